This design comes from an exercise in tuning for a short achievable clock period and few clock cycles per item on the open sky130 flow, not from production work. In this exercise RTL edits were held to simulation tests only and were not proved equivalent to the original. The runs stand in the order in which they began. Some may have run side by side, so a run need not build on the results above it, and the first need not be the original design. Not every run is shown, and edits may drop behaviour that the tests do not exercise. No activity file was given, so power comes from the tool's default toggle rates.

**flow/design.v**
```verilog
module muldiv_seq #(
   parameter int XLEN = 32
) (
   input  logic            clk,
   input  logic            rst,
   input  logic            start_i,
   input  logic [2:0]      op_i,
   input  logic [XLEN-1:0] rs1_i,
   input  logic [XLEN-1:0] rs2_i,
   input  logic            flush_i,
   output logic            stall_o,
   output logic            busy_o,
   output logic            done_o,
   output logic [XLEN-1:0] result_o
);
   logic busy_q, done_q, norm_q, iter_q;
   logic [2:0] cnt_q;
   logic accept, quick, is_mul, last_iter;
   assign accept    = ~busy_q & start_i & ~flush_i;
   assign is_mul    = ~op_i[2];
   assign last_iter = (cnt_q == '0);
   always_ff @(posedge clk or negedge rst) begin
      if (!rst) begin
         busy_q <= 1'b0;
         done_q <= 1'b0;
         norm_q <= 1'b0;
         iter_q <= 1'b0;
      end else begin
         if (!busy_q) begin
            busy_q <= accept;
            done_q <= accept & (is_mul | quick);
            norm_q <= accept & ~is_mul & ~quick;
            iter_q <= 1'b0;
         end else if (done_q) begin
            busy_q <= 1'b0;
            done_q <= 1'b0;
         end else if (flush_i) begin
            busy_q <= 1'b0;
            norm_q <= 1'b0;
            iter_q <= 1'b0;
         end else begin
            done_q <= iter_q & last_iter;
            norm_q <= 1'b0;
            iter_q <= norm_q | (iter_q & ~last_iter);
         end
      end
   end
   assign stall_o = rst & (busy_q ? ~done_q : (start_i & ~flush_i));
   assign busy_o  = busy_q;
   assign done_o  = done_q;
   logic        sgn_op, sA, sB;
   logic [32:0] a33, b33;
   assign sgn_op = ~op_i[0];                       
   assign sA     = sgn_op & rs1_i[31];
   assign sB     = sgn_op & rs2_i[31];
   assign a33    = {sA, rs1_i};
   assign b33    = {sB, rs2_i};
   logic [35:0] XA, YB, t1, t2, t3, t4, s3a, c3a, z3;
   logic        nsb, div_zero, div_ovf;
   assign nsb = ~sB;
   assign XA  = {{3{a33[32]}}, a33} ^ {36{sA}};
   assign YB  = {{3{b33[32]}}, b33} ^ {36{nsb}};
   function automatic logic [35:0] add3c(input logic [35:0] x, input logic [35:0] y, input logic [35:0] z, input logic cin);
      logic [35:0] s, c;
      s = x ^ y ^ z;
      c = {((x[34:0] & y[34:0]) | (x[34:0] & z[34:0]) | (y[34:0] & z[34:0])), cin};
      add3c = s + c;
   endfunction
   assign t1  = add3c(XA, YB, {35'd0, sA}, nsb);                               
   assign t2  = add3c(XA, {YB[34:0], sA}, {34'd0, nsb, 1'b0}, 1'b0);           
   assign z3  = {YB[34:0], sA};
   assign s3a = XA ^ YB ^ z3;
   assign c3a = {((XA[34:0] & YB[34:0]) | (XA[34:0] & z3[34:0]) | (YB[34:0] & z3[34:0])), nsb};
   assign t3  = add3c(s3a, c3a, {34'd0, nsb, 1'b0}, 1'b0);
   assign t4  = add3c(XA, {YB[33:0], 1'b0, sA}, {33'd0, nsb, 2'b00}, 1'b0);     
   assign div_zero = (rs2_i == '0);
   assign div_ovf  = sgn_op & (rs1_i == 32'h8000_0000) & (rs2_i == 32'hFFFF_FFFF);
   assign quick    = div_zero | div_ovf | t4[35];
   logic        op_mul_q, op_low_q, op_rem_q, sA_q, sAB_q, dz_q, ov_q, ge1_q, ge2_q, ge3_q;
   logic [31:0] a_q, t1_q, t2_q, t3_q, absA_q, absB_q;
   always_ff @(posedge clk) begin
      if (!busy_q) begin
         op_mul_q <= is_mul;
         op_low_q <= (op_i[1:0] == 2'b00);
         op_rem_q <= op_i[1];
         sA_q     <= sA;
         sAB_q    <= sA ^ sB;
         dz_q     <= div_zero;
         ov_q     <= div_ovf;
         ge1_q    <= ~t1[35];
         ge2_q    <= ~t2[35];
         ge3_q    <= ~t3[35];
         a_q      <= rs1_i;
         t1_q     <= t1[31:0];
         t2_q     <= t2[31:0];
         t3_q     <= t3[31:0];
         absA_q   <= XA[31:0] + {31'd0, sA};
         absB_q   <= (rs2_i ^ {32{sB}}) + {31'd0, sB};
      end
   end
   logic [31:0] quick_res;
   logic        quick_neg;
   always_comb begin
      quick_neg = 1'b0;
      if (dz_q)          quick_res = op_rem_q ? a_q : 32'hFFFF_FFFF;
      else if (ov_q)     quick_res = op_rem_q ? 32'd0 : 32'h8000_0000;
      else if (op_rem_q) begin            
         if (ge3_q)      begin quick_res = t3_q; quick_neg = sA_q; end
         else if (ge2_q) begin quick_res = t2_q; quick_neg = sA_q; end
         else if (ge1_q) begin quick_res = t1_q; quick_neg = sA_q; end
         else                  quick_res = a_q;
      end else begin                      
         quick_res = {30'd0, ge2_q, ge1_q & ~(ge2_q & ~ge3_q)};
         quick_neg = sAB_q;
      end
   end
   function automatic logic [5:0] clz32(input logic [31:0] v);
      clz32 = 6'd32;
      for (int i = 0; i < 32; i++) if (v[i]) clz32 = 6'(31 - i);
   endfunction
   logic [5:0]  clzA, clzB, sdiff;
   logic [2:0]  nblk;                          
   logic [31:0] R0;
   logic [35:0] X0;
   assign clzA  = clz32(absA_q);
   assign clzB  = clz32(absB_q);
   assign sdiff = clzB - clzA;                   
   always_comb begin
      case (sdiff[4:0])
         5'd0: nblk = 3'd0;
         5'd1: nblk = 3'd0;
         5'd2: nblk = 3'd0;
         5'd3: nblk = 3'd0;
         5'd4: nblk = 3'd0;
         5'd5: nblk = 3'd0;
         5'd6: nblk = 3'd1;
         5'd7: nblk = 3'd1;
         5'd8: nblk = 3'd1;
         5'd9: nblk = 3'd1;
         5'd10: nblk = 3'd1;
         5'd11: nblk = 3'd1;
         5'd12: nblk = 3'd2;
         5'd13: nblk = 3'd2;
         5'd14: nblk = 3'd2;
         5'd15: nblk = 3'd2;
         5'd16: nblk = 3'd2;
         5'd17: nblk = 3'd2;
         5'd18: nblk = 3'd3;
         5'd19: nblk = 3'd3;
         5'd20: nblk = 3'd3;
         5'd21: nblk = 3'd3;
         5'd22: nblk = 3'd3;
         5'd23: nblk = 3'd3;
         5'd24: nblk = 3'd4;
         5'd25: nblk = 3'd4;
         5'd26: nblk = 3'd4;
         5'd27: nblk = 3'd4;
         5'd28: nblk = 3'd4;
         5'd29: nblk = 3'd4;
         5'd30: nblk = 3'd5;
         5'd31: nblk = 3'd5;
         default: nblk = '0;
      endcase
      case (nblk)
         3'd0: begin R0 = 32'(absA_q >> 6); X0 = 36'({36'(absA_q)} << 30); end
         3'd1: begin R0 = 32'(absA_q >> 12); X0 = 36'({36'(absA_q)} << 24); end
         3'd2: begin R0 = 32'(absA_q >> 18); X0 = 36'({36'(absA_q)} << 18); end
         3'd3: begin R0 = 32'(absA_q >> 24); X0 = 36'({36'(absA_q)} << 12); end
         3'd4: begin R0 = 32'(absA_q >> 30); X0 = 36'({36'(absA_q)} << 6); end
         3'd5: begin R0 = 32'd0; X0 = 36'({36'(absA_q)} << 0); end
         default: begin R0 = 32'd0; X0 = '0; end
      endcase
   end
   logic [37:0] bq;
   logic [2431:0] Mn, M_q;      
   assign bq = 38'(absB_q);
   assign Mn[37:0] = '0;
   function automatic logic [37:0] csa_s(input logic [37:0] x, input logic [37:0] y, input logic [37:0] z);
      csa_s = x ^ y ^ z;
   endfunction
   function automatic logic [37:0] csa_c(input logic [37:0] x, input logic [37:0] y, input logic [37:0] z, input logic cin);
      csa_c = {((x[36:0] & y[36:0]) | (x[36:0] & z[36:0]) | (y[36:0] & z[36:0])), cin};
   endfunction
   assign Mn[38 +: 38] = bq;
   assign Mn[76 +: 38] = (bq << 1);
   assign Mn[114 +: 38] = bq + (bq << 1);
   assign Mn[152 +: 38] = (bq << 2);
   assign Mn[190 +: 38] = bq + (bq << 2);
   assign Mn[228 +: 38] = (bq << 1) + (bq << 2);
   assign Mn[266 +: 38] = (bq << 3) - bq;
   assign Mn[304 +: 38] = (bq << 3);
   assign Mn[342 +: 38] = bq + (bq << 3);
   assign Mn[380 +: 38] = (bq << 1) + (bq << 3);
   assign Mn[418 +: 38] = csa_s(bq, (bq << 1), (bq << 3)) + csa_c(bq, (bq << 1), (bq << 3), 1'b0);
   assign Mn[456 +: 38] = (bq << 2) + (bq << 3);
   assign Mn[494 +: 38] = csa_s(bq, (bq << 2), (bq << 3)) + csa_c(bq, (bq << 2), (bq << 3), 1'b0);
   assign Mn[532 +: 38] = (bq << 4) - (bq << 1);
   assign Mn[570 +: 38] = (bq << 4) - bq;
   assign Mn[608 +: 38] = (bq << 4);
   assign Mn[646 +: 38] = bq + (bq << 4);
   assign Mn[684 +: 38] = (bq << 1) + (bq << 4);
   assign Mn[722 +: 38] = csa_s(bq, (bq << 1), (bq << 4)) + csa_c(bq, (bq << 1), (bq << 4), 1'b0);
   assign Mn[760 +: 38] = (bq << 2) + (bq << 4);
   assign Mn[798 +: 38] = csa_s(bq, (bq << 2), (bq << 4)) + csa_c(bq, (bq << 2), (bq << 4), 1'b0);
   assign Mn[836 +: 38] = csa_s((bq << 1), (bq << 2), (bq << 4)) + csa_c((bq << 1), (bq << 2), (bq << 4), 1'b0);
   assign Mn[874 +: 38] = csa_s((bq << 3), (bq << 4), ~bq) + csa_c((bq << 3), (bq << 4), ~bq, 1'b1);
   assign Mn[912 +: 38] = (bq << 3) + (bq << 4);
   assign Mn[950 +: 38] = csa_s(bq, (bq << 3), (bq << 4)) + csa_c(bq, (bq << 3), (bq << 4), 1'b0);
   assign Mn[988 +: 38] = csa_s((bq << 1), (bq << 3), (bq << 4)) + csa_c((bq << 1), (bq << 3), (bq << 4), 1'b0);
   logic [37:0] m27s, m27c;
   assign m27s = csa_s(bq, (bq << 1), (bq << 3));
   assign m27c = csa_c(bq, (bq << 1), (bq << 3), 1'b0);
   assign Mn[1026 +: 38] = csa_s(m27s, m27c, (bq << 4)) + csa_c(m27s, m27c, (bq << 4), 1'b0);
   assign Mn[1064 +: 38] = (bq << 5) - (bq << 2);
   assign Mn[1102 +: 38] = csa_s(bq, (bq << 5), ~(bq << 2)) + csa_c(bq, (bq << 5), ~(bq << 2), 1'b1);
   assign Mn[1140 +: 38] = (bq << 5) - (bq << 1);
   assign Mn[1178 +: 38] = (bq << 5) - bq;
   assign Mn[1216 +: 38] = (bq << 5);
   assign Mn[1254 +: 38] = bq + (bq << 5);
   assign Mn[1292 +: 38] = (bq << 1) + (bq << 5);
   assign Mn[1330 +: 38] = csa_s(bq, (bq << 1), (bq << 5)) + csa_c(bq, (bq << 1), (bq << 5), 1'b0);
   assign Mn[1368 +: 38] = (bq << 2) + (bq << 5);
   assign Mn[1406 +: 38] = csa_s(bq, (bq << 2), (bq << 5)) + csa_c(bq, (bq << 2), (bq << 5), 1'b0);
   assign Mn[1444 +: 38] = csa_s((bq << 1), (bq << 2), (bq << 5)) + csa_c((bq << 1), (bq << 2), (bq << 5), 1'b0);
   assign Mn[1482 +: 38] = csa_s((bq << 3), (bq << 5), ~bq) + csa_c((bq << 3), (bq << 5), ~bq, 1'b1);
   assign Mn[1520 +: 38] = (bq << 3) + (bq << 5);
   assign Mn[1558 +: 38] = csa_s(bq, (bq << 3), (bq << 5)) + csa_c(bq, (bq << 3), (bq << 5), 1'b0);
   assign Mn[1596 +: 38] = csa_s((bq << 1), (bq << 3), (bq << 5)) + csa_c((bq << 1), (bq << 3), (bq << 5), 1'b0);
   logic [37:0] m43s, m43c;
   assign m43s = csa_s(bq, (bq << 1), (bq << 3));
   assign m43c = csa_c(bq, (bq << 1), (bq << 3), 1'b0);
   assign Mn[1634 +: 38] = csa_s(m43s, m43c, (bq << 5)) + csa_c(m43s, m43c, (bq << 5), 1'b0);
   assign Mn[1672 +: 38] = csa_s((bq << 2), (bq << 3), (bq << 5)) + csa_c((bq << 2), (bq << 3), (bq << 5), 1'b0);
   logic [37:0] m45s, m45c;
   assign m45s = csa_s(bq, (bq << 2), (bq << 3));
   assign m45c = csa_c(bq, (bq << 2), (bq << 3), 1'b0);
   assign Mn[1710 +: 38] = csa_s(m45s, m45c, (bq << 5)) + csa_c(m45s, m45c, (bq << 5), 1'b0);
   assign Mn[1748 +: 38] = csa_s((bq << 4), (bq << 5), ~(bq << 1)) + csa_c((bq << 4), (bq << 5), ~(bq << 1), 1'b1);
   assign Mn[1786 +: 38] = csa_s((bq << 4), (bq << 5), ~bq) + csa_c((bq << 4), (bq << 5), ~bq, 1'b1);
   assign Mn[1824 +: 38] = (bq << 4) + (bq << 5);
   assign Mn[1862 +: 38] = csa_s(bq, (bq << 4), (bq << 5)) + csa_c(bq, (bq << 4), (bq << 5), 1'b0);
   assign Mn[1900 +: 38] = csa_s((bq << 1), (bq << 4), (bq << 5)) + csa_c((bq << 1), (bq << 4), (bq << 5), 1'b0);
   logic [37:0] m51s, m51c;
   assign m51s = csa_s(bq, (bq << 1), (bq << 4));
   assign m51c = csa_c(bq, (bq << 1), (bq << 4), 1'b0);
   assign Mn[1938 +: 38] = csa_s(m51s, m51c, (bq << 5)) + csa_c(m51s, m51c, (bq << 5), 1'b0);
   assign Mn[1976 +: 38] = csa_s((bq << 2), (bq << 4), (bq << 5)) + csa_c((bq << 2), (bq << 4), (bq << 5), 1'b0);
   logic [37:0] m53s, m53c;
   assign m53s = csa_s(bq, (bq << 2), (bq << 4));
   assign m53c = csa_c(bq, (bq << 2), (bq << 4), 1'b0);
   assign Mn[2014 +: 38] = csa_s(m53s, m53c, (bq << 5)) + csa_c(m53s, m53c, (bq << 5), 1'b0);
   logic [37:0] m54s, m54c;
   assign m54s = csa_s((bq << 1), (bq << 2), (bq << 4));
   assign m54c = csa_c((bq << 1), (bq << 2), (bq << 4), 1'b0);
   assign Mn[2052 +: 38] = csa_s(m54s, m54c, (bq << 5)) + csa_c(m54s, m54c, (bq << 5), 1'b0);
   logic [37:0] m55s, m55c;
   assign m55s = csa_s((bq << 3), (bq << 4), (bq << 5));
   assign m55c = csa_c((bq << 3), (bq << 4), (bq << 5), 1'b0);
   assign Mn[2090 +: 38] = csa_s(m55s, m55c, ~bq) + csa_c(m55s, m55c, ~bq, 1'b1);
   assign Mn[2128 +: 38] = (bq << 6) - (bq << 3);
   assign Mn[2166 +: 38] = csa_s(bq, (bq << 6), ~(bq << 3)) + csa_c(bq, (bq << 6), ~(bq << 3), 1'b1);
   assign Mn[2204 +: 38] = csa_s((bq << 1), (bq << 6), ~(bq << 3)) + csa_c((bq << 1), (bq << 6), ~(bq << 3), 1'b1);
   logic [37:0] m59s, m59c;
   assign m59s = csa_s(bq, (bq << 1), (bq << 6));
   assign m59c = csa_c(bq, (bq << 1), (bq << 6), 1'b0);
   assign Mn[2242 +: 38] = csa_s(m59s, m59c, ~(bq << 3)) + csa_c(m59s, m59c, ~(bq << 3), 1'b1);
   assign Mn[2280 +: 38] = (bq << 6) - (bq << 2);
   assign Mn[2318 +: 38] = csa_s(bq, (bq << 6), ~(bq << 2)) + csa_c(bq, (bq << 6), ~(bq << 2), 1'b1);
   assign Mn[2356 +: 38] = (bq << 6) - (bq << 1);
   assign Mn[2394 +: 38] = (bq << 6) - bq;
   logic [37:0] rp;
   logic [64:0] ge;
   logic [2047:0] df;
   logic [31:0] rn;
   logic [5:0] dg;
   logic [31:0] R_q, Q_q, res_q;
   logic [35:0] X_q;
   logic        neg_q, slow_q;
   logic [2:0] cnt_nxt;
   assign rp = {R_q, X_q[35:30]};
   always_comb begin
      ge = '0;
      ge[0] = 1'b1;
      df[31:0] = rp[31:0];
      for (int k = 1; k <= 63; k++) begin
         logic [38:0] dd;
         dd = {1'b0, rp} - {1'b0, M_q[k*38 +: 38]};
         ge[k] = ~dd[38];
         df[k*32 +: 32] = dd[31:0];
      end
      rn = '0;
      dg = '0;
      for (int k = 0; k <= 63; k++) begin
         rn = rn | (df[k*32 +: 32] & {32{ge[k] & ~ge[k+1]}});
         dg = dg | (6'(k) & {6{ge[k] & ~ge[k+1]}});
      end
   end
   assign cnt_nxt = cnt_q - 1'b1;
   always_ff @(posedge clk) begin
      if (!busy_q) slow_q <= 1'b0;
      if (norm_q) begin
         R_q   <= R0;
         X_q   <= X0;
         Q_q   <= 32'd0;
         cnt_q <= nblk;
         M_q   <= Mn;
      end
      if (iter_q) begin
         R_q   <= rn;
         X_q   <= {X_q[29:0], 6'd0};
         Q_q   <= {Q_q[25:0], dg};
         cnt_q <= cnt_nxt;
         if (last_iter) begin
            res_q  <= op_rem_q ? rn : {Q_q[25:0], dg};
            neg_q  <= op_rem_q ? sA_q : sAB_q;
            slow_q <= 1'b1;
         end
      end
   end
   logic [32:0] mx, my;
   assign mx = {(op_i[1:0] != 2'b11) & rs1_i[31], rs1_i};    
   assign my = {~op_i[1] & rs2_i[31], rs2_i};                
   localparam int MCW = 187;
   logic [MCW-1:0] mc_d, mc_q;
   logic [63:0] mS, mC;
   logic [34:0] m_x1, m_x2;
   assign m_x1 = {{2{mx[32]}}, mx};
   assign m_x2 = {mx[32], mx, 1'b0};
   logic [33:0] m_y;
   assign m_y = {my[32], my};
   logic bs1_0, bs2_0, bn_0; logic [34:0] bp_0;
   assign bs1_0 = m_y[0] ^ 1'b0;
   assign bs2_0 = (m_y[1] & ~m_y[0] & ~1'b0) | (~m_y[1] & m_y[0] & 1'b0);
   assign bn_0 = m_y[1];
   assign bp_0 = (({35{bs1_0}} & m_x1) | ({35{bs2_0}} & m_x2)) ^ {35{bn_0}};
   logic bs1_1, bs2_1, bn_1; logic [34:0] bp_1;
   assign bs1_1 = m_y[2] ^ m_y[1];
   assign bs2_1 = (m_y[3] & ~m_y[2] & ~m_y[1]) | (~m_y[3] & m_y[2] & m_y[1]);
   assign bn_1 = m_y[3];
   assign bp_1 = (({35{bs1_1}} & m_x1) | ({35{bs2_1}} & m_x2)) ^ {35{bn_1}};
   logic bs1_2, bs2_2, bn_2; logic [34:0] bp_2;
   assign bs1_2 = m_y[4] ^ m_y[3];
   assign bs2_2 = (m_y[5] & ~m_y[4] & ~m_y[3]) | (~m_y[5] & m_y[4] & m_y[3]);
   assign bn_2 = m_y[5];
   assign bp_2 = (({35{bs1_2}} & m_x1) | ({35{bs2_2}} & m_x2)) ^ {35{bn_2}};
   logic bs1_3, bs2_3, bn_3; logic [34:0] bp_3;
   assign bs1_3 = m_y[6] ^ m_y[5];
   assign bs2_3 = (m_y[7] & ~m_y[6] & ~m_y[5]) | (~m_y[7] & m_y[6] & m_y[5]);
   assign bn_3 = m_y[7];
   assign bp_3 = (({35{bs1_3}} & m_x1) | ({35{bs2_3}} & m_x2)) ^ {35{bn_3}};
   logic bs1_4, bs2_4, bn_4; logic [34:0] bp_4;
   assign bs1_4 = m_y[8] ^ m_y[7];
   assign bs2_4 = (m_y[9] & ~m_y[8] & ~m_y[7]) | (~m_y[9] & m_y[8] & m_y[7]);
   assign bn_4 = m_y[9];
   assign bp_4 = (({35{bs1_4}} & m_x1) | ({35{bs2_4}} & m_x2)) ^ {35{bn_4}};
   logic bs1_5, bs2_5, bn_5; logic [34:0] bp_5;
   assign bs1_5 = m_y[10] ^ m_y[9];
   assign bs2_5 = (m_y[11] & ~m_y[10] & ~m_y[9]) | (~m_y[11] & m_y[10] & m_y[9]);
   assign bn_5 = m_y[11];
   assign bp_5 = (({35{bs1_5}} & m_x1) | ({35{bs2_5}} & m_x2)) ^ {35{bn_5}};
   logic bs1_6, bs2_6, bn_6; logic [34:0] bp_6;
   assign bs1_6 = m_y[12] ^ m_y[11];
   assign bs2_6 = (m_y[13] & ~m_y[12] & ~m_y[11]) | (~m_y[13] & m_y[12] & m_y[11]);
   assign bn_6 = m_y[13];
   assign bp_6 = (({35{bs1_6}} & m_x1) | ({35{bs2_6}} & m_x2)) ^ {35{bn_6}};
   logic bs1_7, bs2_7, bn_7; logic [34:0] bp_7;
   assign bs1_7 = m_y[14] ^ m_y[13];
   assign bs2_7 = (m_y[15] & ~m_y[14] & ~m_y[13]) | (~m_y[15] & m_y[14] & m_y[13]);
   assign bn_7 = m_y[15];
   assign bp_7 = (({35{bs1_7}} & m_x1) | ({35{bs2_7}} & m_x2)) ^ {35{bn_7}};
   logic bs1_8, bs2_8, bn_8; logic [34:0] bp_8;
   assign bs1_8 = m_y[16] ^ m_y[15];
   assign bs2_8 = (m_y[17] & ~m_y[16] & ~m_y[15]) | (~m_y[17] & m_y[16] & m_y[15]);
   assign bn_8 = m_y[17];
   assign bp_8 = (({35{bs1_8}} & m_x1) | ({35{bs2_8}} & m_x2)) ^ {35{bn_8}};
   logic bs1_9, bs2_9, bn_9; logic [34:0] bp_9;
   assign bs1_9 = m_y[18] ^ m_y[17];
   assign bs2_9 = (m_y[19] & ~m_y[18] & ~m_y[17]) | (~m_y[19] & m_y[18] & m_y[17]);
   assign bn_9 = m_y[19];
   assign bp_9 = (({35{bs1_9}} & m_x1) | ({35{bs2_9}} & m_x2)) ^ {35{bn_9}};
   logic bs1_10, bs2_10, bn_10; logic [34:0] bp_10;
   assign bs1_10 = m_y[20] ^ m_y[19];
   assign bs2_10 = (m_y[21] & ~m_y[20] & ~m_y[19]) | (~m_y[21] & m_y[20] & m_y[19]);
   assign bn_10 = m_y[21];
   assign bp_10 = (({35{bs1_10}} & m_x1) | ({35{bs2_10}} & m_x2)) ^ {35{bn_10}};
   logic bs1_11, bs2_11, bn_11; logic [34:0] bp_11;
   assign bs1_11 = m_y[22] ^ m_y[21];
   assign bs2_11 = (m_y[23] & ~m_y[22] & ~m_y[21]) | (~m_y[23] & m_y[22] & m_y[21]);
   assign bn_11 = m_y[23];
   assign bp_11 = (({35{bs1_11}} & m_x1) | ({35{bs2_11}} & m_x2)) ^ {35{bn_11}};
   logic bs1_12, bs2_12, bn_12; logic [34:0] bp_12;
   assign bs1_12 = m_y[24] ^ m_y[23];
   assign bs2_12 = (m_y[25] & ~m_y[24] & ~m_y[23]) | (~m_y[25] & m_y[24] & m_y[23]);
   assign bn_12 = m_y[25];
   assign bp_12 = (({35{bs1_12}} & m_x1) | ({35{bs2_12}} & m_x2)) ^ {35{bn_12}};
   logic bs1_13, bs2_13, bn_13; logic [34:0] bp_13;
   assign bs1_13 = m_y[26] ^ m_y[25];
   assign bs2_13 = (m_y[27] & ~m_y[26] & ~m_y[25]) | (~m_y[27] & m_y[26] & m_y[25]);
   assign bn_13 = m_y[27];
   assign bp_13 = (({35{bs1_13}} & m_x1) | ({35{bs2_13}} & m_x2)) ^ {35{bn_13}};
   logic bs1_14, bs2_14, bn_14; logic [34:0] bp_14;
   assign bs1_14 = m_y[28] ^ m_y[27];
   assign bs2_14 = (m_y[29] & ~m_y[28] & ~m_y[27]) | (~m_y[29] & m_y[28] & m_y[27]);
   assign bn_14 = m_y[29];
   assign bp_14 = (({35{bs1_14}} & m_x1) | ({35{bs2_14}} & m_x2)) ^ {35{bn_14}};
   logic bs1_15, bs2_15, bn_15; logic [34:0] bp_15;
   assign bs1_15 = m_y[30] ^ m_y[29];
   assign bs2_15 = (m_y[31] & ~m_y[30] & ~m_y[29]) | (~m_y[31] & m_y[30] & m_y[29]);
   assign bn_15 = m_y[31];
   assign bp_15 = (({35{bs1_15}} & m_x1) | ({35{bs2_15}} & m_x2)) ^ {35{bn_15}};
   logic bs1_16, bs2_16, bn_16; logic [34:0] bp_16;
   assign bs1_16 = m_y[32] ^ m_y[31];
   assign bs2_16 = (m_y[33] & ~m_y[32] & ~m_y[31]) | (~m_y[33] & m_y[32] & m_y[31]);
   assign bn_16 = m_y[33];
   assign bp_16 = (({35{bs1_16}} & m_x1) | ({35{bs2_16}} & m_x2)) ^ {35{bn_16}};
   logic hs1, hc2;
   assign hs1 = bp_0[24] ^ bp_1[22];
   assign hc2 = bp_0[24] & bp_1[22];
   logic hs3, hc4;
   assign hs3 = bp_0[25] ^ bp_1[23];
   assign hc4 = bp_0[25] & bp_1[23];
   logic fs5, fc6;
   assign fs5 = bp_0[26] ^ bp_1[24] ^ bp_2[22];
   assign fc6 = (bp_0[26] & bp_1[24]) | (bp_0[26] & bp_2[22]) | (bp_1[24] & bp_2[22]);
   logic hs7, hc8;
   assign hs7 = bp_3[20] ^ bp_4[18];
   assign hc8 = bp_3[20] & bp_4[18];
   logic fs9, fc10;
   assign fs9 = bp_0[27] ^ bp_1[25] ^ bp_2[23];
   assign fc10 = (bp_0[27] & bp_1[25]) | (bp_0[27] & bp_2[23]) | (bp_1[25] & bp_2[23]);
   logic hs11, hc12;
   assign hs11 = bp_3[21] ^ bp_4[19];
   assign hc12 = bp_3[21] & bp_4[19];
   logic fs13, fc14;
   assign fs13 = bp_0[28] ^ bp_1[26] ^ bp_2[24];
   assign fc14 = (bp_0[28] & bp_1[26]) | (bp_0[28] & bp_2[24]) | (bp_1[26] & bp_2[24]);
   logic fs15, fc16;
   assign fs15 = bp_3[22] ^ bp_4[20] ^ bp_5[18];
   assign fc16 = (bp_3[22] & bp_4[20]) | (bp_3[22] & bp_5[18]) | (bp_4[20] & bp_5[18]);
   logic hs17, hc18;
   assign hs17 = bp_6[16] ^ bp_7[14];
   assign hc18 = bp_6[16] & bp_7[14];
   logic fs19, fc20;
   assign fs19 = bp_0[29] ^ bp_1[27] ^ bp_2[25];
   assign fc20 = (bp_0[29] & bp_1[27]) | (bp_0[29] & bp_2[25]) | (bp_1[27] & bp_2[25]);
   logic fs21, fc22;
   assign fs21 = bp_3[23] ^ bp_4[21] ^ bp_5[19];
   assign fc22 = (bp_3[23] & bp_4[21]) | (bp_3[23] & bp_5[19]) | (bp_4[21] & bp_5[19]);
   logic hs23, hc24;
   assign hs23 = bp_6[17] ^ bp_7[15];
   assign hc24 = bp_6[17] & bp_7[15];
   logic fs25, fc26;
   assign fs25 = bp_0[30] ^ bp_1[28] ^ bp_2[26];
   assign fc26 = (bp_0[30] & bp_1[28]) | (bp_0[30] & bp_2[26]) | (bp_1[28] & bp_2[26]);
   logic fs27, fc28;
   assign fs27 = bp_3[24] ^ bp_4[22] ^ bp_5[20];
   assign fc28 = (bp_3[24] & bp_4[22]) | (bp_3[24] & bp_5[20]) | (bp_4[22] & bp_5[20]);
   logic fs29, fc30;
   assign fs29 = bp_6[18] ^ bp_7[16] ^ bp_8[14];
   assign fc30 = (bp_6[18] & bp_7[16]) | (bp_6[18] & bp_8[14]) | (bp_7[16] & bp_8[14]);
   logic hs31, hc32;
   assign hs31 = bp_9[12] ^ bp_10[10];
   assign hc32 = bp_9[12] & bp_10[10];
   logic fs33, fc34;
   assign fs33 = bp_0[31] ^ bp_1[29] ^ bp_2[27];
   assign fc34 = (bp_0[31] & bp_1[29]) | (bp_0[31] & bp_2[27]) | (bp_1[29] & bp_2[27]);
   logic fs35, fc36;
   assign fs35 = bp_3[25] ^ bp_4[23] ^ bp_5[21];
   assign fc36 = (bp_3[25] & bp_4[23]) | (bp_3[25] & bp_5[21]) | (bp_4[23] & bp_5[21]);
   logic fs37, fc38;
   assign fs37 = bp_6[19] ^ bp_7[17] ^ bp_8[15];
   assign fc38 = (bp_6[19] & bp_7[17]) | (bp_6[19] & bp_8[15]) | (bp_7[17] & bp_8[15]);
   logic hs39, hc40;
   assign hs39 = bp_9[13] ^ bp_10[11];
   assign hc40 = bp_9[13] & bp_10[11];
   logic fs41, fc42;
   assign fs41 = bp_0[32] ^ bp_1[30] ^ bp_2[28];
   assign fc42 = (bp_0[32] & bp_1[30]) | (bp_0[32] & bp_2[28]) | (bp_1[30] & bp_2[28]);
   logic fs43, fc44;
   assign fs43 = bp_3[26] ^ bp_4[24] ^ bp_5[22];
   assign fc44 = (bp_3[26] & bp_4[24]) | (bp_3[26] & bp_5[22]) | (bp_4[24] & bp_5[22]);
   logic fs45, fc46;
   assign fs45 = bp_6[20] ^ bp_7[18] ^ bp_8[16];
   assign fc46 = (bp_6[20] & bp_7[18]) | (bp_6[20] & bp_8[16]) | (bp_7[18] & bp_8[16]);
   logic fs47, fc48;
   assign fs47 = bp_9[14] ^ bp_10[12] ^ bp_11[10];
   assign fc48 = (bp_9[14] & bp_10[12]) | (bp_9[14] & bp_11[10]) | (bp_10[12] & bp_11[10]);
   logic hs49, hc50;
   assign hs49 = bp_12[8] ^ bp_13[6];
   assign hc50 = bp_12[8] & bp_13[6];
   logic fs51, fc52;
   assign fs51 = bp_0[33] ^ bp_1[31] ^ bp_2[29];
   assign fc52 = (bp_0[33] & bp_1[31]) | (bp_0[33] & bp_2[29]) | (bp_1[31] & bp_2[29]);
   logic fs53, fc54;
   assign fs53 = bp_3[27] ^ bp_4[25] ^ bp_5[23];
   assign fc54 = (bp_3[27] & bp_4[25]) | (bp_3[27] & bp_5[23]) | (bp_4[25] & bp_5[23]);
   logic fs55, fc56;
   assign fs55 = bp_6[21] ^ bp_7[19] ^ bp_8[17];
   assign fc56 = (bp_6[21] & bp_7[19]) | (bp_6[21] & bp_8[17]) | (bp_7[19] & bp_8[17]);
   logic fs57, fc58;
   assign fs57 = bp_9[15] ^ bp_10[13] ^ bp_11[11];
   assign fc58 = (bp_9[15] & bp_10[13]) | (bp_9[15] & bp_11[11]) | (bp_10[13] & bp_11[11]);
   logic hs59, hc60;
   assign hs59 = bp_12[9] ^ bp_13[7];
   assign hc60 = bp_12[9] & bp_13[7];
   logic fs61, fc62;
   assign fs61 = ~bp_0[34] ^ bp_1[32] ^ bp_2[30];
   assign fc62 = (~bp_0[34] & bp_1[32]) | (~bp_0[34] & bp_2[30]) | (bp_1[32] & bp_2[30]);
   logic fs63, fc64;
   assign fs63 = bp_3[28] ^ bp_4[26] ^ bp_5[24];
   assign fc64 = (bp_3[28] & bp_4[26]) | (bp_3[28] & bp_5[24]) | (bp_4[26] & bp_5[24]);
   logic fs65, fc66;
   assign fs65 = bp_6[22] ^ bp_7[20] ^ bp_8[18];
   assign fc66 = (bp_6[22] & bp_7[20]) | (bp_6[22] & bp_8[18]) | (bp_7[20] & bp_8[18]);
   logic fs67, fc68;
   assign fs67 = bp_9[16] ^ bp_10[14] ^ bp_11[12];
   assign fc68 = (bp_9[16] & bp_10[14]) | (bp_9[16] & bp_11[12]) | (bp_10[14] & bp_11[12]);
   logic fs69, fc70;
   assign fs69 = bp_12[10] ^ bp_13[8] ^ bp_14[6];
   assign fc70 = (bp_12[10] & bp_13[8]) | (bp_12[10] & bp_14[6]) | (bp_13[8] & bp_14[6]);
   logic fs71, fc72;
   assign fs71 = bp_1[33] ^ bp_2[31] ^ bp_3[29];
   assign fc72 = (bp_1[33] & bp_2[31]) | (bp_1[33] & bp_3[29]) | (bp_2[31] & bp_3[29]);
   logic fs73, fc74;
   assign fs73 = bp_4[27] ^ bp_5[25] ^ bp_6[23];
   assign fc74 = (bp_4[27] & bp_5[25]) | (bp_4[27] & bp_6[23]) | (bp_5[25] & bp_6[23]);
   logic fs75, fc76;
   assign fs75 = bp_7[21] ^ bp_8[19] ^ bp_9[17];
   assign fc76 = (bp_7[21] & bp_8[19]) | (bp_7[21] & bp_9[17]) | (bp_8[19] & bp_9[17]);
   logic fs77, fc78;
   assign fs77 = bp_10[15] ^ bp_11[13] ^ bp_12[11];
   assign fc78 = (bp_10[15] & bp_11[13]) | (bp_10[15] & bp_12[11]) | (bp_11[13] & bp_12[11]);
   logic hs79, hc80;
   assign hs79 = bp_13[9] ^ bp_14[7];
   assign hc80 = bp_13[9] & bp_14[7];
   logic fs81, fc82;
   assign fs81 = ~bp_1[34] ^ bp_2[32] ^ bp_3[30];
   assign fc82 = (~bp_1[34] & bp_2[32]) | (~bp_1[34] & bp_3[30]) | (bp_2[32] & bp_3[30]);
   logic fs83, fc84;
   assign fs83 = bp_4[28] ^ bp_5[26] ^ bp_6[24];
   assign fc84 = (bp_4[28] & bp_5[26]) | (bp_4[28] & bp_6[24]) | (bp_5[26] & bp_6[24]);
   logic fs85, fc86;
   assign fs85 = bp_7[22] ^ bp_8[20] ^ bp_9[18];
   assign fc86 = (bp_7[22] & bp_8[20]) | (bp_7[22] & bp_9[18]) | (bp_8[20] & bp_9[18]);
   logic fs87, fc88;
   assign fs87 = bp_10[16] ^ bp_11[14] ^ bp_12[12];
   assign fc88 = (bp_10[16] & bp_11[14]) | (bp_10[16] & bp_12[12]) | (bp_11[14] & bp_12[12]);
   logic fs89, fc90;
   assign fs89 = bp_2[33] ^ bp_3[31] ^ bp_4[29];
   assign fc90 = (bp_2[33] & bp_3[31]) | (bp_2[33] & bp_4[29]) | (bp_3[31] & bp_4[29]);
   logic fs91, fc92;
   assign fs91 = bp_5[27] ^ bp_6[25] ^ bp_7[23];
   assign fc92 = (bp_5[27] & bp_6[25]) | (bp_5[27] & bp_7[23]) | (bp_6[25] & bp_7[23]);
   logic fs93, fc94;
   assign fs93 = bp_8[21] ^ bp_9[19] ^ bp_10[17];
   assign fc94 = (bp_8[21] & bp_9[19]) | (bp_8[21] & bp_10[17]) | (bp_9[19] & bp_10[17]);
   logic hs95, hc96;
   assign hs95 = bp_11[15] ^ bp_12[13];
   assign hc96 = bp_11[15] & bp_12[13];
   logic fs97, fc98;
   assign fs97 = ~bp_2[34] ^ bp_3[32] ^ bp_4[30];
   assign fc98 = (~bp_2[34] & bp_3[32]) | (~bp_2[34] & bp_4[30]) | (bp_3[32] & bp_4[30]);
   logic fs99, fc100;
   assign fs99 = bp_5[28] ^ bp_6[26] ^ bp_7[24];
   assign fc100 = (bp_5[28] & bp_6[26]) | (bp_5[28] & bp_7[24]) | (bp_6[26] & bp_7[24]);
   logic fs101, fc102;
   assign fs101 = bp_8[22] ^ bp_9[20] ^ bp_10[18];
   assign fc102 = (bp_8[22] & bp_9[20]) | (bp_8[22] & bp_10[18]) | (bp_9[20] & bp_10[18]);
   logic fs103, fc104;
   assign fs103 = bp_3[33] ^ bp_4[31] ^ bp_5[29];
   assign fc104 = (bp_3[33] & bp_4[31]) | (bp_3[33] & bp_5[29]) | (bp_4[31] & bp_5[29]);
   logic fs105, fc106;
   assign fs105 = bp_6[27] ^ bp_7[25] ^ bp_8[23];
   assign fc106 = (bp_6[27] & bp_7[25]) | (bp_6[27] & bp_8[23]) | (bp_7[25] & bp_8[23]);
   logic hs107, hc108;
   assign hs107 = bp_9[21] ^ bp_10[19];
   assign hc108 = bp_9[21] & bp_10[19];
   logic fs109, fc110;
   assign fs109 = ~bp_3[34] ^ bp_4[32] ^ bp_5[30];
   assign fc110 = (~bp_3[34] & bp_4[32]) | (~bp_3[34] & bp_5[30]) | (bp_4[32] & bp_5[30]);
   logic fs111, fc112;
   assign fs111 = bp_6[28] ^ bp_7[26] ^ bp_8[24];
   assign fc112 = (bp_6[28] & bp_7[26]) | (bp_6[28] & bp_8[24]) | (bp_7[26] & bp_8[24]);
   logic fs113, fc114;
   assign fs113 = bp_4[33] ^ bp_5[31] ^ bp_6[29];
   assign fc114 = (bp_4[33] & bp_5[31]) | (bp_4[33] & bp_6[29]) | (bp_5[31] & bp_6[29]);
   logic hs115, hc116;
   assign hs115 = bp_7[27] ^ bp_8[25];
   assign hc116 = bp_7[27] & bp_8[25];
   logic fs117, fc118;
   assign fs117 = ~bp_4[34] ^ bp_5[32] ^ bp_6[30];
   assign fc118 = (~bp_4[34] & bp_5[32]) | (~bp_4[34] & bp_6[30]) | (bp_5[32] & bp_6[30]);
   logic hs119, hc120;
   assign hs119 = bp_5[33] ^ bp_6[31];
   assign hc120 = bp_5[33] & bp_6[31];
   logic hs121, hc122;
   assign hs121 = bp_0[16] ^ bp_1[14];
   assign hc122 = bp_0[16] & bp_1[14];
   logic hs123, hc124;
   assign hs123 = bp_0[17] ^ bp_1[15];
   assign hc124 = bp_0[17] & bp_1[15];
   logic fs125, fc126;
   assign fs125 = bp_0[18] ^ bp_1[16] ^ bp_2[14];
   assign fc126 = (bp_0[18] & bp_1[16]) | (bp_0[18] & bp_2[14]) | (bp_1[16] & bp_2[14]);
   logic hs127, hc128;
   assign hs127 = bp_3[12] ^ bp_4[10];
   assign hc128 = bp_3[12] & bp_4[10];
   logic fs129, fc130;
   assign fs129 = bp_0[19] ^ bp_1[17] ^ bp_2[15];
   assign fc130 = (bp_0[19] & bp_1[17]) | (bp_0[19] & bp_2[15]) | (bp_1[17] & bp_2[15]);
   logic hs131, hc132;
   assign hs131 = bp_3[13] ^ bp_4[11];
   assign hc132 = bp_3[13] & bp_4[11];
   logic fs133, fc134;
   assign fs133 = bp_0[20] ^ bp_1[18] ^ bp_2[16];
   assign fc134 = (bp_0[20] & bp_1[18]) | (bp_0[20] & bp_2[16]) | (bp_1[18] & bp_2[16]);
   logic fs135, fc136;
   assign fs135 = bp_3[14] ^ bp_4[12] ^ bp_5[10];
   assign fc136 = (bp_3[14] & bp_4[12]) | (bp_3[14] & bp_5[10]) | (bp_4[12] & bp_5[10]);
   logic hs137, hc138;
   assign hs137 = bp_6[8] ^ bp_7[6];
   assign hc138 = bp_6[8] & bp_7[6];
   logic fs139, fc140;
   assign fs139 = bp_0[21] ^ bp_1[19] ^ bp_2[17];
   assign fc140 = (bp_0[21] & bp_1[19]) | (bp_0[21] & bp_2[17]) | (bp_1[19] & bp_2[17]);
   logic fs141, fc142;
   assign fs141 = bp_3[15] ^ bp_4[13] ^ bp_5[11];
   assign fc142 = (bp_3[15] & bp_4[13]) | (bp_3[15] & bp_5[11]) | (bp_4[13] & bp_5[11]);
   logic hs143, hc144;
   assign hs143 = bp_6[9] ^ bp_7[7];
   assign hc144 = bp_6[9] & bp_7[7];
   logic fs145, fc146;
   assign fs145 = bp_0[22] ^ bp_1[20] ^ bp_2[18];
   assign fc146 = (bp_0[22] & bp_1[20]) | (bp_0[22] & bp_2[18]) | (bp_1[20] & bp_2[18]);
   logic fs147, fc148;
   assign fs147 = bp_3[16] ^ bp_4[14] ^ bp_5[12];
   assign fc148 = (bp_3[16] & bp_4[14]) | (bp_3[16] & bp_5[12]) | (bp_4[14] & bp_5[12]);
   logic fs149, fc150;
   assign fs149 = bp_6[10] ^ bp_7[8] ^ bp_8[6];
   assign fc150 = (bp_6[10] & bp_7[8]) | (bp_6[10] & bp_8[6]) | (bp_7[8] & bp_8[6]);
   logic hs151, hc152;
   assign hs151 = bp_9[4] ^ bp_10[2];
   assign hc152 = bp_9[4] & bp_10[2];
   logic fs153, fc154;
   assign fs153 = bp_0[23] ^ bp_1[21] ^ bp_2[19];
   assign fc154 = (bp_0[23] & bp_1[21]) | (bp_0[23] & bp_2[19]) | (bp_1[21] & bp_2[19]);
   logic fs155, fc156;
   assign fs155 = bp_3[17] ^ bp_4[15] ^ bp_5[13];
   assign fc156 = (bp_3[17] & bp_4[15]) | (bp_3[17] & bp_5[13]) | (bp_4[15] & bp_5[13]);
   logic fs157, fc158;
   assign fs157 = bp_6[11] ^ bp_7[9] ^ bp_8[7];
   assign fc158 = (bp_6[11] & bp_7[9]) | (bp_6[11] & bp_8[7]) | (bp_7[9] & bp_8[7]);
   logic hs159, hc160;
   assign hs159 = bp_9[5] ^ bp_10[3];
   assign hc160 = bp_9[5] & bp_10[3];
   logic fs161, fc162;
   assign fs161 = bp_2[20] ^ bp_3[18] ^ bp_4[16];
   assign fc162 = (bp_2[20] & bp_3[18]) | (bp_2[20] & bp_4[16]) | (bp_3[18] & bp_4[16]);
   logic fs163, fc164;
   assign fs163 = bp_5[14] ^ bp_6[12] ^ bp_7[10];
   assign fc164 = (bp_5[14] & bp_6[12]) | (bp_5[14] & bp_7[10]) | (bp_6[12] & bp_7[10]);
   logic fs165, fc166;
   assign fs165 = bp_8[8] ^ bp_9[6] ^ bp_10[4];
   assign fc166 = (bp_8[8] & bp_9[6]) | (bp_8[8] & bp_10[4]) | (bp_9[6] & bp_10[4]);
   logic fs167, fc168;
   assign fs167 = bp_11[2] ^ bp_12[0] ^ bn_12;
   assign fc168 = (bp_11[2] & bp_12[0]) | (bp_11[2] & bn_12) | (bp_12[0] & bn_12);
   logic fs169, fc170;
   assign fs169 = bp_2[21] ^ bp_3[19] ^ bp_4[17];
   assign fc170 = (bp_2[21] & bp_3[19]) | (bp_2[21] & bp_4[17]) | (bp_3[19] & bp_4[17]);
   logic fs171, fc172;
   assign fs171 = bp_5[15] ^ bp_6[13] ^ bp_7[11];
   assign fc172 = (bp_5[15] & bp_6[13]) | (bp_5[15] & bp_7[11]) | (bp_6[13] & bp_7[11]);
   logic fs173, fc174;
   assign fs173 = bp_8[9] ^ bp_9[7] ^ bp_10[5];
   assign fc174 = (bp_8[9] & bp_9[7]) | (bp_8[9] & bp_10[5]) | (bp_9[7] & bp_10[5]);
   logic fs175, fc176;
   assign fs175 = bp_11[3] ^ bp_12[1] ^ hc2;
   assign fc176 = (bp_11[3] & bp_12[1]) | (bp_11[3] & hc2) | (bp_12[1] & hc2);
   logic fs177, fc178;
   assign fs177 = bp_5[16] ^ bp_6[14] ^ bp_7[12];
   assign fc178 = (bp_5[16] & bp_6[14]) | (bp_5[16] & bp_7[12]) | (bp_6[14] & bp_7[12]);
   logic fs179, fc180;
   assign fs179 = bp_8[10] ^ bp_9[8] ^ bp_10[6];
   assign fc180 = (bp_8[10] & bp_9[8]) | (bp_8[10] & bp_10[6]) | (bp_9[8] & bp_10[6]);
   logic fs181, fc182;
   assign fs181 = bp_11[4] ^ bp_12[2] ^ bp_13[0];
   assign fc182 = (bp_11[4] & bp_12[2]) | (bp_11[4] & bp_13[0]) | (bp_12[2] & bp_13[0]);
   logic fs183, fc184;
   assign fs183 = bn_13 ^ hc4 ^ fs5;
   assign fc184 = (bn_13 & hc4) | (bn_13 & fs5) | (hc4 & fs5);
   logic fs185, fc186;
   assign fs185 = bp_5[17] ^ bp_6[15] ^ bp_7[13];
   assign fc186 = (bp_5[17] & bp_6[15]) | (bp_5[17] & bp_7[13]) | (bp_6[15] & bp_7[13]);
   logic fs187, fc188;
   assign fs187 = bp_8[11] ^ bp_9[9] ^ bp_10[7];
   assign fc188 = (bp_8[11] & bp_9[9]) | (bp_8[11] & bp_10[7]) | (bp_9[9] & bp_10[7]);
   logic fs189, fc190;
   assign fs189 = bp_11[5] ^ bp_12[3] ^ bp_13[1];
   assign fc190 = (bp_11[5] & bp_12[3]) | (bp_11[5] & bp_13[1]) | (bp_12[3] & bp_13[1]);
   logic fs191, fc192;
   assign fs191 = fc6 ^ hc8 ^ fs9;
   assign fc192 = (fc6 & hc8) | (fc6 & fs9) | (hc8 & fs9);
   logic fs193, fc194;
   assign fs193 = bp_8[12] ^ bp_9[10] ^ bp_10[8];
   assign fc194 = (bp_8[12] & bp_9[10]) | (bp_8[12] & bp_10[8]) | (bp_9[10] & bp_10[8]);
   logic fs195, fc196;
   assign fs195 = bp_11[6] ^ bp_12[4] ^ bp_13[2];
   assign fc196 = (bp_11[6] & bp_12[4]) | (bp_11[6] & bp_13[2]) | (bp_12[4] & bp_13[2]);
   logic fs197, fc198;
   assign fs197 = bp_14[0] ^ bn_14 ^ fc10;
   assign fc198 = (bp_14[0] & bn_14) | (bp_14[0] & fc10) | (bn_14 & fc10);
   logic fs199, fc200;
   assign fs199 = hc12 ^ fs13 ^ fs15;
   assign fc200 = (hc12 & fs13) | (hc12 & fs15) | (fs13 & fs15);
   logic fs201, fc202;
   assign fs201 = bp_8[13] ^ bp_9[11] ^ bp_10[9];
   assign fc202 = (bp_8[13] & bp_9[11]) | (bp_8[13] & bp_10[9]) | (bp_9[11] & bp_10[9]);
   logic fs203, fc204;
   assign fs203 = bp_11[7] ^ bp_12[5] ^ bp_13[3];
   assign fc204 = (bp_11[7] & bp_12[5]) | (bp_11[7] & bp_13[3]) | (bp_12[5] & bp_13[3]);
   logic fs205, fc206;
   assign fs205 = bp_14[1] ^ fc14 ^ fc16;
   assign fc206 = (bp_14[1] & fc14) | (bp_14[1] & fc16) | (fc14 & fc16);
   logic fs207, fc208;
   assign fs207 = hc18 ^ fs19 ^ fs21;
   assign fc208 = (hc18 & fs19) | (hc18 & fs21) | (fs19 & fs21);
   logic fs209, fc210;
   assign fs209 = bp_11[8] ^ bp_12[6] ^ bp_13[4];
   assign fc210 = (bp_11[8] & bp_12[6]) | (bp_11[8] & bp_13[4]) | (bp_12[6] & bp_13[4]);
   logic fs211, fc212;
   assign fs211 = bp_14[2] ^ bp_15[0] ^ bn_15;
   assign fc212 = (bp_14[2] & bp_15[0]) | (bp_14[2] & bn_15) | (bp_15[0] & bn_15);
   logic fs213, fc214;
   assign fs213 = fc20 ^ fc22 ^ hc24;
   assign fc214 = (fc20 & fc22) | (fc20 & hc24) | (fc22 & hc24);
   logic fs215, fc216;
   assign fs215 = fs25 ^ fs27 ^ fs29;
   assign fc216 = (fs25 & fs27) | (fs25 & fs29) | (fs27 & fs29);
   logic fs217, fc218;
   assign fs217 = bp_11[9] ^ bp_12[7] ^ bp_13[5];
   assign fc218 = (bp_11[9] & bp_12[7]) | (bp_11[9] & bp_13[5]) | (bp_12[7] & bp_13[5]);
   logic fs219, fc220;
   assign fs219 = bp_14[3] ^ bp_15[1] ^ fc26;
   assign fc220 = (bp_14[3] & bp_15[1]) | (bp_14[3] & fc26) | (bp_15[1] & fc26);
   logic fs221, fc222;
   assign fs221 = fc28 ^ fc30 ^ hc32;
   assign fc222 = (fc28 & fc30) | (fc28 & hc32) | (fc30 & hc32);
   logic fs223, fc224;
   assign fs223 = fs33 ^ fs35 ^ fs37;
   assign fc224 = (fs33 & fs35) | (fs33 & fs37) | (fs35 & fs37);
   logic fs225, fc226;
   assign fs225 = bp_14[4] ^ bp_15[2] ^ bp_16[0];
   assign fc226 = (bp_14[4] & bp_15[2]) | (bp_14[4] & bp_16[0]) | (bp_15[2] & bp_16[0]);
   logic fs227, fc228;
   assign fs227 = bn_16 ^ fc34 ^ fc36;
   assign fc228 = (bn_16 & fc34) | (bn_16 & fc36) | (fc34 & fc36);
   logic fs229, fc230;
   assign fs229 = fc38 ^ hc40 ^ fs41;
   assign fc230 = (fc38 & hc40) | (fc38 & fs41) | (hc40 & fs41);
   logic fs231, fc232;
   assign fs231 = fs43 ^ fs45 ^ fs47;
   assign fc232 = (fs43 & fs45) | (fs43 & fs47) | (fs45 & fs47);
   logic fs233, fc234;
   assign fs233 = bp_14[5] ^ bp_15[3] ^ bp_16[1];
   assign fc234 = (bp_14[5] & bp_15[3]) | (bp_14[5] & bp_16[1]) | (bp_15[3] & bp_16[1]);
   logic fs235, fc236;
   assign fs235 = fc42 ^ fc44 ^ fc46;
   assign fc236 = (fc42 & fc44) | (fc42 & fc46) | (fc44 & fc46);
   logic fs237, fc238;
   assign fs237 = fc48 ^ hc50 ^ fs51;
   assign fc238 = (fc48 & hc50) | (fc48 & fs51) | (hc50 & fs51);
   logic fs239, fc240;
   assign fs239 = fs53 ^ fs55 ^ fs57;
   assign fc240 = (fs53 & fs55) | (fs53 & fs57) | (fs55 & fs57);
   logic fs241, fc242;
   assign fs241 = bp_15[4] ^ bp_16[2] ^ 1'b1;
   assign fc242 = (bp_15[4] & bp_16[2]) | (bp_15[4] & 1'b1) | (bp_16[2] & 1'b1);
   logic fs243, fc244;
   assign fs243 = fc52 ^ fc54 ^ fc56;
   assign fc244 = (fc52 & fc54) | (fc52 & fc56) | (fc54 & fc56);
   logic fs245, fc246;
   assign fs245 = fc58 ^ hc60 ^ fs61;
   assign fc246 = (fc58 & hc60) | (fc58 & fs61) | (hc60 & fs61);
   logic fs247, fc248;
   assign fs247 = fs63 ^ fs65 ^ fs67;
   assign fc248 = (fs63 & fs65) | (fs63 & fs67) | (fs65 & fs67);
   logic fs249, fc250;
   assign fs249 = bp_15[5] ^ bp_16[3] ^ 1'b1;
   assign fc250 = (bp_15[5] & bp_16[3]) | (bp_15[5] & 1'b1) | (bp_16[3] & 1'b1);
   logic fs251, fc252;
   assign fs251 = fc62 ^ fc64 ^ fc66;
   assign fc252 = (fc62 & fc64) | (fc62 & fc66) | (fc64 & fc66);
   logic fs253, fc254;
   assign fs253 = fc68 ^ fc70 ^ fs71;
   assign fc254 = (fc68 & fc70) | (fc68 & fs71) | (fc70 & fs71);
   logic fs255, fc256;
   assign fs255 = fs73 ^ fs75 ^ fs77;
   assign fc256 = (fs73 & fs75) | (fs73 & fs77) | (fs75 & fs77);
   logic fs257, fc258;
   assign fs257 = bp_13[10] ^ bp_14[8] ^ bp_15[6];
   assign fc258 = (bp_13[10] & bp_14[8]) | (bp_13[10] & bp_15[6]) | (bp_14[8] & bp_15[6]);
   logic fs259, fc260;
   assign fs259 = bp_16[4] ^ fc72 ^ fc74;
   assign fc260 = (bp_16[4] & fc72) | (bp_16[4] & fc74) | (fc72 & fc74);
   logic fs261, fc262;
   assign fs261 = fc76 ^ fc78 ^ hc80;
   assign fc262 = (fc76 & fc78) | (fc76 & hc80) | (fc78 & hc80);
   logic fs263, fc264;
   assign fs263 = fs81 ^ fs83 ^ fs85;
   assign fc264 = (fs81 & fs83) | (fs81 & fs85) | (fs83 & fs85);
   logic fs265, fc266;
   assign fs265 = bp_13[11] ^ bp_14[9] ^ bp_15[7];
   assign fc266 = (bp_13[11] & bp_14[9]) | (bp_13[11] & bp_15[7]) | (bp_14[9] & bp_15[7]);
   logic fs267, fc268;
   assign fs267 = bp_16[5] ^ 1'b1 ^ fc82;
   assign fc268 = (bp_16[5] & 1'b1) | (bp_16[5] & fc82) | (1'b1 & fc82);
   logic fs269, fc270;
   assign fs269 = fc84 ^ fc86 ^ fc88;
   assign fc270 = (fc84 & fc86) | (fc84 & fc88) | (fc86 & fc88);
   logic fs271, fc272;
   assign fs271 = fs89 ^ fs91 ^ fs93;
   assign fc272 = (fs89 & fs91) | (fs89 & fs93) | (fs91 & fs93);
   logic fs273, fc274;
   assign fs273 = bp_11[16] ^ bp_12[14] ^ bp_13[12];
   assign fc274 = (bp_11[16] & bp_12[14]) | (bp_11[16] & bp_13[12]) | (bp_12[14] & bp_13[12]);
   logic fs275, fc276;
   assign fs275 = bp_14[10] ^ bp_15[8] ^ bp_16[6];
   assign fc276 = (bp_14[10] & bp_15[8]) | (bp_14[10] & bp_16[6]) | (bp_15[8] & bp_16[6]);
   logic fs277, fc278;
   assign fs277 = fc90 ^ fc92 ^ fc94;
   assign fc278 = (fc90 & fc92) | (fc90 & fc94) | (fc92 & fc94);
   logic fs279, fc280;
   assign fs279 = hc96 ^ fs97 ^ fs99;
   assign fc280 = (hc96 & fs97) | (hc96 & fs99) | (fs97 & fs99);
   logic fs281, fc282;
   assign fs281 = bp_11[17] ^ bp_12[15] ^ bp_13[13];
   assign fc282 = (bp_11[17] & bp_12[15]) | (bp_11[17] & bp_13[13]) | (bp_12[15] & bp_13[13]);
   logic fs283, fc284;
   assign fs283 = bp_14[11] ^ bp_15[9] ^ bp_16[7];
   assign fc284 = (bp_14[11] & bp_15[9]) | (bp_14[11] & bp_16[7]) | (bp_15[9] & bp_16[7]);
   logic fs285, fc286;
   assign fs285 = 1'b1 ^ fc98 ^ fc100;
   assign fc286 = (1'b1 & fc98) | (1'b1 & fc100) | (fc98 & fc100);
   logic fs287, fc288;
   assign fs287 = fc102 ^ fs103 ^ fs105;
   assign fc288 = (fc102 & fs103) | (fc102 & fs105) | (fs103 & fs105);
   logic fs289, fc290;
   assign fs289 = bp_9[22] ^ bp_10[20] ^ bp_11[18];
   assign fc290 = (bp_9[22] & bp_10[20]) | (bp_9[22] & bp_11[18]) | (bp_10[20] & bp_11[18]);
   logic fs291, fc292;
   assign fs291 = bp_12[16] ^ bp_13[14] ^ bp_14[12];
   assign fc292 = (bp_12[16] & bp_13[14]) | (bp_12[16] & bp_14[12]) | (bp_13[14] & bp_14[12]);
   logic fs293, fc294;
   assign fs293 = bp_15[10] ^ bp_16[8] ^ fc104;
   assign fc294 = (bp_15[10] & bp_16[8]) | (bp_15[10] & fc104) | (bp_16[8] & fc104);
   logic fs295, fc296;
   assign fs295 = fc106 ^ hc108 ^ fs109;
   assign fc296 = (fc106 & hc108) | (fc106 & fs109) | (hc108 & fs109);
   logic fs297, fc298;
   assign fs297 = bp_9[23] ^ bp_10[21] ^ bp_11[19];
   assign fc298 = (bp_9[23] & bp_10[21]) | (bp_9[23] & bp_11[19]) | (bp_10[21] & bp_11[19]);
   logic fs299, fc300;
   assign fs299 = bp_12[17] ^ bp_13[15] ^ bp_14[13];
   assign fc300 = (bp_12[17] & bp_13[15]) | (bp_12[17] & bp_14[13]) | (bp_13[15] & bp_14[13]);
   logic fs301, fc302;
   assign fs301 = bp_15[11] ^ bp_16[9] ^ 1'b1;
   assign fc302 = (bp_15[11] & bp_16[9]) | (bp_15[11] & 1'b1) | (bp_16[9] & 1'b1);
   logic fs303, fc304;
   assign fs303 = fc110 ^ fc112 ^ fs113;
   assign fc304 = (fc110 & fc112) | (fc110 & fs113) | (fc112 & fs113);
   logic fs305, fc306;
   assign fs305 = bp_7[28] ^ bp_8[26] ^ bp_9[24];
   assign fc306 = (bp_7[28] & bp_8[26]) | (bp_7[28] & bp_9[24]) | (bp_8[26] & bp_9[24]);
   logic fs307, fc308;
   assign fs307 = bp_10[22] ^ bp_11[20] ^ bp_12[18];
   assign fc308 = (bp_10[22] & bp_11[20]) | (bp_10[22] & bp_12[18]) | (bp_11[20] & bp_12[18]);
   logic fs309, fc310;
   assign fs309 = bp_13[16] ^ bp_14[14] ^ bp_15[12];
   assign fc310 = (bp_13[16] & bp_14[14]) | (bp_13[16] & bp_15[12]) | (bp_14[14] & bp_15[12]);
   logic fs311, fc312;
   assign fs311 = bp_16[10] ^ fc114 ^ hc116;
   assign fc312 = (bp_16[10] & fc114) | (bp_16[10] & hc116) | (fc114 & hc116);
   logic fs313, fc314;
   assign fs313 = bp_7[29] ^ bp_8[27] ^ bp_9[25];
   assign fc314 = (bp_7[29] & bp_8[27]) | (bp_7[29] & bp_9[25]) | (bp_8[27] & bp_9[25]);
   logic fs315, fc316;
   assign fs315 = bp_10[23] ^ bp_11[21] ^ bp_12[19];
   assign fc316 = (bp_10[23] & bp_11[21]) | (bp_10[23] & bp_12[19]) | (bp_11[21] & bp_12[19]);
   logic fs317, fc318;
   assign fs317 = bp_13[17] ^ bp_14[15] ^ bp_15[13];
   assign fc318 = (bp_13[17] & bp_14[15]) | (bp_13[17] & bp_15[13]) | (bp_14[15] & bp_15[13]);
   logic fs319, fc320;
   assign fs319 = bp_16[11] ^ 1'b1 ^ fc118;
   assign fc320 = (bp_16[11] & 1'b1) | (bp_16[11] & fc118) | (1'b1 & fc118);
   logic fs321, fc322;
   assign fs321 = ~bp_5[34] ^ bp_6[32] ^ bp_7[30];
   assign fc322 = (~bp_5[34] & bp_6[32]) | (~bp_5[34] & bp_7[30]) | (bp_6[32] & bp_7[30]);
   logic fs323, fc324;
   assign fs323 = bp_8[28] ^ bp_9[26] ^ bp_10[24];
   assign fc324 = (bp_8[28] & bp_9[26]) | (bp_8[28] & bp_10[24]) | (bp_9[26] & bp_10[24]);
   logic fs325, fc326;
   assign fs325 = bp_11[22] ^ bp_12[20] ^ bp_13[18];
   assign fc326 = (bp_11[22] & bp_12[20]) | (bp_11[22] & bp_13[18]) | (bp_12[20] & bp_13[18]);
   logic fs327, fc328;
   assign fs327 = bp_14[16] ^ bp_15[14] ^ bp_16[12];
   assign fc328 = (bp_14[16] & bp_15[14]) | (bp_14[16] & bp_16[12]) | (bp_15[14] & bp_16[12]);
   logic fs329, fc330;
   assign fs329 = bp_6[33] ^ bp_7[31] ^ bp_8[29];
   assign fc330 = (bp_6[33] & bp_7[31]) | (bp_6[33] & bp_8[29]) | (bp_7[31] & bp_8[29]);
   logic fs331, fc332;
   assign fs331 = bp_9[27] ^ bp_10[25] ^ bp_11[23];
   assign fc332 = (bp_9[27] & bp_10[25]) | (bp_9[27] & bp_11[23]) | (bp_10[25] & bp_11[23]);
   logic fs333, fc334;
   assign fs333 = bp_12[21] ^ bp_13[19] ^ bp_14[17];
   assign fc334 = (bp_12[21] & bp_13[19]) | (bp_12[21] & bp_14[17]) | (bp_13[19] & bp_14[17]);
   logic hs335, hc336;
   assign hs335 = bp_15[15] ^ bp_16[13];
   assign hc336 = bp_15[15] & bp_16[13];
   logic fs337, fc338;
   assign fs337 = ~bp_6[34] ^ bp_7[32] ^ bp_8[30];
   assign fc338 = (~bp_6[34] & bp_7[32]) | (~bp_6[34] & bp_8[30]) | (bp_7[32] & bp_8[30]);
   logic fs339, fc340;
   assign fs339 = bp_9[28] ^ bp_10[26] ^ bp_11[24];
   assign fc340 = (bp_9[28] & bp_10[26]) | (bp_9[28] & bp_11[24]) | (bp_10[26] & bp_11[24]);
   logic fs341, fc342;
   assign fs341 = bp_12[22] ^ bp_13[20] ^ bp_14[18];
   assign fc342 = (bp_12[22] & bp_13[20]) | (bp_12[22] & bp_14[18]) | (bp_13[20] & bp_14[18]);
   logic fs343, fc344;
   assign fs343 = bp_7[33] ^ bp_8[31] ^ bp_9[29];
   assign fc344 = (bp_7[33] & bp_8[31]) | (bp_7[33] & bp_9[29]) | (bp_8[31] & bp_9[29]);
   logic fs345, fc346;
   assign fs345 = bp_10[27] ^ bp_11[25] ^ bp_12[23];
   assign fc346 = (bp_10[27] & bp_11[25]) | (bp_10[27] & bp_12[23]) | (bp_11[25] & bp_12[23]);
   logic hs347, hc348;
   assign hs347 = bp_13[21] ^ bp_14[19];
   assign hc348 = bp_13[21] & bp_14[19];
   logic fs349, fc350;
   assign fs349 = ~bp_7[34] ^ bp_8[32] ^ bp_9[30];
   assign fc350 = (~bp_7[34] & bp_8[32]) | (~bp_7[34] & bp_9[30]) | (bp_8[32] & bp_9[30]);
   logic fs351, fc352;
   assign fs351 = bp_10[28] ^ bp_11[26] ^ bp_12[24];
   assign fc352 = (bp_10[28] & bp_11[26]) | (bp_10[28] & bp_12[24]) | (bp_11[26] & bp_12[24]);
   logic fs353, fc354;
   assign fs353 = bp_8[33] ^ bp_9[31] ^ bp_10[29];
   assign fc354 = (bp_8[33] & bp_9[31]) | (bp_8[33] & bp_10[29]) | (bp_9[31] & bp_10[29]);
   logic hs355, hc356;
   assign hs355 = bp_11[27] ^ bp_12[25];
   assign hc356 = bp_11[27] & bp_12[25];
   logic fs357, fc358;
   assign fs357 = ~bp_8[34] ^ bp_9[32] ^ bp_10[30];
   assign fc358 = (~bp_8[34] & bp_9[32]) | (~bp_8[34] & bp_10[30]) | (bp_9[32] & bp_10[30]);
   logic hs359, hc360;
   assign hs359 = bp_9[33] ^ bp_10[31];
   assign hc360 = bp_9[33] & bp_10[31];
   logic hs361, hc362;
   assign hs361 = bp_0[10] ^ bp_1[8];
   assign hc362 = bp_0[10] & bp_1[8];
   logic hs363, hc364;
   assign hs363 = bp_0[11] ^ bp_1[9];
   assign hc364 = bp_0[11] & bp_1[9];
   logic fs365, fc366;
   assign fs365 = bp_0[12] ^ bp_1[10] ^ bp_2[8];
   assign fc366 = (bp_0[12] & bp_1[10]) | (bp_0[12] & bp_2[8]) | (bp_1[10] & bp_2[8]);
   logic hs367, hc368;
   assign hs367 = bp_3[6] ^ bp_4[4];
   assign hc368 = bp_3[6] & bp_4[4];
   logic fs369, fc370;
   assign fs369 = bp_0[13] ^ bp_1[11] ^ bp_2[9];
   assign fc370 = (bp_0[13] & bp_1[11]) | (bp_0[13] & bp_2[9]) | (bp_1[11] & bp_2[9]);
   logic hs371, hc372;
   assign hs371 = bp_3[7] ^ bp_4[5];
   assign hc372 = bp_3[7] & bp_4[5];
   logic fs373, fc374;
   assign fs373 = bp_0[14] ^ bp_1[12] ^ bp_2[10];
   assign fc374 = (bp_0[14] & bp_1[12]) | (bp_0[14] & bp_2[10]) | (bp_1[12] & bp_2[10]);
   logic fs375, fc376;
   assign fs375 = bp_3[8] ^ bp_4[6] ^ bp_5[4];
   assign fc376 = (bp_3[8] & bp_4[6]) | (bp_3[8] & bp_5[4]) | (bp_4[6] & bp_5[4]);
   logic hs377, hc378;
   assign hs377 = bp_6[2] ^ bp_7[0];
   assign hc378 = bp_6[2] & bp_7[0];
   logic fs379, fc380;
   assign fs379 = bp_0[15] ^ bp_1[13] ^ bp_2[11];
   assign fc380 = (bp_0[15] & bp_1[13]) | (bp_0[15] & bp_2[11]) | (bp_1[13] & bp_2[11]);
   logic fs381, fc382;
   assign fs381 = bp_3[9] ^ bp_4[7] ^ bp_5[5];
   assign fc382 = (bp_3[9] & bp_4[7]) | (bp_3[9] & bp_5[5]) | (bp_4[7] & bp_5[5]);
   logic hs383, hc384;
   assign hs383 = bp_6[3] ^ bp_7[1];
   assign hc384 = bp_6[3] & bp_7[1];
   logic fs385, fc386;
   assign fs385 = bp_2[12] ^ bp_3[10] ^ bp_4[8];
   assign fc386 = (bp_2[12] & bp_3[10]) | (bp_2[12] & bp_4[8]) | (bp_3[10] & bp_4[8]);
   logic fs387, fc388;
   assign fs387 = bp_5[6] ^ bp_6[4] ^ bp_7[2];
   assign fc388 = (bp_5[6] & bp_6[4]) | (bp_5[6] & bp_7[2]) | (bp_6[4] & bp_7[2]);
   logic fs389, fc390;
   assign fs389 = bp_8[0] ^ bn_8 ^ hs121;
   assign fc390 = (bp_8[0] & bn_8) | (bp_8[0] & hs121) | (bn_8 & hs121);
   logic fs391, fc392;
   assign fs391 = bp_2[13] ^ bp_3[11] ^ bp_4[9];
   assign fc392 = (bp_2[13] & bp_3[11]) | (bp_2[13] & bp_4[9]) | (bp_3[11] & bp_4[9]);
   logic fs393, fc394;
   assign fs393 = bp_5[7] ^ bp_6[5] ^ bp_7[3];
   assign fc394 = (bp_5[7] & bp_6[5]) | (bp_5[7] & bp_7[3]) | (bp_6[5] & bp_7[3]);
   logic fs395, fc396;
   assign fs395 = bp_8[1] ^ hc122 ^ hs123;
   assign fc396 = (bp_8[1] & hc122) | (bp_8[1] & hs123) | (hc122 & hs123);
   logic fs397, fc398;
   assign fs397 = bp_5[8] ^ bp_6[6] ^ bp_7[4];
   assign fc398 = (bp_5[8] & bp_6[6]) | (bp_5[8] & bp_7[4]) | (bp_6[6] & bp_7[4]);
   logic fs399, fc400;
   assign fs399 = bp_8[2] ^ bp_9[0] ^ bn_9;
   assign fc400 = (bp_8[2] & bp_9[0]) | (bp_8[2] & bn_9) | (bp_9[0] & bn_9);
   logic fs401, fc402;
   assign fs401 = hc124 ^ fs125 ^ hs127;
   assign fc402 = (hc124 & fs125) | (hc124 & hs127) | (fs125 & hs127);
   logic fs403, fc404;
   assign fs403 = bp_5[9] ^ bp_6[7] ^ bp_7[5];
   assign fc404 = (bp_5[9] & bp_6[7]) | (bp_5[9] & bp_7[5]) | (bp_6[7] & bp_7[5]);
   logic fs405, fc406;
   assign fs405 = bp_8[3] ^ bp_9[1] ^ fc126;
   assign fc406 = (bp_8[3] & bp_9[1]) | (bp_8[3] & fc126) | (bp_9[1] & fc126);
   logic fs407, fc408;
   assign fs407 = hc128 ^ fs129 ^ hs131;
   assign fc408 = (hc128 & fs129) | (hc128 & hs131) | (fs129 & hs131);
   logic fs409, fc410;
   assign fs409 = bp_8[4] ^ bp_9[2] ^ bp_10[0];
   assign fc410 = (bp_8[4] & bp_9[2]) | (bp_8[4] & bp_10[0]) | (bp_9[2] & bp_10[0]);
   logic fs411, fc412;
   assign fs411 = bn_10 ^ fc130 ^ hc132;
   assign fc412 = (bn_10 & fc130) | (bn_10 & hc132) | (fc130 & hc132);
   logic fs413, fc414;
   assign fs413 = fs133 ^ fs135 ^ hs137;
   assign fc414 = (fs133 & fs135) | (fs133 & hs137) | (fs135 & hs137);
   logic fs415, fc416;
   assign fs415 = bp_8[5] ^ bp_9[3] ^ bp_10[1];
   assign fc416 = (bp_8[5] & bp_9[3]) | (bp_8[5] & bp_10[1]) | (bp_9[3] & bp_10[1]);
   logic fs417, fc418;
   assign fs417 = fc134 ^ fc136 ^ hc138;
   assign fc418 = (fc134 & fc136) | (fc134 & hc138) | (fc136 & hc138);
   logic fs419, fc420;
   assign fs419 = fs139 ^ fs141 ^ hs143;
   assign fc420 = (fs139 & fs141) | (fs139 & hs143) | (fs141 & hs143);
   logic fs421, fc422;
   assign fs421 = bp_11[0] ^ bn_11 ^ fc140;
   assign fc422 = (bp_11[0] & bn_11) | (bp_11[0] & fc140) | (bn_11 & fc140);
   logic fs423, fc424;
   assign fs423 = fc142 ^ hc144 ^ fs145;
   assign fc424 = (fc142 & hc144) | (fc142 & fs145) | (hc144 & fs145);
   logic fs425, fc426;
   assign fs425 = fs147 ^ fs149 ^ hs151;
   assign fc426 = (fs147 & fs149) | (fs147 & hs151) | (fs149 & hs151);
   logic fs427, fc428;
   assign fs427 = bp_11[1] ^ fc146 ^ fc148;
   assign fc428 = (bp_11[1] & fc146) | (bp_11[1] & fc148) | (fc146 & fc148);
   logic fs429, fc430;
   assign fs429 = fc150 ^ hc152 ^ fs153;
   assign fc430 = (fc150 & hc152) | (fc150 & fs153) | (hc152 & fs153);
   logic fs431, fc432;
   assign fs431 = fs155 ^ fs157 ^ hs159;
   assign fc432 = (fs155 & fs157) | (fs155 & hs159) | (fs157 & hs159);
   logic fs433, fc434;
   assign fs433 = hs1 ^ fc154 ^ fc156;
   assign fc434 = (hs1 & fc154) | (hs1 & fc156) | (fc154 & fc156);
   logic fs435, fc436;
   assign fs435 = fc158 ^ hc160 ^ fs161;
   assign fc436 = (fc158 & hc160) | (fc158 & fs161) | (hc160 & fs161);
   logic fs437, fc438;
   assign fs437 = fs163 ^ fs165 ^ fs167;
   assign fc438 = (fs163 & fs165) | (fs163 & fs167) | (fs165 & fs167);
   logic fs439, fc440;
   assign fs439 = hs3 ^ fc162 ^ fc164;
   assign fc440 = (hs3 & fc162) | (hs3 & fc164) | (fc162 & fc164);
   logic fs441, fc442;
   assign fs441 = fc166 ^ fc168 ^ fs169;
   assign fc442 = (fc166 & fc168) | (fc166 & fs169) | (fc168 & fs169);
   logic fs443, fc444;
   assign fs443 = fs171 ^ fs173 ^ fs175;
   assign fc444 = (fs171 & fs173) | (fs171 & fs175) | (fs173 & fs175);
   logic fs445, fc446;
   assign fs445 = hs7 ^ fc170 ^ fc172;
   assign fc446 = (hs7 & fc170) | (hs7 & fc172) | (fc170 & fc172);
   logic fs447, fc448;
   assign fs447 = fc174 ^ fc176 ^ fs177;
   assign fc448 = (fc174 & fc176) | (fc174 & fs177) | (fc176 & fs177);
   logic fs449, fc450;
   assign fs449 = fs179 ^ fs181 ^ fs183;
   assign fc450 = (fs179 & fs181) | (fs179 & fs183) | (fs181 & fs183);
   logic fs451, fc452;
   assign fs451 = hs11 ^ fc178 ^ fc180;
   assign fc452 = (hs11 & fc178) | (hs11 & fc180) | (fc178 & fc180);
   logic fs453, fc454;
   assign fs453 = fc182 ^ fc184 ^ fs185;
   assign fc454 = (fc182 & fc184) | (fc182 & fs185) | (fc184 & fs185);
   logic fs455, fc456;
   assign fs455 = fs187 ^ fs189 ^ fs191;
   assign fc456 = (fs187 & fs189) | (fs187 & fs191) | (fs189 & fs191);
   logic fs457, fc458;
   assign fs457 = hs17 ^ fc186 ^ fc188;
   assign fc458 = (hs17 & fc186) | (hs17 & fc188) | (fc186 & fc188);
   logic fs459, fc460;
   assign fs459 = fc190 ^ fc192 ^ fs193;
   assign fc460 = (fc190 & fc192) | (fc190 & fs193) | (fc192 & fs193);
   logic fs461, fc462;
   assign fs461 = fs195 ^ fs197 ^ fs199;
   assign fc462 = (fs195 & fs197) | (fs195 & fs199) | (fs197 & fs199);
   logic fs463, fc464;
   assign fs463 = hs23 ^ fc194 ^ fc196;
   assign fc464 = (hs23 & fc194) | (hs23 & fc196) | (fc194 & fc196);
   logic fs465, fc466;
   assign fs465 = fc198 ^ fc200 ^ fs201;
   assign fc466 = (fc198 & fc200) | (fc198 & fs201) | (fc200 & fs201);
   logic fs467, fc468;
   assign fs467 = fs203 ^ fs205 ^ fs207;
   assign fc468 = (fs203 & fs205) | (fs203 & fs207) | (fs205 & fs207);
   logic fs469, fc470;
   assign fs469 = hs31 ^ fc202 ^ fc204;
   assign fc470 = (hs31 & fc202) | (hs31 & fc204) | (fc202 & fc204);
   logic fs471, fc472;
   assign fs471 = fc206 ^ fc208 ^ fs209;
   assign fc472 = (fc206 & fc208) | (fc206 & fs209) | (fc208 & fs209);
   logic fs473, fc474;
   assign fs473 = fs211 ^ fs213 ^ fs215;
   assign fc474 = (fs211 & fs213) | (fs211 & fs215) | (fs213 & fs215);
   logic fs475, fc476;
   assign fs475 = hs39 ^ fc210 ^ fc212;
   assign fc476 = (hs39 & fc210) | (hs39 & fc212) | (fc210 & fc212);
   logic fs477, fc478;
   assign fs477 = fc214 ^ fc216 ^ fs217;
   assign fc478 = (fc214 & fc216) | (fc214 & fs217) | (fc216 & fs217);
   logic fs479, fc480;
   assign fs479 = fs219 ^ fs221 ^ fs223;
   assign fc480 = (fs219 & fs221) | (fs219 & fs223) | (fs221 & fs223);
   logic fs481, fc482;
   assign fs481 = hs49 ^ fc218 ^ fc220;
   assign fc482 = (hs49 & fc218) | (hs49 & fc220) | (fc218 & fc220);
   logic fs483, fc484;
   assign fs483 = fc222 ^ fc224 ^ fs225;
   assign fc484 = (fc222 & fc224) | (fc222 & fs225) | (fc224 & fs225);
   logic fs485, fc486;
   assign fs485 = fs227 ^ fs229 ^ fs231;
   assign fc486 = (fs227 & fs229) | (fs227 & fs231) | (fs229 & fs231);
   logic fs487, fc488;
   assign fs487 = hs59 ^ fc226 ^ fc228;
   assign fc488 = (hs59 & fc226) | (hs59 & fc228) | (fc226 & fc228);
   logic fs489, fc490;
   assign fs489 = fc230 ^ fc232 ^ fs233;
   assign fc490 = (fc230 & fc232) | (fc230 & fs233) | (fc232 & fs233);
   logic fs491, fc492;
   assign fs491 = fs235 ^ fs237 ^ fs239;
   assign fc492 = (fs235 & fs237) | (fs235 & fs239) | (fs237 & fs239);
   logic fs493, fc494;
   assign fs493 = fs69 ^ fc234 ^ fc236;
   assign fc494 = (fs69 & fc234) | (fs69 & fc236) | (fc234 & fc236);
   logic fs495, fc496;
   assign fs495 = fc238 ^ fc240 ^ fs241;
   assign fc496 = (fc238 & fc240) | (fc238 & fs241) | (fc240 & fs241);
   logic fs497, fc498;
   assign fs497 = fs243 ^ fs245 ^ fs247;
   assign fc498 = (fs243 & fs245) | (fs243 & fs247) | (fs245 & fs247);
   logic fs499, fc500;
   assign fs499 = hs79 ^ fc242 ^ fc244;
   assign fc500 = (hs79 & fc242) | (hs79 & fc244) | (fc242 & fc244);
   logic fs501, fc502;
   assign fs501 = fc246 ^ fc248 ^ fs249;
   assign fc502 = (fc246 & fc248) | (fc246 & fs249) | (fc248 & fs249);
   logic fs503, fc504;
   assign fs503 = fs251 ^ fs253 ^ fs255;
   assign fc504 = (fs251 & fs253) | (fs251 & fs255) | (fs253 & fs255);
   logic fs505, fc506;
   assign fs505 = fs87 ^ fc250 ^ fc252;
   assign fc506 = (fs87 & fc250) | (fs87 & fc252) | (fc250 & fc252);
   logic fs507, fc508;
   assign fs507 = fc254 ^ fc256 ^ fs257;
   assign fc508 = (fc254 & fc256) | (fc254 & fs257) | (fc256 & fs257);
   logic fs509, fc510;
   assign fs509 = fs259 ^ fs261 ^ fs263;
   assign fc510 = (fs259 & fs261) | (fs259 & fs263) | (fs261 & fs263);
   logic fs511, fc512;
   assign fs511 = hs95 ^ fc258 ^ fc260;
   assign fc512 = (hs95 & fc258) | (hs95 & fc260) | (fc258 & fc260);
   logic fs513, fc514;
   assign fs513 = fc262 ^ fc264 ^ fs265;
   assign fc514 = (fc262 & fc264) | (fc262 & fs265) | (fc264 & fs265);
   logic fs515, fc516;
   assign fs515 = fs267 ^ fs269 ^ fs271;
   assign fc516 = (fs267 & fs269) | (fs267 & fs271) | (fs269 & fs271);
   logic fs517, fc518;
   assign fs517 = fs101 ^ fc266 ^ fc268;
   assign fc518 = (fs101 & fc266) | (fs101 & fc268) | (fc266 & fc268);
   logic fs519, fc520;
   assign fs519 = fc270 ^ fc272 ^ fs273;
   assign fc520 = (fc270 & fc272) | (fc270 & fs273) | (fc272 & fs273);
   logic fs521, fc522;
   assign fs521 = fs275 ^ fs277 ^ fs279;
   assign fc522 = (fs275 & fs277) | (fs275 & fs279) | (fs277 & fs279);
   logic fs523, fc524;
   assign fs523 = hs107 ^ fc274 ^ fc276;
   assign fc524 = (hs107 & fc274) | (hs107 & fc276) | (fc274 & fc276);
   logic fs525, fc526;
   assign fs525 = fc278 ^ fc280 ^ fs281;
   assign fc526 = (fc278 & fc280) | (fc278 & fs281) | (fc280 & fs281);
   logic fs527, fc528;
   assign fs527 = fs283 ^ fs285 ^ fs287;
   assign fc528 = (fs283 & fs285) | (fs283 & fs287) | (fs285 & fs287);
   logic fs529, fc530;
   assign fs529 = fs111 ^ fc282 ^ fc284;
   assign fc530 = (fs111 & fc282) | (fs111 & fc284) | (fc282 & fc284);
   logic fs531, fc532;
   assign fs531 = fc286 ^ fc288 ^ fs289;
   assign fc532 = (fc286 & fc288) | (fc286 & fs289) | (fc288 & fs289);
   logic fs533, fc534;
   assign fs533 = fs291 ^ fs293 ^ fs295;
   assign fc534 = (fs291 & fs293) | (fs291 & fs295) | (fs293 & fs295);
   logic fs535, fc536;
   assign fs535 = hs115 ^ fc290 ^ fc292;
   assign fc536 = (hs115 & fc290) | (hs115 & fc292) | (fc290 & fc292);
   logic fs537, fc538;
   assign fs537 = fc294 ^ fc296 ^ fs297;
   assign fc538 = (fc294 & fc296) | (fc294 & fs297) | (fc296 & fs297);
   logic fs539, fc540;
   assign fs539 = fs299 ^ fs301 ^ fs303;
   assign fc540 = (fs299 & fs301) | (fs299 & fs303) | (fs301 & fs303);
   logic fs541, fc542;
   assign fs541 = fs117 ^ fc298 ^ fc300;
   assign fc542 = (fs117 & fc298) | (fs117 & fc300) | (fc298 & fc300);
   logic fs543, fc544;
   assign fs543 = fc302 ^ fc304 ^ fs305;
   assign fc544 = (fc302 & fc304) | (fc302 & fs305) | (fc304 & fs305);
   logic fs545, fc546;
   assign fs545 = fs307 ^ fs309 ^ fs311;
   assign fc546 = (fs307 & fs309) | (fs307 & fs311) | (fs309 & fs311);
   logic fs547, fc548;
   assign fs547 = hs119 ^ fc306 ^ fc308;
   assign fc548 = (hs119 & fc306) | (hs119 & fc308) | (fc306 & fc308);
   logic fs549, fc550;
   assign fs549 = fc310 ^ fc312 ^ fs313;
   assign fc550 = (fc310 & fc312) | (fc310 & fs313) | (fc312 & fs313);
   logic fs551, fc552;
   assign fs551 = fs315 ^ fs317 ^ fs319;
   assign fc552 = (fs315 & fs317) | (fs315 & fs319) | (fs317 & fs319);
   logic fs553, fc554;
   assign fs553 = hc120 ^ fc314 ^ fc316;
   assign fc554 = (hc120 & fc314) | (hc120 & fc316) | (fc314 & fc316);
   logic fs555, fc556;
   assign fs555 = fc318 ^ fc320 ^ fs321;
   assign fc556 = (fc318 & fc320) | (fc318 & fs321) | (fc320 & fs321);
   logic fs557, fc558;
   assign fs557 = fs323 ^ fs325 ^ fs327;
   assign fc558 = (fs323 & fs325) | (fs323 & fs327) | (fs325 & fs327);
   logic fs559, fc560;
   assign fs559 = 1'b1 ^ fc322 ^ fc324;
   assign fc560 = (1'b1 & fc322) | (1'b1 & fc324) | (fc322 & fc324);
   logic fs561, fc562;
   assign fs561 = fc326 ^ fc328 ^ fs329;
   assign fc562 = (fc326 & fc328) | (fc326 & fs329) | (fc328 & fs329);
   logic fs563, fc564;
   assign fs563 = fs331 ^ fs333 ^ hs335;
   assign fc564 = (fs331 & fs333) | (fs331 & hs335) | (fs333 & hs335);
   logic fs565, fc566;
   assign fs565 = bp_15[16] ^ bp_16[14] ^ fc330;
   assign fc566 = (bp_15[16] & bp_16[14]) | (bp_15[16] & fc330) | (bp_16[14] & fc330);
   logic fs567, fc568;
   assign fs567 = fc332 ^ fc334 ^ hc336;
   assign fc568 = (fc332 & fc334) | (fc332 & hc336) | (fc334 & hc336);
   logic fs569, fc570;
   assign fs569 = fs337 ^ fs339 ^ fs341;
   assign fc570 = (fs337 & fs339) | (fs337 & fs341) | (fs339 & fs341);
   logic fs571, fc572;
   assign fs571 = bp_15[17] ^ bp_16[15] ^ 1'b1;
   assign fc572 = (bp_15[17] & bp_16[15]) | (bp_15[17] & 1'b1) | (bp_16[15] & 1'b1);
   logic fs573, fc574;
   assign fs573 = fc338 ^ fc340 ^ fc342;
   assign fc574 = (fc338 & fc340) | (fc338 & fc342) | (fc340 & fc342);
   logic fs575, fc576;
   assign fs575 = fs343 ^ fs345 ^ hs347;
   assign fc576 = (fs343 & fs345) | (fs343 & hs347) | (fs345 & hs347);
   logic fs577, fc578;
   assign fs577 = bp_13[22] ^ bp_14[20] ^ bp_15[18];
   assign fc578 = (bp_13[22] & bp_14[20]) | (bp_13[22] & bp_15[18]) | (bp_14[20] & bp_15[18]);
   logic fs579, fc580;
   assign fs579 = bp_16[16] ^ fc344 ^ fc346;
   assign fc580 = (bp_16[16] & fc344) | (bp_16[16] & fc346) | (fc344 & fc346);
   logic fs581, fc582;
   assign fs581 = hc348 ^ fs349 ^ fs351;
   assign fc582 = (hc348 & fs349) | (hc348 & fs351) | (fs349 & fs351);
   logic fs583, fc584;
   assign fs583 = bp_13[23] ^ bp_14[21] ^ bp_15[19];
   assign fc584 = (bp_13[23] & bp_14[21]) | (bp_13[23] & bp_15[19]) | (bp_14[21] & bp_15[19]);
   logic fs585, fc586;
   assign fs585 = bp_16[17] ^ 1'b1 ^ fc350;
   assign fc586 = (bp_16[17] & 1'b1) | (bp_16[17] & fc350) | (1'b1 & fc350);
   logic fs587, fc588;
   assign fs587 = fc352 ^ fs353 ^ hs355;
   assign fc588 = (fc352 & fs353) | (fc352 & hs355) | (fs353 & hs355);
   logic fs589, fc590;
   assign fs589 = bp_11[28] ^ bp_12[26] ^ bp_13[24];
   assign fc590 = (bp_11[28] & bp_12[26]) | (bp_11[28] & bp_13[24]) | (bp_12[26] & bp_13[24]);
   logic fs591, fc592;
   assign fs591 = bp_14[22] ^ bp_15[20] ^ bp_16[18];
   assign fc592 = (bp_14[22] & bp_15[20]) | (bp_14[22] & bp_16[18]) | (bp_15[20] & bp_16[18]);
   logic fs593, fc594;
   assign fs593 = fc354 ^ hc356 ^ fs357;
   assign fc594 = (fc354 & hc356) | (fc354 & fs357) | (hc356 & fs357);
   logic fs595, fc596;
   assign fs595 = bp_11[29] ^ bp_12[27] ^ bp_13[25];
   assign fc596 = (bp_11[29] & bp_12[27]) | (bp_11[29] & bp_13[25]) | (bp_12[27] & bp_13[25]);
   logic fs597, fc598;
   assign fs597 = bp_14[23] ^ bp_15[21] ^ bp_16[19];
   assign fc598 = (bp_14[23] & bp_15[21]) | (bp_14[23] & bp_16[19]) | (bp_15[21] & bp_16[19]);
   logic fs599, fc600;
   assign fs599 = 1'b1 ^ fc358 ^ hs359;
   assign fc600 = (1'b1 & fc358) | (1'b1 & hs359) | (fc358 & hs359);
   logic fs601, fc602;
   assign fs601 = ~bp_9[34] ^ bp_10[32] ^ bp_11[30];
   assign fc602 = (~bp_9[34] & bp_10[32]) | (~bp_9[34] & bp_11[30]) | (bp_10[32] & bp_11[30]);
   logic fs603, fc604;
   assign fs603 = bp_12[28] ^ bp_13[26] ^ bp_14[24];
   assign fc604 = (bp_12[28] & bp_13[26]) | (bp_12[28] & bp_14[24]) | (bp_13[26] & bp_14[24]);
   logic fs605, fc606;
   assign fs605 = bp_15[22] ^ bp_16[20] ^ hc360;
   assign fc606 = (bp_15[22] & bp_16[20]) | (bp_15[22] & hc360) | (bp_16[20] & hc360);
   logic fs607, fc608;
   assign fs607 = bp_10[33] ^ bp_11[31] ^ bp_12[29];
   assign fc608 = (bp_10[33] & bp_11[31]) | (bp_10[33] & bp_12[29]) | (bp_11[31] & bp_12[29]);
   logic fs609, fc610;
   assign fs609 = bp_13[27] ^ bp_14[25] ^ bp_15[23];
   assign fc610 = (bp_13[27] & bp_14[25]) | (bp_13[27] & bp_15[23]) | (bp_14[25] & bp_15[23]);
   logic hs611, hc612;
   assign hs611 = bp_16[21] ^ 1'b1;
   assign hc612 = bp_16[21] & 1'b1;
   logic fs613, fc614;
   assign fs613 = ~bp_10[34] ^ bp_11[32] ^ bp_12[30];
   assign fc614 = (~bp_10[34] & bp_11[32]) | (~bp_10[34] & bp_12[30]) | (bp_11[32] & bp_12[30]);
   logic fs615, fc616;
   assign fs615 = bp_13[28] ^ bp_14[26] ^ bp_15[24];
   assign fc616 = (bp_13[28] & bp_14[26]) | (bp_13[28] & bp_15[24]) | (bp_14[26] & bp_15[24]);
   logic fs617, fc618;
   assign fs617 = bp_11[33] ^ bp_12[31] ^ bp_13[29];
   assign fc618 = (bp_11[33] & bp_12[31]) | (bp_11[33] & bp_13[29]) | (bp_12[31] & bp_13[29]);
   logic hs619, hc620;
   assign hs619 = bp_14[27] ^ bp_15[25];
   assign hc620 = bp_14[27] & bp_15[25];
   logic fs621, fc622;
   assign fs621 = ~bp_11[34] ^ bp_12[32] ^ bp_13[30];
   assign fc622 = (~bp_11[34] & bp_12[32]) | (~bp_11[34] & bp_13[30]) | (bp_12[32] & bp_13[30]);
   logic hs623, hc624;
   assign hs623 = bp_12[33] ^ bp_13[31];
   assign hc624 = bp_12[33] & bp_13[31];
   logic hs625, hc626;
   assign hs625 = bp_0[6] ^ bp_1[4];
   assign hc626 = bp_0[6] & bp_1[4];
   logic hs627, hc628;
   assign hs627 = bp_0[7] ^ bp_1[5];
   assign hc628 = bp_0[7] & bp_1[5];
   logic fs629, fc630;
   assign fs629 = bp_0[8] ^ bp_1[6] ^ bp_2[4];
   assign fc630 = (bp_0[8] & bp_1[6]) | (bp_0[8] & bp_2[4]) | (bp_1[6] & bp_2[4]);
   logic hs631, hc632;
   assign hs631 = bp_3[2] ^ bp_4[0];
   assign hc632 = bp_3[2] & bp_4[0];
   logic fs633, fc634;
   assign fs633 = bp_0[9] ^ bp_1[7] ^ bp_2[5];
   assign fc634 = (bp_0[9] & bp_1[7]) | (bp_0[9] & bp_2[5]) | (bp_1[7] & bp_2[5]);
   logic hs635, hc636;
   assign hs635 = bp_3[3] ^ bp_4[1];
   assign hc636 = bp_3[3] & bp_4[1];
   logic fs637, fc638;
   assign fs637 = bp_2[6] ^ bp_3[4] ^ bp_4[2];
   assign fc638 = (bp_2[6] & bp_3[4]) | (bp_2[6] & bp_4[2]) | (bp_3[4] & bp_4[2]);
   logic fs639, fc640;
   assign fs639 = bp_5[0] ^ bn_5 ^ hs361;
   assign fc640 = (bp_5[0] & bn_5) | (bp_5[0] & hs361) | (bn_5 & hs361);
   logic fs641, fc642;
   assign fs641 = bp_2[7] ^ bp_3[5] ^ bp_4[3];
   assign fc642 = (bp_2[7] & bp_3[5]) | (bp_2[7] & bp_4[3]) | (bp_3[5] & bp_4[3]);
   logic fs643, fc644;
   assign fs643 = bp_5[1] ^ hc362 ^ hs363;
   assign fc644 = (bp_5[1] & hc362) | (bp_5[1] & hs363) | (hc362 & hs363);
   logic fs645, fc646;
   assign fs645 = bp_5[2] ^ bp_6[0] ^ bn_6;
   assign fc646 = (bp_5[2] & bp_6[0]) | (bp_5[2] & bn_6) | (bp_6[0] & bn_6);
   logic fs647, fc648;
   assign fs647 = hc364 ^ fs365 ^ hs367;
   assign fc648 = (hc364 & fs365) | (hc364 & hs367) | (fs365 & hs367);
   logic fs649, fc650;
   assign fs649 = bp_5[3] ^ bp_6[1] ^ fc366;
   assign fc650 = (bp_5[3] & bp_6[1]) | (bp_5[3] & fc366) | (bp_6[1] & fc366);
   logic fs651, fc652;
   assign fs651 = hc368 ^ fs369 ^ hs371;
   assign fc652 = (hc368 & fs369) | (hc368 & hs371) | (fs369 & hs371);
   logic fs653, fc654;
   assign fs653 = bn_7 ^ fc370 ^ hc372;
   assign fc654 = (bn_7 & fc370) | (bn_7 & hc372) | (fc370 & hc372);
   logic fs655, fc656;
   assign fs655 = fs373 ^ fs375 ^ hs377;
   assign fc656 = (fs373 & fs375) | (fs373 & hs377) | (fs375 & hs377);
   logic fs657, fc658;
   assign fs657 = fc374 ^ fc376 ^ hc378;
   assign fc658 = (fc374 & fc376) | (fc374 & hc378) | (fc376 & hc378);
   logic fs659, fc660;
   assign fs659 = fs379 ^ fs381 ^ hs383;
   assign fc660 = (fs379 & fs381) | (fs379 & hs383) | (fs381 & hs383);
   logic fs661, fc662;
   assign fs661 = fc380 ^ fc382 ^ hc384;
   assign fc662 = (fc380 & fc382) | (fc380 & hc384) | (fc382 & hc384);
   logic fs663, fc664;
   assign fs663 = fs385 ^ fs387 ^ fs389;
   assign fc664 = (fs385 & fs387) | (fs385 & fs389) | (fs387 & fs389);
   logic fs665, fc666;
   assign fs665 = fc386 ^ fc388 ^ fc390;
   assign fc666 = (fc386 & fc388) | (fc386 & fc390) | (fc388 & fc390);
   logic fs667, fc668;
   assign fs667 = fs391 ^ fs393 ^ fs395;
   assign fc668 = (fs391 & fs393) | (fs391 & fs395) | (fs393 & fs395);
   logic fs669, fc670;
   assign fs669 = fc392 ^ fc394 ^ fc396;
   assign fc670 = (fc392 & fc394) | (fc392 & fc396) | (fc394 & fc396);
   logic fs671, fc672;
   assign fs671 = fs397 ^ fs399 ^ fs401;
   assign fc672 = (fs397 & fs399) | (fs397 & fs401) | (fs399 & fs401);
   logic fs673, fc674;
   assign fs673 = fc398 ^ fc400 ^ fc402;
   assign fc674 = (fc398 & fc400) | (fc398 & fc402) | (fc400 & fc402);
   logic fs675, fc676;
   assign fs675 = fs403 ^ fs405 ^ fs407;
   assign fc676 = (fs403 & fs405) | (fs403 & fs407) | (fs405 & fs407);
   logic fs677, fc678;
   assign fs677 = fc404 ^ fc406 ^ fc408;
   assign fc678 = (fc404 & fc406) | (fc404 & fc408) | (fc406 & fc408);
   logic fs679, fc680;
   assign fs679 = fs409 ^ fs411 ^ fs413;
   assign fc680 = (fs409 & fs411) | (fs409 & fs413) | (fs411 & fs413);
   logic fs681, fc682;
   assign fs681 = fc410 ^ fc412 ^ fc414;
   assign fc682 = (fc410 & fc412) | (fc410 & fc414) | (fc412 & fc414);
   logic fs683, fc684;
   assign fs683 = fs415 ^ fs417 ^ fs419;
   assign fc684 = (fs415 & fs417) | (fs415 & fs419) | (fs417 & fs419);
   logic fs685, fc686;
   assign fs685 = fc416 ^ fc418 ^ fc420;
   assign fc686 = (fc416 & fc418) | (fc416 & fc420) | (fc418 & fc420);
   logic fs687, fc688;
   assign fs687 = fs421 ^ fs423 ^ fs425;
   assign fc688 = (fs421 & fs423) | (fs421 & fs425) | (fs423 & fs425);
   logic fs689, fc690;
   assign fs689 = fc422 ^ fc424 ^ fc426;
   assign fc690 = (fc422 & fc424) | (fc422 & fc426) | (fc424 & fc426);
   logic fs691, fc692;
   assign fs691 = fs427 ^ fs429 ^ fs431;
   assign fc692 = (fs427 & fs429) | (fs427 & fs431) | (fs429 & fs431);
   logic fs693, fc694;
   assign fs693 = fc428 ^ fc430 ^ fc432;
   assign fc694 = (fc428 & fc430) | (fc428 & fc432) | (fc430 & fc432);
   logic fs695, fc696;
   assign fs695 = fs433 ^ fs435 ^ fs437;
   assign fc696 = (fs433 & fs435) | (fs433 & fs437) | (fs435 & fs437);
   logic fs697, fc698;
   assign fs697 = fc434 ^ fc436 ^ fc438;
   assign fc698 = (fc434 & fc436) | (fc434 & fc438) | (fc436 & fc438);
   logic fs699, fc700;
   assign fs699 = fs439 ^ fs441 ^ fs443;
   assign fc700 = (fs439 & fs441) | (fs439 & fs443) | (fs441 & fs443);
   logic fs701, fc702;
   assign fs701 = fc440 ^ fc442 ^ fc444;
   assign fc702 = (fc440 & fc442) | (fc440 & fc444) | (fc442 & fc444);
   logic fs703, fc704;
   assign fs703 = fs445 ^ fs447 ^ fs449;
   assign fc704 = (fs445 & fs447) | (fs445 & fs449) | (fs447 & fs449);
   logic fs705, fc706;
   assign fs705 = fc446 ^ fc448 ^ fc450;
   assign fc706 = (fc446 & fc448) | (fc446 & fc450) | (fc448 & fc450);
   logic fs707, fc708;
   assign fs707 = fs451 ^ fs453 ^ fs455;
   assign fc708 = (fs451 & fs453) | (fs451 & fs455) | (fs453 & fs455);
   logic fs709, fc710;
   assign fs709 = fc452 ^ fc454 ^ fc456;
   assign fc710 = (fc452 & fc454) | (fc452 & fc456) | (fc454 & fc456);
   logic fs711, fc712;
   assign fs711 = fs457 ^ fs459 ^ fs461;
   assign fc712 = (fs457 & fs459) | (fs457 & fs461) | (fs459 & fs461);
   logic fs713, fc714;
   assign fs713 = fc458 ^ fc460 ^ fc462;
   assign fc714 = (fc458 & fc460) | (fc458 & fc462) | (fc460 & fc462);
   logic fs715, fc716;
   assign fs715 = fs463 ^ fs465 ^ fs467;
   assign fc716 = (fs463 & fs465) | (fs463 & fs467) | (fs465 & fs467);
   logic fs717, fc718;
   assign fs717 = fc464 ^ fc466 ^ fc468;
   assign fc718 = (fc464 & fc466) | (fc464 & fc468) | (fc466 & fc468);
   logic fs719, fc720;
   assign fs719 = fs469 ^ fs471 ^ fs473;
   assign fc720 = (fs469 & fs471) | (fs469 & fs473) | (fs471 & fs473);
   logic fs721, fc722;
   assign fs721 = fc470 ^ fc472 ^ fc474;
   assign fc722 = (fc470 & fc472) | (fc470 & fc474) | (fc472 & fc474);
   logic fs723, fc724;
   assign fs723 = fs475 ^ fs477 ^ fs479;
   assign fc724 = (fs475 & fs477) | (fs475 & fs479) | (fs477 & fs479);
   logic fs725, fc726;
   assign fs725 = fc476 ^ fc478 ^ fc480;
   assign fc726 = (fc476 & fc478) | (fc476 & fc480) | (fc478 & fc480);
   logic fs727, fc728;
   assign fs727 = fs481 ^ fs483 ^ fs485;
   assign fc728 = (fs481 & fs483) | (fs481 & fs485) | (fs483 & fs485);
   logic fs729, fc730;
   assign fs729 = fc482 ^ fc484 ^ fc486;
   assign fc730 = (fc482 & fc484) | (fc482 & fc486) | (fc484 & fc486);
   logic fs731, fc732;
   assign fs731 = fs487 ^ fs489 ^ fs491;
   assign fc732 = (fs487 & fs489) | (fs487 & fs491) | (fs489 & fs491);
   logic fs733, fc734;
   assign fs733 = fc488 ^ fc490 ^ fc492;
   assign fc734 = (fc488 & fc490) | (fc488 & fc492) | (fc490 & fc492);
   logic fs735, fc736;
   assign fs735 = fs493 ^ fs495 ^ fs497;
   assign fc736 = (fs493 & fs495) | (fs493 & fs497) | (fs495 & fs497);
   logic fs737, fc738;
   assign fs737 = fc494 ^ fc496 ^ fc498;
   assign fc738 = (fc494 & fc496) | (fc494 & fc498) | (fc496 & fc498);
   logic fs739, fc740;
   assign fs739 = fs499 ^ fs501 ^ fs503;
   assign fc740 = (fs499 & fs501) | (fs499 & fs503) | (fs501 & fs503);
   logic fs741, fc742;
   assign fs741 = fc500 ^ fc502 ^ fc504;
   assign fc742 = (fc500 & fc502) | (fc500 & fc504) | (fc502 & fc504);
   logic fs743, fc744;
   assign fs743 = fs505 ^ fs507 ^ fs509;
   assign fc744 = (fs505 & fs507) | (fs505 & fs509) | (fs507 & fs509);
   logic fs745, fc746;
   assign fs745 = fc506 ^ fc508 ^ fc510;
   assign fc746 = (fc506 & fc508) | (fc506 & fc510) | (fc508 & fc510);
   logic fs747, fc748;
   assign fs747 = fs511 ^ fs513 ^ fs515;
   assign fc748 = (fs511 & fs513) | (fs511 & fs515) | (fs513 & fs515);
   logic fs749, fc750;
   assign fs749 = fc512 ^ fc514 ^ fc516;
   assign fc750 = (fc512 & fc514) | (fc512 & fc516) | (fc514 & fc516);
   logic fs751, fc752;
   assign fs751 = fs517 ^ fs519 ^ fs521;
   assign fc752 = (fs517 & fs519) | (fs517 & fs521) | (fs519 & fs521);
   logic fs753, fc754;
   assign fs753 = fc518 ^ fc520 ^ fc522;
   assign fc754 = (fc518 & fc520) | (fc518 & fc522) | (fc520 & fc522);
   logic fs755, fc756;
   assign fs755 = fs523 ^ fs525 ^ fs527;
   assign fc756 = (fs523 & fs525) | (fs523 & fs527) | (fs525 & fs527);
   logic fs757, fc758;
   assign fs757 = fc524 ^ fc526 ^ fc528;
   assign fc758 = (fc524 & fc526) | (fc524 & fc528) | (fc526 & fc528);
   logic fs759, fc760;
   assign fs759 = fs529 ^ fs531 ^ fs533;
   assign fc760 = (fs529 & fs531) | (fs529 & fs533) | (fs531 & fs533);
   logic fs761, fc762;
   assign fs761 = fc530 ^ fc532 ^ fc534;
   assign fc762 = (fc530 & fc532) | (fc530 & fc534) | (fc532 & fc534);
   logic fs763, fc764;
   assign fs763 = fs535 ^ fs537 ^ fs539;
   assign fc764 = (fs535 & fs537) | (fs535 & fs539) | (fs537 & fs539);
   logic fs765, fc766;
   assign fs765 = fc536 ^ fc538 ^ fc540;
   assign fc766 = (fc536 & fc538) | (fc536 & fc540) | (fc538 & fc540);
   logic fs767, fc768;
   assign fs767 = fs541 ^ fs543 ^ fs545;
   assign fc768 = (fs541 & fs543) | (fs541 & fs545) | (fs543 & fs545);
   logic fs769, fc770;
   assign fs769 = fc542 ^ fc544 ^ fc546;
   assign fc770 = (fc542 & fc544) | (fc542 & fc546) | (fc544 & fc546);
   logic fs771, fc772;
   assign fs771 = fs547 ^ fs549 ^ fs551;
   assign fc772 = (fs547 & fs549) | (fs547 & fs551) | (fs549 & fs551);
   logic fs773, fc774;
   assign fs773 = fc548 ^ fc550 ^ fc552;
   assign fc774 = (fc548 & fc550) | (fc548 & fc552) | (fc550 & fc552);
   logic fs775, fc776;
   assign fs775 = fs553 ^ fs555 ^ fs557;
   assign fc776 = (fs553 & fs555) | (fs553 & fs557) | (fs555 & fs557);
   logic fs777, fc778;
   assign fs777 = fc554 ^ fc556 ^ fc558;
   assign fc778 = (fc554 & fc556) | (fc554 & fc558) | (fc556 & fc558);
   logic fs779, fc780;
   assign fs779 = fs559 ^ fs561 ^ fs563;
   assign fc780 = (fs559 & fs561) | (fs559 & fs563) | (fs561 & fs563);
   logic fs781, fc782;
   assign fs781 = fc560 ^ fc562 ^ fc564;
   assign fc782 = (fc560 & fc562) | (fc560 & fc564) | (fc562 & fc564);
   logic fs783, fc784;
   assign fs783 = fs565 ^ fs567 ^ fs569;
   assign fc784 = (fs565 & fs567) | (fs565 & fs569) | (fs567 & fs569);
   logic fs785, fc786;
   assign fs785 = fc566 ^ fc568 ^ fc570;
   assign fc786 = (fc566 & fc568) | (fc566 & fc570) | (fc568 & fc570);
   logic fs787, fc788;
   assign fs787 = fs571 ^ fs573 ^ fs575;
   assign fc788 = (fs571 & fs573) | (fs571 & fs575) | (fs573 & fs575);
   logic fs789, fc790;
   assign fs789 = fc572 ^ fc574 ^ fc576;
   assign fc790 = (fc572 & fc574) | (fc572 & fc576) | (fc574 & fc576);
   logic fs791, fc792;
   assign fs791 = fs577 ^ fs579 ^ fs581;
   assign fc792 = (fs577 & fs579) | (fs577 & fs581) | (fs579 & fs581);
   logic fs793, fc794;
   assign fs793 = fc578 ^ fc580 ^ fc582;
   assign fc794 = (fc578 & fc580) | (fc578 & fc582) | (fc580 & fc582);
   logic fs795, fc796;
   assign fs795 = fs583 ^ fs585 ^ fs587;
   assign fc796 = (fs583 & fs585) | (fs583 & fs587) | (fs585 & fs587);
   logic fs797, fc798;
   assign fs797 = fc584 ^ fc586 ^ fc588;
   assign fc798 = (fc584 & fc586) | (fc584 & fc588) | (fc586 & fc588);
   logic fs799, fc800;
   assign fs799 = fs589 ^ fs591 ^ fs593;
   assign fc800 = (fs589 & fs591) | (fs589 & fs593) | (fs591 & fs593);
   logic fs801, fc802;
   assign fs801 = fc590 ^ fc592 ^ fc594;
   assign fc802 = (fc590 & fc592) | (fc590 & fc594) | (fc592 & fc594);
   logic fs803, fc804;
   assign fs803 = fs595 ^ fs597 ^ fs599;
   assign fc804 = (fs595 & fs597) | (fs595 & fs599) | (fs597 & fs599);
   logic fs805, fc806;
   assign fs805 = fc596 ^ fc598 ^ fc600;
   assign fc806 = (fc596 & fc598) | (fc596 & fc600) | (fc598 & fc600);
   logic fs807, fc808;
   assign fs807 = fs601 ^ fs603 ^ fs605;
   assign fc808 = (fs601 & fs603) | (fs601 & fs605) | (fs603 & fs605);
   logic fs809, fc810;
   assign fs809 = fc602 ^ fc604 ^ fc606;
   assign fc810 = (fc602 & fc604) | (fc602 & fc606) | (fc604 & fc606);
   logic fs811, fc812;
   assign fs811 = fs607 ^ fs609 ^ hs611;
   assign fc812 = (fs607 & fs609) | (fs607 & hs611) | (fs609 & hs611);
   logic fs813, fc814;
   assign fs813 = bp_16[22] ^ fc608 ^ fc610;
   assign fc814 = (bp_16[22] & fc608) | (bp_16[22] & fc610) | (fc608 & fc610);
   logic fs815, fc816;
   assign fs815 = hc612 ^ fs613 ^ fs615;
   assign fc816 = (hc612 & fs613) | (hc612 & fs615) | (fs613 & fs615);
   logic fs817, fc818;
   assign fs817 = bp_16[23] ^ 1'b1 ^ fc614;
   assign fc818 = (bp_16[23] & 1'b1) | (bp_16[23] & fc614) | (1'b1 & fc614);
   logic fs819, fc820;
   assign fs819 = fc616 ^ fs617 ^ hs619;
   assign fc820 = (fc616 & fs617) | (fc616 & hs619) | (fs617 & hs619);
   logic fs821, fc822;
   assign fs821 = bp_14[28] ^ bp_15[26] ^ bp_16[24];
   assign fc822 = (bp_14[28] & bp_15[26]) | (bp_14[28] & bp_16[24]) | (bp_15[26] & bp_16[24]);
   logic fs823, fc824;
   assign fs823 = fc618 ^ hc620 ^ fs621;
   assign fc824 = (fc618 & hc620) | (fc618 & fs621) | (hc620 & fs621);
   logic fs825, fc826;
   assign fs825 = bp_14[29] ^ bp_15[27] ^ bp_16[25];
   assign fc826 = (bp_14[29] & bp_15[27]) | (bp_14[29] & bp_16[25]) | (bp_15[27] & bp_16[25]);
   logic fs827, fc828;
   assign fs827 = 1'b1 ^ fc622 ^ hs623;
   assign fc828 = (1'b1 & fc622) | (1'b1 & hs623) | (fc622 & hs623);
   logic fs829, fc830;
   assign fs829 = ~bp_12[34] ^ bp_13[32] ^ bp_14[30];
   assign fc830 = (~bp_12[34] & bp_13[32]) | (~bp_12[34] & bp_14[30]) | (bp_13[32] & bp_14[30]);
   logic fs831, fc832;
   assign fs831 = bp_15[28] ^ bp_16[26] ^ hc624;
   assign fc832 = (bp_15[28] & bp_16[26]) | (bp_15[28] & hc624) | (bp_16[26] & hc624);
   logic fs833, fc834;
   assign fs833 = bp_13[33] ^ bp_14[31] ^ bp_15[29];
   assign fc834 = (bp_13[33] & bp_14[31]) | (bp_13[33] & bp_15[29]) | (bp_14[31] & bp_15[29]);
   logic hs835, hc836;
   assign hs835 = bp_16[27] ^ 1'b1;
   assign hc836 = bp_16[27] & 1'b1;
   logic fs837, fc838;
   assign fs837 = ~bp_13[34] ^ bp_14[32] ^ bp_15[30];
   assign fc838 = (~bp_13[34] & bp_14[32]) | (~bp_13[34] & bp_15[30]) | (bp_14[32] & bp_15[30]);
   logic hs839, hc840;
   assign hs839 = bp_14[33] ^ bp_15[31];
   assign hc840 = bp_14[33] & bp_15[31];
   logic hs841, hc842;
   assign hs841 = bp_0[4] ^ bp_1[2];
   assign hc842 = bp_0[4] & bp_1[2];
   logic hs843, hc844;
   assign hs843 = bp_0[5] ^ bp_1[3];
   assign hc844 = bp_0[5] & bp_1[3];
   logic fs845, fc846;
   assign fs845 = bp_2[2] ^ bp_3[0] ^ bn_3;
   assign fc846 = (bp_2[2] & bp_3[0]) | (bp_2[2] & bn_3) | (bp_3[0] & bn_3);
   logic fs847, fc848;
   assign fs847 = bp_2[3] ^ bp_3[1] ^ hc626;
   assign fc848 = (bp_2[3] & bp_3[1]) | (bp_2[3] & hc626) | (bp_3[1] & hc626);
   logic fs849, fc850;
   assign fs849 = bn_4 ^ hc628 ^ fs629;
   assign fc850 = (bn_4 & hc628) | (bn_4 & fs629) | (hc628 & fs629);
   logic fs851, fc852;
   assign fs851 = fc630 ^ hc632 ^ fs633;
   assign fc852 = (fc630 & hc632) | (fc630 & fs633) | (hc632 & fs633);
   logic fs853, fc854;
   assign fs853 = fc634 ^ hc636 ^ fs637;
   assign fc854 = (fc634 & hc636) | (fc634 & fs637) | (hc636 & fs637);
   logic fs855, fc856;
   assign fs855 = fc638 ^ fc640 ^ fs641;
   assign fc856 = (fc638 & fc640) | (fc638 & fs641) | (fc640 & fs641);
   logic fs857, fc858;
   assign fs857 = fc642 ^ fc644 ^ fs645;
   assign fc858 = (fc642 & fc644) | (fc642 & fs645) | (fc644 & fs645);
   logic fs859, fc860;
   assign fs859 = fc646 ^ fc648 ^ fs649;
   assign fc860 = (fc646 & fc648) | (fc646 & fs649) | (fc648 & fs649);
   logic fs861, fc862;
   assign fs861 = fc650 ^ fc652 ^ fs653;
   assign fc862 = (fc650 & fc652) | (fc650 & fs653) | (fc652 & fs653);
   logic fs863, fc864;
   assign fs863 = fc654 ^ fc656 ^ fs657;
   assign fc864 = (fc654 & fc656) | (fc654 & fs657) | (fc656 & fs657);
   logic fs865, fc866;
   assign fs865 = fc658 ^ fc660 ^ fs661;
   assign fc866 = (fc658 & fc660) | (fc658 & fs661) | (fc660 & fs661);
   logic fs867, fc868;
   assign fs867 = fc662 ^ fc664 ^ fs665;
   assign fc868 = (fc662 & fc664) | (fc662 & fs665) | (fc664 & fs665);
   logic fs869, fc870;
   assign fs869 = fc666 ^ fc668 ^ fs669;
   assign fc870 = (fc666 & fc668) | (fc666 & fs669) | (fc668 & fs669);
   logic fs871, fc872;
   assign fs871 = fc670 ^ fc672 ^ fs673;
   assign fc872 = (fc670 & fc672) | (fc670 & fs673) | (fc672 & fs673);
   logic fs873, fc874;
   assign fs873 = fc674 ^ fc676 ^ fs677;
   assign fc874 = (fc674 & fc676) | (fc674 & fs677) | (fc676 & fs677);
   logic fs875, fc876;
   assign fs875 = fc678 ^ fc680 ^ fs681;
   assign fc876 = (fc678 & fc680) | (fc678 & fs681) | (fc680 & fs681);
   logic fs877, fc878;
   assign fs877 = fc682 ^ fc684 ^ fs685;
   assign fc878 = (fc682 & fc684) | (fc682 & fs685) | (fc684 & fs685);
   logic fs879, fc880;
   assign fs879 = fc686 ^ fc688 ^ fs689;
   assign fc880 = (fc686 & fc688) | (fc686 & fs689) | (fc688 & fs689);
   logic fs881, fc882;
   assign fs881 = fc690 ^ fc692 ^ fs693;
   assign fc882 = (fc690 & fc692) | (fc690 & fs693) | (fc692 & fs693);
   logic fs883, fc884;
   assign fs883 = fc694 ^ fc696 ^ fs697;
   assign fc884 = (fc694 & fc696) | (fc694 & fs697) | (fc696 & fs697);
   logic fs885, fc886;
   assign fs885 = fc698 ^ fc700 ^ fs701;
   assign fc886 = (fc698 & fc700) | (fc698 & fs701) | (fc700 & fs701);
   logic fs887, fc888;
   assign fs887 = fc702 ^ fc704 ^ fs705;
   assign fc888 = (fc702 & fc704) | (fc702 & fs705) | (fc704 & fs705);
   logic fs889, fc890;
   assign fs889 = fc706 ^ fc708 ^ fs709;
   assign fc890 = (fc706 & fc708) | (fc706 & fs709) | (fc708 & fs709);
   logic fs891, fc892;
   assign fs891 = fc710 ^ fc712 ^ fs713;
   assign fc892 = (fc710 & fc712) | (fc710 & fs713) | (fc712 & fs713);
   logic fs893, fc894;
   assign fs893 = fc714 ^ fc716 ^ fs717;
   assign fc894 = (fc714 & fc716) | (fc714 & fs717) | (fc716 & fs717);
   logic fs895, fc896;
   assign fs895 = fc718 ^ fc720 ^ fs721;
   assign fc896 = (fc718 & fc720) | (fc718 & fs721) | (fc720 & fs721);
   logic fs897, fc898;
   assign fs897 = fc722 ^ fc724 ^ fs725;
   assign fc898 = (fc722 & fc724) | (fc722 & fs725) | (fc724 & fs725);
   logic fs899, fc900;
   assign fs899 = fc726 ^ fc728 ^ fs729;
   assign fc900 = (fc726 & fc728) | (fc726 & fs729) | (fc728 & fs729);
   logic fs901, fc902;
   assign fs901 = fc730 ^ fc732 ^ fs733;
   assign fc902 = (fc730 & fc732) | (fc730 & fs733) | (fc732 & fs733);
   logic fs903, fc904;
   assign fs903 = fc734 ^ fc736 ^ fs737;
   assign fc904 = (fc734 & fc736) | (fc734 & fs737) | (fc736 & fs737);
   logic fs905, fc906;
   assign fs905 = fc738 ^ fc740 ^ fs741;
   assign fc906 = (fc738 & fc740) | (fc738 & fs741) | (fc740 & fs741);
   logic fs907, fc908;
   assign fs907 = fc742 ^ fc744 ^ fs745;
   assign fc908 = (fc742 & fc744) | (fc742 & fs745) | (fc744 & fs745);
   logic fs909, fc910;
   assign fs909 = fc746 ^ fc748 ^ fs749;
   assign fc910 = (fc746 & fc748) | (fc746 & fs749) | (fc748 & fs749);
   logic fs911, fc912;
   assign fs911 = fc750 ^ fc752 ^ fs753;
   assign fc912 = (fc750 & fc752) | (fc750 & fs753) | (fc752 & fs753);
   logic fs913, fc914;
   assign fs913 = fc754 ^ fc756 ^ fs757;
   assign fc914 = (fc754 & fc756) | (fc754 & fs757) | (fc756 & fs757);
   logic fs915, fc916;
   assign fs915 = fc758 ^ fc760 ^ fs761;
   assign fc916 = (fc758 & fc760) | (fc758 & fs761) | (fc760 & fs761);
   logic fs917, fc918;
   assign fs917 = fc762 ^ fc764 ^ fs765;
   assign fc918 = (fc762 & fc764) | (fc762 & fs765) | (fc764 & fs765);
   logic fs919, fc920;
   assign fs919 = fc766 ^ fc768 ^ fs769;
   assign fc920 = (fc766 & fc768) | (fc766 & fs769) | (fc768 & fs769);
   logic fs921, fc922;
   assign fs921 = fc770 ^ fc772 ^ fs773;
   assign fc922 = (fc770 & fc772) | (fc770 & fs773) | (fc772 & fs773);
   logic fs923, fc924;
   assign fs923 = fc774 ^ fc776 ^ fs777;
   assign fc924 = (fc774 & fc776) | (fc774 & fs777) | (fc776 & fs777);
   logic fs925, fc926;
   assign fs925 = fc778 ^ fc780 ^ fs781;
   assign fc926 = (fc778 & fc780) | (fc778 & fs781) | (fc780 & fs781);
   logic fs927, fc928;
   assign fs927 = fc782 ^ fc784 ^ fs785;
   assign fc928 = (fc782 & fc784) | (fc782 & fs785) | (fc784 & fs785);
   logic fs929, fc930;
   assign fs929 = fc786 ^ fc788 ^ fs789;
   assign fc930 = (fc786 & fc788) | (fc786 & fs789) | (fc788 & fs789);
   logic fs931, fc932;
   assign fs931 = fc790 ^ fc792 ^ fs793;
   assign fc932 = (fc790 & fc792) | (fc790 & fs793) | (fc792 & fs793);
   logic fs933, fc934;
   assign fs933 = fc794 ^ fc796 ^ fs797;
   assign fc934 = (fc794 & fc796) | (fc794 & fs797) | (fc796 & fs797);
   logic fs935, fc936;
   assign fs935 = fc798 ^ fc800 ^ fs801;
   assign fc936 = (fc798 & fc800) | (fc798 & fs801) | (fc800 & fs801);
   logic fs937, fc938;
   assign fs937 = fc802 ^ fc804 ^ fs805;
   assign fc938 = (fc802 & fc804) | (fc802 & fs805) | (fc804 & fs805);
   logic fs939, fc940;
   assign fs939 = fc806 ^ fc808 ^ fs809;
   assign fc940 = (fc806 & fc808) | (fc806 & fs809) | (fc808 & fs809);
   logic fs941, fc942;
   assign fs941 = fc810 ^ fc812 ^ fs813;
   assign fc942 = (fc810 & fc812) | (fc810 & fs813) | (fc812 & fs813);
   logic fs943, fc944;
   assign fs943 = fc814 ^ fc816 ^ fs817;
   assign fc944 = (fc814 & fc816) | (fc814 & fs817) | (fc816 & fs817);
   logic fs945, fc946;
   assign fs945 = fc818 ^ fc820 ^ fs821;
   assign fc946 = (fc818 & fc820) | (fc818 & fs821) | (fc820 & fs821);
   logic fs947, fc948;
   assign fs947 = fc822 ^ fc824 ^ fs825;
   assign fc948 = (fc822 & fc824) | (fc822 & fs825) | (fc824 & fs825);
   logic fs949, fc950;
   assign fs949 = fc826 ^ fc828 ^ fs829;
   assign fc950 = (fc826 & fc828) | (fc826 & fs829) | (fc828 & fs829);
   logic fs951, fc952;
   assign fs951 = fc830 ^ fc832 ^ fs833;
   assign fc952 = (fc830 & fc832) | (fc830 & fs833) | (fc832 & fs833);
   logic fs953, fc954;
   assign fs953 = bp_16[28] ^ fc834 ^ hc836;
   assign fc954 = (bp_16[28] & fc834) | (bp_16[28] & hc836) | (fc834 & hc836);
   logic fs955, fc956;
   assign fs955 = bp_16[29] ^ 1'b1 ^ fc838;
   assign fc956 = (bp_16[29] & 1'b1) | (bp_16[29] & fc838) | (1'b1 & fc838);
   logic fs957, fc958;
   assign fs957 = ~bp_14[34] ^ bp_15[32] ^ bp_16[30];
   assign fc958 = (~bp_14[34] & bp_15[32]) | (~bp_14[34] & bp_16[30]) | (bp_15[32] & bp_16[30]);
   logic hs959, hc960;
   assign hs959 = bp_15[33] ^ bp_16[31];
   assign hc960 = bp_15[33] & bp_16[31];
   assign mc_d[0] = bp_0[0];
   assign mc_d[1] = bn_0;
   assign mc_d[2] = bp_0[1];
   assign mc_d[3] = bp_0[2];
   assign mc_d[4] = bp_1[0];
   assign mc_d[5] = bn_1;
   assign mc_d[6] = bp_0[3];
   assign mc_d[7] = bp_1[1];
   assign mc_d[8] = bp_2[0];
   assign mc_d[9] = bn_2;
   assign mc_d[10] = hs841;
   assign mc_d[11] = bp_2[1];
   assign mc_d[12] = hc842;
   assign mc_d[13] = hs843;
   assign mc_d[14] = hs625;
   assign mc_d[15] = hc844;
   assign mc_d[16] = fs845;
   assign mc_d[17] = hs627;
   assign mc_d[18] = fc846;
   assign mc_d[19] = fs847;
   assign mc_d[20] = hs631;
   assign mc_d[21] = fc848;
   assign mc_d[22] = fs849;
   assign mc_d[23] = hs635;
   assign mc_d[24] = fc850;
   assign mc_d[25] = fs851;
   assign mc_d[26] = fs639;
   assign mc_d[27] = fc852;
   assign mc_d[28] = fs853;
   assign mc_d[29] = fs643;
   assign mc_d[30] = fc854;
   assign mc_d[31] = fs855;
   assign mc_d[32] = fs647;
   assign mc_d[33] = fc856;
   assign mc_d[34] = fs857;
   assign mc_d[35] = fs651;
   assign mc_d[36] = fc858;
   assign mc_d[37] = fs859;
   assign mc_d[38] = fs655;
   assign mc_d[39] = fc860;
   assign mc_d[40] = fs861;
   assign mc_d[41] = fs659;
   assign mc_d[42] = fc862;
   assign mc_d[43] = fs863;
   assign mc_d[44] = fs663;
   assign mc_d[45] = fc864;
   assign mc_d[46] = fs865;
   assign mc_d[47] = fs667;
   assign mc_d[48] = fc866;
   assign mc_d[49] = fs867;
   assign mc_d[50] = fs671;
   assign mc_d[51] = fc868;
   assign mc_d[52] = fs869;
   assign mc_d[53] = fs675;
   assign mc_d[54] = fc870;
   assign mc_d[55] = fs871;
   assign mc_d[56] = fs679;
   assign mc_d[57] = fc872;
   assign mc_d[58] = fs873;
   assign mc_d[59] = fs683;
   assign mc_d[60] = fc874;
   assign mc_d[61] = fs875;
   assign mc_d[62] = fs687;
   assign mc_d[63] = fc876;
   assign mc_d[64] = fs877;
   assign mc_d[65] = fs691;
   assign mc_d[66] = fc878;
   assign mc_d[67] = fs879;
   assign mc_d[68] = fs695;
   assign mc_d[69] = fc880;
   assign mc_d[70] = fs881;
   assign mc_d[71] = fs699;
   assign mc_d[72] = fc882;
   assign mc_d[73] = fs883;
   assign mc_d[74] = fs703;
   assign mc_d[75] = fc884;
   assign mc_d[76] = fs885;
   assign mc_d[77] = fs707;
   assign mc_d[78] = fc886;
   assign mc_d[79] = fs887;
   assign mc_d[80] = fs711;
   assign mc_d[81] = fc888;
   assign mc_d[82] = fs889;
   assign mc_d[83] = fs715;
   assign mc_d[84] = fc890;
   assign mc_d[85] = fs891;
   assign mc_d[86] = fs719;
   assign mc_d[87] = fc892;
   assign mc_d[88] = fs893;
   assign mc_d[89] = fs723;
   assign mc_d[90] = fc894;
   assign mc_d[91] = fs895;
   assign mc_d[92] = fs727;
   assign mc_d[93] = fc896;
   assign mc_d[94] = fs897;
   assign mc_d[95] = fs731;
   assign mc_d[96] = fc898;
   assign mc_d[97] = fs899;
   assign mc_d[98] = fs735;
   assign mc_d[99] = fc900;
   assign mc_d[100] = fs901;
   assign mc_d[101] = fs739;
   assign mc_d[102] = fc902;
   assign mc_d[103] = fs903;
   assign mc_d[104] = fs743;
   assign mc_d[105] = fc904;
   assign mc_d[106] = fs905;
   assign mc_d[107] = fs747;
   assign mc_d[108] = fc906;
   assign mc_d[109] = fs907;
   assign mc_d[110] = fs751;
   assign mc_d[111] = fc908;
   assign mc_d[112] = fs909;
   assign mc_d[113] = fs755;
   assign mc_d[114] = fc910;
   assign mc_d[115] = fs911;
   assign mc_d[116] = fs759;
   assign mc_d[117] = fc912;
   assign mc_d[118] = fs913;
   assign mc_d[119] = fs763;
   assign mc_d[120] = fc914;
   assign mc_d[121] = fs915;
   assign mc_d[122] = fs767;
   assign mc_d[123] = fc916;
   assign mc_d[124] = fs917;
   assign mc_d[125] = fs771;
   assign mc_d[126] = fc918;
   assign mc_d[127] = fs919;
   assign mc_d[128] = fs775;
   assign mc_d[129] = fc920;
   assign mc_d[130] = fs921;
   assign mc_d[131] = fs779;
   assign mc_d[132] = fc922;
   assign mc_d[133] = fs923;
   assign mc_d[134] = fs783;
   assign mc_d[135] = fc924;
   assign mc_d[136] = fs925;
   assign mc_d[137] = fs787;
   assign mc_d[138] = fc926;
   assign mc_d[139] = fs927;
   assign mc_d[140] = fs791;
   assign mc_d[141] = fc928;
   assign mc_d[142] = fs929;
   assign mc_d[143] = fs795;
   assign mc_d[144] = fc930;
   assign mc_d[145] = fs931;
   assign mc_d[146] = fs799;
   assign mc_d[147] = fc932;
   assign mc_d[148] = fs933;
   assign mc_d[149] = fs803;
   assign mc_d[150] = fc934;
   assign mc_d[151] = fs935;
   assign mc_d[152] = fs807;
   assign mc_d[153] = fc936;
   assign mc_d[154] = fs937;
   assign mc_d[155] = fs811;
   assign mc_d[156] = fc938;
   assign mc_d[157] = fs939;
   assign mc_d[158] = fs815;
   assign mc_d[159] = fc940;
   assign mc_d[160] = fs941;
   assign mc_d[161] = fs819;
   assign mc_d[162] = fc942;
   assign mc_d[163] = fs943;
   assign mc_d[164] = fs823;
   assign mc_d[165] = fc944;
   assign mc_d[166] = fs945;
   assign mc_d[167] = fs827;
   assign mc_d[168] = fc946;
   assign mc_d[169] = fs947;
   assign mc_d[170] = fs831;
   assign mc_d[171] = fc948;
   assign mc_d[172] = fs949;
   assign mc_d[173] = hs835;
   assign mc_d[174] = fc950;
   assign mc_d[175] = fs951;
   assign mc_d[176] = fs837;
   assign mc_d[177] = fc952;
   assign mc_d[178] = fs953;
   assign mc_d[179] = hs839;
   assign mc_d[180] = fc954;
   assign mc_d[181] = fs955;
   assign mc_d[182] = hc840;
   assign mc_d[183] = fc956;
   assign mc_d[184] = fs957;
   assign mc_d[185] = fc958;
   assign mc_d[186] = hs959;
   logic hs961, hc962;
   assign hs961 = mc_q[3] ^ mc_q[4];
   assign hc962 = mc_q[3] & mc_q[4];
   logic hs963, hc964;
   assign hs963 = mc_q[6] ^ mc_q[7];
   assign hc964 = mc_q[6] & mc_q[7];
   logic fs965, fc966;
   assign fs965 = mc_q[8] ^ mc_q[9] ^ mc_q[10];
   assign fc966 = (mc_q[8] & mc_q[9]) | (mc_q[8] & mc_q[10]) | (mc_q[9] & mc_q[10]);
   logic fs967, fc968;
   assign fs967 = mc_q[11] ^ mc_q[12] ^ mc_q[13];
   assign fc968 = (mc_q[11] & mc_q[12]) | (mc_q[11] & mc_q[13]) | (mc_q[12] & mc_q[13]);
   logic fs969, fc970;
   assign fs969 = mc_q[14] ^ mc_q[15] ^ mc_q[16];
   assign fc970 = (mc_q[14] & mc_q[15]) | (mc_q[14] & mc_q[16]) | (mc_q[15] & mc_q[16]);
   logic fs971, fc972;
   assign fs971 = mc_q[17] ^ mc_q[18] ^ mc_q[19];
   assign fc972 = (mc_q[17] & mc_q[18]) | (mc_q[17] & mc_q[19]) | (mc_q[18] & mc_q[19]);
   logic fs973, fc974;
   assign fs973 = mc_q[20] ^ mc_q[21] ^ mc_q[22];
   assign fc974 = (mc_q[20] & mc_q[21]) | (mc_q[20] & mc_q[22]) | (mc_q[21] & mc_q[22]);
   logic fs975, fc976;
   assign fs975 = mc_q[23] ^ mc_q[24] ^ mc_q[25];
   assign fc976 = (mc_q[23] & mc_q[24]) | (mc_q[23] & mc_q[25]) | (mc_q[24] & mc_q[25]);
   logic fs977, fc978;
   assign fs977 = mc_q[26] ^ mc_q[27] ^ mc_q[28];
   assign fc978 = (mc_q[26] & mc_q[27]) | (mc_q[26] & mc_q[28]) | (mc_q[27] & mc_q[28]);
   logic fs979, fc980;
   assign fs979 = mc_q[29] ^ mc_q[30] ^ mc_q[31];
   assign fc980 = (mc_q[29] & mc_q[30]) | (mc_q[29] & mc_q[31]) | (mc_q[30] & mc_q[31]);
   logic fs981, fc982;
   assign fs981 = mc_q[32] ^ mc_q[33] ^ mc_q[34];
   assign fc982 = (mc_q[32] & mc_q[33]) | (mc_q[32] & mc_q[34]) | (mc_q[33] & mc_q[34]);
   logic fs983, fc984;
   assign fs983 = mc_q[35] ^ mc_q[36] ^ mc_q[37];
   assign fc984 = (mc_q[35] & mc_q[36]) | (mc_q[35] & mc_q[37]) | (mc_q[36] & mc_q[37]);
   logic fs985, fc986;
   assign fs985 = mc_q[38] ^ mc_q[39] ^ mc_q[40];
   assign fc986 = (mc_q[38] & mc_q[39]) | (mc_q[38] & mc_q[40]) | (mc_q[39] & mc_q[40]);
   logic fs987, fc988;
   assign fs987 = mc_q[41] ^ mc_q[42] ^ mc_q[43];
   assign fc988 = (mc_q[41] & mc_q[42]) | (mc_q[41] & mc_q[43]) | (mc_q[42] & mc_q[43]);
   logic fs989, fc990;
   assign fs989 = mc_q[44] ^ mc_q[45] ^ mc_q[46];
   assign fc990 = (mc_q[44] & mc_q[45]) | (mc_q[44] & mc_q[46]) | (mc_q[45] & mc_q[46]);
   logic fs991, fc992;
   assign fs991 = mc_q[47] ^ mc_q[48] ^ mc_q[49];
   assign fc992 = (mc_q[47] & mc_q[48]) | (mc_q[47] & mc_q[49]) | (mc_q[48] & mc_q[49]);
   logic fs993, fc994;
   assign fs993 = mc_q[50] ^ mc_q[51] ^ mc_q[52];
   assign fc994 = (mc_q[50] & mc_q[51]) | (mc_q[50] & mc_q[52]) | (mc_q[51] & mc_q[52]);
   logic fs995, fc996;
   assign fs995 = mc_q[53] ^ mc_q[54] ^ mc_q[55];
   assign fc996 = (mc_q[53] & mc_q[54]) | (mc_q[53] & mc_q[55]) | (mc_q[54] & mc_q[55]);
   logic fs997, fc998;
   assign fs997 = mc_q[56] ^ mc_q[57] ^ mc_q[58];
   assign fc998 = (mc_q[56] & mc_q[57]) | (mc_q[56] & mc_q[58]) | (mc_q[57] & mc_q[58]);
   logic fs999, fc1000;
   assign fs999 = mc_q[59] ^ mc_q[60] ^ mc_q[61];
   assign fc1000 = (mc_q[59] & mc_q[60]) | (mc_q[59] & mc_q[61]) | (mc_q[60] & mc_q[61]);
   logic fs1001, fc1002;
   assign fs1001 = mc_q[62] ^ mc_q[63] ^ mc_q[64];
   assign fc1002 = (mc_q[62] & mc_q[63]) | (mc_q[62] & mc_q[64]) | (mc_q[63] & mc_q[64]);
   logic fs1003, fc1004;
   assign fs1003 = mc_q[65] ^ mc_q[66] ^ mc_q[67];
   assign fc1004 = (mc_q[65] & mc_q[66]) | (mc_q[65] & mc_q[67]) | (mc_q[66] & mc_q[67]);
   logic fs1005, fc1006;
   assign fs1005 = mc_q[68] ^ mc_q[69] ^ mc_q[70];
   assign fc1006 = (mc_q[68] & mc_q[69]) | (mc_q[68] & mc_q[70]) | (mc_q[69] & mc_q[70]);
   logic fs1007, fc1008;
   assign fs1007 = mc_q[71] ^ mc_q[72] ^ mc_q[73];
   assign fc1008 = (mc_q[71] & mc_q[72]) | (mc_q[71] & mc_q[73]) | (mc_q[72] & mc_q[73]);
   logic fs1009, fc1010;
   assign fs1009 = mc_q[74] ^ mc_q[75] ^ mc_q[76];
   assign fc1010 = (mc_q[74] & mc_q[75]) | (mc_q[74] & mc_q[76]) | (mc_q[75] & mc_q[76]);
   logic fs1011, fc1012;
   assign fs1011 = mc_q[77] ^ mc_q[78] ^ mc_q[79];
   assign fc1012 = (mc_q[77] & mc_q[78]) | (mc_q[77] & mc_q[79]) | (mc_q[78] & mc_q[79]);
   logic fs1013, fc1014;
   assign fs1013 = mc_q[80] ^ mc_q[81] ^ mc_q[82];
   assign fc1014 = (mc_q[80] & mc_q[81]) | (mc_q[80] & mc_q[82]) | (mc_q[81] & mc_q[82]);
   logic fs1015, fc1016;
   assign fs1015 = mc_q[83] ^ mc_q[84] ^ mc_q[85];
   assign fc1016 = (mc_q[83] & mc_q[84]) | (mc_q[83] & mc_q[85]) | (mc_q[84] & mc_q[85]);
   logic fs1017, fc1018;
   assign fs1017 = mc_q[86] ^ mc_q[87] ^ mc_q[88];
   assign fc1018 = (mc_q[86] & mc_q[87]) | (mc_q[86] & mc_q[88]) | (mc_q[87] & mc_q[88]);
   logic fs1019, fc1020;
   assign fs1019 = mc_q[89] ^ mc_q[90] ^ mc_q[91];
   assign fc1020 = (mc_q[89] & mc_q[90]) | (mc_q[89] & mc_q[91]) | (mc_q[90] & mc_q[91]);
   logic fs1021, fc1022;
   assign fs1021 = mc_q[92] ^ mc_q[93] ^ mc_q[94];
   assign fc1022 = (mc_q[92] & mc_q[93]) | (mc_q[92] & mc_q[94]) | (mc_q[93] & mc_q[94]);
   logic fs1023, fc1024;
   assign fs1023 = mc_q[95] ^ mc_q[96] ^ mc_q[97];
   assign fc1024 = (mc_q[95] & mc_q[96]) | (mc_q[95] & mc_q[97]) | (mc_q[96] & mc_q[97]);
   logic fs1025, fc1026;
   assign fs1025 = mc_q[98] ^ mc_q[99] ^ mc_q[100];
   assign fc1026 = (mc_q[98] & mc_q[99]) | (mc_q[98] & mc_q[100]) | (mc_q[99] & mc_q[100]);
   logic fs1027, fc1028;
   assign fs1027 = mc_q[101] ^ mc_q[102] ^ mc_q[103];
   assign fc1028 = (mc_q[101] & mc_q[102]) | (mc_q[101] & mc_q[103]) | (mc_q[102] & mc_q[103]);
   logic fs1029, fc1030;
   assign fs1029 = mc_q[104] ^ mc_q[105] ^ mc_q[106];
   assign fc1030 = (mc_q[104] & mc_q[105]) | (mc_q[104] & mc_q[106]) | (mc_q[105] & mc_q[106]);
   logic fs1031, fc1032;
   assign fs1031 = mc_q[107] ^ mc_q[108] ^ mc_q[109];
   assign fc1032 = (mc_q[107] & mc_q[108]) | (mc_q[107] & mc_q[109]) | (mc_q[108] & mc_q[109]);
   logic fs1033, fc1034;
   assign fs1033 = mc_q[110] ^ mc_q[111] ^ mc_q[112];
   assign fc1034 = (mc_q[110] & mc_q[111]) | (mc_q[110] & mc_q[112]) | (mc_q[111] & mc_q[112]);
   logic fs1035, fc1036;
   assign fs1035 = mc_q[113] ^ mc_q[114] ^ mc_q[115];
   assign fc1036 = (mc_q[113] & mc_q[114]) | (mc_q[113] & mc_q[115]) | (mc_q[114] & mc_q[115]);
   logic fs1037, fc1038;
   assign fs1037 = mc_q[116] ^ mc_q[117] ^ mc_q[118];
   assign fc1038 = (mc_q[116] & mc_q[117]) | (mc_q[116] & mc_q[118]) | (mc_q[117] & mc_q[118]);
   logic fs1039, fc1040;
   assign fs1039 = mc_q[119] ^ mc_q[120] ^ mc_q[121];
   assign fc1040 = (mc_q[119] & mc_q[120]) | (mc_q[119] & mc_q[121]) | (mc_q[120] & mc_q[121]);
   logic fs1041, fc1042;
   assign fs1041 = mc_q[122] ^ mc_q[123] ^ mc_q[124];
   assign fc1042 = (mc_q[122] & mc_q[123]) | (mc_q[122] & mc_q[124]) | (mc_q[123] & mc_q[124]);
   logic fs1043, fc1044;
   assign fs1043 = mc_q[125] ^ mc_q[126] ^ mc_q[127];
   assign fc1044 = (mc_q[125] & mc_q[126]) | (mc_q[125] & mc_q[127]) | (mc_q[126] & mc_q[127]);
   logic fs1045, fc1046;
   assign fs1045 = mc_q[128] ^ mc_q[129] ^ mc_q[130];
   assign fc1046 = (mc_q[128] & mc_q[129]) | (mc_q[128] & mc_q[130]) | (mc_q[129] & mc_q[130]);
   logic fs1047, fc1048;
   assign fs1047 = mc_q[131] ^ mc_q[132] ^ mc_q[133];
   assign fc1048 = (mc_q[131] & mc_q[132]) | (mc_q[131] & mc_q[133]) | (mc_q[132] & mc_q[133]);
   logic fs1049, fc1050;
   assign fs1049 = mc_q[134] ^ mc_q[135] ^ mc_q[136];
   assign fc1050 = (mc_q[134] & mc_q[135]) | (mc_q[134] & mc_q[136]) | (mc_q[135] & mc_q[136]);
   logic fs1051, fc1052;
   assign fs1051 = mc_q[137] ^ mc_q[138] ^ mc_q[139];
   assign fc1052 = (mc_q[137] & mc_q[138]) | (mc_q[137] & mc_q[139]) | (mc_q[138] & mc_q[139]);
   logic fs1053, fc1054;
   assign fs1053 = mc_q[140] ^ mc_q[141] ^ mc_q[142];
   assign fc1054 = (mc_q[140] & mc_q[141]) | (mc_q[140] & mc_q[142]) | (mc_q[141] & mc_q[142]);
   logic fs1055, fc1056;
   assign fs1055 = mc_q[143] ^ mc_q[144] ^ mc_q[145];
   assign fc1056 = (mc_q[143] & mc_q[144]) | (mc_q[143] & mc_q[145]) | (mc_q[144] & mc_q[145]);
   logic fs1057, fc1058;
   assign fs1057 = mc_q[146] ^ mc_q[147] ^ mc_q[148];
   assign fc1058 = (mc_q[146] & mc_q[147]) | (mc_q[146] & mc_q[148]) | (mc_q[147] & mc_q[148]);
   logic fs1059, fc1060;
   assign fs1059 = mc_q[149] ^ mc_q[150] ^ mc_q[151];
   assign fc1060 = (mc_q[149] & mc_q[150]) | (mc_q[149] & mc_q[151]) | (mc_q[150] & mc_q[151]);
   logic fs1061, fc1062;
   assign fs1061 = mc_q[152] ^ mc_q[153] ^ mc_q[154];
   assign fc1062 = (mc_q[152] & mc_q[153]) | (mc_q[152] & mc_q[154]) | (mc_q[153] & mc_q[154]);
   logic fs1063, fc1064;
   assign fs1063 = mc_q[155] ^ mc_q[156] ^ mc_q[157];
   assign fc1064 = (mc_q[155] & mc_q[156]) | (mc_q[155] & mc_q[157]) | (mc_q[156] & mc_q[157]);
   logic fs1065, fc1066;
   assign fs1065 = mc_q[158] ^ mc_q[159] ^ mc_q[160];
   assign fc1066 = (mc_q[158] & mc_q[159]) | (mc_q[158] & mc_q[160]) | (mc_q[159] & mc_q[160]);
   logic fs1067, fc1068;
   assign fs1067 = mc_q[161] ^ mc_q[162] ^ mc_q[163];
   assign fc1068 = (mc_q[161] & mc_q[162]) | (mc_q[161] & mc_q[163]) | (mc_q[162] & mc_q[163]);
   logic fs1069, fc1070;
   assign fs1069 = mc_q[164] ^ mc_q[165] ^ mc_q[166];
   assign fc1070 = (mc_q[164] & mc_q[165]) | (mc_q[164] & mc_q[166]) | (mc_q[165] & mc_q[166]);
   logic fs1071, fc1072;
   assign fs1071 = mc_q[167] ^ mc_q[168] ^ mc_q[169];
   assign fc1072 = (mc_q[167] & mc_q[168]) | (mc_q[167] & mc_q[169]) | (mc_q[168] & mc_q[169]);
   logic fs1073, fc1074;
   assign fs1073 = mc_q[170] ^ mc_q[171] ^ mc_q[172];
   assign fc1074 = (mc_q[170] & mc_q[171]) | (mc_q[170] & mc_q[172]) | (mc_q[171] & mc_q[172]);
   logic fs1075, fc1076;
   assign fs1075 = mc_q[173] ^ mc_q[174] ^ mc_q[175];
   assign fc1076 = (mc_q[173] & mc_q[174]) | (mc_q[173] & mc_q[175]) | (mc_q[174] & mc_q[175]);
   logic fs1077, fc1078;
   assign fs1077 = mc_q[176] ^ mc_q[177] ^ mc_q[178];
   assign fc1078 = (mc_q[176] & mc_q[177]) | (mc_q[176] & mc_q[178]) | (mc_q[177] & mc_q[178]);
   logic fs1079, fc1080;
   assign fs1079 = mc_q[179] ^ mc_q[180] ^ mc_q[181];
   assign fc1080 = (mc_q[179] & mc_q[180]) | (mc_q[179] & mc_q[181]) | (mc_q[180] & mc_q[181]);
   logic fs1081, fc1082;
   assign fs1081 = mc_q[182] ^ mc_q[183] ^ mc_q[184];
   assign fc1082 = (mc_q[182] & mc_q[183]) | (mc_q[182] & mc_q[184]) | (mc_q[183] & mc_q[184]);
   logic fs1083, fc1084;
   assign fs1083 = mc_q[185] ^ mc_q[186] ^ 1'b1;
   assign fc1084 = (mc_q[185] & mc_q[186]) | (mc_q[185] & 1'b1) | (mc_q[186] & 1'b1);
   assign mS[0] = mc_q[0];
   assign mC[0] = mc_q[1];
   assign mS[1] = mc_q[2];
   assign mC[1] = 1'b0;
   assign mS[2] = mc_q[5];
   assign mC[2] = hs961;
   assign mS[3] = hc962;
   assign mC[3] = hs963;
   assign mS[4] = hc964;
   assign mC[4] = fs965;
   assign mS[5] = fc966;
   assign mC[5] = fs967;
   assign mS[6] = fc968;
   assign mC[6] = fs969;
   assign mS[7] = fc970;
   assign mC[7] = fs971;
   assign mS[8] = fc972;
   assign mC[8] = fs973;
   assign mS[9] = fc974;
   assign mC[9] = fs975;
   assign mS[10] = fc976;
   assign mC[10] = fs977;
   assign mS[11] = fc978;
   assign mC[11] = fs979;
   assign mS[12] = fc980;
   assign mC[12] = fs981;
   assign mS[13] = fc982;
   assign mC[13] = fs983;
   assign mS[14] = fc984;
   assign mC[14] = fs985;
   assign mS[15] = fc986;
   assign mC[15] = fs987;
   assign mS[16] = fc988;
   assign mC[16] = fs989;
   assign mS[17] = fc990;
   assign mC[17] = fs991;
   assign mS[18] = fc992;
   assign mC[18] = fs993;
   assign mS[19] = fc994;
   assign mC[19] = fs995;
   assign mS[20] = fc996;
   assign mC[20] = fs997;
   assign mS[21] = fc998;
   assign mC[21] = fs999;
   assign mS[22] = fc1000;
   assign mC[22] = fs1001;
   assign mS[23] = fc1002;
   assign mC[23] = fs1003;
   assign mS[24] = fc1004;
   assign mC[24] = fs1005;
   assign mS[25] = fc1006;
   assign mC[25] = fs1007;
   assign mS[26] = fc1008;
   assign mC[26] = fs1009;
   assign mS[27] = fc1010;
   assign mC[27] = fs1011;
   assign mS[28] = fc1012;
   assign mC[28] = fs1013;
   assign mS[29] = fc1014;
   assign mC[29] = fs1015;
   assign mS[30] = fc1016;
   assign mC[30] = fs1017;
   assign mS[31] = fc1018;
   assign mC[31] = fs1019;
   assign mS[32] = fc1020;
   assign mC[32] = fs1021;
   assign mS[33] = fc1022;
   assign mC[33] = fs1023;
   assign mS[34] = fc1024;
   assign mC[34] = fs1025;
   assign mS[35] = fc1026;
   assign mC[35] = fs1027;
   assign mS[36] = fc1028;
   assign mC[36] = fs1029;
   assign mS[37] = fc1030;
   assign mC[37] = fs1031;
   assign mS[38] = fc1032;
   assign mC[38] = fs1033;
   assign mS[39] = fc1034;
   assign mC[39] = fs1035;
   assign mS[40] = fc1036;
   assign mC[40] = fs1037;
   assign mS[41] = fc1038;
   assign mC[41] = fs1039;
   assign mS[42] = fc1040;
   assign mC[42] = fs1041;
   assign mS[43] = fc1042;
   assign mC[43] = fs1043;
   assign mS[44] = fc1044;
   assign mC[44] = fs1045;
   assign mS[45] = fc1046;
   assign mC[45] = fs1047;
   assign mS[46] = fc1048;
   assign mC[46] = fs1049;
   assign mS[47] = fc1050;
   assign mC[47] = fs1051;
   assign mS[48] = fc1052;
   assign mC[48] = fs1053;
   assign mS[49] = fc1054;
   assign mC[49] = fs1055;
   assign mS[50] = fc1056;
   assign mC[50] = fs1057;
   assign mS[51] = fc1058;
   assign mC[51] = fs1059;
   assign mS[52] = fc1060;
   assign mC[52] = fs1061;
   assign mS[53] = fc1062;
   assign mC[53] = fs1063;
   assign mS[54] = fc1064;
   assign mC[54] = fs1065;
   assign mS[55] = fc1066;
   assign mC[55] = fs1067;
   assign mS[56] = fc1068;
   assign mC[56] = fs1069;
   assign mS[57] = fc1070;
   assign mC[57] = fs1071;
   assign mS[58] = fc1072;
   assign mC[58] = fs1073;
   assign mS[59] = fc1074;
   assign mC[59] = fs1075;
   assign mS[60] = fc1076;
   assign mC[60] = fs1077;
   assign mS[61] = fc1078;
   assign mC[61] = fs1079;
   assign mS[62] = fc1080;
   assign mC[62] = fs1081;
   assign mS[63] = fc1082;
   assign mC[63] = fs1083;
   logic [63:0] prod;
   always_ff @(posedge clk) if (!busy_q) mc_q <= mc_d;
   assign prod = mS + mC;
   logic [31:0] div_mag, div_out;
   logic        div_neg;
   assign div_mag  = slow_q ? res_q : quick_res;
   assign div_neg  = slow_q ? neg_q : quick_neg;
   assign div_out  = (div_mag ^ {32{div_neg}}) + {31'd0, div_neg};
   assign result_o = op_mul_q ? (op_low_q ? prod[31:0] : prod[63:32]) : div_out;
endmodule
```
**flow/constraint.sdc**
```tcl
create_clock -name core_clock -period 11.0 [get_ports {clk}]
set_input_delay 2.2000 -clock core_clock [delete_from_list [all_inputs] [get_ports {clk}]]
set_output_delay 2.2000 -clock core_clock [all_outputs]
set_load 0.01 [all_outputs]
```
**flow/config.mk**
```make
export PLATFORM = sky130hd
export DESIGN_NAME = muldiv_seq
export DESIGN_NICKNAME = muldiv_seq
export VERILOG_FILES = /design/flow/design.v
export SDC_FILE = /design/flow/constraint.sdc
export NUM_CORES = 4
export LEC_CHECK = 0
export CAP_MARGIN = 20
export CORE_MARGIN = 2
export CORE_UTILIZATION = 50
export SETUP_SLACK_MARGIN = 4
export SLEW_MARGIN = 20
export TNS_END_PERCENT = 50
```
**flow/run.sh**
```bash
#!/bin/bash
# synth_recipe.tcl (not shown) runs the flow's synth.tcl, then flattens the netlist and writes it again
# the make line also repeats each setting of config.mk as NAME=value (left out here)
make -C /OpenROAD-flow-scripts/flow DESIGN_CONFIG=/design/flow/config.mk WORK_HOME=/design/flow/orfs CLKGATE_MAP_FILE= SYNTH_SCRIPT=/design/flow/synth_recipe.tcl finish
```
==> run_results.csv, run 1 <==
group,metric,value,unit
clock_network,root_buffer,"clkbuf_16",
synthesis,synth_ff_type,"edfxtp_1",
floorplanning,placementRows,264,
grt,grt_max_degree,162,
grt,grt_pass1_wl,2600000,um
outcome,stop_stage,"global routing (5_1_grt)",
clock_network,hold_buffers,0,
grt,grt_pass1_vias,284000,
floorplanning,die_w,724,um
synthesis,syn-instance-count,31000,
placed_design,place.gp.congestion,1.30,
clock_network,cts.sinks,1597,
grt,grt.overflow.total,327,
clock_network,cts-buffers-inserted,214,
synthesis,synth_area_per_cell,8.38,um2
placed_design,numPortBuffers,105,
outcome,tool.error,"[ERROR GRT-0116] Global routing finished with congestion. Check the congestion regions in the DRC Viewer.",
floorplanning,die_height,724,um
placed_design,post-dp-hpwl,1430000,um
floorplanning,initial_utilization,50.2,%
clock_network,clk_path_buf_depth,4,
synthesis,syn_nets,35800,
synthesis,synth_area,0.260,mm2
synthesis,ys_warn_count,1,
synthesis,async_reset_ff_share,0.250,%
outcome,outcome,"did not finish",
synthesis,synth-edff-count,1586,
grt,grt_use_total,72.5,%
floorplanning,pin_count,106,
synthesis,yosys_register_bits,1597,
clock_network,cts-htree-levels,4,
synthesis,synth_cell_types,116,
synthesis,seq_area_frac_synth,18.4,%
==> how the worst max path moves through the flow <==
stage                        from              endpoint  cells past startpoint
2_1_floorplan  norm_q$_DFFE_PN0P_  Q_q[0]$_SDFFCE_PN0P_                      3
3_3_place_gp              op_i[0]    t3_q[30]$_DFFE_PN_                     27
3_5_place_dp              op_i[0]    t3_q[30]$_DFFE_PN_                     27
4_1_cts        mc_q[10]$_DFFE_PN_          result_o[28]                     21
==> per-layer routing <==
layer,overflow,track usage (%)
met1,1,76.3
met2,172,86.9
met3,4,57.6
met4,150,66.7
met5,0,24.4
==> per-stage QoR <==
step	worst slack (ns)	area, um2	instances	util, %
floorplan	1.76	260000	31000	-
global placement	0.774	275000	37900	53.1
detailed placement	1.05	275000	37900	53.2
CTS	2.53	288000	38500	55.8
==> timing repair <==
item                       in CTS
gates cloned                    3
gates resized for setup       957
setup endpoints to repair     426
pin swaps                     167
setup buffers                 182
==> cell usage after synthesis (91+ instances only) <==
cell | n | area (um2)
nand2b_1 | 402 | 2510
fa_1 | 1227 | 24600
o31ai_1 | 113 | 848
o211ai_1 | 188 | 1410
a31oi_1 | 215 | 1350
and3_1 | 283 | 1770
nor2b_1 | 354 | 2210
or2_2 | 99 | 619
o2111ai_1 | 134 | 1170
a211oi_1 | 461 | 3460
a21o_1 | 1101 | 8270
a22oi_1 | 529 | 3970
ha_1 | 3507 | 43900
o22ai_1 | 332 | 2080
or3_1 | 255 | 1600
o21ai_0 | 1696 | 8490
nand3_1 | 594 | 2970
a221oi_1 | 367 | 3210
o21bai_1 | 359 | 2700
a21boi_0 | 94 | 706
nand2_1 | 1679 | 6300
xnor2_1 | 1913 | 16800
and2_1 | 178 | 1110
buf_1 | 156 | 586
edfxtp_1 | 1586 | 47600
a21oi_1 | 2613 | 13100
a211o_1 | 91 | 797
clkbuf_1 | 896 | 3360
xor2_1 | 832 | 7290
mux2i_1 | 122 | 1220
nand4_1 | 270 | 1690
nor3_1 | 652 | 3260
nor4_1 | 129 | 807
o21a_1 | 487 | 3660
nor2_1 | 2486 | 9330
inv_1 | 3054 | 11500
==> power by group through the flow <==
stage / clock (mW) / sequential, mW / combinational, mW
floorplan: 0 / 9.55 / 21.0
global placement: 0 / 9.44 / 35.2
CTS: 7.95 / 9.32 / 38.0
detailed placement: 0 / 9.46 / 36.0
==> cells by family after synthesis <==
logic type               Yosys count  share of synthesized area (%)
buffers and inverters           4147                           6.01
XOR/XNOR                        2746                           9.27
AND/OR/NAND/NOR                 7663                           14.1
adder cells (fa/ha/maj)         4734                           26.4
AO/OA/AOI/OAI                   9924                           25.3
flip-flops                      1597                           18.4
multiplexers                     139                          0.546
Testbench counts, summed over its fixed seeds: cycles 6,207, items 2,400.
==> run 2: changes to the inputs <==
--- a/flow/design.v
+++ b/flow/design.v
@@ -15,5 +15,6 @@
 );
-   logic busy_q, done_q, norm_q, iter_q;
+   logic busy_q, idle_q, done_q, norm_q, iter_q;    
    logic [2:0] cnt_q;
    logic accept, quick, is_mul, last_iter;
+   logic op_rem_q, sA_q;
    assign accept    = ~busy_q & start_i & ~flush_i;
@@ -24,2 +25,3 @@
          busy_q <= 1'b0;
+         idle_q <= 1'b1;
          done_q <= 1'b0;
@@ -30,2 +32,3 @@
             busy_q <= accept;
+            idle_q <= ~accept;
             done_q <= accept & (is_mul | quick);
@@ -35,2 +38,3 @@
             busy_q <= 1'b0;
+            idle_q <= 1'b1;
             done_q <= 1'b0;
@@ -38,2 +42,3 @@
             busy_q <= 1'b0;
+            idle_q <= 1'b1;
             norm_q <= 1'b0;
@@ -41,5 +46,5 @@
          end else begin
-            done_q <= iter_q & last_iter;
+            done_q <= (iter_q & last_iter) | (norm_q & norm_last);
             norm_q <= 1'b0;
-            iter_q <= norm_q | (iter_q & ~last_iter);
+            iter_q <= (norm_q & ~norm_last) | (iter_q & ~last_iter);
          end
@@ -57,29 +62,53 @@
    assign b33    = {sB, rs2_i};
-   logic [35:0] XA, YB, t1, t2, t3, t4, s3a, c3a, z3;
-   logic        nsb, div_zero, div_ovf;
-   assign nsb = ~sB;
-   assign XA  = {{3{a33[32]}}, a33} ^ {36{sA}};
-   assign YB  = {{3{b33[32]}}, b33} ^ {36{nsb}};
-   function automatic logic [35:0] add3c(input logic [35:0] x, input logic [35:0] y, input logic [35:0] z, input logic cin);
-      logic [35:0] s, c;
-      s = x ^ y ^ z;
-      c = {((x[34:0] & y[34:0]) | (x[34:0] & z[34:0]) | (y[34:0] & z[34:0])), cin};
-      add3c = s + c;
+   logic [35:0] ax, bx, b2x, b4x, nb1, nb2, dm1, dp1, dm2, dp2, m3s, m3c, p3s, p3c, dm3, dp3, dm4, dp4;
+   logic        div_zero, div_ovf, same, ge1, ge2, ge3, ge4;
+   assign ax   = {{3{a33[32]}}, a33};
+   assign bx   = {{3{b33[32]}}, b33};
+   assign b2x  = {bx[34:0], 1'b0};
+   assign nb1  = ~bx;
+   assign nb2  = ~b2x;
+   assign dm1  = ax + nb1 + 36'd1;
+   assign dp1  = ax + bx;
+   assign dm2  = ax + nb2 + 36'd1;
+   assign dp2  = ax + b2x;
+   assign b4x  = {bx[33:0], 2'b00};
+   assign dm4  = ax + ~b4x + 36'd1;
+   assign dp4  = ax + b4x;
+   assign m3s  = ax ^ nb1 ^ nb2;
+   assign m3c  = {((ax[34:0] & nb1[34:0]) | (ax[34:0] & nb2[34:0]) | (nb1[34:0] & nb2[34:0])), 1'b0};
+   assign p3s  = ax ^ bx ^ b2x;
+   assign p3c  = {((ax[34:0] & bx[34:0]) | (ax[34:0] & b2x[34:0]) | (bx[34:0] & b2x[34:0])), 1'b0};
+   assign dm3  = m3s + m3c + 36'd2;       
+   assign dp3  = p3s + p3c;
+   function automatic logic sum_zero(input logic [35:0] x, input logic [35:0] y, input logic [35:0] k);
+      sum_zero = ((x ^ y ^ k) == {((x[34:0] & y[34:0]) | ((x[34:0] | y[34:0]) & ~k[34:0])), 1'b0});
    endfunction
-   assign t1  = add3c(XA, YB, {35'd0, sA}, nsb);                               
-   assign t2  = add3c(XA, {YB[34:0], sA}, {34'd0, nsb, 1'b0}, 1'b0);           
-   assign z3  = {YB[34:0], sA};
-   assign s3a = XA ^ YB ^ z3;
-   assign c3a = {((XA[34:0] & YB[34:0]) | (XA[34:0] & z3[34:0]) | (YB[34:0] & z3[34:0])), nsb};
-   assign t3  = add3c(s3a, c3a, {34'd0, nsb, 1'b0}, 1'b0);
-   assign t4  = add3c(XA, {YB[33:0], 1'b0, sA}, {33'd0, nsb, 2'b00}, 1'b0);     
+   logic z1, z2, z3, z4, n1, n2, n3, n4;
+   assign same = (sA == sB);
+   assign n1   = same ? dm1[35] : dp1[35];
+   assign n2   = same ? dm2[35] : dp2[35];
+   assign n3   = same ? dm3[35] : dp3[35];
+   assign z1   = same ? (ax == bx)  : sum_zero(ax, bx, 36'd0);
+   assign z2   = same ? (ax == b2x) : sum_zero(ax, b2x, 36'd0);
+   assign z3   = same ? sum_zero(m3s, m3c, -36'd2) : sum_zero(p3s, p3c, 36'd0);
+   assign ge1  = sA ? (n1 | z1) : ~n1;
+   assign ge2  = sA ? (n2 | z2) : ~n2;
+   assign ge3  = sA ? (n3 | z3) : ~n3;
+   assign n4   = same ? dm4[35] : dp4[35];
+   assign z4   = same ? (ax == b4x) : sum_zero(ax, b4x, 36'd0);
+   assign ge4  = sA ? (n4 | z4) : ~n4;
    assign div_zero = (rs2_i == '0);
    assign div_ovf  = sgn_op & (rs1_i == 32'h8000_0000) & (rs2_i == 32'hFFFF_FFFF);
-   assign quick    = div_zero | div_ovf | t4[35];
-   logic        op_mul_q, op_low_q, op_rem_q, sA_q, sAB_q, dz_q, ov_q, ge1_q, ge2_q, ge3_q;
-   logic [31:0] a_q, t1_q, t2_q, t3_q, absA_q, absB_q;
+   assign quick    = div_zero | div_ovf | ~ge4;
+   logic        sAB_q;
+   logic [31:0] absA_q, absB_q;
+   logic [33:0] abs3B_q;
+   logic [33:0] vbx, vb2x, sbx, vb3s, vb3c;
+   assign vbx  = {2'b0, rs2_i ^ {32{sB}}};
+   assign vb2x = {vbx[32:0], 1'b0};
+   assign sbx  = {32'd0, sB, sB};
+   assign vb3s = vbx ^ vb2x ^ sbx;
+   assign vb3c = ((vbx & vb2x) | (vbx & sbx) | (vb2x & sbx)) << 1;
    always_ff @(posedge clk) begin
-      if (!busy_q) begin
-         op_mul_q <= is_mul;
-         op_low_q <= (op_i[1:0] == 2'b00);
+      if (idle_q) begin
          op_rem_q <= op_i[1];
@@ -87,13 +116,5 @@
          sAB_q    <= sA ^ sB;
-         dz_q     <= div_zero;
-         ov_q     <= div_ovf;
-         ge1_q    <= ~t1[35];
-         ge2_q    <= ~t2[35];
-         ge3_q    <= ~t3[35];
-         a_q      <= rs1_i;
-         t1_q     <= t1[31:0];
-         t2_q     <= t2[31:0];
-         t3_q     <= t3[31:0];
-         absA_q   <= XA[31:0] + {31'd0, sA};
+         absA_q   <= (rs1_i ^ {32{sA}}) + {31'd0, sA};
          absB_q   <= (rs2_i ^ {32{sB}}) + {31'd0, sB};
+         abs3B_q  <= vb3s + vb3c;
       end
@@ -101,15 +122,15 @@
    logic [31:0] quick_res;
-   logic        quick_neg;
    always_comb begin
-      quick_neg = 1'b0;
-      if (dz_q)          quick_res = op_rem_q ? a_q : 32'hFFFF_FFFF;
-      else if (ov_q)     quick_res = op_rem_q ? 32'd0 : 32'h8000_0000;
-      else if (op_rem_q) begin            
-         if (ge3_q)      begin quick_res = t3_q; quick_neg = sA_q; end
-         else if (ge2_q) begin quick_res = t2_q; quick_neg = sA_q; end
-         else if (ge1_q) begin quick_res = t1_q; quick_neg = sA_q; end
-         else                  quick_res = a_q;
+      if (div_zero)      quick_res = op_i[1] ? rs1_i : 32'hFFFF_FFFF;
+      else if (div_ovf)  quick_res = op_i[1] ? 32'd0 : 32'h8000_0000;
+      else if (op_i[1]) begin             
+         if (ge3)        quick_res = same ? dm3[31:0] : dp3[31:0];
+         else if (ge2)   quick_res = same ? dm2[31:0] : dp2[31:0];
+         else if (ge1)   quick_res = same ? dm1[31:0] : dp1[31:0];
+         else            quick_res = rs1_i;
       end else begin                      
-         quick_res = {30'd0, ge2_q, ge1_q & ~(ge2_q & ~ge3_q)};
-         quick_neg = sAB_q;
+         if (ge3)        quick_res = same ? 32'd3 : 32'hFFFF_FFFD;
+         else if (ge2)   quick_res = same ? 32'd2 : 32'hFFFF_FFFE;
+         else if (ge1)   quick_res = same ? 32'd1 : 32'hFFFF_FFFF;
+         else            quick_res = 32'd0;
       end
@@ -117,55 +138,85 @@
    function automatic logic [5:0] clz32(input logic [31:0] v);
-      clz32 = 6'd32;
-      for (int i = 0; i < 32; i++) if (v[i]) clz32 = 6'(31 - i);
+      logic [31:0] z1;  logic [15:0] z2; logic [7:0] z4; logic [3:0] z8; logic [1:0] z16;
+      logic [15:0] c2;  logic [15:0] c4; logic [11:0] c8; logic [7:0] c16; logic [4:0] c32;
+      for (int i = 0; i < 32; i++) z1[i] = ~v[i];
+      for (int i = 0; i < 16; i++) begin      
+         z2[i] = z1[2*i+1] & z1[2*i];
+         c2[i] = z1[2*i+1];
+      end
+      for (int i = 0; i < 8; i++) begin
+         z4[i] = z2[2*i+1] & z2[2*i];
+         c4[2*i +: 2] = z2[2*i+1] ? {1'b1, c2[2*i]} : {1'b0, c2[2*i+1]};
+      end
+      for (int i = 0; i < 4; i++) begin
+         z8[i] = z4[2*i+1] & z4[2*i];
+         c8[3*i +: 3] = z4[2*i+1] ? {1'b1, c4[4*i +: 2]} : {1'b0, c4[4*i+2 +: 2]};
+      end
+      for (int i = 0; i < 2; i++) begin
+         z16[i] = z8[2*i+1] & z8[2*i];
+         c16[4*i +: 4] = z8[2*i+1] ? {1'b1, c8[6*i +: 3]} : {1'b0, c8[6*i+3 +: 3]};
+      end
+      c32 = z16[1] ? {1'b1, c16[3:0]} : {1'b0, c16[7:4]};
+      clz32 = (z16[1] & z16[0]) ? 6'd32 : {1'b0, c32};
    endfunction
-   logic [5:0]  clzA, clzB, sdiff;
-   logic [2:0]  nblk;                          
+   logic [31:0] va, vb;
+   logic [5:0]  clzAv, clzA, clzB, sdiff;
+   logic [2:0]  nblk, nblk_q;                  
+   logic        norm_last;
    logic [31:0] R0;
-   logic [35:0] X0;
-   assign clzA  = clz32(absA_q);
-   assign clzB  = clz32(absB_q);
+   logic [31:0] X0;
+   assign va    = rs1_i ^ {32{sA}};
+   assign vb    = rs2_i ^ {32{sB}};
+   assign clzAv = clz32(va);
+   assign clzA  = (sA && clzAv != 6'd0) ? clzAv - 6'd1 : clzAv;
+   assign clzB  = clz32(vb);
    assign sdiff = clzB - clzA;                   
+   always_ff @(posedge clk) if (idle_q) nblk_q <= nblk;
    always_comb begin
-      case (sdiff[4:0])
-         5'd0: nblk = 3'd0;
-         5'd1: nblk = 3'd0;
-         5'd2: nblk = 3'd0;
-         5'd3: nblk = 3'd0;
-         5'd4: nblk = 3'd0;
-         5'd5: nblk = 3'd0;
-         5'd6: nblk = 3'd1;
-         5'd7: nblk = 3'd1;
-         5'd8: nblk = 3'd1;
-         5'd9: nblk = 3'd1;
-         5'd10: nblk = 3'd1;
-         5'd11: nblk = 3'd1;
-         5'd12: nblk = 3'd2;
-         5'd13: nblk = 3'd2;
-         5'd14: nblk = 3'd2;
-         5'd15: nblk = 3'd2;
-         5'd16: nblk = 3'd2;
-         5'd17: nblk = 3'd2;
-         5'd18: nblk = 3'd3;
-         5'd19: nblk = 3'd3;
-         5'd20: nblk = 3'd3;
-         5'd21: nblk = 3'd3;
-         5'd22: nblk = 3'd3;
-         5'd23: nblk = 3'd3;
-         5'd24: nblk = 3'd4;
-         5'd25: nblk = 3'd4;
-         5'd26: nblk = 3'd4;
-         5'd27: nblk = 3'd4;
-         5'd28: nblk = 3'd4;
-         5'd29: nblk = 3'd4;
-         5'd30: nblk = 3'd5;
-         5'd31: nblk = 3'd5;
+      case (sdiff)
+         6'd0: nblk = 3'd0;
+         6'd1: nblk = 3'd0;
+         6'd2: nblk = 3'd1;
+         6'd3: nblk = 3'd1;
+         6'd4: nblk = 3'd1;
+         6'd5: nblk = 3'd1;
+         6'd6: nblk = 3'd1;
+         6'd7: nblk = 3'd2;
+         6'd8: nblk = 3'd2;
+         6'd9: nblk = 3'd2;
+         6'd10: nblk = 3'd2;
+         6'd11: nblk = 3'd2;
+         6'd12: nblk = 3'd3;
+         6'd13: nblk = 3'd3;
+         6'd14: nblk = 3'd3;
+         6'd15: nblk = 3'd3;
+         6'd16: nblk = 3'd3;
+         6'd17: nblk = 3'd4;
+         6'd18: nblk = 3'd4;
+         6'd19: nblk = 3'd4;
+         6'd20: nblk = 3'd4;
+         6'd21: nblk = 3'd4;
+         6'd22: nblk = 3'd5;
+         6'd23: nblk = 3'd5;
+         6'd24: nblk = 3'd5;
+         6'd25: nblk = 3'd5;
+         6'd26: nblk = 3'd5;
+         6'd27: nblk = 3'd6;
+         6'd28: nblk = 3'd6;
+         6'd29: nblk = 3'd6;
+         6'd30: nblk = 3'd6;
+         6'd31: nblk = 3'd6;
+         6'd32: nblk = 3'd6;
+         6'd33: nblk = 3'd6;
          default: nblk = '0;
       endcase
-      case (nblk)
-         3'd0: begin R0 = 32'(absA_q >> 6); X0 = 36'({36'(absA_q)} << 30); end
-         3'd1: begin R0 = 32'(absA_q >> 12); X0 = 36'({36'(absA_q)} << 24); end
-         3'd2: begin R0 = 32'(absA_q >> 18); X0 = 36'({36'(absA_q)} << 18); end
-         3'd3: begin R0 = 32'(absA_q >> 24); X0 = 36'({36'(absA_q)} << 12); end
-         3'd4: begin R0 = 32'(absA_q >> 30); X0 = 36'({36'(absA_q)} << 6); end
-         3'd5: begin R0 = 32'd0; X0 = 36'({36'(absA_q)} << 0); end
+   end
+   always_comb begin
+      case (nblk_q)
+         3'd0: begin R0 = 32'(absA_q >> 2); X0 = 32'({32'(absA_q)} << 30); end
+         3'd1: begin R0 = 32'(absA_q >> 7); X0 = 32'({32'(absA_q)} << 25); end
+         3'd2: begin R0 = 32'(absA_q >> 12); X0 = 32'({32'(absA_q)} << 20); end
+         3'd3: begin R0 = 32'(absA_q >> 17); X0 = 32'({32'(absA_q)} << 15); end
+         3'd4: begin R0 = 32'(absA_q >> 22); X0 = 32'({32'(absA_q)} << 10); end
+         3'd5: begin R0 = 32'(absA_q >> 27); X0 = 32'({32'(absA_q)} << 5); end
+         3'd6: begin R0 = 32'd0; X0 = 32'({32'(absA_q)} << 0); end
          default: begin R0 = 32'd0; X0 = '0; end
@@ -173,109 +224,81 @@
    end
-   logic [37:0] bq;
-   logic [2431:0] Mn, M_q;      
-   assign bq = 38'(absB_q);
-   assign Mn[37:0] = '0;
-   function automatic logic [37:0] csa_s(input logic [37:0] x, input logic [37:0] y, input logic [37:0] z);
-      csa_s = x ^ y ^ z;
-   endfunction
-   function automatic logic [37:0] csa_c(input logic [37:0] x, input logic [37:0] y, input logic [37:0] z, input logic cin);
-      csa_c = {((x[36:0] & y[36:0]) | (x[36:0] & z[36:0]) | (y[36:0] & z[36:0])), cin};
-   endfunction
-   assign Mn[38 +: 38] = bq;
-   assign Mn[76 +: 38] = (bq << 1);
-   assign Mn[114 +: 38] = bq + (bq << 1);
-   assign Mn[152 +: 38] = (bq << 2);
-   assign Mn[190 +: 38] = bq + (bq << 2);
-   assign Mn[228 +: 38] = (bq << 1) + (bq << 2);
-   assign Mn[266 +: 38] = (bq << 3) - bq;
-   assign Mn[304 +: 38] = (bq << 3);
-   assign Mn[342 +: 38] = bq + (bq << 3);
-   assign Mn[380 +: 38] = (bq << 1) + (bq << 3);
-   assign Mn[418 +: 38] = csa_s(bq, (bq << 1), (bq << 3)) + csa_c(bq, (bq << 1), (bq << 3), 1'b0);
-   assign Mn[456 +: 38] = (bq << 2) + (bq << 3);
-   assign Mn[494 +: 38] = csa_s(bq, (bq << 2), (bq << 3)) + csa_c(bq, (bq << 2), (bq << 3), 1'b0);
-   assign Mn[532 +: 38] = (bq << 4) - (bq << 1);
-   assign Mn[570 +: 38] = (bq << 4) - bq;
-   assign Mn[608 +: 38] = (bq << 4);
-   assign Mn[646 +: 38] = bq + (bq << 4);
-   assign Mn[684 +: 38] = (bq << 1) + (bq << 4);
-   assign Mn[722 +: 38] = csa_s(bq, (bq << 1), (bq << 4)) + csa_c(bq, (bq << 1), (bq << 4), 1'b0);
-   assign Mn[760 +: 38] = (bq << 2) + (bq << 4);
-   assign Mn[798 +: 38] = csa_s(bq, (bq << 2), (bq << 4)) + csa_c(bq, (bq << 2), (bq << 4), 1'b0);
-   assign Mn[836 +: 38] = csa_s((bq << 1), (bq << 2), (bq << 4)) + csa_c((bq << 1), (bq << 2), (bq << 4), 1'b0);
-   assign Mn[874 +: 38] = csa_s((bq << 3), (bq << 4), ~bq) + csa_c((bq << 3), (bq << 4), ~bq, 1'b1);
-   assign Mn[912 +: 38] = (bq << 3) + (bq << 4);
-   assign Mn[950 +: 38] = csa_s(bq, (bq << 3), (bq << 4)) + csa_c(bq, (bq << 3), (bq << 4), 1'b0);
-   assign Mn[988 +: 38] = csa_s((bq << 1), (bq << 3), (bq << 4)) + csa_c((bq << 1), (bq << 3), (bq << 4), 1'b0);
-   logic [37:0] m27s, m27c;
-   assign m27s = csa_s(bq, (bq << 1), (bq << 3));
-   assign m27c = csa_c(bq, (bq << 1), (bq << 3), 1'b0);
-   assign Mn[1026 +: 38] = csa_s(m27s, m27c, (bq << 4)) + csa_c(m27s, m27c, (bq << 4), 1'b0);
-   assign Mn[1064 +: 38] = (bq << 5) - (bq << 2);
-   assign Mn[1102 +: 38] = csa_s(bq, (bq << 5), ~(bq << 2)) + csa_c(bq, (bq << 5), ~(bq << 2), 1'b1);
-   assign Mn[1140 +: 38] = (bq << 5) - (bq << 1);
-   assign Mn[1178 +: 38] = (bq << 5) - bq;
-   assign Mn[1216 +: 38] = (bq << 5);
-   assign Mn[1254 +: 38] = bq + (bq << 5);
-   assign Mn[1292 +: 38] = (bq << 1) + (bq << 5);
-   assign Mn[1330 +: 38] = csa_s(bq, (bq << 1), (bq << 5)) + csa_c(bq, (bq << 1), (bq << 5), 1'b0);
-   assign Mn[1368 +: 38] = (bq << 2) + (bq << 5);
-   assign Mn[1406 +: 38] = csa_s(bq, (bq << 2), (bq << 5)) + csa_c(bq, (bq << 2), (bq << 5), 1'b0);
-   assign Mn[1444 +: 38] = csa_s((bq << 1), (bq << 2), (bq << 5)) + csa_c((bq << 1), (bq << 2), (bq << 5), 1'b0);
-   assign Mn[1482 +: 38] = csa_s((bq << 3), (bq << 5), ~bq) + csa_c((bq << 3), (bq << 5), ~bq, 1'b1);
-   assign Mn[1520 +: 38] = (bq << 3) + (bq << 5);
-   assign Mn[1558 +: 38] = csa_s(bq, (bq << 3), (bq << 5)) + csa_c(bq, (bq << 3), (bq << 5), 1'b0);
-   assign Mn[1596 +: 38] = csa_s((bq << 1), (bq << 3), (bq << 5)) + csa_c((bq << 1), (bq << 3), (bq << 5), 1'b0);
-   logic [37:0] m43s, m43c;
-   assign m43s = csa_s(bq, (bq << 1), (bq << 3));
-   assign m43c = csa_c(bq, (bq << 1), (bq << 3), 1'b0);
-   assign Mn[1634 +: 38] = csa_s(m43s, m43c, (bq << 5)) + csa_c(m43s, m43c, (bq << 5), 1'b0);
-   assign Mn[1672 +: 38] = csa_s((bq << 2), (bq << 3), (bq << 5)) + csa_c((bq << 2), (bq << 3), (bq << 5), 1'b0);
-   logic [37:0] m45s, m45c;
-   assign m45s = csa_s(bq, (bq << 2), (bq << 3));
-   assign m45c = csa_c(bq, (bq << 2), (bq << 3), 1'b0);
-   assign Mn[1710 +: 38] = csa_s(m45s, m45c, (bq << 5)) + csa_c(m45s, m45c, (bq << 5), 1'b0);
-   assign Mn[1748 +: 38] = csa_s((bq << 4), (bq << 5), ~(bq << 1)) + csa_c((bq << 4), (bq << 5), ~(bq << 1), 1'b1);
-   assign Mn[1786 +: 38] = csa_s((bq << 4), (bq << 5), ~bq) + csa_c((bq << 4), (bq << 5), ~bq, 1'b1);
-   assign Mn[1824 +: 38] = (bq << 4) + (bq << 5);
-   assign Mn[1862 +: 38] = csa_s(bq, (bq << 4), (bq << 5)) + csa_c(bq, (bq << 4), (bq << 5), 1'b0);
-   assign Mn[1900 +: 38] = csa_s((bq << 1), (bq << 4), (bq << 5)) + csa_c((bq << 1), (bq << 4), (bq << 5), 1'b0);
-   logic [37:0] m51s, m51c;
-   assign m51s = csa_s(bq, (bq << 1), (bq << 4));
-   assign m51c = csa_c(bq, (bq << 1), (bq << 4), 1'b0);
-   assign Mn[1938 +: 38] = csa_s(m51s, m51c, (bq << 5)) + csa_c(m51s, m51c, (bq << 5), 1'b0);
-   assign Mn[1976 +: 38] = csa_s((bq << 2), (bq << 4), (bq << 5)) + csa_c((bq << 2), (bq << 4), (bq << 5), 1'b0);
-   logic [37:0] m53s, m53c;
-   assign m53s = csa_s(bq, (bq << 2), (bq << 4));
-   assign m53c = csa_c(bq, (bq << 2), (bq << 4), 1'b0);
-   assign Mn[2014 +: 38] = csa_s(m53s, m53c, (bq << 5)) + csa_c(m53s, m53c, (bq << 5), 1'b0);
-   logic [37:0] m54s, m54c;
-   assign m54s = csa_s((bq << 1), (bq << 2), (bq << 4));
-   assign m54c = csa_c((bq << 1), (bq << 2), (bq << 4), 1'b0);
-   assign Mn[2052 +: 38] = csa_s(m54s, m54c, (bq << 5)) + csa_c(m54s, m54c, (bq << 5), 1'b0);
-   logic [37:0] m55s, m55c;
-   assign m55s = csa_s((bq << 3), (bq << 4), (bq << 5));
-   assign m55c = csa_c((bq << 3), (bq << 4), (bq << 5), 1'b0);
-   assign Mn[2090 +: 38] = csa_s(m55s, m55c, ~bq) + csa_c(m55s, m55c, ~bq, 1'b1);
-   assign Mn[2128 +: 38] = (bq << 6) - (bq << 3);
-   assign Mn[2166 +: 38] = csa_s(bq, (bq << 6), ~(bq << 3)) + csa_c(bq, (bq << 6), ~(bq << 3), 1'b1);
-   assign Mn[2204 +: 38] = csa_s((bq << 1), (bq << 6), ~(bq << 3)) + csa_c((bq << 1), (bq << 6), ~(bq << 3), 1'b1);
-   logic [37:0] m59s, m59c;
-   assign m59s = csa_s(bq, (bq << 1), (bq << 6));
-   assign m59c = csa_c(bq, (bq << 1), (bq << 6), 1'b0);
-   assign Mn[2242 +: 38] = csa_s(m59s, m59c, ~(bq << 3)) + csa_c(m59s, m59c, ~(bq << 3), 1'b1);
-   assign Mn[2280 +: 38] = (bq << 6) - (bq << 2);
-   assign Mn[2318 +: 38] = csa_s(bq, (bq << 6), ~(bq << 2)) + csa_c(bq, (bq << 6), ~(bq << 2), 1'b1);
-   assign Mn[2356 +: 38] = (bq << 6) - (bq << 1);
-   assign Mn[2394 +: 38] = (bq << 6) - bq;
-   logic [37:0] rp;
-   logic [64:0] ge;
-   logic [2047:0] df;
+   assign norm_last = (nblk_q == '0);
+   logic [33:0] rp4;
+   logic [34:0] e1, e2, e3;
+   logic [31:0] r4;
+   logic [1:0]  d4;
+   assign rp4 = {R0, X0[31:30]};
+   assign e1  = {1'b0, rp4} - {3'd0, absB_q};
+   assign e2  = {1'b0, rp4} - {2'd0, absB_q, 1'b0};
+   assign e3  = {1'b0, rp4} - {1'b0, abs3B_q};
+   always_comb begin
+      if (~e3[34])      begin r4 = e3[31:0]; d4 = 2'd3; end
+      else if (~e2[34]) begin r4 = e2[31:0]; d4 = 2'd2; end
+      else if (~e1[34]) begin r4 = e1[31:0]; d4 = 2'd1; end
+      else              begin r4 = rp4[31:0]; d4 = 2'd0; end
+   end
+   logic [36:0] bq;
+   logic [591:0] Mn, M_q;
+   logic [1183:0] Ma;           
+   assign bq = 37'(absB_q);
+   assign Ma[36:0] = '0;
+   logic [36:0] b3q;
+   assign b3q = 37'(abs3B_q);
+   assign Ma[37 +: 37] = M_q[0 +: 37];
+   assign Mn[0 +: 37] = bq;
+   assign Ma[74 +: 37] = {Ma[37 +: 36], 1'b0};
+   assign Ma[111 +: 37] = M_q[37 +: 37];
+   assign Mn[37 +: 37] = b3q;
+   assign Ma[148 +: 37] = {Ma[74 +: 36], 1'b0};
+   assign Ma[185 +: 37] = M_q[74 +: 37];
+   assign Mn[74 +: 37] = bq + (bq << 2);
+   assign Ma[222 +: 37] = {Ma[111 +: 36], 1'b0};
+   assign Ma[259 +: 37] = M_q[111 +: 37];
+   assign Mn[111 +: 37] = bq + (b3q << 1);
+   assign Ma[296 +: 37] = {Ma[148 +: 36], 1'b0};
+   assign Ma[333 +: 37] = M_q[148 +: 37];
+   assign Mn[148 +: 37] = bq + (bq << 3);
+   assign Ma[370 +: 37] = {Ma[185 +: 36], 1'b0};
+   assign Ma[407 +: 37] = M_q[185 +: 37];
+   assign Mn[185 +: 37] = (bq << 3) + b3q;
+   assign Ma[444 +: 37] = {Ma[222 +: 36], 1'b0};
+   assign Ma[481 +: 37] = M_q[222 +: 37];
+   assign Mn[222 +: 37] = bq + (b3q << 2);
+   assign Ma[518 +: 37] = {Ma[259 +: 36], 1'b0};
+   assign Ma[555 +: 37] = M_q[259 +: 37];
+   assign Mn[259 +: 37] = (bq << 4) - bq;
+   assign Ma[592 +: 37] = {Ma[296 +: 36], 1'b0};
+   assign Ma[629 +: 37] = M_q[296 +: 37];
+   assign Mn[296 +: 37] = bq + (bq << 4);
+   assign Ma[666 +: 37] = {Ma[333 +: 36], 1'b0};
+   assign Ma[703 +: 37] = M_q[333 +: 37];
+   assign Mn[333 +: 37] = (bq << 4) + b3q;
+   assign Ma[740 +: 37] = {Ma[370 +: 36], 1'b0};
+   assign Ma[777 +: 37] = M_q[370 +: 37];
+   assign Mn[370 +: 37] = (b3q << 3) - b3q;
+   assign Ma[814 +: 37] = {Ma[407 +: 36], 1'b0};
+   assign Ma[851 +: 37] = M_q[407 +: 37];
+   assign Mn[407 +: 37] = (b3q << 3) - bq;
+   assign Ma[888 +: 37] = {Ma[444 +: 36], 1'b0};
+   assign Ma[925 +: 37] = M_q[444 +: 37];
+   assign Mn[444 +: 37] = bq + (b3q << 3);
+   assign Ma[962 +: 37] = {Ma[481 +: 36], 1'b0};
+   assign Ma[999 +: 37] = M_q[481 +: 37];
+   assign Mn[481 +: 37] = b3q + (b3q << 3);
+   assign Ma[1036 +: 37] = {Ma[518 +: 36], 1'b0};
+   assign Ma[1073 +: 37] = M_q[518 +: 37];
+   assign Mn[518 +: 37] = (bq << 5) - b3q;
+   assign Ma[1110 +: 37] = {Ma[555 +: 36], 1'b0};
+   assign Ma[1147 +: 37] = M_q[555 +: 37];
+   assign Mn[555 +: 37] = (bq << 5) - bq;
+   logic [36:0] rp;
+   logic [32:0] ge;
+   logic [1023:0] df;
    logic [31:0] rn;
-   logic [5:0] dg;
-   logic [31:0] R_q, Q_q, res_q;
-   logic [35:0] X_q;
-   logic        neg_q, slow_q;
+   logic [4:0] dg;
+   logic [31:0] R_q, Q_q;
+   logic [31:0] X_q;
+   logic [31:0] qpos;
    logic [2:0] cnt_nxt;
-   assign rp = {R_q, X_q[35:30]};
+   assign rp = {R_q, X_q[31:27]};
    always_comb begin
@@ -284,6 +307,6 @@
       df[31:0] = rp[31:0];
-      for (int k = 1; k <= 63; k++) begin
-         logic [38:0] dd;
-         dd = {1'b0, rp} - {1'b0, M_q[k*38 +: 38]};
-         ge[k] = ~dd[38];
+      for (int k = 1; k <= 31; k++) begin
+         logic [37:0] dd;
+         dd = {1'b0, rp} - {1'b0, Ma[k*37 +: 37]};
+         ge[k] = ~dd[37];
          df[k*32 +: 32] = dd[31:0];
@@ -292,5 +315,5 @@
       dg = '0;
-      for (int k = 0; k <= 63; k++) begin
+      for (int k = 0; k <= 31; k++) begin
          rn = rn | (df[k*32 +: 32] & {32{ge[k] & ~ge[k+1]}});
-         dg = dg | (6'(k) & {6{ge[k] & ~ge[k+1]}});
+         dg = dg | (5'(k) & {5{ge[k] & ~ge[k+1]}});
       end
@@ -298,9 +321,9 @@
    assign cnt_nxt = cnt_q - 1'b1;
+   assign qpos = {Q_q[26:0], dg};
    always_ff @(posedge clk) begin
-      if (!busy_q) slow_q <= 1'b0;
       if (norm_q) begin
-         R_q   <= R0;
-         X_q   <= X0;
-         Q_q   <= 32'd0;
-         cnt_q <= nblk;
+         R_q   <= r4;
+         X_q   <= {X0[29:0], 2'b00};
+         Q_q   <= {30'd0, d4};
+         cnt_q <= nblk_q - 1'b1;
          M_q   <= Mn;
@@ -309,10 +332,5 @@
          R_q   <= rn;
-         X_q   <= {X_q[29:0], 6'd0};
-         Q_q   <= {Q_q[25:0], dg};
+         X_q   <= {X_q[26:0], 5'd0};
+         Q_q   <= {Q_q[26:0], dg};
          cnt_q <= cnt_nxt;
-         if (last_iter) begin
-            res_q  <= op_rem_q ? rn : {Q_q[25:0], dg};
-            neg_q  <= op_rem_q ? sA_q : sAB_q;
-            slow_q <= 1'b1;
-         end
       end
@@ -322,3 +340,3 @@
    assign my = {~op_i[1] & rs2_i[31], rs2_i};                
-   localparam int MCW = 187;
+   localparam int MCW = 127;
    logic [MCW-1:0] mc_d, mc_q;
@@ -1855,375 +1873,315 @@
    assign hc960 = bp_15[33] & bp_16[31];
-   assign mc_d[0] = bp_0[0];
-   assign mc_d[1] = bn_0;
-   assign mc_d[2] = bp_0[1];
-   assign mc_d[3] = bp_0[2];
-   assign mc_d[4] = bp_1[0];
-   assign mc_d[5] = bn_1;
-   assign mc_d[6] = bp_0[3];
-   assign mc_d[7] = bp_1[1];
-   assign mc_d[8] = bp_2[0];
-   assign mc_d[9] = bn_2;
-   assign mc_d[10] = hs841;
-   assign mc_d[11] = bp_2[1];
-   assign mc_d[12] = hc842;
-   assign mc_d[13] = hs843;
-   assign mc_d[14] = hs625;
-   assign mc_d[15] = hc844;
-   assign mc_d[16] = fs845;
-   assign mc_d[17] = hs627;
-   assign mc_d[18] = fc846;
-   assign mc_d[19] = fs847;
-   assign mc_d[20] = hs631;
-   assign mc_d[21] = fc848;
-   assign mc_d[22] = fs849;
-   assign mc_d[23] = hs635;
-   assign mc_d[24] = fc850;
-   assign mc_d[25] = fs851;
-   assign mc_d[26] = fs639;
-   assign mc_d[27] = fc852;
-   assign mc_d[28] = fs853;
-   assign mc_d[29] = fs643;
-   assign mc_d[30] = fc854;
-   assign mc_d[31] = fs855;
-   assign mc_d[32] = fs647;
-   assign mc_d[33] = fc856;
-   assign mc_d[34] = fs857;
-   assign mc_d[35] = fs651;
-   assign mc_d[36] = fc858;
-   assign mc_d[37] = fs859;
-   assign mc_d[38] = fs655;
-   assign mc_d[39] = fc860;
-   assign mc_d[40] = fs861;
-   assign mc_d[41] = fs659;
-   assign mc_d[42] = fc862;
-   assign mc_d[43] = fs863;
-   assign mc_d[44] = fs663;
-   assign mc_d[45] = fc864;
-   assign mc_d[46] = fs865;
-   assign mc_d[47] = fs667;
-   assign mc_d[48] = fc866;
-   assign mc_d[49] = fs867;
-   assign mc_d[50] = fs671;
-   assign mc_d[51] = fc868;
-   assign mc_d[52] = fs869;
-   assign mc_d[53] = fs675;
-   assign mc_d[54] = fc870;
-   assign mc_d[55] = fs871;
-   assign mc_d[56] = fs679;
-   assign mc_d[57] = fc872;
-   assign mc_d[58] = fs873;
-   assign mc_d[59] = fs683;
-   assign mc_d[60] = fc874;
-   assign mc_d[61] = fs875;
-   assign mc_d[62] = fs687;
-   assign mc_d[63] = fc876;
-   assign mc_d[64] = fs877;
-   assign mc_d[65] = fs691;
-   assign mc_d[66] = fc878;
-   assign mc_d[67] = fs879;
-   assign mc_d[68] = fs695;
-   assign mc_d[69] = fc880;
-   assign mc_d[70] = fs881;
-   assign mc_d[71] = fs699;
-   assign mc_d[72] = fc882;
-   assign mc_d[73] = fs883;
-   assign mc_d[74] = fs703;
-   assign mc_d[75] = fc884;
-   assign mc_d[76] = fs885;
-   assign mc_d[77] = fs707;
-   assign mc_d[78] = fc886;
-   assign mc_d[79] = fs887;
-   assign mc_d[80] = fs711;
-   assign mc_d[81] = fc888;
-   assign mc_d[82] = fs889;
-   assign mc_d[83] = fs715;
-   assign mc_d[84] = fc890;
-   assign mc_d[85] = fs891;
-   assign mc_d[86] = fs719;
-   assign mc_d[87] = fc892;
-   assign mc_d[88] = fs893;
-   assign mc_d[89] = fs723;
-   assign mc_d[90] = fc894;
-   assign mc_d[91] = fs895;
-   assign mc_d[92] = fs727;
-   assign mc_d[93] = fc896;
-   assign mc_d[94] = fs897;
-   assign mc_d[95] = fs731;
-   assign mc_d[96] = fc898;
-   assign mc_d[97] = fs899;
-   assign mc_d[98] = fs735;
-   assign mc_d[99] = fc900;
-   assign mc_d[100] = fs901;
-   assign mc_d[101] = fs739;
-   assign mc_d[102] = fc902;
-   assign mc_d[103] = fs903;
-   assign mc_d[104] = fs743;
-   assign mc_d[105] = fc904;
-   assign mc_d[106] = fs905;
-   assign mc_d[107] = fs747;
-   assign mc_d[108] = fc906;
-   assign mc_d[109] = fs907;
-   assign mc_d[110] = fs751;
-   assign mc_d[111] = fc908;
-   assign mc_d[112] = fs909;
-   assign mc_d[113] = fs755;
-   assign mc_d[114] = fc910;
-   assign mc_d[115] = fs911;
-   assign mc_d[116] = fs759;
-   assign mc_d[117] = fc912;
-   assign mc_d[118] = fs913;
-   assign mc_d[119] = fs763;
-   assign mc_d[120] = fc914;
-   assign mc_d[121] = fs915;
-   assign mc_d[122] = fs767;
-   assign mc_d[123] = fc916;
-   assign mc_d[124] = fs917;
-   assign mc_d[125] = fs771;
-   assign mc_d[126] = fc918;
-   assign mc_d[127] = fs919;
-   assign mc_d[128] = fs775;
-   assign mc_d[129] = fc920;
-   assign mc_d[130] = fs921;
-   assign mc_d[131] = fs779;
-   assign mc_d[132] = fc922;
-   assign mc_d[133] = fs923;
-   assign mc_d[134] = fs783;
-   assign mc_d[135] = fc924;
-   assign mc_d[136] = fs925;
-   assign mc_d[137] = fs787;
-   assign mc_d[138] = fc926;
-   assign mc_d[139] = fs927;
-   assign mc_d[140] = fs791;
-   assign mc_d[141] = fc928;
-   assign mc_d[142] = fs929;
-   assign mc_d[143] = fs795;
-   assign mc_d[144] = fc930;
-   assign mc_d[145] = fs931;
-   assign mc_d[146] = fs799;
-   assign mc_d[147] = fc932;
-   assign mc_d[148] = fs933;
-   assign mc_d[149] = fs803;
-   assign mc_d[150] = fc934;
-   assign mc_d[151] = fs935;
-   assign mc_d[152] = fs807;
-   assign mc_d[153] = fc936;
-   assign mc_d[154] = fs937;
-   assign mc_d[155] = fs811;
-   assign mc_d[156] = fc938;
-   assign mc_d[157] = fs939;
-   assign mc_d[158] = fs815;
-   assign mc_d[159] = fc940;
-   assign mc_d[160] = fs941;
-   assign mc_d[161] = fs819;
-   assign mc_d[162] = fc942;
-   assign mc_d[163] = fs943;
-   assign mc_d[164] = fs823;
-   assign mc_d[165] = fc944;
-   assign mc_d[166] = fs945;
-   assign mc_d[167] = fs827;
-   assign mc_d[168] = fc946;
-   assign mc_d[169] = fs947;
-   assign mc_d[170] = fs831;
-   assign mc_d[171] = fc948;
-   assign mc_d[172] = fs949;
-   assign mc_d[173] = hs835;
-   assign mc_d[174] = fc950;
-   assign mc_d[175] = fs951;
-   assign mc_d[176] = fs837;
-   assign mc_d[177] = fc952;
-   assign mc_d[178] = fs953;
-   assign mc_d[179] = hs839;
-   assign mc_d[180] = fc954;
-   assign mc_d[181] = fs955;
-   assign mc_d[182] = hc840;
-   assign mc_d[183] = fc956;
-   assign mc_d[184] = fs957;
-   assign mc_d[185] = fc958;
-   assign mc_d[186] = hs959;
    logic hs961, hc962;
-   assign hs961 = mc_q[3] ^ mc_q[4];
-   assign hc962 = mc_q[3] & mc_q[4];
+   assign hs961 = bp_0[2] ^ bp_1[0];
+   assign hc962 = bp_0[2] & bp_1[0];
    logic hs963, hc964;
-   assign hs963 = mc_q[6] ^ mc_q[7];
-   assign hc964 = mc_q[6] & mc_q[7];
+   assign hs963 = bp_0[3] ^ bp_1[1];
+   assign hc964 = bp_0[3] & bp_1[1];
    logic fs965, fc966;
-   assign fs965 = mc_q[8] ^ mc_q[9] ^ mc_q[10];
-   assign fc966 = (mc_q[8] & mc_q[9]) | (mc_q[8] & mc_q[10]) | (mc_q[9] & mc_q[10]);
+   assign fs965 = bp_2[0] ^ bn_2 ^ hs841;
+   assign fc966 = (bp_2[0] & bn_2) | (bp_2[0] & hs841) | (bn_2 & hs841);
    logic fs967, fc968;
-   assign fs967 = mc_q[11] ^ mc_q[12] ^ mc_q[13];
-   assign fc968 = (mc_q[11] & mc_q[12]) | (mc_q[11] & mc_q[13]) | (mc_q[12] & mc_q[13]);
+   assign fs967 = bp_2[1] ^ hc842 ^ hs843;
+   assign fc968 = (bp_2[1] & hc842) | (bp_2[1] & hs843) | (hc842 & hs843);
    logic fs969, fc970;
-   assign fs969 = mc_q[14] ^ mc_q[15] ^ mc_q[16];
-   assign fc970 = (mc_q[14] & mc_q[15]) | (mc_q[14] & mc_q[16]) | (mc_q[15] & mc_q[16]);
+   assign fs969 = hs625 ^ hc844 ^ fs845;
+   assign fc970 = (hs625 & hc844) | (hs625 & fs845) | (hc844 & fs845);
    logic fs971, fc972;
-   assign fs971 = mc_q[17] ^ mc_q[18] ^ mc_q[19];
-   assign fc972 = (mc_q[17] & mc_q[18]) | (mc_q[17] & mc_q[19]) | (mc_q[18] & mc_q[19]);
+   assign fs971 = hs627 ^ fc846 ^ fs847;
+   assign fc972 = (hs627 & fc846) | (hs627 & fs847) | (fc846 & fs847);
    logic fs973, fc974;
-   assign fs973 = mc_q[20] ^ mc_q[21] ^ mc_q[22];
-   assign fc974 = (mc_q[20] & mc_q[21]) | (mc_q[20] & mc_q[22]) | (mc_q[21] & mc_q[22]);
+   assign fs973 = hs631 ^ fc848 ^ fs849;
+   assign fc974 = (hs631 & fc848) | (hs631 & fs849) | (fc848 & fs849);
    logic fs975, fc976;
-   assign fs975 = mc_q[23] ^ mc_q[24] ^ mc_q[25];
-   assign fc976 = (mc_q[23] & mc_q[24]) | (mc_q[23] & mc_q[25]) | (mc_q[24] & mc_q[25]);
+   assign fs975 = hs635 ^ fc850 ^ fs851;
+   assign fc976 = (hs635 & fc850) | (hs635 & fs851) | (fc850 & fs851);
    logic fs977, fc978;
-   assign fs977 = mc_q[26] ^ mc_q[27] ^ mc_q[28];
-   assign fc978 = (mc_q[26] & mc_q[27]) | (mc_q[26] & mc_q[28]) | (mc_q[27] & mc_q[28]);
+   assign fs977 = fs639 ^ fc852 ^ fs853;
+   assign fc978 = (fs639 & fc852) | (fs639 & fs853) | (fc852 & fs853);
    logic fs979, fc980;
-   assign fs979 = mc_q[29] ^ mc_q[30] ^ mc_q[31];
-   assign fc980 = (mc_q[29] & mc_q[30]) | (mc_q[29] & mc_q[31]) | (mc_q[30] & mc_q[31]);
+   assign fs979 = fs643 ^ fc854 ^ fs855;
+   assign fc980 = (fs643 & fc854) | (fs643 & fs855) | (fc854 & fs855);
    logic fs981, fc982;
-   assign fs981 = mc_q[32] ^ mc_q[33] ^ mc_q[34];
-   assign fc982 = (mc_q[32] & mc_q[33]) | (mc_q[32] & mc_q[34]) | (mc_q[33] & mc_q[34]);
+   assign fs981 = fs647 ^ fc856 ^ fs857;
+   assign fc982 = (fs647 & fc856) | (fs647 & fs857) | (fc856 & fs857);
    logic fs983, fc984;
-   assign fs983 = mc_q[35] ^ mc_q[36] ^ mc_q[37];
-   assign fc984 = (mc_q[35] & mc_q[36]) | (mc_q[35] & mc_q[37]) | (mc_q[36] & mc_q[37]);
+   assign fs983 = fs651 ^ fc858 ^ fs859;
+   assign fc984 = (fs651 & fc858) | (fs651 & fs859) | (fc858 & fs859);
    logic fs985, fc986;
-   assign fs985 = mc_q[38] ^ mc_q[39] ^ mc_q[40];
-   assign fc986 = (mc_q[38] & mc_q[39]) | (mc_q[38] & mc_q[40]) | (mc_q[39] & mc_q[40]);
+   assign fs985 = fs655 ^ fc860 ^ fs861;
+   assign fc986 = (fs655 & fc860) | (fs655 & fs861) | (fc860 & fs861);
    logic fs987, fc988;
-   assign fs987 = mc_q[41] ^ mc_q[42] ^ mc_q[43];
-   assign fc988 = (mc_q[41] & mc_q[42]) | (mc_q[41] & mc_q[43]) | (mc_q[42] & mc_q[43]);
+   assign fs987 = fs659 ^ fc862 ^ fs863;
+   assign fc988 = (fs659 & fc862) | (fs659 & fs863) | (fc862 & fs863);
    logic fs989, fc990;
-   assign fs989 = mc_q[44] ^ mc_q[45] ^ mc_q[46];
-   assign fc990 = (mc_q[44] & mc_q[45]) | (mc_q[44] & mc_q[46]) | (mc_q[45] & mc_q[46]);
+   assign fs989 = fs663 ^ fc864 ^ fs865;
+   assign fc990 = (fs663 & fc864) | (fs663 & fs865) | (fc864 & fs865);
    logic fs991, fc992;
-   assign fs991 = mc_q[47] ^ mc_q[48] ^ mc_q[49];
-   assign fc992 = (mc_q[47] & mc_q[48]) | (mc_q[47] & mc_q[49]) | (mc_q[48] & mc_q[49]);
+   assign fs991 = fs667 ^ fc866 ^ fs867;
+   assign fc992 = (fs667 & fc866) | (fs667 & fs867) | (fc866 & fs867);
    logic fs993, fc994;
-   assign fs993 = mc_q[50] ^ mc_q[51] ^ mc_q[52];
-   assign fc994 = (mc_q[50] & mc_q[51]) | (mc_q[50] & mc_q[52]) | (mc_q[51] & mc_q[52]);
+   assign fs993 = fs671 ^ fc868 ^ fs869;
+   assign fc994 = (fs671 & fc868) | (fs671 & fs869) | (fc868 & fs869);
    logic fs995, fc996;
-   assign fs995 = mc_q[53] ^ mc_q[54] ^ mc_q[55];
-   assign fc996 = (mc_q[53] & mc_q[54]) | (mc_q[53] & mc_q[55]) | (mc_q[54] & mc_q[55]);
+   assign fs995 = fs675 ^ fc870 ^ fs871;
+   assign fc996 = (fs675 & fc870) | (fs675 & fs871) | (fc870 & fs871);
    logic fs997, fc998;
-   assign fs997 = mc_q[56] ^ mc_q[57] ^ mc_q[58];
-   assign fc998 = (mc_q[56] & mc_q[57]) | (mc_q[56] & mc_q[58]) | (mc_q[57] & mc_q[58]);
+   assign fs997 = fs679 ^ fc872 ^ fs873;
+   assign fc998 = (fs679 & fc872) | (fs679 & fs873) | (fc872 & fs873);
    logic fs999, fc1000;
-   assign fs999 = mc_q[59] ^ mc_q[60] ^ mc_q[61];
-   assign fc1000 = (mc_q[59] & mc_q[60]) | (mc_q[59] & mc_q[61]) | (mc_q[60] & mc_q[61]);
+   assign fs999 = fs683 ^ fc874 ^ fs875;
+   assign fc1000 = (fs683 & fc874) | (fs683 & fs875) | (fc874 & fs875);
    logic fs1001, fc1002;
-   assign fs1001 = mc_q[62] ^ mc_q[63] ^ mc_q[64];
-   assign fc1002 = (mc_q[62] & mc_q[63]) | (mc_q[62] & mc_q[64]) | (mc_q[63] & mc_q[64]);
+   assign fs1001 = fs687 ^ fc876 ^ fs877;
+   assign fc1002 = (fs687 & fc876) | (fs687 & fs877) | (fc876 & fs877);
    logic fs1003, fc1004;
-   assign fs1003 = mc_q[65] ^ mc_q[66] ^ mc_q[67];
-   assign fc1004 = (mc_q[65] & mc_q[66]) | (mc_q[65] & mc_q[67]) | (mc_q[66] & mc_q[67]);
+   assign fs1003 = fs691 ^ fc878 ^ fs879;
+   assign fc1004 = (fs691 & fc878) | (fs691 & fs879) | (fc878 & fs879);
    logic fs1005, fc1006;
-   assign fs1005 = mc_q[68] ^ mc_q[69] ^ mc_q[70];
-   assign fc1006 = (mc_q[68] & mc_q[69]) | (mc_q[68] & mc_q[70]) | (mc_q[69] & mc_q[70]);
+   assign fs1005 = fs695 ^ fc880 ^ fs881;
+   assign fc1006 = (fs695 & fc880) | (fs695 & fs881) | (fc880 & fs881);
    logic fs1007, fc1008;
-   assign fs1007 = mc_q[71] ^ mc_q[72] ^ mc_q[73];
-   assign fc1008 = (mc_q[71] & mc_q[72]) | (mc_q[71] & mc_q[73]) | (mc_q[72] & mc_q[73]);
+   assign fs1007 = fs699 ^ fc882 ^ fs883;
+   assign fc1008 = (fs699 & fc882) | (fs699 & fs883) | (fc882 & fs883);
    logic fs1009, fc1010;
-   assign fs1009 = mc_q[74] ^ mc_q[75] ^ mc_q[76];
-   assign fc1010 = (mc_q[74] & mc_q[75]) | (mc_q[74] & mc_q[76]) | (mc_q[75] & mc_q[76]);
+   assign fs1009 = fs703 ^ fc884 ^ fs885;
+   assign fc1010 = (fs703 & fc884) | (fs703 & fs885) | (fc884 & fs885);
    logic fs1011, fc1012;
-   assign fs1011 = mc_q[77] ^ mc_q[78] ^ mc_q[79];
-   assign fc1012 = (mc_q[77] & mc_q[78]) | (mc_q[77] & mc_q[79]) | (mc_q[78] & mc_q[79]);
+   assign fs1011 = fs707 ^ fc886 ^ fs887;
+   assign fc1012 = (fs707 & fc886) | (fs707 & fs887) | (fc886 & fs887);
    logic fs1013, fc1014;
-   assign fs1013 = mc_q[80] ^ mc_q[81] ^ mc_q[82];
-   assign fc1014 = (mc_q[80] & mc_q[81]) | (mc_q[80] & mc_q[82]) | (mc_q[81] & mc_q[82]);
+   assign fs1013 = fs711 ^ fc888 ^ fs889;
+   assign fc1014 = (fs711 & fc888) | (fs711 & fs889) | (fc888 & fs889);
    logic fs1015, fc1016;
-   assign fs1015 = mc_q[83] ^ mc_q[84] ^ mc_q[85];
-   assign fc1016 = (mc_q[83] & mc_q[84]) | (mc_q[83] & mc_q[85]) | (mc_q[84] & mc_q[85]);
+   assign fs1015 = fs715 ^ fc890 ^ fs891;
+   assign fc1016 = (fs715 & fc890) | (fs715 & fs891) | (fc890 & fs891);
    logic fs1017, fc1018;
-   assign fs1017 = mc_q[86] ^ mc_q[87] ^ mc_q[88];
-   assign fc1018 = (mc_q[86] & mc_q[87]) | (mc_q[86] & mc_q[88]) | (mc_q[87] & mc_q[88]);
+   assign fs1017 = fs719 ^ fc892 ^ fs893;
+   assign fc1018 = (fs719 & fc892) | (fs719 & fs893) | (fc892 & fs893);
    logic fs1019, fc1020;
-   assign fs1019 = mc_q[89] ^ mc_q[90] ^ mc_q[91];
-   assign fc1020 = (mc_q[89] & mc_q[90]) | (mc_q[89] & mc_q[91]) | (mc_q[90] & mc_q[91]);
+   assign fs1019 = fs723 ^ fc894 ^ fs895;
+   assign fc1020 = (fs723 & fc894) | (fs723 & fs895) | (fc894 & fs895);
    logic fs1021, fc1022;
-   assign fs1021 = mc_q[92] ^ mc_q[93] ^ mc_q[94];
-   assign fc1022 = (mc_q[92] & mc_q[93]) | (mc_q[92] & mc_q[94]) | (mc_q[93] & mc_q[94]);
+   assign fs1021 = fs727 ^ fc896 ^ fs897;
+   assign fc1022 = (fs727 & fc896) | (fs727 & fs897) | (fc896 & fs897);
    logic fs1023, fc1024;
-   assign fs1023 = mc_q[95] ^ mc_q[96] ^ mc_q[97];
-   assign fc1024 = (mc_q[95] & mc_q[96]) | (mc_q[95] & mc_q[97]) | (mc_q[96] & mc_q[97]);
+   assign fs1023 = fs731 ^ fc898 ^ fs899;
+   assign fc1024 = (fs731 & fc898) | (fs731 & fs899) | (fc898 & fs899);
    logic fs1025, fc1026;
-   assign fs1025 = mc_q[98] ^ mc_q[99] ^ mc_q[100];
-   assign fc1026 = (mc_q[98] & mc_q[99]) | (mc_q[98] & mc_q[100]) | (mc_q[99] & mc_q[100]);
+   assign fs1025 = fs735 ^ fc900 ^ fs901;
+   assign fc1026 = (fs735 & fc900) | (fs735 & fs901) | (fc900 & fs901);
    logic fs1027, fc1028;
-   assign fs1027 = mc_q[101] ^ mc_q[102] ^ mc_q[103];
-   assign fc1028 = (mc_q[101] & mc_q[102]) | (mc_q[101] & mc_q[103]) | (mc_q[102] & mc_q[103]);
+   assign fs1027 = fs739 ^ fc902 ^ fs903;
+   assign fc1028 = (fs739 & fc902) | (fs739 & fs903) | (fc902 & fs903);
    logic fs1029, fc1030;
-   assign fs1029 = mc_q[104] ^ mc_q[105] ^ mc_q[106];
-   assign fc1030 = (mc_q[104] & mc_q[105]) | (mc_q[104] & mc_q[106]) | (mc_q[105] & mc_q[106]);
+   assign fs1029 = fs743 ^ fc904 ^ fs905;
+   assign fc1030 = (fs743 & fc904) | (fs743 & fs905) | (fc904 & fs905);
    logic fs1031, fc1032;
-   assign fs1031 = mc_q[107] ^ mc_q[108] ^ mc_q[109];
-   assign fc1032 = (mc_q[107] & mc_q[108]) | (mc_q[107] & mc_q[109]) | (mc_q[108] & mc_q[109]);
+   assign fs1031 = fs747 ^ fc906 ^ fs907;
+   assign fc1032 = (fs747 & fc906) | (fs747 & fs907) | (fc906 & fs907);
    logic fs1033, fc1034;
-   assign fs1033 = mc_q[110] ^ mc_q[111] ^ mc_q[112];
-   assign fc1034 = (mc_q[110] & mc_q[111]) | (mc_q[110] & mc_q[112]) | (mc_q[111] & mc_q[112]);
+   assign fs1033 = fs751 ^ fc908 ^ fs909;
+   assign fc1034 = (fs751 & fc908) | (fs751 & fs909) | (fc908 & fs909);
    logic fs1035, fc1036;
-   assign fs1035 = mc_q[113] ^ mc_q[114] ^ mc_q[115];
-   assign fc1036 = (mc_q[113] & mc_q[114]) | (mc_q[113] & mc_q[115]) | (mc_q[114] & mc_q[115]);
+   assign fs1035 = fs755 ^ fc910 ^ fs911;
+   assign fc1036 = (fs755 & fc910) | (fs755 & fs911) | (fc910 & fs911);
    logic fs1037, fc1038;
-   assign fs1037 = mc_q[116] ^ mc_q[117] ^ mc_q[118];
-   assign fc1038 = (mc_q[116] & mc_q[117]) | (mc_q[116] & mc_q[118]) | (mc_q[117] & mc_q[118]);
+   assign fs1037 = fs759 ^ fc912 ^ fs913;
+   assign fc1038 = (fs759 & fc912) | (fs759 & fs913) | (fc912 & fs913);
    logic fs1039, fc1040;
-   assign fs1039 = mc_q[119] ^ mc_q[120] ^ mc_q[121];
-   assign fc1040 = (mc_q[119] & mc_q[120]) | (mc_q[119] & mc_q[121]) | (mc_q[120] & mc_q[121]);
+   assign fs1039 = fs763 ^ fc914 ^ fs915;
+   assign fc1040 = (fs763 & fc914) | (fs763 & fs915) | (fc914 & fs915);
    logic fs1041, fc1042;
-   assign fs1041 = mc_q[122] ^ mc_q[123] ^ mc_q[124];
-   assign fc1042 = (mc_q[122] & mc_q[123]) | (mc_q[122] & mc_q[124]) | (mc_q[123] & mc_q[124]);
+   assign fs1041 = fs767 ^ fc916 ^ fs917;
+   assign fc1042 = (fs767 & fc916) | (fs767 & fs917) | (fc916 & fs917);
    logic fs1043, fc1044;
-   assign fs1043 = mc_q[125] ^ mc_q[126] ^ mc_q[127];
-   assign fc1044 = (mc_q[125] & mc_q[126]) | (mc_q[125] & mc_q[127]) | (mc_q[126] & mc_q[127]);
+   assign fs1043 = fs771 ^ fc918 ^ fs919;
+   assign fc1044 = (fs771 & fc918) | (fs771 & fs919) | (fc918 & fs919);
    logic fs1045, fc1046;
-   assign fs1045 = mc_q[128] ^ mc_q[129] ^ mc_q[130];
-   assign fc1046 = (mc_q[128] & mc_q[129]) | (mc_q[128] & mc_q[130]) | (mc_q[129] & mc_q[130]);
+   assign fs1045 = fs775 ^ fc920 ^ fs921;
+   assign fc1046 = (fs775 & fc920) | (fs775 & fs921) | (fc920 & fs921);
    logic fs1047, fc1048;
-   assign fs1047 = mc_q[131] ^ mc_q[132] ^ mc_q[133];
-   assign fc1048 = (mc_q[131] & mc_q[132]) | (mc_q[131] & mc_q[133]) | (mc_q[132] & mc_q[133]);
+   assign fs1047 = fs779 ^ fc922 ^ fs923;
+   assign fc1048 = (fs779 & fc922) | (fs779 & fs923) | (fc922 & fs923);
    logic fs1049, fc1050;
-   assign fs1049 = mc_q[134] ^ mc_q[135] ^ mc_q[136];
-   assign fc1050 = (mc_q[134] & mc_q[135]) | (mc_q[134] & mc_q[136]) | (mc_q[135] & mc_q[136]);
+   assign fs1049 = fs783 ^ fc924 ^ fs925;
+   assign fc1050 = (fs783 & fc924) | (fs783 & fs925) | (fc924 & fs925);
    logic fs1051, fc1052;
-   assign fs1051 = mc_q[137] ^ mc_q[138] ^ mc_q[139];
-   assign fc1052 = (mc_q[137] & mc_q[138]) | (mc_q[137] & mc_q[139]) | (mc_q[138] & mc_q[139]);
+   assign fs1051 = fs787 ^ fc926 ^ fs927;
+   assign fc1052 = (fs787 & fc926) | (fs787 & fs927) | (fc926 & fs927);
    logic fs1053, fc1054;
-   assign fs1053 = mc_q[140] ^ mc_q[141] ^ mc_q[142];
-   assign fc1054 = (mc_q[140] & mc_q[141]) | (mc_q[140] & mc_q[142]) | (mc_q[141] & mc_q[142]);
+   assign fs1053 = fs791 ^ fc928 ^ fs929;
+   assign fc1054 = (fs791 & fc928) | (fs791 & fs929) | (fc928 & fs929);
    logic fs1055, fc1056;
-   assign fs1055 = mc_q[143] ^ mc_q[144] ^ mc_q[145];
-   assign fc1056 = (mc_q[143] & mc_q[144]) | (mc_q[143] & mc_q[145]) | (mc_q[144] & mc_q[145]);
+   assign fs1055 = fs795 ^ fc930 ^ fs931;
+   assign fc1056 = (fs795 & fc930) | (fs795 & fs931) | (fc930 & fs931);
    logic fs1057, fc1058;
-   assign fs1057 = mc_q[146] ^ mc_q[147] ^ mc_q[148];
-   assign fc1058 = (mc_q[146] & mc_q[147]) | (mc_q[146] & mc_q[148]) | (mc_q[147] & mc_q[148]);
+   assign fs1057 = fs799 ^ fc932 ^ fs933;
+   assign fc1058 = (fs799 & fc932) | (fs799 & fs933) | (fc932 & fs933);
    logic fs1059, fc1060;
-   assign fs1059 = mc_q[149] ^ mc_q[150] ^ mc_q[151];
-   assign fc1060 = (mc_q[149] & mc_q[150]) | (mc_q[149] & mc_q[151]) | (mc_q[150] & mc_q[151]);
+   assign fs1059 = fs803 ^ fc934 ^ fs935;
+   assign fc1060 = (fs803 & fc934) | (fs803 & fs935) | (fc934 & fs935);
    logic fs1061, fc1062;
-   assign fs1061 = mc_q[152] ^ mc_q[153] ^ mc_q[154];
-   assign fc1062 = (mc_q[152] & mc_q[153]) | (mc_q[152] & mc_q[154]) | (mc_q[153] & mc_q[154]);
+   assign fs1061 = fs807 ^ fc936 ^ fs937;
+   assign fc1062 = (fs807 & fc936) | (fs807 & fs937) | (fc936 & fs937);
    logic fs1063, fc1064;
-   assign fs1063 = mc_q[155] ^ mc_q[156] ^ mc_q[157];
-   assign fc1064 = (mc_q[155] & mc_q[156]) | (mc_q[155] & mc_q[157]) | (mc_q[156] & mc_q[157]);
+   assign fs1063 = fs811 ^ fc938 ^ fs939;
+   assign fc1064 = (fs811 & fc938) | (fs811 & fs939) | (fc938 & fs939);
    logic fs1065, fc1066;
-   assign fs1065 = mc_q[158] ^ mc_q[159] ^ mc_q[160];
-   assign fc1066 = (mc_q[158] & mc_q[159]) | (mc_q[158] & mc_q[160]) | (mc_q[159] & mc_q[160]);
+   assign fs1065 = fs815 ^ fc940 ^ fs941;
+   assign fc1066 = (fs815 & fc940) | (fs815 & fs941) | (fc940 & fs941);
    logic fs1067, fc1068;
-   assign fs1067 = mc_q[161] ^ mc_q[162] ^ mc_q[163];
-   assign fc1068 = (mc_q[161] & mc_q[162]) | (mc_q[161] & mc_q[163]) | (mc_q[162] & mc_q[163]);
+   assign fs1067 = fs819 ^ fc942 ^ fs943;
+   assign fc1068 = (fs819 & fc942) | (fs819 & fs943) | (fc942 & fs943);
    logic fs1069, fc1070;
-   assign fs1069 = mc_q[164] ^ mc_q[165] ^ mc_q[166];
-   assign fc1070 = (mc_q[164] & mc_q[165]) | (mc_q[164] & mc_q[166]) | (mc_q[165] & mc_q[166]);
+   assign fs1069 = fs823 ^ fc944 ^ fs945;
+   assign fc1070 = (fs823 & fc944) | (fs823 & fs945) | (fc944 & fs945);
    logic fs1071, fc1072;
-   assign fs1071 = mc_q[167] ^ mc_q[168] ^ mc_q[169];
-   assign fc1072 = (mc_q[167] & mc_q[168]) | (mc_q[167] & mc_q[169]) | (mc_q[168] & mc_q[169]);
+   assign fs1071 = fs827 ^ fc946 ^ fs947;
+   assign fc1072 = (fs827 & fc946) | (fs827 & fs947) | (fc946 & fs947);
    logic fs1073, fc1074;
-   assign fs1073 = mc_q[170] ^ mc_q[171] ^ mc_q[172];
-   assign fc1074 = (mc_q[170] & mc_q[171]) | (mc_q[170] & mc_q[172]) | (mc_q[171] & mc_q[172]);
+   assign fs1073 = fs831 ^ fc948 ^ fs949;
+   assign fc1074 = (fs831 & fc948) | (fs831 & fs949) | (fc948 & fs949);
    logic fs1075, fc1076;
-   assign fs1075 = mc_q[173] ^ mc_q[174] ^ mc_q[175];
-   assign fc1076 = (mc_q[173] & mc_q[174]) | (mc_q[173] & mc_q[175]) | (mc_q[174] & mc_q[175]);
+   assign fs1075 = hs835 ^ fc950 ^ fs951;
+   assign fc1076 = (hs835 & fc950) | (hs835 & fs951) | (fc950 & fs951);
    logic fs1077, fc1078;
-   assign fs1077 = mc_q[176] ^ mc_q[177] ^ mc_q[178];
-   assign fc1078 = (mc_q[176] & mc_q[177]) | (mc_q[176] & mc_q[178]) | (mc_q[177] & mc_q[178]);
+   assign fs1077 = fs837 ^ fc952 ^ fs953;
+   assign fc1078 = (fs837 & fc952) | (fs837 & fs953) | (fc952 & fs953);
    logic fs1079, fc1080;
-   assign fs1079 = mc_q[179] ^ mc_q[180] ^ mc_q[181];
-   assign fc1080 = (mc_q[179] & mc_q[180]) | (mc_q[179] & mc_q[181]) | (mc_q[180] & mc_q[181]);
+   assign fs1079 = hs839 ^ fc954 ^ fs955;
+   assign fc1080 = (hs839 & fc954) | (hs839 & fs955) | (fc954 & fs955);
    logic fs1081, fc1082;
-   assign fs1081 = mc_q[182] ^ mc_q[183] ^ mc_q[184];
-   assign fc1082 = (mc_q[182] & mc_q[183]) | (mc_q[182] & mc_q[184]) | (mc_q[183] & mc_q[184]);
+   assign fs1081 = hc840 ^ fc956 ^ fs957;
+   assign fc1082 = (hc840 & fc956) | (hc840 & fs957) | (fc956 & fs957);
    logic fs1083, fc1084;
-   assign fs1083 = mc_q[185] ^ mc_q[186] ^ 1'b1;
-   assign fc1084 = (mc_q[185] & mc_q[186]) | (mc_q[185] & 1'b1) | (mc_q[186] & 1'b1);
+   assign fs1083 = 1'b1 ^ fc958 ^ hs959;
+   assign fc1084 = (1'b1 & fc958) | (1'b1 & hs959) | (fc958 & hs959);
+   assign mc_d[0] = bp_0[0];
+   assign mc_d[1] = bn_0;
+   assign mc_d[2] = bp_0[1];
+   assign mc_d[3] = bn_1;
+   assign mc_d[4] = hs961;
+   assign mc_d[5] = hc962;
+   assign mc_d[6] = hs963;
+   assign mc_d[7] = hc964;
+   assign mc_d[8] = fs965;
+   assign mc_d[9] = fc966;
+   assign mc_d[10] = fs967;
+   assign mc_d[11] = fc968;
+   assign mc_d[12] = fs969;
+   assign mc_d[13] = fc970;
+   assign mc_d[14] = fs971;
+   assign mc_d[15] = fc972;
+   assign mc_d[16] = fs973;
+   assign mc_d[17] = fc974;
+   assign mc_d[18] = fs975;
+   assign mc_d[19] = fc976;
+   assign mc_d[20] = fs977;
+   assign mc_d[21] = fc978;
+   assign mc_d[22] = fs979;
+   assign mc_d[23] = fc980;
+   assign mc_d[24] = fs981;
+   assign mc_d[25] = fc982;
+   assign mc_d[26] = fs983;
+   assign mc_d[27] = fc984;
+   assign mc_d[28] = fs985;
+   assign mc_d[29] = fc986;
+   assign mc_d[30] = fs987;
+   assign mc_d[31] = fc988;
+   assign mc_d[32] = fs989;
+   assign mc_d[33] = fc990;
+   assign mc_d[34] = fs991;
+   assign mc_d[35] = fc992;
+   assign mc_d[36] = fs993;
+   assign mc_d[37] = fc994;
+   assign mc_d[38] = fs995;
+   assign mc_d[39] = fc996;
+   assign mc_d[40] = fs997;
+   assign mc_d[41] = fc998;
+   assign mc_d[42] = fs999;
+   assign mc_d[43] = fc1000;
+   assign mc_d[44] = fs1001;
+   assign mc_d[45] = fc1002;
+   assign mc_d[46] = fs1003;
+   assign mc_d[47] = fc1004;
+   assign mc_d[48] = fs1005;
+   assign mc_d[49] = fc1006;
+   assign mc_d[50] = fs1007;
+   assign mc_d[51] = fc1008;
+   assign mc_d[52] = fs1009;
+   assign mc_d[53] = fc1010;
+   assign mc_d[54] = fs1011;
+   assign mc_d[55] = fc1012;
+   assign mc_d[56] = fs1013;
+   assign mc_d[57] = fc1014;
+   assign mc_d[58] = fs1015;
+   assign mc_d[59] = fc1016;
+   assign mc_d[60] = fs1017;
+   assign mc_d[61] = fc1018;
+   assign mc_d[62] = fs1019;
+   assign mc_d[63] = fc1020;
+   assign mc_d[64] = fs1021;
+   assign mc_d[65] = fc1022;
+   assign mc_d[66] = fs1023;
+   assign mc_d[67] = fc1024;
+   assign mc_d[68] = fs1025;
+   assign mc_d[69] = fc1026;
+   assign mc_d[70] = fs1027;
+   assign mc_d[71] = fc1028;
+   assign mc_d[72] = fs1029;
+   assign mc_d[73] = fc1030;
+   assign mc_d[74] = fs1031;
+   assign mc_d[75] = fc1032;
+   assign mc_d[76] = fs1033;
+   assign mc_d[77] = fc1034;
+   assign mc_d[78] = fs1035;
+   assign mc_d[79] = fc1036;
+   assign mc_d[80] = fs1037;
+   assign mc_d[81] = fc1038;
+   assign mc_d[82] = fs1039;
+   assign mc_d[83] = fc1040;
+   assign mc_d[84] = fs1041;
+   assign mc_d[85] = fc1042;
+   assign mc_d[86] = fs1043;
+   assign mc_d[87] = fc1044;
+   assign mc_d[88] = fs1045;
+   assign mc_d[89] = fc1046;
+   assign mc_d[90] = fs1047;
+   assign mc_d[91] = fc1048;
+   assign mc_d[92] = fs1049;
+   assign mc_d[93] = fc1050;
+   assign mc_d[94] = fs1051;
+   assign mc_d[95] = fc1052;
+   assign mc_d[96] = fs1053;
+   assign mc_d[97] = fc1054;
+   assign mc_d[98] = fs1055;
+   assign mc_d[99] = fc1056;
+   assign mc_d[100] = fs1057;
+   assign mc_d[101] = fc1058;
+   assign mc_d[102] = fs1059;
+   assign mc_d[103] = fc1060;
+   assign mc_d[104] = fs1061;
+   assign mc_d[105] = fc1062;
+   assign mc_d[106] = fs1063;
+   assign mc_d[107] = fc1064;
+   assign mc_d[108] = fs1065;
+   assign mc_d[109] = fc1066;
+   assign mc_d[110] = fs1067;
+   assign mc_d[111] = fc1068;
+   assign mc_d[112] = fs1069;
+   assign mc_d[113] = fc1070;
+   assign mc_d[114] = fs1071;
+   assign mc_d[115] = fc1072;
+   assign mc_d[116] = fs1073;
+   assign mc_d[117] = fc1074;
+   assign mc_d[118] = fs1075;
+   assign mc_d[119] = fc1076;
+   assign mc_d[120] = fs1077;
+   assign mc_d[121] = fc1078;
+   assign mc_d[122] = fs1079;
+   assign mc_d[123] = fc1080;
+   assign mc_d[124] = fs1081;
+   assign mc_d[125] = fc1082;
+   assign mc_d[126] = fs1083;
    assign mS[0] = mc_q[0];
@@ -2232,135 +2190,200 @@
    assign mC[1] = 1'b0;
-   assign mS[2] = mc_q[5];
-   assign mC[2] = hs961;
-   assign mS[3] = hc962;
-   assign mC[3] = hs963;
-   assign mS[4] = hc964;
-   assign mC[4] = fs965;
-   assign mS[5] = fc966;
-   assign mC[5] = fs967;
-   assign mS[6] = fc968;
-   assign mC[6] = fs969;
-   assign mS[7] = fc970;
-   assign mC[7] = fs971;
-   assign mS[8] = fc972;
-   assign mC[8] = fs973;
-   assign mS[9] = fc974;
-   assign mC[9] = fs975;
-   assign mS[10] = fc976;
-   assign mC[10] = fs977;
-   assign mS[11] = fc978;
-   assign mC[11] = fs979;
-   assign mS[12] = fc980;
-   assign mC[12] = fs981;
-   assign mS[13] = fc982;
-   assign mC[13] = fs983;
-   assign mS[14] = fc984;
-   assign mC[14] = fs985;
-   assign mS[15] = fc986;
-   assign mC[15] = fs987;
-   assign mS[16] = fc988;
-   assign mC[16] = fs989;
-   assign mS[17] = fc990;
-   assign mC[17] = fs991;
-   assign mS[18] = fc992;
-   assign mC[18] = fs993;
-   assign mS[19] = fc994;
-   assign mC[19] = fs995;
-   assign mS[20] = fc996;
-   assign mC[20] = fs997;
-   assign mS[21] = fc998;
-   assign mC[21] = fs999;
-   assign mS[22] = fc1000;
-   assign mC[22] = fs1001;
-   assign mS[23] = fc1002;
-   assign mC[23] = fs1003;
-   assign mS[24] = fc1004;
-   assign mC[24] = fs1005;
-   assign mS[25] = fc1006;
-   assign mC[25] = fs1007;
-   assign mS[26] = fc1008;
-   assign mC[26] = fs1009;
-   assign mS[27] = fc1010;
-   assign mC[27] = fs1011;
-   assign mS[28] = fc1012;
-   assign mC[28] = fs1013;
-   assign mS[29] = fc1014;
-   assign mC[29] = fs1015;
-   assign mS[30] = fc1016;
-   assign mC[30] = fs1017;
-   assign mS[31] = fc1018;
-   assign mC[31] = fs1019;
-   assign mS[32] = fc1020;
-   assign mC[32] = fs1021;
-   assign mS[33] = fc1022;
-   assign mC[33] = fs1023;
-   assign mS[34] = fc1024;
-   assign mC[34] = fs1025;
-   assign mS[35] = fc1026;
-   assign mC[35] = fs1027;
-   assign mS[36] = fc1028;
-   assign mC[36] = fs1029;
-   assign mS[37] = fc1030;
-   assign mC[37] = fs1031;
-   assign mS[38] = fc1032;
-   assign mC[38] = fs1033;
-   assign mS[39] = fc1034;
-   assign mC[39] = fs1035;
-   assign mS[40] = fc1036;
-   assign mC[40] = fs1037;
-   assign mS[41] = fc1038;
-   assign mC[41] = fs1039;
-   assign mS[42] = fc1040;
-   assign mC[42] = fs1041;
-   assign mS[43] = fc1042;
-   assign mC[43] = fs1043;
-   assign mS[44] = fc1044;
-   assign mC[44] = fs1045;
-   assign mS[45] = fc1046;
-   assign mC[45] = fs1047;
-   assign mS[46] = fc1048;
-   assign mC[46] = fs1049;
-   assign mS[47] = fc1050;
-   assign mC[47] = fs1051;
-   assign mS[48] = fc1052;
-   assign mC[48] = fs1053;
-   assign mS[49] = fc1054;
-   assign mC[49] = fs1055;
-   assign mS[50] = fc1056;
-   assign mC[50] = fs1057;
-   assign mS[51] = fc1058;
-   assign mC[51] = fs1059;
-   assign mS[52] = fc1060;
-   assign mC[52] = fs1061;
-   assign mS[53] = fc1062;
-   assign mC[53] = fs1063;
-   assign mS[54] = fc1064;
-   assign mC[54] = fs1065;
-   assign mS[55] = fc1066;
-   assign mC[55] = fs1067;
-   assign mS[56] = fc1068;
-   assign mC[56] = fs1069;
-   assign mS[57] = fc1070;
-   assign mC[57] = fs1071;
-   assign mS[58] = fc1072;
-   assign mC[58] = fs1073;
-   assign mS[59] = fc1074;
-   assign mC[59] = fs1075;
-   assign mS[60] = fc1076;
-   assign mC[60] = fs1077;
-   assign mS[61] = fc1078;
-   assign mC[61] = fs1079;
-   assign mS[62] = fc1080;
-   assign mC[62] = fs1081;
-   assign mS[63] = fc1082;
-   assign mC[63] = fs1083;
-   logic [63:0] prod;
-   always_ff @(posedge clk) if (!busy_q) mc_q <= mc_d;
-   assign prod = mS + mC;
-   logic [31:0] div_mag, div_out;
-   logic        div_neg;
-   assign div_mag  = slow_q ? res_q : quick_res;
-   assign div_neg  = slow_q ? neg_q : quick_neg;
-   assign div_out  = (div_mag ^ {32{div_neg}}) + {31'd0, div_neg};
-   assign result_o = op_mul_q ? (op_low_q ? prod[31:0] : prod[63:32]) : div_out;
+   assign mS[2] = mc_q[3];
+   assign mC[2] = mc_q[4];
+   assign mS[3] = mc_q[5];
+   assign mC[3] = mc_q[6];
+   assign mS[4] = mc_q[7];
+   assign mC[4] = mc_q[8];
+   assign mS[5] = mc_q[9];
+   assign mC[5] = mc_q[10];
+   assign mS[6] = mc_q[11];
+   assign mC[6] = mc_q[12];
+   assign mS[7] = mc_q[13];
+   assign mC[7] = mc_q[14];
+   assign mS[8] = mc_q[15];
+   assign mC[8] = mc_q[16];
+   assign mS[9] = mc_q[17];
+   assign mC[9] = mc_q[18];
+   assign mS[10] = mc_q[19];
+   assign mC[10] = mc_q[20];
+   assign mS[11] = mc_q[21];
+   assign mC[11] = mc_q[22];
+   assign mS[12] = mc_q[23];
+   assign mC[12] = mc_q[24];
+   assign mS[13] = mc_q[25];
+   assign mC[13] = mc_q[26];
+   assign mS[14] = mc_q[27];
+   assign mC[14] = mc_q[28];
+   assign mS[15] = mc_q[29];
+   assign mC[15] = mc_q[30];
+   assign mS[16] = mc_q[31];
+   assign mC[16] = mc_q[32];
+   assign mS[17] = mc_q[33];
+   assign mC[17] = mc_q[34];
+   assign mS[18] = mc_q[35];
+   assign mC[18] = mc_q[36];
+   assign mS[19] = mc_q[37];
+   assign mC[19] = mc_q[38];
+   assign mS[20] = mc_q[39];
+   assign mC[20] = mc_q[40];
+   assign mS[21] = mc_q[41];
+   assign mC[21] = mc_q[42];
+   assign mS[22] = mc_q[43];
+   assign mC[22] = mc_q[44];
+   assign mS[23] = mc_q[45];
+   assign mC[23] = mc_q[46];
+   assign mS[24] = mc_q[47];
+   assign mC[24] = mc_q[48];
+   assign mS[25] = mc_q[49];
+   assign mC[25] = mc_q[50];
+   assign mS[26] = mc_q[51];
+   assign mC[26] = mc_q[52];
+   assign mS[27] = mc_q[53];
+   assign mC[27] = mc_q[54];
+   assign mS[28] = mc_q[55];
+   assign mC[28] = mc_q[56];
+   assign mS[29] = mc_q[57];
+   assign mC[29] = mc_q[58];
+   assign mS[30] = mc_q[59];
+   assign mC[30] = mc_q[60];
+   assign mS[31] = mc_q[61];
+   assign mC[31] = mc_q[62];
+   assign mS[32] = mc_q[63];
+   assign mC[32] = mc_q[64];
+   assign mS[33] = mc_q[65];
+   assign mC[33] = mc_q[66];
+   assign mS[34] = mc_q[67];
+   assign mC[34] = mc_q[68];
+   assign mS[35] = mc_q[69];
+   assign mC[35] = mc_q[70];
+   assign mS[36] = mc_q[71];
+   assign mC[36] = mc_q[72];
+   assign mS[37] = mc_q[73];
+   assign mC[37] = mc_q[74];
+   assign mS[38] = mc_q[75];
+   assign mC[38] = mc_q[76];
+   assign mS[39] = mc_q[77];
+   assign mC[39] = mc_q[78];
+   assign mS[40] = mc_q[79];
+   assign mC[40] = mc_q[80];
+   assign mS[41] = mc_q[81];
+   assign mC[41] = mc_q[82];
+   assign mS[42] = mc_q[83];
+   assign mC[42] = mc_q[84];
+   assign mS[43] = mc_q[85];
+   assign mC[43] = mc_q[86];
+   assign mS[44] = mc_q[87];
+   assign mC[44] = mc_q[88];
+   assign mS[45] = mc_q[89];
+   assign mC[45] = mc_q[90];
+   assign mS[46] = mc_q[91];
+   assign mC[46] = mc_q[92];
+   assign mS[47] = mc_q[93];
+   assign mC[47] = mc_q[94];
+   assign mS[48] = mc_q[95];
+   assign mC[48] = mc_q[96];
+   assign mS[49] = mc_q[97];
+   assign mC[49] = mc_q[98];
+   assign mS[50] = mc_q[99];
+   assign mC[50] = mc_q[100];
+   assign mS[51] = mc_q[101];
+   assign mC[51] = mc_q[102];
+   assign mS[52] = mc_q[103];
+   assign mC[52] = mc_q[104];
+   assign mS[53] = mc_q[105];
+   assign mC[53] = mc_q[106];
+   assign mS[54] = mc_q[107];
+   assign mC[54] = mc_q[108];
+   assign mS[55] = mc_q[109];
+   assign mC[55] = mc_q[110];
+   assign mS[56] = mc_q[111];
+   assign mC[56] = mc_q[112];
+   assign mS[57] = mc_q[113];
+   assign mC[57] = mc_q[114];
+   assign mS[58] = mc_q[115];
+   assign mC[58] = mc_q[116];
+   assign mS[59] = mc_q[117];
+   assign mC[59] = mc_q[118];
+   assign mS[60] = mc_q[119];
+   assign mC[60] = mc_q[120];
+   assign mS[61] = mc_q[121];
+   assign mC[61] = mc_q[122];
+   assign mS[62] = mc_q[123];
+   assign mC[62] = mc_q[124];
+   assign mS[63] = mc_q[125];
+   assign mC[63] = mc_q[126];
+   assign mc_q = mc_d;
+   function automatic logic [63:0] ks1(input logic [31:0] x, input logic [31:0] y);
+      logic [31:0] g, p, g1, p1;
+      g = x & y;
+      p = x ^ y;
+      g1[0] = g[0];
+      p1[0] = p[0];
+      for (int i = 1; i < 32; i++) begin
+         g1[i] = g[i] | (p[i] & g[i-1]);
+         p1[i] = p[i] & p[i-1];
+      end
+      ks1 = {g1, p1};
+   endfunction
+   function automatic logic [63:0] ks2(input logic [31:0] x, input logic [31:0] y);
+      logic [31:0] g1, p1, g2, p2;
+      {g1, p1} = ks1(x, y);
+      for (int i = 0; i < 32; i++) begin
+         if (i >= 2) begin
+            g2[i] = g1[i] | (p1[i] & g1[i-2]);
+            p2[i] = p1[i] & p1[i-2];
+         end else begin
+            g2[i] = g1[i];
+            p2[i] = p1[i];
+         end
+      end
+      ks2 = {g2, p2};
+   endfunction
+   function automatic logic [63:0] ksrest(input logic [31:0] g2, input logic [31:0] p2);
+      logic [31:0] g, p, gn, pn;
+      g = g2;
+      p = p2;
+      for (int d = 4; d < 32; d = d * 2) begin
+         for (int i = 0; i < 32; i++) begin
+            if (i >= d) begin
+               gn[i] = g[i] | (p[i] & g[i-d]);
+               pn[i] = p[i] & p[i-d];
+            end else begin
+               gn[i] = g[i];
+               pn[i] = p[i];
+            end
+         end
+         g = gn;
+         p = pn;
+      end
+      ksrest = {g, p};
+   endfunction
+   logic [31:0] xr_q, yr_q, gl2_q, pl2_q, sres;
+   logic [63:0] ks_l, kl;
+   logic        hi_q, plus1_q, low, sneg;
+   logic [32:0] rz1x;
+   logic [31:0] rz0;
+   assign low  = (op_i[1:0] == 2'b00);
+   assign ks_l = ks2(mS[31:0], mC[31:0]);
+   assign sneg = op_rem_q ? sA_q : sAB_q;
+   assign sres = (norm_q ? (op_rem_q ? r4 : {30'd0, d4}) : (op_rem_q ? rn : qpos)) ^ {32{sneg}};
+   always_ff @(posedge clk) begin
+      gl2_q <= ks_l[63:32];        
+      pl2_q <= ks_l[31:0];
+      if (idle_q) begin
+         xr_q <= is_mul ? (low ? mS[31:0] : mS[63:32]) : quick_res;
+         yr_q <= is_mul ? (low ? mC[31:0] : mC[63:32]) : 32'd0;
+         hi_q <= is_mul & ~low;
+         plus1_q <= 1'b0;
+      end else if ((iter_q & last_iter) | (norm_q & norm_last)) begin
+         xr_q <= sres;
+         yr_q <= 32'd0;
+         hi_q <= 1'b0;
+         plus1_q <= sneg;
+      end
+   end
+   assign kl   = ksrest(gl2_q, pl2_q);       
+   assign rz0  = xr_q + yr_q;
+   assign rz1x = {xr_q, 1'b1} + {yr_q, 1'b1};
+   assign result_o = ((hi_q & kl[63]) | plus1_q) ? rz1x[32:1] : rz0;
 endmodule
--- a/flow/config.mk
+++ b/flow/config.mk
@@ -9,5 +9,5 @@
 export CORE_MARGIN = 2
-export CORE_UTILIZATION = 50
-export SETUP_SLACK_MARGIN = 4
+export CORE_UTILIZATION = 35
+export PLACE_DENSITY = 0.5
+export SETUP_SLACK_MARGIN = 5
 export SLEW_MARGIN = 20
-export TNS_END_PERCENT = 50
==> run 2 against run 1 <==
  * The run now finishes clean
  * Synthesized area down 40%
  * Synthesized cell count down 38%
==> run_results.csv, run 2 <==
group,metric,value,unit
drt,drc,0,
synthesis,synth_top_area_share,17.6,%
timing,rsz0062_at_grt,"true",
clock_network,cts.sinks,818,
timing,min_period_over_period,63.8,%
clock_network,clk_latency,0.98,ns
floorplanning,die_w,673,um
clock_network,clk_pin_slew,0.06,ns
placed_design,numPortBuffers,105,
synthesis,synth_ff_type,"edfxtp_1",
clock_network,cts_tree,"done",
timing,skew,0.138,ns
drt,routed.top_layer,"met5",
drt,firstDrtPassIters,10,
placed_design,dpl_cell_area,0.169,mm2
timing,tightest_slew,1.41,ns
floorplanning,dieArea,0.454,mm2
synthesis,synth-edff-count,794,
pwr,p_seq_share,9.8,%
placed_design,dpl.cell_count,25200,
pwr,p_clk_share,9.6,%
timing,slew_headroom,5.29,%
synthesis,synthTopCellsByCount,"ha_1, inv_1, xnor2_1",
clock_network,hold_buffers,0,
job,drv_cap,0,
layout,layout.nets,23300,
pwr,combPwrFrac,80.7,%
layout,fill_cells,45000,
drt,routedWlPerCell,44.7,um
timing,finalHoldViolations,0,
layout,final_cell_mix,"ha_1, inv_1, xnor2_1, a21oi_1, nor2_1",
synthesis,ys_warn_count,1,
placed_design,post-dp-hpwl,929000,um
synthesis,synth_area_leader_cell,"ha_1",
timing,max_freq,142,MHz
layout,final_cell_count_no_fill,26500,
drt,dr_wl_met2,470000,um
worst_setup_path,crit_path_end_kind,"output port",
layout,largest_reg_flops,537,
layout,syn_to_final_growth,25.3,%
timing,finalCriticalPeriod,7.02,ns
grt,grt_use_total,50.1,%
synthesis,syn_nets,22100,
pwr,peakVddDrop,0.628,mV
pwr,p_sw_share,55.3,%
clock_network,cts-htree-levels,4,
timing,slew_violations,0,
drt,viasPerCell,6.70,
synthesis,synth_most_common_cell,"ha_1",
floorplanning,initial_utilization,35.2,%
drt,m1WireLength,440000,um
layout,top_regs,"M_q: 537 flops, abs3B_q: 34 flops",
placed_design,place.gp.congestion,1.10,
worst_setup_path,arrival,4.82,ns
grt,grt_pass1_wl,1540000,um
worst_setup_path,crit_path_max_fanout,3,
worst_setup_path,crit_type,"reg2out",
drt,via_count,178000,
grt,grt_antenna_before_repair,130,
min_path,min_path_type,"reg2reg",
timing,finalSetupTns,0,ns
clock_network,cts-buffers-inserted,135,
synthesis,syn-instance-count,19200,
layout,top_register,"M_q",
layout,drive_gt1_share,19.2,%
grt,grt.overflow.total,0,
layout,layout_commonest_cell,"ha_1",
drt,wirelength,1190000,um
grt,grt_max_degree,101,
pwr,power.leakage,83.0,nW
outcome,outcome,"no timing/DRC/antenna violations",
synthesis,synth_area_leaders,"ha_1, edfxtp_1, xnor2_1",
timing,setup_viol,0,
worst_setup_path,crit_required,8.80,ns
clock_network,clk_path_buf_depth,4,
synthesis,synth_cell_types,114,
drt,postRouteAntennaNets,0,
floorplanning,core,0.446,mm2
floorplanning,pin_count,106,
clock_network,root_buffer,"clkbuf_16",
grt,grt_pass1_vias,163000,
synthesis,async_reset_ff_share,0.611,%
drt,routed-wl-met3,145000,um
worst_setup_path,cp-start-kind,"flip-flop",
pwr,intPower,21.6,mW
synthesis,yosys_register_bits,818,
layout,final_cell_area,0.197,mm2
pwr,p_sw,26.8,mW
synthesis,synth_area_per_cell,8.16,um2
synthesis,synth_area,0.157,mm2
floorplanning,placementRows,245,
pwr,powerDensity,246,mW/mm2
floorplanning,die_height,673,um
drt,initialDrtViolationCount,25400,
synthesis,seq_area_frac_synth,15.5,%
-- run 2: area by class of cell --
cell class	count	area (um2)	share of cell area, %
Timing Repair Buffer	1783	19000	9.68
Clock buffer	147	3480	1.77
Inverter	1732	6930	3.52
Timing Repair inverter	2	17.5	0.00891
Clock inverter	84	838	0.426
Multi-Input combinational cell	15900	134000	68.3
Sequential cell	818	24400	12.4
Antenna cell	93	233	0.118
Tap cell	5928	7420	3.77
-- run 2: power groups by stage --
stage          Sequential [mW]  Clock (mW)  Combinational, mW
4_1_cts                   4.70        4.63               35.2
6_report                  4.73        4.64               39.1
3_3_place_gp              4.82           0               31.3
3_5_place_dp              4.82           0               31.2
5_1_grt                   4.72        4.71               40.2
2_1_floorplan             4.72           0               17.5
-- run 2: per-layer routing --
layer | global-route usage (%) | vias to the layer above
li1 | - | 72700
met5 | 0 | -
met4 | 43.5 | 70
met2 | 70.8 | 12900
met3 | 17.6 | 3801
met1 | 60.0 | 88100
-- run 2: worst paths after layout --
path,from,to,slack [ns],cells past startpoint
worst max-delay path,gl2_q[3]$_DFF_P_,result_o[29],3.98,16
worst min-delay path,X_q[3]$_SDFFE_PP0P_,X_q[3]$_SDFFE_PP0P_,0.48,1
worst max register to register,M_q[137]$_DFFE_PP_,xr_q[15]$_DFFE_PP_,4.25,20
worst min register to register,X_q[3]$_SDFFE_PP0P_,X_q[3]$_SDFFE_PP0P_,0.48,1
max in group asynchronous,rst,norm_q$_DFFE_PN0P_,9.12,1
min in group asynchronous,rst,done_q$_DFF_PN0_,1.39,1
-- run 2: cell families after synthesis --
family                   after synthesis  share of synthesized area (%)
flip-flops                           818                           15.5
buffers and inverters               2498                           6.02
AO/OA/AOI/OAI                       6214                           26.5
XOR/XNOR                            2097                           11.7
adder cells (fa/ha/maj)             2776                           24.9
multiplexers                         126                          0.837
AND/OR/NAND/NOR                     4703                           14.5
-- run 2: what timing repair did --
item / CTS / global route
pin swaps: 667 / 470
setup buffers: 685 / 201
gates cloned: 62 / 4
gates resized for setup: 2376 / 634
endpoints found under the setup margin: 293 / 176
-- run 2: critical path, stage by stage, from the launching register on --
cell and delay, ns:
dfxtp_1 0.29, a21o_1 0.19, a21o_1 0.19, a2111oi_4 0.46, o21ai_2 0.12, mux2i_1 0.22, a31oi_2 0.13, o211ai_1 0.21
a31oi_2 0.17, o211ai_1 0.26, a41o_1 0.23, nand4_1 0.15, buf_4 0.19, or4_4 0.46, a31oi_4 0.19, xor2_2 0.27
buf_2 0.19
-- run 2: stage by stage --
| stage | worst slack [ns] | hold slack [ns] | power [mW] | utilization (%) |
|---|---|---|---|---|
| 6_report | 3.98 | 0.477 | 48.5 | 44.1 |
| 5_1_grt | 3.85 | 0.505 | 49.6 | 44.1 |
| 4_1_cts | 4.08 | 0.478 | 44.6 | 43.0 |
| 3_5_place_dp | 1.59 | 0.456 | 36.0 | 38.0 |
| 3_3_place_gp | 1.19 | 0.458 | 36.1 | 38.0 |
| 2_1_floorplan | 3.80 | 0.442 | 22.2 | - |
Testbench counts for the RTL of run 2, summed over its fixed seeds: cycles 6,277, items 2,400.

==> afterwards: timing with drivers on the ports <==
The results above use ideal ports. As a check the final layout listed here was re-extracted and re-timed, cells and wires unchanged. Step 1: set_driving_cell puts a clkbuf_16 on clk and a buf_2 on each other input, an assumption about the parent block. Step 2 times the ports against the registers' clock, not the clock port: input delays grow and output delays shrink by t, the midpoint of the rising clock arrivals with the driver on. Three values: no drivers, after step 1, after step 2; two values: the first two.
run: run 2
shift t [ns]: 1.057
setup slack, ns: 3.979 / 3.834 / 3.264
hold WS [ns]: 0.477 / 0.477 / 0.477
slew at the worst register clock pin (ns): 0.08 / 0.08
worst data-port slew with drivers (ns): 0.18
After both steps setup and hold are still met in run 2. The setup slack of run 2 moves by -0.145 ns with the drivers and by -0.715 ns with both steps.
